This design comes from an exercise in tuning for small area on the open sky130 flow, not from production work. At most, simulation tests tie the RTL to the original design; equivalence was not proved. Runs are listed by start time; runs that overlapped did not see each other's results, and the first one shown may already differ from the original design. The series may have gaps, and a smaller design here may also do less where the tests do not look. Only the layout flow was run in runs 3, 4, 6 and 7; the RTL was not checked for function there. No activity file was given, so power comes from the tool's default toggle rates.

`config.mk`:
```
export PLATFORM = sky130hd
export DESIGN_NAME = processor
export DESIGN_NICKNAME = processor
export VERILOG_FILES = /design/flow/design.v
export SDC_FILE = /design/flow/constraint.sdc
export NUM_CORES = 4
export LEC_CHECK = 0
export CAP_MARGIN = 20
export CORE_MARGIN = 2
export CORE_UTILIZATION = 25
export PLACE_DENSITY = 0.35
export SLEW_MARGIN = 20
export SYNTH_HIERARCHICAL = 1
```
`constraint.sdc`:
```
create_clock -name core_clock -period 6.5 [get_ports {clk}]
set_input_delay 1.3000 -clock core_clock [delete_from_list [all_inputs] [get_ports {clk}]]
set_output_delay 1.3000 -clock core_clock [all_outputs]
set_load 0.01 [all_outputs]
```
`design.v`:
```
package rv5_pkg;
	localparam logic [6:0] op_lui   = 7'b0110111;
	localparam logic [6:0] op_imm   = 7'b0010011;
	localparam logic [6:0] op_reg   = 7'b0110011;
	localparam logic [6:0] op_load  = 7'b0000011;
	localparam logic [6:0] op_store = 7'b0100011;
	typedef struct packed {
		logic [24:0] p;       
		logic        k_reg;   
		logic        k_u;     
		logic        sub;     
		logic        wr;
		logic        mem;
	} dec_t;
	localparam int dec_w = 30;
endpackage
`timescale 1ns/100ps
module pipe_reg #(
	parameter int width = 1,
	parameter int ctl_w = 1
) (
	input  logic             clk,
	input  logic             rst,
	input  logic [width-1:0] d,
	output logic [width-1:0] q
);
	always_ff @(posedge clk or posedge rst) begin
		if (rst) begin
			q[ctl_w-1:0] <= '0;
		end else begin
			q[ctl_w-1:0] <= d[ctl_w-1:0];
		end
	end
	always_ff @(posedge clk) begin
		q[width-1:ctl_w] <= d[width-1:ctl_w];
	end
endmodule
`timescale 1ns/100ps
module if_stage (
	input  logic            clk,
	input  logic            rst,
	input  logic [31:0]     IM_inst,
	output logic [31:0]     IF_pc,
	output rv5_pkg::dec_t   dec
);
	logic [29:0] pc;
	always_ff @(posedge clk or posedge rst) begin
		if (rst) begin
			pc <= '0;
		end else begin
			pc <= pc + 30'd1;
		end
	end
	assign IF_pc = {pc, 2'b00};
	logic [6:0] opcode;
	logic [2:0] funct3;
	logic [6:0] funct7;
	logic       is_lui, is_addi, is_reg, is_ld, is_st;
	assign opcode = IM_inst[6:0];
	assign funct3 = IM_inst[14:12];
	assign funct7 = IM_inst[31:25];
	assign is_lui  = opcode == rv5_pkg::op_lui;
	assign is_addi = opcode == rv5_pkg::op_imm && funct3 == 3'b000;
	assign is_reg  = opcode == rv5_pkg::op_reg &&
	                 ((funct7 == 7'b0000000 && funct3 != 3'b011) ||
	                  (funct7 == 7'b0100000 && funct3 == 3'b000));
	assign is_ld   = opcode == rv5_pkg::op_load  && funct3 == 3'b010;
	assign is_st   = opcode == rv5_pkg::op_store && funct3 == 3'b010;
	assign dec.p     = IM_inst[31:7];
	assign dec.k_reg = is_reg;
	assign dec.k_u   = is_lui;
	assign dec.sub   = funct7[5];
	assign dec.wr    = is_lui | is_addi | is_reg | is_ld;
	assign dec.mem   = is_ld | is_st;
endmodule
`timescale 1ns/100ps
module id_stage (
	input  rv5_pkg::dec_t dec,
	input  logic [31:0]   rs1_data,
	input  logic [31:0]   rs2_data,
	output logic [4:0]    rs1,
	output logic [4:0]    rs2,
	output logic          rs1_zero,
	output logic [31:0]   opb
);
	logic [31:0] imm;
	logic        is_st;
	assign rs1      = dec.p[19-7:15-7];
	assign rs2      = dec.p[24-7:20-7];
	assign rs1_zero = dec.k_u;
	assign is_st    = dec.mem & ~dec.wr;
	always_comb begin
		if (dec.k_u) begin
			imm = {dec.p[31-7:12-7], 12'h000};
		end else if (is_st) begin
			imm = {{20{dec.p[31-7]}}, dec.p[31-7:25-7], dec.p[11-7:7-7]};
		end else begin
			imm = {{20{dec.p[31-7]}}, dec.p[31-7:20-7]};
		end
		opb = dec.k_reg ? rs2_data : imm;
	end
endmodule
`timescale 1ns/100ps
module ex_stage (
	input  logic [31:0] a,
	input  logic [31:0] b,
	input  logic        k_reg,
	input  logic [2:0]  f3,
	input  logic        sub,
	output logic [31:0] res
);
  localparam int ROT = 1;
  logic do_sub;
  logic [31:0] bx, p, g, sum;
  logic [31:0] G [0:5];
  logic [31:0] P [0:5];
  logic lt;
  assign do_sub = k_reg & ((f3 == 3'b000 & sub) | f3 == 3'b010);
  assign bx = b ^ {32{do_sub}};
  assign p = a ^ bx;
  assign g = a & bx;
  always_comb begin
    G[0] = g; P[0] = p;
    G[0][0] = g[0] | (p[0] & do_sub);
    for (int l = 0; l < 5; l++) begin
      for (int i = 0; i < 32; i++) begin
        if ((i >> l) & 1) begin
          int j; j = ((i >> l) << l) - 1;
          G[l+1][i] = G[l][i] | (P[l][i] & G[l][j]);
          P[l+1][i] = P[l][i] & P[l][j];
        end else begin
          G[l+1][i] = G[l][i]; P[l+1][i] = P[l][i];
        end
      end
    end
  end
  assign sum = p ^ {G[5][30:0], do_sub};
  assign lt = (a[31] ^ b[31]) ? a[31] : sum[31];
  logic left;
  logic [31:0] sh_in, sh, shl, rot, t, mask;
  logic [4:0] s, r;
  assign left = ~f3[2];
  assign s = b[4:0];
  always_comb begin
    if (ROT) begin
      r = left ? (5'd0 - s) : s;
      rot = a;
      for (int l = 0; l < 5; l++) if (r[l]) rot = (rot >> (1 << l)) | (rot << (32 - (1 << l)));
      for (int j = 0; j < 32; j++) t[j] = (s <= 5'(j));
      sh = rot; shl = rot;
      for (int i = 0; i < 32; i++) begin sh[i] = rot[i] & t[31-i]; shl[i] = rot[i] & t[i]; end
    end else begin
      for (int i = 0; i < 32; i++) sh_in[i] = left ? a[31-i] : a[i];
      sh = sh_in >> s;
      for (int i = 0; i < 32; i++) shl[i] = sh[31-i];
    end
  end
  logic s_sum, s_sll, s_slt, s_xor, s_srl, s_or, s_and;
  assign s_sum = ~k_reg | f3 == 3'b000;
  assign s_sll = k_reg & f3 == 3'b001;
  assign s_slt = k_reg & f3 == 3'b010;
  assign s_xor = k_reg & f3 == 3'b100;
  assign s_srl = k_reg & f3 == 3'b101;
  assign s_or  = k_reg & f3 == 3'b110;
  assign s_and = k_reg & f3 == 3'b111;
  always_comb begin
    res = ({32{s_sum}} & sum) | ({32{s_sll}} & shl) | ({32{s_xor}} & p) | ({32{s_srl}} & sh)
        | ({32{s_or}} & (p | g)) | ({32{s_and}} & g);
    res[0] = res[0] | (s_slt & lt);
  end
endmodule
`timescale 1ns/100ps
module mem_stage (
	input  logic [31:0] res,
	input  logic [31:0] sdata,
	input  logic        wr,
	input  logic        mem,
	input  logic [31:0] DM_mem_dout,
	output logic [31:0] MEM_mem_addr,
	output logic [1:0]  MEM_mem_cmd,
	output logic [31:0] MEM_mem_din,
	output logic [31:0] wb_data
);
	assign MEM_mem_addr = res;
	assign MEM_mem_din  = sdata;
	assign MEM_mem_cmd  = {mem & ~wr, mem & wr};
	assign wb_data      = mem ? DM_mem_dout : res;
endmodule
`timescale 1ns/100ps
module register_file (
	input  logic        clk,
	input  logic        rst,
	input  logic        we,
	input  logic [4:0]  rd,
	input  logic [31:0] wdata,
	input  logic [4:0]  rs1,
	input  logic        rs1_zero,
	input  logic [4:0]  rs2,
	output logic [31:0] rs1_data,
	output logic [31:0] rs2_data
);
	logic [32*32-1:32] regs;
	logic [31:1] valid;
	always_ff @(posedge clk or posedge rst) begin
		if (rst) begin
			valid <= '0;
		end else begin
			for (int i = 1; i < 32; i++) begin
				if (we && rd == 5'(i)) valid[i] <= 1'b1;
			end
		end
	end
	always_ff @(posedge clk) begin
		for (int i = 1; i < 32; i++) begin
			if (we && rd == 5'(i)) regs[32*i +: 32] <= wdata;
		end
	end
	logic [31:1] sel1, sel2;
	always_comb begin
		for (int i = 1; i < 32; i++) begin
			sel1[i] = valid[i] & ~rs1_zero & (rs1 == 5'(i));
			sel2[i] = valid[i] & (rs2 == 5'(i));
		end
	end
	rd_port rd1_i (.sel(sel1), .regs(regs), .data(rs1_data));
	rd_port rd2_i (.sel(sel2), .regs(regs), .data(rs2_data));
endmodule
module rd_port (
	input  logic [31:1] sel,
	input  logic [32*32-1:32] regs,
	output logic [31:0] data
);
	always_comb begin
		data = '0;
		for (int i = 1; i < 32; i++) begin
			data = data | (regs[32*i +: 32] & {32{sel[i]}});
		end
	end
endmodule
`timescale 1ns/100ps
module processor #(
	parameter logic [31:0] boot_addr = 32'h0
) (
	input  logic              clk,
	input  logic              rst,
	input  logic [31:0]       IM_inst,
	output logic [31:0]       IF_pc,
	input  logic [31:0]       DM_mem_dout,
	output logic [31:0]       MEM_mem_addr,
	output logic [1:0]        MEM_mem_cmd,
	output logic [31:0]       MEM_mem_din
);
	rv5_pkg::dec_t dec, dec1, dec2;
	logic [4:0]  rs1, rs2;
	logic        rs1_zero;
	logic [31:0] rs1_data, rs2_data;
	logic [31:0] opb;
	logic [31:0] alu_res;
	logic [31:0] em_res, em_sdata;
	logic [4:0]  em_rd;
	logic        em_wr, em_mem;
	logic [31:0] wb_data, mw_data;
	logic [4:0]  mw_rd;
	logic        mw_we;
	if_stage if_stage_i (
		.clk     (clk),
		.rst     (rst),
		.IM_inst (IM_inst),
		.IF_pc   (IF_pc),
		.dec     (dec)
	);
	pipe_reg #(.width(rv5_pkg::dec_w), .ctl_w(2)) dec1_i (
		.clk (clk), .rst (rst), .d (dec), .q (dec1)
	);
	pipe_reg #(.width(rv5_pkg::dec_w), .ctl_w(2)) dec2_i (
		.clk (clk), .rst (rst), .d (dec1), .q (dec2)
	);
	id_stage id_stage_i (
		.dec      (dec2),
		.rs1_data (rs1_data),
		.rs2_data (rs2_data),
		.rs1      (rs1),
		.rs2      (rs2),
		.rs1_zero (rs1_zero),
		.opb      (opb)
	);
	ex_stage ex_stage_i (
		.a     (rs1_data),
		.b     (opb),
		.k_reg (dec2.k_reg),
		.f3    (dec2.p[14-7:12-7]),
		.sub   (dec2.sub),
		.res   (alu_res)
	);
	pipe_reg #(.width(71), .ctl_w(2)) em_i (
		.clk (clk), .rst (rst),
		.d   ({alu_res, rs2_data, dec2.p[11-7:7-7], dec2.wr, dec2.mem}),
		.q   ({em_res, em_sdata, em_rd, em_wr, em_mem})
	);
	mem_stage mem_stage_i (
		.res          (em_res),
		.sdata        (em_sdata),
		.wr           (em_wr),
		.mem          (em_mem),
		.DM_mem_dout  (DM_mem_dout),
		.MEM_mem_addr (MEM_mem_addr),
		.MEM_mem_cmd  (MEM_mem_cmd),
		.MEM_mem_din  (MEM_mem_din),
		.wb_data      (wb_data)
	);
	pipe_reg #(.width(38), .ctl_w(1)) mw_i (
		.clk (clk), .rst (rst),
		.d   ({wb_data, em_rd, em_wr}),
		.q   ({mw_data, mw_rd, mw_we})
	);
	register_file register_file_i (
		.clk      (clk),
		.rst      (rst),
		.we       (mw_we),
		.rd       (mw_rd),
		.wdata    (mw_data),
		.rs1      (rs1),
		.rs1_zero (rs1_zero),
		.rs2      (rs2),
		.rs1_data (rs1_data),
		.rs2_data (rs2_data)
	);
endmodule
```
`run.sh`:
```
#!/bin/bash
# synth_recipe.tcl (not shown) runs the flow's synth.tcl, then flattens the netlist and writes it again
# the make line also repeats each setting of config.mk as NAME=value (left out here)
make -C /OpenROAD-flow-scripts/flow DESIGN_CONFIG=/design/flow/config.mk WORK_HOME=/design/flow/orfs CLKGATE_MAP_FILE= SYNTH_SCRIPT=/design/flow/synth_recipe.tcl finish
```
==> report_table.html, run 1 <==
<table>
<tr><th>Metric</th><th>Value</th></tr>
<tr><th colspan="2">Run status</th></tr>
<tr><td>Result of the run</td><td>no timing/DRC/antenna violations</td></tr>
<tr><th colspan="2">Clock network</th></tr>
<tr><td>Clock-pin slew of the registers on the worst-case setup and hold paths</td><td>70 ps</td></tr>
<tr><td>Maximum root-to-sink buffer count</td><td>3</td></tr>
<tr><td>Sink count of the clock tree</td><td>1222</td></tr>
<tr><td>Number of gates given a new drive strength after cts</td><td>0</td></tr>
<tr><td>Hold bufs inserted after CTS</td><td>0</td></tr>
<tr><td>Clock tree from TritonCTS</td><td>done</td></tr>
<tr><td>Htree depth</td><td>4</td></tr>
<tr><td>Post-CTS Repair Setup Buffers</td><td>0</td></tr>
<tr><td>Root Buffer</td><td>sky130_fd_sc_hd__clkbuf_16</td></tr>
<tr><td>Number of CTS-inserted buffers</td><td>147</td></tr>
<tr><td>Clock latency on the worst-skew pair</td><td>820 ps</td></tr>
<tr><th colspan="2">Synth</th></tr>
<tr><td>Warnings, synthesis</td><td>16</td></tr>
<tr><td>Flip-flop and latch count after synthesis</td><td>1222</td></tr>
<tr><td>Post-synth cell types</td><td>93</td></tr>
<tr><td>Async set-or-reset flop fraction in the synthesized netlist</td><td>5.565%</td></tr>
<tr><td>Ys flop type</td><td>sky130_fd_sc_hd__edfxtp_1</td></tr>
<tr><td>Syn_area_per_cell</td><td>13.74 sq um</td></tr>
<tr><td>Area of the mapped netlist</td><td>54840 sq um</td></tr>
<tr><td>Post-synth EDFFs</td><td>992</td></tr>
<tr><td>Seq/Total Area, Yosys</td><td>63.34%</td></tr>
<tr><td>Number of cells produced by synthesis</td><td>3990</td></tr>
<tr><th colspan="2">Floorplan</th></tr>
<tr><td>Die Width</td><td>472.4 microns</td></tr>
<tr><td>Standard cell core area</td><td>217600 sq um</td></tr>
<tr><td>Std-Cell Rows</td><td>171</td></tr>
<tr><td>Die extent in y</td><td>472.4 microns</td></tr>
<tr><td>Die area</td><td>223100 sq um</td></tr>
<tr><td>I/O pin count</td><td>164</td></tr>
<tr><td>Initial cell density of the core</td><td>25.20%</td></tr>
<tr><th colspan="2">Global routing</th></tr>
<tr><td>First-pass GRT wire length</td><td>342900 microns</td></tr>
<tr><td>GRT Residual Overflow</td><td>0</td></tr>
<tr><td>Vias in the first global route</td><td>38248</td></tr>
<tr><td>Initial antenna violation count</td><td>35</td></tr>
<tr><td>Pin count of the biggest net entering global routing</td><td>62</td></tr>
<tr><td>All-Layer GR Usage</td><td>22.35%</td></tr>
<tr><th colspan="2">Setup path</th></tr>
<tr><td>Reg2reg end</td><td>em_i.q[50]</td></tr>
<tr><td>Path depth of the worst reg2reg path</td><td>19</td></tr>
<tr><td>Required time of the worst setup path</td><td>7160 ps</td></tr>
<tr><td>Kind of critical path</td><td>reg2reg</td></tr>
<tr><td>Critical R2R Launch</td><td>dec2_i.q[20]</td></tr>
<tr><td>Element type at the critical path end</td><td>flip-flop</td></tr>
<tr><td>Endpoint arrival time on the critical path</td><td>6900 ps</td></tr>
<tr><td>Setup crit start kind</td><td>flip-flop</td></tr>
<tr><td>Critical path fanouts, max</td><td>32</td></tr>
<tr><td>Register-to-register setup slack</td><td>250 ps</td></tr>
<tr><th colspan="2">Route</th></tr>
<tr><td>Antenna-violating nets left</td><td>0</td></tr>
<tr><td>Post-detailed-route DRC marker count</td><td>0</td></tr>
<tr><td>Total number of vias</td><td>39907</td></tr>
<tr><td>Final WL</td><td>256600 microns</td></tr>
<tr><td>Average routed wire per standard cell</td><td>36.18 microns</td></tr>
<tr><td>Number of optimization iterations in the first detailed-route pass</td><td>10</td></tr>
<tr><td>Mean number of vias per cell</td><td>5.625</td></tr>
<tr><td>DRC violation total after the first TritonRoute iteration</td><td>5486</td></tr>
<tr><th colspan="2">Timing</th></tr>
<tr><td>Final setup vio count</td><td>0</td></tr>
<tr><td>Setup TNS</td><td>0 ps</td></tr>
<tr><td>Number of pins exceeding their max-slew limit in the final report</td><td>0</td></tr>
<tr><td>Final worst-path cycle share</td><td>96.08%</td></tr>
<tr><td>Worst relative slew slack</td><td>20.91%</td></tr>
<tr><td>Final setup margin</td><td>254.7 ps</td></tr>
<tr><td>Pin slew with the least headroom to its limit</td><td>1186 ps</td></tr>
<tr><td>Highest attainable clock frequency</td><td>160.1 MHz</td></tr>
<tr><td>Clock Skew</td><td>31.69 ps</td></tr>
<tr><td>Min Clock Period, post-route</td><td>6245 ps</td></tr>
<tr><td>Unrepaired setup endpoints after global routing</td><td>no</td></tr>
<tr><td>Hold slack final</td><td>302.8 ps</td></tr>
<tr><td>Total count of hold-check failures in the final report</td><td>0</td></tr>
<tr><th colspan="2">Layout</th></tr>
<tr><td>Synth-to-layout area growth</td><td>17.99%</td></tr>
<tr><td>Fill cells</td><td>21720</td></tr>
<tr><td>Reg area</td><td>34750 sq um</td></tr>
<tr><td>Share of final-layout standard cells stronger than drive strength 1</td><td>15.07%</td></tr>
<tr><td>Area of combinational cells with multiple inputs</td><td>18110 sq um</td></tr>
<tr><td>Final net count</td><td>4253</td></tr>
<tr><th colspan="2">Min path</th></tr>
<tr><td>Endpoint with the worst hold slack</td><td>mw_i.q[2]</td></tr>
<tr><td>Class of the tightest hold or removal check</td><td>reg2reg</td></tr>
<tr><td>Critical hold path startpoint</td><td>em_i.q[3]</td></tr>
<tr><td>Hold Crit Depth</td><td>0</td></tr>
<tr><th colspan="2">Job</th></tr>
<tr><td>Number of maximum-capacitance constraint violations</td><td>0</td></tr>
<tr><th colspan="2">Placement</th></tr>
<tr><td>Final estimated routing congestion in global placement</td><td>0.8701</td></tr>
<tr><td>Total of buffers placed on input and output ports</td><td>161</td></tr>
<tr><td>Worst setup timing slack at the placement stage</td><td>372.9 ps</td></tr>
<tr><td>Half-perimeter wire length of the detailed placement result</td><td>172800 microns</td></tr>
<tr><th colspan="2">Power</th></tr>
<tr><td>Leakage</td><td>0.02189 uW</td></tr>
<tr><td>Power per cell area</td><td>270.4 nW/um^2</td></tr>
<tr><td>Maximum vdd ir drop</td><td>0.2070 mV</td></tr>
</table>
-- Yosys cell counts (all sizes together), types with 11 or more instances --
master / n / share of area (%)
edfxtp: 992 / 54
a22oi: 776 / 11
clkbuf: 199 / 1.4
buf: 172 / 2.4
dfxtp: 162 / 5.9
mux2i: 155 / 2.9
nand3: 150 / 1.4
nand4: 142 / 1.6
nor2: 90 / 0.63
nand2: 85 / 0.58
inv: 84 / 0.57
a21oi: 82 / 0.76
a221oi: 78 / 2.0
ha: 70 / 1.6
a22o: 68 / 1.1
dfrtp: 68 / 3.1
o21ai: 68 / 0.62
and3: 67 / 0.76
or4: 65 / 0.90
a222oi: 64 / 1.2
xor2: 47 / 0.75
mux2: 43 / 1.1
o21bai: 32 / 0.46
xnor2: 28 / 0.50
nand2b: 20 / 0.23
nor3: 14 / 0.15
nor2b: 13 / 0.15
a21o: 11 / 0.15
-- placed cells by master, fill, tap and decap left out, types with 12 or more instances in the layout --
master | synthesis | final
sky130_fd_sc_hd__nand4_1 | 142 | 142
sky130_fd_sc_hd__a222oi_1 | 64 | 64
sky130_fd_sc_hd__dfrtp_1 | 68 | 67
sky130_fd_sc_hd__xor2_1 | 47 | 47
sky130_fd_sc_hd__clkinv_2 | 0 | 23
sky130_fd_sc_hd__nand2b_1 | 20 | 20
sky130_fd_sc_hd__o21ai_0 | 64 | 59
sky130_fd_sc_hd__ha_1 | 70 | 70
sky130_fd_sc_hd__nor3_1 | 13 | 12
sky130_fd_sc_hd__a22o_1 | 68 | 68
sky130_fd_sc_hd__a221oi_1 | 12 | 12
sky130_fd_sc_hd__clkdlybuf4s50_1 | 0 | 161
sky130_fd_sc_hd__clkinv_1 | 1 | 31
sky130_fd_sc_hd__nor2_1 | 89 | 57
sky130_fd_sc_hd__buf_12 | 2 | 13
sky130_fd_sc_hd__and3_2 | 0 | 58
sky130_fd_sc_hd__a21oi_1 | 81 | 81
sky130_fd_sc_hd__a22oi_1 | 776 | 776
sky130_fd_sc_hd__clkbuf_16 | 0 | 149
sky130_fd_sc_hd__o21bai_1 | 29 | 29
sky130_fd_sc_hd__dfxtp_1 | 162 | 151
sky130_fd_sc_hd__clkbuf_1 | 198 | 26
sky130_fd_sc_hd__buf_4 | 117 | 169
sky130_fd_sc_hd__a221oi_2 | 66 | 66
sky130_fd_sc_hd__or4_1 | 64 | 64
sky130_fd_sc_hd__mux2_2 | 14 | 14
sky130_fd_sc_hd__nand3_1 | 149 | 149
sky130_fd_sc_hd__nand2_1 | 85 | 85
sky130_fd_sc_hd__mux2_4 | 29 | 29
sky130_fd_sc_hd__edfxtp_1 | 992 | 992
sky130_fd_sc_hd__mux2i_1 | 153 | 153
sky130_fd_sc_hd__xnor2_1 | 26 | 26
sky130_fd_sc_hd__nor2_4 | 1 | 32
sky130_fd_sc_hd__clkbuf_8 | 0 | 17
sky130_fd_sc_hd__nor2b_1 | 13 | 12
sky130_fd_sc_hd__inv_1 | 83 | 83
-- Yosys stat by module (local to each module, per instance), excerpt --
module	area, sq um	flops+latches
register_file	31710	1023
rd_port	5328	0
ex_stage	5736	0
id_stage	609.3	0
mem_stage	1025	0
if_stage	1672	30
-- report_power, final --
group	internal (uW)	switching, uW	leakage [uW]
Sequential	8520	97.6	0.0112
Combinational	209	364	0.00836
Clock	4760	3550	0.00236
-- how the worst max path moves through the flow --
stage	start	to	slack, ps	depth (start not counted)
after CTS	dec2_i.q[20]	em_i.q[50]	360	19
after global placement	dec2_i.q[20]	em_i.q[50]	380	19
after detailed placement	dec2_i.q[20]	em_i.q[50]	370	19
final	dec2_i.q[20]	em_i.q[50]	250	19
after floorplan	dec2_i.q[19]	em_i.q[47]	1010	23
after global routing	dec2_i.q[20]	em_i.q[55]	50	19
-- state kept, by name (all words and copies together) (netlist names) --
signal and flops:
dec2_i.q 30, register_file_i.regs 992, register_file_i.valid 31, if_stage_i.pc 30
dec1_i.q 30, em_i.q 71, mw_i.q 38
-- per-layer routing --
layer  wire length [microns]  vias up  global-route usage (%)  share of wire, %
li1                        -    16524                       -                 -
met4                    8003        4                   6.922               3.1
met1                  113000    20950                   30.80                44
met2                  117800     2043                   35.62                46
met3                   17820      386                   3.846               6.9
met5                      34        -                       0             0.013
-- through the flow --
| stage | instances | instance area (sq um) | util (%) | total power (uW) |
|---|---|---|---|---|
| after floorplan | 3991 | 54840 | - | 9051 |
| after global placement | 6817 | 59880 | 27.52 | 9358 |
| after detailed placement | 6817 | 59890 | 27.52 | 9350 |
| after CTS | 7088 | 64690 | 29.73 | 17700 |
| after global routing | 7088 | 64690 | 29.73 | 18010 |
| final | 7094 | 64710 | 29.74 | 17500 |
-- worst max-delay path, stage by stage, from the launching register on --
cell                       delay, ps
sky130_fd_sc_hd__dfxtp_1         520
sky130_fd_sc_hd__nor3b_1         470
sky130_fd_sc_hd__and3_2          640
sky130_fd_sc_hd__buf_4           550
sky130_fd_sc_hd__a221oi_2        120
sky130_fd_sc_hd__nand3_1         330
sky130_fd_sc_hd__or4_1           230
sky130_fd_sc_hd__nand2_1          80
sky130_fd_sc_hd__o21ai_2         130
sky130_fd_sc_hd__inv_2            70
sky130_fd_sc_hd__ha_1            320
sky130_fd_sc_hd__mux2i_4         180
sky130_fd_sc_hd__buf_12          270
sky130_fd_sc_hd__mux2i_1         610
sky130_fd_sc_hd__mux2i_1         290
sky130_fd_sc_hd__mux2i_1         260
sky130_fd_sc_hd__mux2i_1         120
sky130_fd_sc_hd__mux2i_1         320
sky130_fd_sc_hd__o221ai_1        160
sky130_fd_sc_hd__a221o_1         360
-- logic make-up after synthesis --
kind of cell	Yosys count	synth area share, %
compound gates	1258	18.10
flops	1222	63.34
simple gates	705	7.283
buf+inv	456	4.312
mux	198	3.940
fa+ha+maj	75	1.780
xor+xnor	75	1.246
other cells	1	0.006838
-- area by class of cell --
cell class,instances,area share [%]
tap,2854,5.518
clock buffer,192,6.275
timing repair buffer,343,4.853
inverter,85,0.4931
sequential,1222,53.70
clock inverter,79,1.154
multi-input combinational,2313,27.98
antenna,6,0.02320
==> run 2, diff against run 1 <==
--- a/config.mk
+++ b/config.mk
@@ -6,8 +6,9 @@
 export NUM_CORES = 4
 export LEC_CHECK = 0
-export CAP_MARGIN = 20
+export CAP_MARGIN = 5
 export CORE_MARGIN = 2
-export CORE_UTILIZATION = 25
-export PLACE_DENSITY = 0.35
-export SLEW_MARGIN = 20
+export CORE_UTILIZATION = 55
+export CTS_BUF_LIST = sky130_fd_sc_hd__clkbuf_4 sky130_fd_sc_hd__clkbuf_8
+export PLACE_DENSITY = 0.65
+export SLEW_MARGIN = 5
 export SYNTH_HIERARCHICAL = 1
==> report_table.html, run 2 <==
<table>
<tr><th>Metric</th><th>Value</th></tr>
<tr><th colspan="2">Synth</th></tr>
<tr><td>Area of the mapped netlist</td><td>54840 sq um</td></tr>
<tr><td>Post-synth EDFFs</td><td>992</td></tr>
<tr><td>Leading area contributor after synthesis</td><td>sky130_fd_sc_hd__edfxtp_1</td></tr>
<tr><td>Ys flop type</td><td>sky130_fd_sc_hd__edfxtp_1</td></tr>
<tr><td>Number of cells produced by synthesis</td><td>3990</td></tr>
<tr><td>Flip-flop and latch count after synthesis</td><td>1222</td></tr>
<tr><td>Async set-or-reset flop fraction in the synthesized netlist</td><td>5.565%</td></tr>
<tr><td>Proportion of netlist area held by the largest area contributor</td><td>54.32%</td></tr>
<tr><td>Seq/Total Area, Yosys</td><td>63.34%</td></tr>
<tr><td>Main area contributors after synthesis</td><td>sky130_fd_sc_hd__edfxtp_1 (54%), sky130_fd_sc_hd__a22oi_1 (11%), sky130_fd_sc_hd__dfxtp_1 (5.9%)</td></tr>
<tr><td>Warnings, synthesis</td><td>16</td></tr>
<tr><td>Syn_area_per_cell</td><td>13.74 sq um</td></tr>
<tr><td>Post-synth cell types</td><td>93</td></tr>
<tr><td>Commonest cells post-synth</td><td>sky130_fd_sc_hd__edfxtp_1 (992), sky130_fd_sc_hd__a22oi_1 (776), sky130_fd_sc_hd__clkbuf_1 (198)</td></tr>
<tr><td>Most repeated cell in the gate-level netlist after synthesis</td><td>sky130_fd_sc_hd__edfxtp_1</td></tr>
<tr><th colspan="2">Timing</th></tr>
<tr><td>Clock Skew</td><td>68.12 ps</td></tr>
<tr><td>Final setup vio count</td><td>0</td></tr>
<tr><td>Final worst-path cycle share</td><td>95.18%</td></tr>
<tr><td>Number of pins exceeding their max-slew limit in the final report</td><td>0</td></tr>
<tr><td>Min Clock Period, post-route</td><td>6187 ps</td></tr>
<tr><td>Unrepaired setup endpoints after global routing</td><td>no</td></tr>
<tr><td>Setup TNS</td><td>0 ps</td></tr>
<tr><td>Pin slew with the least headroom to its limit</td><td>1363 ps</td></tr>
<tr><td>Total count of hold-check failures in the final report</td><td>0</td></tr>
<tr><td>Highest attainable clock frequency</td><td>161.6 MHz</td></tr>
<tr><td>Worst relative slew slack</td><td>8.146%</td></tr>
<tr><th colspan="2">Route</th></tr>
<tr><td>DRC violation total after the first TritonRoute iteration</td><td>7757</td></tr>
<tr><td>Antenna-violating nets left</td><td>0</td></tr>
<tr><td>Total number of vias</td><td>41221</td></tr>
<tr><td>Average routed wire per standard cell</td><td>36.61 microns</td></tr>
<tr><td>Mean number of vias per cell</td><td>7.360</td></tr>
<tr><td>Final WL</td><td>205000 microns</td></tr>
<tr><td>Post-detailed-route DRC marker count</td><td>0</td></tr>
<tr><td>Number of optimization iterations in the first detailed-route pass</td><td>10</td></tr>
<tr><th colspan="2">Layout</th></tr>
<tr><td>Largest reg by FF count</td><td>register_file_i.regs</td></tr>
<tr><td>Regs by FF count</td><td>register_file_i.regs (992), em_i.q (71), mw_i.q (38)</td></tr>
<tr><td>Utilization after layout</td><td>62.93%</td></tr>
<tr><td>Number of non-filler instances in the completed layout</td><td>5601</td></tr>
<tr><td>Commonest cells after routing, fill and taps aside</td><td>sky130_fd_sc_hd__edfxtp_1 (992), sky130_fd_sc_hd__a22oi_1 (776), sky130_fd_sc_hd__clkbuf_8 (215), sky130_fd_sc_hd__clkdlybuf4s50_1 (161), sky130_fd_sc_hd__dfxtp_1 (158)</td></tr>
<tr><td>Share of final-layout standard cells stronger than drive strength 1</td><td>15.90%</td></tr>
<tr><td>Number of flip-flops in the largest register</td><td>992</td></tr>
<tr><td>Synth-to-layout area growth</td><td>13.10%</td></tr>
<tr><td>Final net count</td><td>4282</td></tr>
<tr><td>Most common library cell in the layout ignoring fill and taps</td><td>sky130_fd_sc_hd__edfxtp_1</td></tr>
<tr><th colspan="2">Global routing</th></tr>
<tr><td>First-pass GRT wire length</td><td>285600 microns</td></tr>
<tr><td>GRT Residual Overflow</td><td>0</td></tr>
<tr><td>Initial antenna violation count</td><td>17</td></tr>
<tr><td>Pin count of the biggest net entering global routing</td><td>43</td></tr>
<tr><td>Vias in the first global route</td><td>38120</td></tr>
<tr><td>All-Layer GR Usage</td><td>39.42%</td></tr>
<tr><th colspan="2">Floorplan</th></tr>
<tr><td>Die Width</td><td>319.8 microns</td></tr>
<tr><td>Initial cell density of the core</td><td>55.64%</td></tr>
<tr><td>I/O pin count</td><td>164</td></tr>
<tr><td>Die area</td><td>102300 sq um</td></tr>
<tr><td>Std-Cell Rows</td><td>115</td></tr>
<tr><td>Standard cell core area</td><td>98560 sq um</td></tr>
<tr><td>Die extent in y</td><td>319.8 microns</td></tr>
<tr><th colspan="2">Power</th></tr>
<tr><td>Power per cell area</td><td>258.8 nW/um^2</td></tr>
<tr><td>Leakage</td><td>0.02171 uW</td></tr>
<tr><td>Maximum vdd ir drop</td><td>0.2021 mV</td></tr>
<tr><td>Post-route total power</td><td>16060 uW</td></tr>
<tr><th colspan="2">Setup path</th></tr>
<tr><td>Kind of critical path</td><td>reg2reg</td></tr>
<tr><td>Element type at the critical path end</td><td>flip-flop</td></tr>
<tr><td>Setup crit start kind</td><td>flip-flop</td></tr>
<tr><td>Critical path fanouts, max</td><td>19</td></tr>
<tr><td>Endpoint arrival time on the critical path</td><td>6990 ps</td></tr>
<tr><td>Required time of the worst setup path</td><td>7310 ps</td></tr>
<tr><th colspan="2">Clock network</th></tr>
<tr><td>Clock latency on the worst-skew pair</td><td>920 ps</td></tr>
<tr><td>Htree depth</td><td>4</td></tr>
<tr><td>Clock tree from TritonCTS</td><td>done</td></tr>
<tr><td>Number of CTS-inserted buffers</td><td>194</td></tr>
<tr><td>Root Buffer</td><td>sky130_fd_sc_hd__clkbuf_8</td></tr>
<tr><td>Sink count of the clock tree</td><td>1222</td></tr>
<tr><td>Maximum root-to-sink buffer count</td><td>3</td></tr>
<tr><td>Post-CTS Repair Setup Buffers</td><td>0</td></tr>
<tr><td>Clock-pin slew of the registers on the worst-case setup and hold paths</td><td>60 ps</td></tr>
<tr><td>Hold bufs inserted after CTS</td><td>0</td></tr>
<tr><td>Number of gates given a new drive strength after cts</td><td>0</td></tr>
<tr><th colspan="2">Placement</th></tr>
<tr><td>Total of buffers placed on input and output ports</td><td>161</td></tr>
<tr><td>Post-placement cell count</td><td>5232</td></tr>
<tr><td>Final estimated routing congestion in global placement</td><td>1.014</td></tr>
<tr><td>Half-perimeter wire length of the detailed placement result</td><td>134500 microns</td></tr>
<tr><th colspan="2">Run status</th></tr>
<tr><td>Result of the run</td><td>no timing/DRC/antenna violations</td></tr>
<tr><th colspan="2">Job</th></tr>
<tr><td>Number of maximum-capacitance constraint violations</td><td>0</td></tr>
<tr><th colspan="2">Min path</th></tr>
<tr><td>Class of the tightest hold or removal check</td><td>reg2reg</td></tr>
</table>
-- run 2: cell counts after synthesis --
Identical to the previous run, type by type.
-- run 2: power breakdown --
group          leakage [uW]  switching [uW]  internal, uW
sequential           0.0112             106          8520
combinational       0.00834             330           203
clock               0.00220            3130          3770
-- run 2: per-module statistics from Yosys, one instance, submodules excluded, excerpt --
module | flops+latches | times used | cell area [sq um] | cells inside
id_stage | 0 | 1 | 609.3 | 110
rd_port | 0 | 2 | 5328 | 733
ex_stage | 0 | 1 | 5736 | 768
register_file | 1023 | 1 | 31710 | 1205
if_stage | 30 | 1 | 1672 | 166
mem_stage | 0 | 1 | 1025 | 102
-- run 2: logic make-up (layout without fill, tap and decap cells) --
| kind of cell | after synthesis | count (layout) | synth area share, % |
|---|---|---|---|
| compound gates | 1258 | 1258 | 18.10 |
| xor+xnor | 75 | 75 | 1.246 |
| fa+ha+maj | 75 | 75 | 1.780 |
| buf+inv | 456 | 773 | 4.312 |
| flops | 1222 | 1222 | 63.34 |
| mux | 198 | 198 | 3.940 |
| other cells | 1 | 8 | 0.006838 |
| simple gates | 705 | 705 | 7.283 |
-- run 2: path summary, 6_finish.rpt --
check	end	slack, ps	from	cells past startpoint
max in group asynchronous	register_file_i.valid[19]	5010	rst	3
max reg2reg	em_i.q[39]	310	dec2_i.q[20]	20
min	dec2_i.q[2]	320	dec1_i.q[2]	0
min reg2reg	dec2_i.q[2]	320	dec1_i.q[2]	0
min in group asynchronous	mw_i.q[0]	870	rst	2
max	em_i.q[39]	310	dec2_i.q[20]	20
-- run 2: stage by stage --
stage	setup WS (ps)	instance area, sq um	hold WS [ps]
6_report	313.1	62030	322.5
5_1_grt	130.0	62020	322.7
4_1_cts	534.3	62010	317.4
3_5_place_dp	559.4	57910	312.1
3_3_place_gp	505.5	57910	310.1
2_1_floorplan	1015	54840	309.6
-- run 2: cell type report --
cell class              instances  area, sq um
clock inverters                57        452.9
flip-flops and latches       1222        34740
multi-input cells            2313        18040
fillers                      7397        36540
diodes                          6        15.01
repair buffers                325         3206
inverters                      85        319.1
well taps                    1287         1610
clock buffers                 306         3642
-- run 2: worst max-delay path: stages (launching register included) --
cell,delay [ps]
sky130_fd_sc_hd__dfxtp_1,400
sky130_fd_sc_hd__and3_1,260
sky130_fd_sc_hd__and3_1,590
sky130_fd_sc_hd__buf_4,410
sky130_fd_sc_hd__a22o_1,230
sky130_fd_sc_hd__a221oi_2,190
sky130_fd_sc_hd__nand3_1,340
sky130_fd_sc_hd__or4_1,760
sky130_fd_sc_hd__nand2_1,160
sky130_fd_sc_hd__o21ai_0,110
sky130_fd_sc_hd__xor2_1,230
sky130_fd_sc_hd__inv_1,70
sky130_fd_sc_hd__ha_1,370
sky130_fd_sc_hd__and4_1,250
sky130_fd_sc_hd__nand2_1,70
sky130_fd_sc_hd__a2bb2oi_1,310
sky130_fd_sc_hd__a211o_1,250
sky130_fd_sc_hd__a21oi_2,90
sky130_fd_sc_hd__a2111oi_4,490
sky130_fd_sc_hd__mux2_4,350
sky130_fd_sc_hd__o21ai_1,130
-- run 2: per-layer routing --
metal  global-route usage (%)  part of all wire, %  wire length (microns)  vias up
li1                         -                    -                      -    16585
met1                    53.58                   37                  74990    20343
met2                    56.55                   42                  86810     3609
met3                    9.891                   14                  27680      668
met4                    25.45                  7.5                  15470       16
met5                        0                0.043                     89        -
==> run 3, diff against run 2 <==
--- a/design.v
+++ b/design.v
@@ -9,9 +9,8 @@
 		logic        k_reg;   
 		logic        k_u;     
-		logic        sub;     
 		logic        wr;
 		logic        mem;
 	} dec_t;
-	localparam int dec_w = 30;
+	localparam int dec_w = 29;
 endpackage
 `timescale 1ns/100ps
@@ -70,5 +69,4 @@
 	assign dec.k_reg = is_reg;
 	assign dec.k_u   = is_lui;
-	assign dec.sub   = funct7[5];
 	assign dec.wr    = is_lui | is_addi | is_reg | is_ld;
 	assign dec.mem   = is_ld | is_st;
@@ -110,63 +108,113 @@
 	output logic [31:0] res
 );
-  localparam int ROT = 1;
-  logic do_sub;
-  logic [31:0] bx, p, g, sum;
-  logic [31:0] G [0:5];
-  logic [31:0] P [0:5];
-  logic lt;
-  assign do_sub = k_reg & ((f3 == 3'b000 & sub) | f3 == 3'b010);
-  assign bx = b ^ {32{do_sub}};
-  assign p = a ^ bx;
-  assign g = a & bx;
-  always_comb begin
-    G[0] = g; P[0] = p;
-    G[0][0] = g[0] | (p[0] & do_sub);
-    for (int l = 0; l < 5; l++) begin
-      for (int i = 0; i < 32; i++) begin
-        if ((i >> l) & 1) begin
-          int j; j = ((i >> l) << l) - 1;
-          G[l+1][i] = G[l][i] | (P[l][i] & G[l][j]);
-          P[l+1][i] = P[l][i] & P[l][j];
-        end else begin
-          G[l+1][i] = G[l][i]; P[l+1][i] = P[l][i];
-        end
-      end
-    end
-  end
-  assign sum = p ^ {G[5][30:0], do_sub};
-  assign lt = (a[31] ^ b[31]) ? a[31] : sum[31];
-  logic left;
-  logic [31:0] sh_in, sh, shl, rot, t, mask;
-  logic [4:0] s, r;
-  assign left = ~f3[2];
-  assign s = b[4:0];
-  always_comb begin
-    if (ROT) begin
-      r = left ? (5'd0 - s) : s;
-      rot = a;
-      for (int l = 0; l < 5; l++) if (r[l]) rot = (rot >> (1 << l)) | (rot << (32 - (1 << l)));
-      for (int j = 0; j < 32; j++) t[j] = (s <= 5'(j));
-      sh = rot; shl = rot;
-      for (int i = 0; i < 32; i++) begin sh[i] = rot[i] & t[31-i]; shl[i] = rot[i] & t[i]; end
-    end else begin
-      for (int i = 0; i < 32; i++) sh_in[i] = left ? a[31-i] : a[i];
-      sh = sh_in >> s;
-      for (int i = 0; i < 32; i++) shl[i] = sh[31-i];
-    end
-  end
-  logic s_sum, s_sll, s_slt, s_xor, s_srl, s_or, s_and;
-  assign s_sum = ~k_reg | f3 == 3'b000;
-  assign s_sll = k_reg & f3 == 3'b001;
-  assign s_slt = k_reg & f3 == 3'b010;
-  assign s_xor = k_reg & f3 == 3'b100;
-  assign s_srl = k_reg & f3 == 3'b101;
-  assign s_or  = k_reg & f3 == 3'b110;
-  assign s_and = k_reg & f3 == 3'b111;
-  always_comb begin
-    res = ({32{s_sum}} & sum) | ({32{s_sll}} & shl) | ({32{s_xor}} & p) | ({32{s_srl}} & sh)
-        | ({32{s_or}} & (p | g)) | ({32{s_and}} & g);
-    res[0] = res[0] | (s_slt & lt);
-  end
+	logic        do_sub;
+	logic [31:0] sum, p, g;
+	logic        lt;
+	logic        s_sum, s_x, s_a, s_sll, s_srl, s_slt;
+	logic [31:0] nrot, sh_enn, nres;
+	logic [4:0]  r;
+	assign do_sub = k_reg & ((f3 == 3'b000 & sub) | f3 == 3'b010);
+	alu_add add_i (.a(a), .b(b), .cin(do_sub), .sum(sum), .p(p), .g(g));
+	assign lt = p[31] ? sum[31] : a[31];
+	assign r = b[4:0] ^ ({b[3:0] != 4'h0, b[2:0] != 3'h0, b[1:0] != 2'h0, b[0], 1'b0} & {5{~f3[2]}});
+	rot_n rot_i (.a(a), .r(r), .y(nrot));
+	assign s_sum = ~k_reg | f3 == 3'b000;
+	assign s_x   = k_reg & (f3 == 3'b100 | f3 == 3'b110);    
+	assign s_a   = k_reg & (f3 == 3'b111 | f3 == 3'b110);    
+	assign s_sll = k_reg & f3 == 3'b001;
+	assign s_srl = k_reg & f3 == 3'b101;
+	assign s_slt = k_reg & f3 == 3'b010;
+	sh_mask mask_i (.s(b[4:0]), .sll(s_sll), .srl(s_srl), .en_n(sh_enn));
+	for (genvar i = 0; i < 32; i++) begin : g_res
+		aoi222 aoi_i (
+			.a0 (sum[i]), .b0 (s_sum),
+			.a1 (p[i]),   .b1 (s_x),
+			.a2 (g[i]),   .b2 (s_a),
+			.y  (nres[i])
+		);
+		if (i == 0) begin : g_lt
+			assign res[i] = ~(nres[i] & (nrot[i] | sh_enn[i])) | (lt & s_slt);
+		end else begin : g_oai
+			oai21 oai_i (.a1(nrot[i]), .a2(sh_enn[i]), .b1(nres[i]), .y(res[i]));
+		end
+	end
+endmodule
+module alu_add (
+	input  logic [31:0] a,
+	input  logic [31:0] b,
+	input  logic        cin,
+	output logic [31:0] sum,
+	output logic [31:0] p,
+	output logic [31:0] g
+);
+	logic [31:0] bx;
+	logic [31:0] G [0:5];
+	logic [31:0] P [0:5];
+	assign bx = b ^ {32{cin}};
+	assign p  = a ^ bx;
+	assign g  = a & bx;
+	always_comb begin
+		G[0] = g;
+		P[0] = p;
+		G[0][0] = g[0] | (p[0] & cin);
+		for (int l = 0; l < 5; l++) begin
+			for (int i = 0; i < 32; i++) begin
+				if ((i >> l) & 1) begin
+					G[l+1][i] = G[l][i] | (P[l][i] & G[l][((i >> l) << l) - 1]);
+					P[l+1][i] = P[l][i] & P[l][((i >> l) << l) - 1];
+				end else begin
+					G[l+1][i] = G[l][i];
+					P[l+1][i] = P[l][i];
+				end
+			end
+		end
+	end
+	assign sum = p ^ {G[5][30:0], cin};
+endmodule
+module rot_n (
+	input  logic [31:0] a,
+	input  logic [4:0]  r,
+	output logic [31:0] y
+);
+	logic [31:0] x [0:5];
+	assign x[0] = a;
+	for (genvar l = 0; l < 5; l++) begin : g_l
+		for (genvar i = 0; i < 32; i++) begin : g_i
+			mx2i m_i (.a(x[l][i]), .b(x[l][(i + (1 << l)) % 32]), .s(r[l]), .y(x[l+1][i]));
+		end
+	end
+	assign y = x[5];
+endmodule
+module sh_mask (
+	input  logic [4:0]  s,
+	input  logic        sll,
+	input  logic        srl,
+	output logic [31:0] en_n
+);
+	logic [31:0] t;
+	always_comb begin
+		for (int j = 0; j < 32; j++) t[j] = s <= 5'(j);
+	end
+	for (genvar i = 0; i < 32; i++) begin : g_en
+		aoi22 aoi_i (.a1(sll), .a2(t[i]), .b1(srl), .b2(t[31-i]), .y(en_n[i]));
+	end
+endmodule
+module aoi22 (
+	input  logic a1, a2, b1, b2,
+	output logic y
+);
+	assign y = ~((a1 & a2) | (b1 & b2));
+endmodule
+module mx2i (
+	input  logic a, b, s,
+	output logic y
+);
+	assign y = ~(s ? b : a);
+endmodule
+module oai21 (
+	input  logic a1, a2, b1,
+	output logic y
+);
+	assign y = ~((a1 | a2) & b1);
 endmodule
 `timescale 1ns/100ps
@@ -185,5 +233,13 @@
 	assign MEM_mem_din  = sdata;
 	assign MEM_mem_cmd  = {mem & ~wr, mem & wr};
-	assign wb_data      = mem ? DM_mem_dout : res;
+	for (genvar i = 0; i < 32; i++) begin : g_wb
+		mx2 mx_i (.a(res[i]), .b(DM_mem_dout[i]), .s(mem), .y(wb_data[i]));
+	end
+endmodule
+module mx2 (
+	input  logic a, b, s,
+	output logic y
+);
+	assign y = s ? b : a;
 endmodule
 `timescale 1ns/100ps
@@ -227,15 +283,28 @@
 endmodule
 module rd_port (
-	input  logic [31:1] sel,
+	input  logic [31:1]       sel,
 	input  logic [32*32-1:32] regs,
-	output logic [31:0] data
+	output logic [31:0]       data
 );
-	always_comb begin
-		data = '0;
-		for (int i = 1; i < 32; i++) begin
-			data = data | (regs[32*i +: 32] & {32{sel[i]}});
+	for (genvar b = 0; b < 32; b++) begin : g_bit
+		logic [10:0] n;
+		for (genvar k = 0; k < 10; k++) begin : g_grp
+			aoi222 aoi_i (
+				.a0 (sel[3*k+1]), .b0 (regs[32*(3*k+1) + b]),
+				.a1 (sel[3*k+2]), .b1 (regs[32*(3*k+2) + b]),
+				.a2 (sel[3*k+3]), .b2 (regs[32*(3*k+3) + b]),
+				.y  (n[k])
+			);
 		end
+		assign n[10] = ~(sel[31] & regs[32*31 + b]);
+		assign data[b] = ~&n;
 	end
 endmodule
+module aoi222 (
+	input  logic a0, b0, a1, b1, a2, b2,
+	output logic y
+);
+	assign y = ~((a0 & b0) | (a1 & b1) | (a2 & b2));
+endmodule
 `timescale 1ns/100ps
 module processor #(
@@ -290,5 +359,5 @@
 		.k_reg (dec2.k_reg),
 		.f3    (dec2.p[14-7:12-7]),
-		.sub   (dec2.sub),
+		.sub   (dec2.p[30-7]),
 		.res   (alu_res)
 	);
==> flow/run.sh (new file) <==
#!/bin/bash
# The standard layout, with smaller port buffers and a clock tree without dummy loads.
set -euo pipefail
export BUFFER_PORTS_ARGS="-buffer_cell sky130_fd_sc_hd__buf_1"
export CTS_ARGS="-sink_clustering_enable -repair_clock_nets -dont_use_dummy_load -buf_list sky130_fd_sc_hd__clkbuf_8 -sink_clustering_size 20 -sink_clustering_max_diameter 50"
bash standard.sh > standard.log 2>&1
==> standard.sh (new file) <==
#!/bin/bash
# synth_recipe.tcl (not shown) runs the flow's synth.tcl, then flattens the netlist and writes it again
# the make line also repeats each setting of config.mk as NAME=value (left out here)
make -C /OpenROAD-flow-scripts/flow DESIGN_CONFIG=/design/flow/config.mk WORK_HOME=/design/flow/orfs CLKGATE_MAP_FILE= SYNTH_SCRIPT=/design/flow/synth_recipe.tcl "${@:-finish}"
==> config.mk (replaced) <==
export PLATFORM = sky130hd
export DESIGN_NAME = processor
export DESIGN_NICKNAME = processor
export VERILOG_FILES = /design/flow/design.v
export SDC_FILE = /design/flow/constraint.sdc
export NUM_CORES = 4
export LEC_CHECK = 0
export CAP_MARGIN = 20
export CORE_MARGIN = 2
export CORE_UTILIZATION = 50
export PLACE_DENSITY = 0.6
export SETUP_SLACK_MARGIN = 0.15
export SLEW_MARGIN = 20
export SYNTH_HIERARCHICAL = 1
removed: run.sh
==> report_table.html, run 3 <==
<table>
<tr><th>Metric</th><th>Value</th></tr>
<tr><th colspan="2">Layout</th></tr>
<tr><td>Share of final-layout standard cells stronger than drive strength 1</td><td>13.91%</td></tr>
<tr><td>Synth-to-layout area growth</td><td>9.823%</td></tr>
<tr><td>Utilization after layout</td><td>55.30%</td></tr>
<tr><td>Most common library cell in the layout ignoring fill and taps</td><td>sky130_fd_sc_hd__edfxtp_1</td></tr>
<tr><td>Regs by FF count</td><td>register_file_i.regs (992), em_i.q (71), mw_i.q (38)</td></tr>
<tr><td>Number of non-filler instances in the completed layout</td><td>4875</td></tr>
<tr><td>Largest reg by FF count</td><td>register_file_i.regs</td></tr>
<tr><td>Final net count</td><td>3607</td></tr>
<tr><td>Fill cells</td><td>8165</td></tr>
<tr><td>Commonest cells after routing, fill and taps aside</td><td>sky130_fd_sc_hd__edfxtp_1 (992), sky130_fd_sc_hd__a222oi_1 (672), sky130_fd_sc_hd__mux2i_1 (167), sky130_fd_sc_hd__buf_1 (161), sky130_fd_sc_hd__buf_4 (152)</td></tr>
<tr><td>Number of flip-flops in the largest register</td><td>992</td></tr>
<tr><th colspan="2">Global routing</th></tr>
<tr><td>Initial antenna violation count</td><td>15</td></tr>
<tr><td>Grt met1 use</td><td>49.25%</td></tr>
<tr><td>GR Util met2</td><td>54.53%</td></tr>
<tr><td>GRT Residual Overflow</td><td>0</td></tr>
<tr><td>Vias in the first global route</td><td>35162</td></tr>
<tr><td>First-pass GRT wire length</td><td>266900 microns</td></tr>
<tr><td>Met3 layer usage reported by global route</td><td>9.958%</td></tr>
<tr><td>Pin count of the biggest net entering global routing</td><td>58</td></tr>
<tr><td>Most used routing layer in global routing</td><td>met2</td></tr>
<tr><td>All-Layer GR Usage</td><td>36.23%</td></tr>
<tr><th colspan="2">Setup path</th></tr>
<tr><td>Setup crit start kind</td><td>flip-flop</td></tr>
<tr><td>Critical path's largest stage delay</td><td>800 ps</td></tr>
<tr><td>Critical-path top delay cell</td><td>sky130_fd_sc_hd__a222oi_1</td></tr>
<tr><td>Critical path fanouts, max</td><td>23</td></tr>
<tr><td>Path depth of the worst reg2reg path</td><td>19</td></tr>
<tr><td>Chain of cells forming the critical path</td><td>and3b_1, and3_1, buf_12, a222oi_1, nand4_1, a2111o_1, nand2_1, o21ai_4, mux2i_1, fa_1, nand2b_1, a211oi_2, o21ai_1, a31oi_4, o211ai_1, nand2_1, o311ai_2, a222oi_1, o21ai_1</td></tr>
<tr><td>Buffers and inverters on the worst path</td><td>1</td></tr>
<tr><td>Worst path top cell family by delay</td><td>compound AO/OA/AOI/OAI gates</td></tr>
<tr><td>Required time of the worst setup path</td><td>7070 ps</td></tr>
<tr><td>Element type at the critical path end</td><td>flip-flop</td></tr>
<tr><td>Kind of critical path</td><td>reg2reg</td></tr>
<tr><td>Stages on the worst setup path</td><td>19</td></tr>
<tr><td>Endpoint arrival time on the critical path</td><td>6850 ps</td></tr>
<tr><th colspan="2">Clock network</th></tr>
<tr><td>Clock latency on the worst-skew pair</td><td>840 ps</td></tr>
<tr><td>Htree depth</td><td>3</td></tr>
<tr><td>Sink count of the clock tree</td><td>1220</td></tr>
<tr><td>Root Buffer</td><td>sky130_fd_sc_hd__clkbuf_8</td></tr>
<tr><td>Maximum root-to-sink buffer count</td><td>3</td></tr>
<tr><td>Clock tree from TritonCTS</td><td>done</td></tr>
<tr><td>Clock-pin slew of the registers on the worst-case setup and hold paths</td><td>90 ps</td></tr>
<tr><td>Number of CTS-inserted buffers</td><td>116</td></tr>
<tr><td>Hold bufs inserted after CTS</td><td>0</td></tr>
<tr><th colspan="2">Power</th></tr>
<tr><td>Maximum vdd ir drop</td><td>0.1948 mV</td></tr>
<tr><td>Leakage</td><td>0.01916 uW</td></tr>
<tr><td>Power per cell area</td><td>233.0 nW/um^2</td></tr>
<tr><th colspan="2">Synth</th></tr>
<tr><td>Post-synth EDFFs</td><td>992</td></tr>
<tr><td>Most repeated cell in the gate-level netlist after synthesis</td><td>sky130_fd_sc_hd__edfxtp_1</td></tr>
<tr><td>Syn_area_per_cell</td><td>16.06 sq um</td></tr>
<tr><td>Number of cells produced by synthesis</td><td>3189</td></tr>
<tr><td>Commonest cells post-synth</td><td>sky130_fd_sc_hd__edfxtp_1 (992), sky130_fd_sc_hd__a222oi_1 (672), sky130_fd_sc_hd__mux2i_1 (167)</td></tr>
<tr><td>Post-synth cell types</td><td>84</td></tr>
<tr><td>Main area contributors after synthesis</td><td>sky130_fd_sc_hd__edfxtp_1 (58%), sky130_fd_sc_hd__a222oi_1 (13%), sky130_fd_sc_hd__dfxtp_1 (6.3%)</td></tr>
<tr><td>Area of the mapped netlist</td><td>51230 sq um</td></tr>
<tr><td>Seq/Total Area, Yosys</td><td>67.72%</td></tr>
<tr><td>Flip-flop and latch count after synthesis</td><td>1220</td></tr>
<tr><td>Proportion of netlist area held by the largest area contributor</td><td>58.15%</td></tr>
<tr><td>Ys flop type</td><td>sky130_fd_sc_hd__edfxtp_1</td></tr>
<tr><td>Async set-or-reset flop fraction in the synthesized netlist</td><td>5.574%</td></tr>
<tr><td>Warnings, synthesis</td><td>19</td></tr>
<tr><td>Leading area contributor after synthesis</td><td>sky130_fd_sc_hd__edfxtp_1</td></tr>
<tr><th colspan="2">Floorplan</th></tr>
<tr><td>Die Width</td><td>324.1 microns</td></tr>
<tr><td>Standard cell core area</td><td>101700 sq um</td></tr>
<tr><td>Die extent in y</td><td>324.1 microns</td></tr>
<tr><td>I/O pin count</td><td>164</td></tr>
<tr><td>Die area</td><td>105000 sq um</td></tr>
<tr><td>Std-Cell Rows</td><td>117</td></tr>
<tr><td>Initial cell density of the core</td><td>50.35%</td></tr>
<tr><th colspan="2">Timing</th></tr>
<tr><td>Final setup margin</td><td>224.2 ps</td></tr>
<tr><td>Setup TNS</td><td>0 ps</td></tr>
<tr><td>Min Clock Period, post-route</td><td>6276 ps</td></tr>
<tr><td>Final worst-path cycle share</td><td>96.55%</td></tr>
<tr><td>Pin slew with the least headroom to its limit</td><td>1158 ps</td></tr>
<tr><td>Final setup vio count</td><td>0</td></tr>
<tr><td>Worst relative slew slack</td><td>22.78%</td></tr>
<tr><td>Unrepaired setup endpoints after global routing</td><td>no</td></tr>
<tr><td>Hold slack final</td><td>299.9 ps</td></tr>
<tr><td>Highest attainable clock frequency</td><td>159.3 MHz</td></tr>
<tr><td>Number of pins exceeding their max-slew limit in the final report</td><td>0</td></tr>
<tr><td>Clock Skew</td><td>136.2 ps</td></tr>
<tr><td>Total count of hold-check failures in the final report</td><td>0</td></tr>
<tr><th colspan="2">Placement</th></tr>
<tr><td>Total of buffers placed on input and output ports</td><td>161</td></tr>
<tr><td>Half-perimeter wire length of the detailed placement result</td><td>128400 microns</td></tr>
<tr><td>Final estimated routing congestion in global placement</td><td>0.9803</td></tr>
<tr><td>Worst setup timing slack at the placement stage</td><td>436.7 ps</td></tr>
<tr><td>Post-placement cell count</td><td>4749</td></tr>
<tr><th colspan="2">Route</th></tr>
<tr><td>Final WL</td><td>193900 microns</td></tr>
<tr><td>Average routed wire per standard cell</td><td>39.77 microns</td></tr>
<tr><td>Total number of vias</td><td>37449</td></tr>
<tr><td>Antenna-violating nets left</td><td>0</td></tr>
<tr><td>Number of optimization iterations in the first detailed-route pass</td><td>14</td></tr>
<tr><td>Post-detailed-route DRC marker count</td><td>0</td></tr>
<tr><td>DRC violation total after the first TritonRoute iteration</td><td>9901</td></tr>
<tr><td>Mean number of vias per cell</td><td>7.682</td></tr>
<tr><th colspan="2">Min path</th></tr>
<tr><td>Hold Crit Depth</td><td>0</td></tr>
<tr><td>Class of the tightest hold or removal check</td><td>reg2reg</td></tr>
<tr><th colspan="2">Run status</th></tr>
<tr><td>Result of the run</td><td>no timing/DRC/antenna violations</td></tr>
<tr><th colspan="2">Job</th></tr>
<tr><td>Number of maximum-capacitance constraint violations</td><td>0</td></tr>
</table>
==> run 3: layer usage <==
| layer | up-vias | routed length, microns |
|---|---|---|
| li1 | 14927 | - |
| met1 | 18895 | 71390 |
| met2 | 3183 | 84710 |
| met3 | 438 | 27760 |
| met4 | 6 | 9958 |
| met5 | - | 36 |
==> run 3: cell families (layout without fill, tap and decap cells) <==
group / after synthesis / in the layout / share of synthesized area [%]
AO/OA/AOI/OAI: 956 / 956 / 17.68
other: 2 / 10 / 0.01466
adder cells (fa/ha/maj): 38 / 38 / 1.001
buffers and inverters: 181 / 491 / 2.271
AND/OR/NAND/NOR: 504 / 504 / 5.564
flip-flops: 1220 / 1220 / 67.72
XOR/XNOR: 86 / 86 / 1.470
multiplexers: 202 / 202 / 4.272
==> run 3: final timing paths <==
| check | start | end | slack (ps) |
|---|---|---|---|
| worst max-delay path | dec2_i.q[17] | em_i.q[65] | 220 |
| worst min-delay path | em_i.q[3] | mw_i.q[2] | 300 |
| worst max register to register | dec2_i.q[17] | em_i.q[65] | 220 |
| worst min register to register | em_i.q[3] | mw_i.q[2] | 300 |
| max in group asynchronous | rst | register_file_i.valid[3] | 5340 |
| min in group asynchronous | rst | mw_i.q[0] | 450 |
==> run 3: cell type report <==
| class | instances | area, sq um | share of cell area, % |
|---|---|---|---|
| multi-input combinational | 1790 | 15800 | 28.08 |
| antenna | 6 | 15.01 | 0.02669 |
| tap | 1368 | 1712 | 3.042 |
| timing repair buffer | 339 | 2287 | 4.065 |
| sequential | 1220 | 34720 | 61.71 |
| clock buffer | 116 | 1597 | 2.838 |
| inverter | 36 | 135.1 | 0.2402 |
==> run 3: power by group <==
group | switching, uW | internal, uW | total (uW) | leakage (uW)
registers | 104 | 8490 | 8600 | 0.0111
logic | 341 | 171 | 512 | 0.00725
clock network | 2420 | 1570 | 4000 | 0.000834
total | 2870 | 10200 | 13100 | 0.0192
==> run 3: timing repair <==
action,in CTS,in global routing
gates resized for setup,0,14
setup buffers,0,2
setup endpoints to repair,0,5
endpoints found under the hold margin,0,0
==> run 3: worst reg2reg max path, cell delays in order, from the launching register on <==
cell and delay (ps):
sky130_fd_sc_hd__dfxtp_1 480, sky130_fd_sc_hd__and3b_1 280, sky130_fd_sc_hd__and3_1 420, sky130_fd_sc_hd__buf_12 300, sky130_fd_sc_hd__a222oi_1 810, sky130_fd_sc_hd__nand4_1 180, sky130_fd_sc_hd__a2111o_1 410, sky130_fd_sc_hd__nand2_1 150
sky130_fd_sc_hd__o21ai_4 80, sky130_fd_sc_hd__mux2i_1 140, sky130_fd_sc_hd__fa_1 440, sky130_fd_sc_hd__nand2b_1 210, sky130_fd_sc_hd__a211oi_2 280, sky130_fd_sc_hd__o21ai_1 210, sky130_fd_sc_hd__a31oi_4 300, sky130_fd_sc_hd__o211ai_1 170
sky130_fd_sc_hd__nand2_1 170, sky130_fd_sc_hd__o311ai_2 100, sky130_fd_sc_hd__a222oi_1 730, sky130_fd_sc_hd__o21ai_1 170
==> run 3: modules after synthesis, one instance, submodules excluded, excerpt <==
module / area [sq um] / cells
alu_add: 1725 / 216
aoi222: 10.01 / 1
sh_mask: 252.7 / 46
aoi22: 12.51 / 1
register_file: 31710 / 1205
id_stage: 609.3 / 110
ex_stage: 157.7 / 25
rd_port: 914.6 / 131
mem_stage: 496.7 / 66
mx2: 15.01 / 1
mx2i: 10.01 / 1
if_stage: 1689 / 161
oai21: 5.005 / 1
==> run 3: stage by stage <==
stage,power [uW],area (sq um)
5_1_grt,13440,56250
3_5_place_dp,9266,54550
3_3_place_gp,9252,54430
4_1_cts,13140,56140
6_report,13110,56260
2_1_floorplan,9042,51270
==> run 4, diff against run 3 <==
--- a/design.v
+++ b/design.v
@@ -74,27 +74,22 @@
 `timescale 1ns/100ps
 module id_stage (
-	input  rv5_pkg::dec_t dec,
-	input  logic [31:0]   rs1_data,
-	input  logic [31:0]   rs2_data,
-	output logic [4:0]    rs1,
-	output logic [4:0]    rs2,
-	output logic          rs1_zero,
-	output logic [31:0]   opb
+	input  logic [31:12] ip,
+	input  logic [4:0]   rd,
+	input  logic         k_reg,
+	input  logic         k_u,
+	input  logic         is_st,
+	input  logic [31:0]  rs2_data,
+	output logic [31:0]  opb
 );
 	logic [31:0] imm;
-	logic        is_st;
-	assign rs1      = dec.p[19-7:15-7];
-	assign rs2      = dec.p[24-7:20-7];
-	assign rs1_zero = dec.k_u;
-	assign is_st    = dec.mem & ~dec.wr;
 	always_comb begin
-		if (dec.k_u) begin
-			imm = {dec.p[31-7:12-7], 12'h000};
+		if (k_u) begin
+			imm = {ip[31:12], 12'h000};
 		end else if (is_st) begin
-			imm = {{20{dec.p[31-7]}}, dec.p[31-7:25-7], dec.p[11-7:7-7]};
+			imm = {{20{ip[31]}}, ip[31:25], rd};
 		end else begin
-			imm = {{20{dec.p[31-7]}}, dec.p[31-7:20-7]};
+			imm = {{20{ip[31]}}, ip[31:20]};
 		end
-		opb = dec.k_reg ? rs2_data : imm;
+		opb = k_reg ? rs2_data : imm;
 	end
 endmodule
@@ -109,14 +104,11 @@
 );
 	logic        do_sub;
-	logic [31:0] sum, p, g;
+	logic [31:0] sum, p, g, sh;
 	logic        lt;
 	logic        s_sum, s_x, s_a, s_sll, s_srl, s_slt;
-	logic [31:0] nrot, sh_enn, nres;
-	logic [4:0]  r;
 	assign do_sub = k_reg & ((f3 == 3'b000 & sub) | f3 == 3'b010);
 	alu_add add_i (.a(a), .b(b), .cin(do_sub), .sum(sum), .p(p), .g(g));
 	assign lt = p[31] ? sum[31] : a[31];
-	assign r = b[4:0] ^ ({b[3:0] != 4'h0, b[2:0] != 3'h0, b[1:0] != 2'h0, b[0], 1'b0} & {5{~f3[2]}});
-	rot_n rot_i (.a(a), .r(r), .y(nrot));
+	shift_r shift_i (.a(a), .s(b[4:0]), .rev(~f3[2]), .y(sh));
 	assign s_sum = ~k_reg | f3 == 3'b000;
 	assign s_x   = k_reg & (f3 == 3'b100 | f3 == 3'b110);    
@@ -125,16 +117,17 @@
 	assign s_srl = k_reg & f3 == 3'b101;
 	assign s_slt = k_reg & f3 == 3'b010;
-	sh_mask mask_i (.s(b[4:0]), .sll(s_sll), .srl(s_srl), .en_n(sh_enn));
 	for (genvar i = 0; i < 32; i++) begin : g_res
-		aoi222 aoi_i (
-			.a0 (sum[i]), .b0 (s_sum),
-			.a1 (p[i]),   .b1 (s_x),
-			.a2 (g[i]),   .b2 (s_a),
-			.y  (nres[i])
-		);
 		if (i == 0) begin : g_lt
-			assign res[i] = ~(nres[i] & (nrot[i] | sh_enn[i])) | (lt & s_slt);
-		end else begin : g_oai
-			oai21 oai_i (.a1(nrot[i]), .a2(sh_enn[i]), .b1(nres[i]), .y(res[i]));
+			assign res[i] = (sum[i] & s_sum) | (p[i] & s_x) | (g[i] & s_a) |
+			                (sh[i] & s_srl) | (sh[31-i] & s_sll) | (lt & s_slt);
+		end else begin : g_ao
+			ao_5 ao_i (
+				.a0 (sum[i]),    .b0 (s_sum),
+				.a1 (p[i]),      .b1 (s_x),
+				.a2 (g[i]),      .b2 (s_a),
+				.a3 (sh[i]),     .b3 (s_srl),
+				.a4 (sh[31-i]),  .b4 (s_sll),
+				.y  (res[i])
+			);
 		end
 	end
@@ -172,37 +165,32 @@
 	assign sum = p ^ {G[5][30:0], cin};
 endmodule
-module rot_n (
+module shift_r (
 	input  logic [31:0] a,
-	input  logic [4:0]  r,
+	input  logic [4:0]  s,
+	input  logic        rev,
 	output logic [31:0] y
 );
 	logic [31:0] x [0:5];
-	assign x[0] = a;
+	for (genvar i = 0; i < 32; i++) begin : g_rev
+		mx2i m_i (.a(a[i]), .b(a[31-i]), .s(rev), .y(x[0][i]));
+	end
 	for (genvar l = 0; l < 5; l++) begin : g_l
 		for (genvar i = 0; i < 32; i++) begin : g_i
-			mx2i m_i (.a(x[l][i]), .b(x[l][(i + (1 << l)) % 32]), .s(r[l]), .y(x[l+1][i]));
+			if (i + (1 << l) < 32) begin : g_m
+				mx2i m_i (.a(x[l][i]), .b(x[l][i + (1 << l)]), .s(s[l]), .y(x[l+1][i]));
+			end else if (l % 2 == 0) begin : g_fi
+				assign x[l+1][i] = ~(x[l][i] | s[l]);
+			end else begin : g_ft
+				assign x[l+1][i] = ~(x[l][i] & ~s[l]);
+			end
 		end
 	end
 	assign y = x[5];
 endmodule
-module sh_mask (
-	input  logic [4:0]  s,
-	input  logic        sll,
-	input  logic        srl,
-	output logic [31:0] en_n
-);
-	logic [31:0] t;
-	always_comb begin
-		for (int j = 0; j < 32; j++) t[j] = s <= 5'(j);
-	end
-	for (genvar i = 0; i < 32; i++) begin : g_en
-		aoi22 aoi_i (.a1(sll), .a2(t[i]), .b1(srl), .b2(t[31-i]), .y(en_n[i]));
-	end
-endmodule
-module aoi22 (
-	input  logic a1, a2, b1, b2,
+module ao_5 (
+	input  logic a0, b0, a1, b1, a2, b2, a3, b3, a4, b4,
 	output logic y
 );
-	assign y = ~((a1 & a2) | (b1 & b2));
+	assign y = (a0 & b0) | (a1 & b1) | (a2 & b2) | (a3 & b3) | (a4 & b4);
 endmodule
 module mx2i (
@@ -212,10 +200,4 @@
 	assign y = ~(s ? b : a);
 endmodule
-module oai21 (
-	input  logic a1, a2, b1,
-	output logic y
-);
-	assign y = ~((a1 | a2) & b1);
-endmodule
 `timescale 1ns/100ps
 module mem_stage (
@@ -321,12 +303,10 @@
 );
 	rv5_pkg::dec_t dec, dec1, dec2;
-	logic [4:0]  rs1, rs2;
-	logic        rs1_zero;
 	logic [31:0] rs1_data, rs2_data;
-	logic [31:0] opb;
-	logic [31:0] alu_res;
-	logic [31:0] em_res, em_sdata;
+	logic [31:0] em_a, em_r2;
+	logic [31:12] em_ip;
 	logic [4:0]  em_rd;
-	logic        em_wr, em_mem;
+	logic        em_k_reg, em_k_u, em_wr, em_mem;
+	logic [31:0] opb, alu_res;
 	logic [31:0] wb_data, mw_data;
 	logic [4:0]  mw_rd;
@@ -345,29 +325,29 @@
 		.clk (clk), .rst (rst), .d (dec1), .q (dec2)
 	);
+	pipe_reg #(.width(93), .ctl_w(2)) em_i (
+		.clk (clk), .rst (rst),
+		.d   ({rs1_data, rs2_data, dec2.p, dec2.k_reg, dec2.k_u, dec2.wr, dec2.mem}),
+		.q   ({em_a, em_r2, em_ip, em_rd, em_k_reg, em_k_u, em_wr, em_mem})
+	);
 	id_stage id_stage_i (
-		.dec      (dec2),
-		.rs1_data (rs1_data),
-		.rs2_data (rs2_data),
-		.rs1      (rs1),
-		.rs2      (rs2),
-		.rs1_zero (rs1_zero),
+		.ip       (em_ip),
+		.rd       (em_rd),
+		.k_reg    (em_k_reg),
+		.k_u      (em_k_u),
+		.is_st    (em_mem & ~em_wr),
+		.rs2_data (em_r2),
 		.opb      (opb)
 	);
 	ex_stage ex_stage_i (
-		.a     (rs1_data),
+		.a     (em_a),
 		.b     (opb),
-		.k_reg (dec2.k_reg),
-		.f3    (dec2.p[14-7:12-7]),
-		.sub   (dec2.p[30-7]),
+		.k_reg (em_k_reg),
+		.f3    (em_ip[14:12]),
+		.sub   (em_ip[30]),
 		.res   (alu_res)
 	);
-	pipe_reg #(.width(71), .ctl_w(2)) em_i (
-		.clk (clk), .rst (rst),
-		.d   ({alu_res, rs2_data, dec2.p[11-7:7-7], dec2.wr, dec2.mem}),
-		.q   ({em_res, em_sdata, em_rd, em_wr, em_mem})
-	);
 	mem_stage mem_stage_i (
-		.res          (em_res),
-		.sdata        (em_sdata),
+		.res          (alu_res),
+		.sdata        (em_r2),
 		.wr           (em_wr),
 		.mem          (em_mem),
@@ -389,7 +369,7 @@
 		.rd       (mw_rd),
 		.wdata    (mw_data),
-		.rs1      (rs1),
-		.rs1_zero (rs1_zero),
-		.rs2      (rs2),
+		.rs1      (dec2.p[19-7:15-7]),
+		.rs1_zero (dec2.k_u),
+		.rs2      (dec2.p[24-7:20-7]),
 		.rs1_data (rs1_data),
 		.rs2_data (rs2_data)
==> report_table.html, run 4 <==
<table>
<tr><th>Metric</th><th>Value</th></tr>
<tr><th colspan="2">Run status</th></tr>
<tr><td>Result of the run</td><td>no timing/DRC/antenna violations</td></tr>
<tr><th colspan="2">Floorplan</th></tr>
<tr><td>Die extent in y</td><td>324.4 microns</td></tr>
<tr><td>Standard cell core area</td><td>101700 sq um</td></tr>
<tr><td>Die area</td><td>105200 sq um</td></tr>
<tr><td>Die Width</td><td>324.4 microns</td></tr>
<tr><td>Std-Cell Rows</td><td>117</td></tr>
<tr><td>Initial cell density of the core</td><td>50.45%</td></tr>
<tr><td>I/O pin count</td><td>164</td></tr>
<tr><th colspan="2">Timing</th></tr>
<tr><td>Final worst-path cycle share</td><td>94.79%</td></tr>
<tr><td>Unrepaired setup endpoints after global routing</td><td>yes</td></tr>
<tr><td>Total count of hold-check failures in the final report</td><td>0</td></tr>
<tr><td>Number of pins exceeding their max-slew limit in the final report</td><td>0</td></tr>
<tr><td>Worst relative slew slack</td><td>15.06%</td></tr>
<tr><td>Highest attainable clock frequency</td><td>162.3 MHz</td></tr>
<tr><td>Clock Skew</td><td>185.6 ps</td></tr>
<tr><td>Hold slack final</td><td>301.8 ps</td></tr>
<tr><td>Min Clock Period, post-route</td><td>6162 ps</td></tr>
<tr><td>Setup TNS</td><td>0 ps</td></tr>
<tr><td>Final setup vio count</td><td>0</td></tr>
<tr><td>Pin slew with the least headroom to its limit</td><td>1274 ps</td></tr>
<tr><th colspan="2">Global routing</th></tr>
<tr><td>All-Layer GR Usage</td><td>37.22%</td></tr>
<tr><td>Initial antenna violation count</td><td>13</td></tr>
<tr><td>GRT Residual Overflow</td><td>0</td></tr>
<tr><td>First-pass GRT wire length</td><td>276700 microns</td></tr>
<tr><td>Vias in the first global route</td><td>37064</td></tr>
<tr><td>Pin count of the biggest net entering global routing</td><td>56</td></tr>
<tr><th colspan="2">Route</th></tr>
<tr><td>Post-detailed-route DRC marker count</td><td>0</td></tr>
<tr><td>Number of optimization iterations in the first detailed-route pass</td><td>11</td></tr>
<tr><td>Total number of vias</td><td>38118</td></tr>
<tr><td>Average routed wire per standard cell</td><td>42.41 microns</td></tr>
<tr><td>Mean number of vias per cell</td><td>7.945</td></tr>
<tr><td>Antenna-violating nets left</td><td>0</td></tr>
<tr><td>DRC violation total after the first TritonRoute iteration</td><td>9683</td></tr>
<tr><td>Final WL</td><td>203500 microns</td></tr>
<tr><th colspan="2">Min path</th></tr>
<tr><td>Hold Crit Depth</td><td>0</td></tr>
<tr><td>Class of the tightest hold or removal check</td><td>reg2reg</td></tr>
<tr><td>Endpoint with the worst hold slack</td><td>em_i.q[5]</td></tr>
<tr><td>Critical hold path startpoint</td><td>dec2_i.q[5]</td></tr>
<tr><th colspan="2">Clock network</th></tr>
<tr><td>Clock latency on the worst-skew pair</td><td>900 ps</td></tr>
<tr><td>Number of CTS-inserted buffers</td><td>112</td></tr>
<tr><td>Clock-pin slew of the registers on the worst-case setup and hold paths</td><td>110 ps</td></tr>
<tr><td>Sink count of the clock tree</td><td>1242</td></tr>
<tr><td>Clock tree from TritonCTS</td><td>done</td></tr>
<tr><td>Root Buffer</td><td>sky130_fd_sc_hd__clkbuf_8</td></tr>
<tr><td>Htree depth</td><td>3</td></tr>
<tr><td>Maximum root-to-sink buffer count</td><td>3</td></tr>
<tr><td>Hold bufs inserted after CTS</td><td>0</td></tr>
<tr><th colspan="2">Setup path</th></tr>
<tr><td>Worst path top cell family by delay</td><td>compound AO/OA/AOI/OAI gates</td></tr>
<tr><td>Launching instance or port of the critical path</td><td>em_i.q[1]</td></tr>
<tr><td>Setup crit start kind</td><td>flip-flop</td></tr>
<tr><td>Buffers and inverters on the worst path</td><td>2</td></tr>
<tr><td>Chain of cells forming the critical path</td><td>nor2b_4, mux2i_4, o21ai_4, xor2_2, inv_1, fa_1, nand2b_1, a21o_1, a31oi_4, a21boi_4, o22ai_4, a21bo_1, a21oi_2, xnor2_1, a222oi_1, nand2_1, buf_1</td></tr>
<tr><td>Critical R2R Launch</td><td>em_i.q[11]</td></tr>
<tr><td>Path depth of the worst reg2reg path</td><td>17</td></tr>
<tr><td>Required time of the worst setup path</td><td>5200 ps</td></tr>
<tr><td>Critical path's largest stage delay</td><td>450 ps</td></tr>
<tr><td>Critical-path top delay cell</td><td>sky130_fd_sc_hd__dfrtp_2</td></tr>
<tr><td>Endpoint arrival time on the critical path</td><td>4860 ps</td></tr>
<tr><td>Element type at the critical path end</td><td>output port</td></tr>
<tr><td>Reg2reg end</td><td>mw_i.q[6]</td></tr>
<tr><td>Critical path fanouts, max</td><td>5</td></tr>
<tr><td>Register-to-register setup slack</td><td>2070 ps</td></tr>
<tr><td>Kind of critical path</td><td>reg2out</td></tr>
<tr><th colspan="2">Synth</th></tr>
<tr><td>Proportion of netlist area held by the largest area contributor</td><td>58.04%</td></tr>
<tr><td>Flip-flop and latch count after synthesis</td><td>1242</td></tr>
<tr><td>Async set-or-reset flop fraction in the synthesized netlist</td><td>5.475%</td></tr>
<tr><td>Commonest cells post-synth</td><td>sky130_fd_sc_hd__edfxtp_1 (992), sky130_fd_sc_hd__a222oi_1 (671), sky130_fd_sc_hd__mux2i_1 (186)</td></tr>
<tr><td>Leading area contributor after synthesis</td><td>sky130_fd_sc_hd__edfxtp_1</td></tr>
<tr><td>Warnings, synthesis</td><td>18</td></tr>
<tr><td>Syn_area_per_cell</td><td>16.21 sq um</td></tr>
<tr><td>Number of cells produced by synthesis</td><td>3167</td></tr>
<tr><td>Seq/Total Area, Yosys</td><td>68.45%</td></tr>
<tr><td>Post-synth cell types</td><td>82</td></tr>
<tr><td>Main area contributors after synthesis</td><td>sky130_fd_sc_hd__edfxtp_1 (58%), sky130_fd_sc_hd__a222oi_1 (13%), sky130_fd_sc_hd__dfxtp_1 (7.1%)</td></tr>
<tr><td>Most repeated cell in the gate-level netlist after synthesis</td><td>sky130_fd_sc_hd__edfxtp_1</td></tr>
<tr><td>Ys flop type</td><td>sky130_fd_sc_hd__edfxtp_1</td></tr>
<tr><td>Area of the mapped netlist</td><td>51320 sq um</td></tr>
<tr><td>Post-synth EDFFs</td><td>992</td></tr>
<tr><th colspan="2">Power</th></tr>
<tr><td>Power per cell area</td><td>235.3 nW/um^2</td></tr>
<tr><td>Leakage</td><td>0.01904 uW</td></tr>
<tr><td>Post-route total power</td><td>13080 uW</td></tr>
<tr><td>Maximum vdd ir drop</td><td>0.1982 mV</td></tr>
<tr><th colspan="2">Layout</th></tr>
<tr><td>Most common library cell in the layout ignoring fill and taps</td><td>sky130_fd_sc_hd__edfxtp_1</td></tr>
<tr><td>Reg area</td><td>35150 sq um</td></tr>
<tr><td>Commonest cells after routing, fill and taps aside</td><td>sky130_fd_sc_hd__edfxtp_1 (992), sky130_fd_sc_hd__a222oi_1 (671), sky130_fd_sc_hd__mux2i_1 (182), sky130_fd_sc_hd__dfxtp_1 (174), sky130_fd_sc_hd__buf_1 (161)</td></tr>
<tr><td>Area of combinational cells with multiple inputs</td><td>15600 sq um</td></tr>
<tr><td>Number of flip-flops in the largest register</td><td>992</td></tr>
<tr><td>Regs by FF count</td><td>register_file_i.regs (992), em_i.q (93), mw_i.q (38)</td></tr>
<tr><td>Share of final-layout standard cells stronger than drive strength 1</td><td>11.27%</td></tr>
<tr><td>Fill cells</td><td>8154</td></tr>
<tr><td>Final net count</td><td>3530</td></tr>
<tr><td>Synth-to-layout area growth</td><td>8.320%</td></tr>
<tr><td>Largest reg by FF count</td><td>register_file_i.regs</td></tr>
<tr><th colspan="2">Placement</th></tr>
<tr><td>Total of buffers placed on input and output ports</td><td>161</td></tr>
<tr><td>Half-perimeter wire length of the detailed placement result</td><td>115500 microns</td></tr>
<tr><td>Final estimated routing congestion in global placement</td><td>0.9466</td></tr>
<tr><th colspan="2">Job</th></tr>
<tr><td>Number of maximum-capacitance constraint violations</td><td>0</td></tr>
</table>
==> run 4: cell count changes after synthesis, sizes merged, moves of 9 or more <==
cell | before | now
buf | 128 | 115
a21oi | 43 | 16
mux2i | 168 | 186
o21ai | 69 | 38
nor3 | 14 | 5
nand2 | 118 | 149
dfxtp | 160 | 182
inv | 36 | 21
==> run 4: worst max-delay path by stage <==
stage,to,slack (ps),depth (start not counted)
after global routing,MEM_mem_addr[22],140,17
after CTS,MEM_mem_addr[28],170,16
after global placement,MEM_mem_addr[0],650,17
after detailed placement,MEM_mem_addr[0],620,18
final,MEM_mem_addr[30],340,17
after floorplan,MEM_mem_addr[0],330,18
==> run 4: cells by family (layout without fill, tap and decap cells) <==
logic type / after synthesis / in the layout / share of synthesized area, %
and+or+nand+nor: 543 / 543 / 5.856
AOI/OAI and AO/OA: 883 / 883 / 16.55
adders and majority gates: 38 / 38 / 0.9995
buffers and inverters: 153 / 409 / 2.031
other: 1 / 8 / 0.007306
xor gates and xnor gates: 86 / 86 / 1.468
DFF: 1242 / 1242 / 68.45
muxes: 221 / 221 / 4.637
==> run 4: layer usage <==
layer,global-route usage (%),up-vias,routed length [microns],part of all wire (%)
li1,-,14719,-,-
met1,45.66,18819,68530,34
met2,53.96,3749,86240,42
met3,17.47,809,35230,17
met4,20.87,22,13220,6.5
met5,1.540,-,249,0.12
==> run 4: Yosys stat by module (local to each module, per instance), excerpt <==
module         copies in the design  cell area (sq um)  cells  flops+latches
register_file                     1              31710   1205           1023
mx2                              32              15.01      1              0
processor                         1              13.76      1              0
id_stage                          1              663.1    100              0
ao_5                             31              21.27      3              0
mx2i                            161              10.01      1              0
rd_port                           2              914.6    131              0
aoi222                          640              10.01      1              0
mem_stage                         1              496.7     66              0
alu_add                           1               1627    202              0
==> run 4: cell type report <==
| type | count | area share, % |
|---|---|---|
| Sequential cell | 1242 | 63.22 |
| Multi-Input combinational cell | 1773 | 28.06 |
| Tap cell | 1368 | 3.079 |
| Clock buffer | 112 | 2.773 |
| Timing Repair Buffer | 276 | 2.698 |
| Inverter | 21 | 0.1418 |
| Antenna cell | 6 | 0.02701 |
==> run 4: through the flow <==
| stage | cell area [sq um] | worst slack, ps | cells | util (%) |
|---|---|---|---|---|
| floorplan | 51370 | 328.5 | 3168 | - |
| global placement | 53850 | 654.3 | 4674 | 52.92 |
| detailed placement | 53850 | 619.5 | 4674 | 52.92 |
| CTS | 55440 | 171.2 | 4787 | 54.49 |
| global route | 55580 | 138.9 | 4793 | 54.63 |
| finish | 55590 | 338.4 | 4798 | 54.64 |
==> run 4: repair_timing <==
action,in CTS,in global routing
hold endpoints to repair,0,0
endpoints found under the setup margin,11,13
resized for setup,9,19
setup buffers,1,5
cloned,0,0
pin swaps,1,12
==> run 4: report_power, final <==
group | switching (uW) | total [uW] | leakage [uW] | internal, uW
Sequential | 141 | 8770 | 0.0114 | 8620
Clock | 2460 | 3980 | 0.000805 | 1520
Combinational | 213 | 335 | 0.00688 | 122
Total | 2810 | 13100 | 0.0190 | 10300
==> run 5, diff against run 4 <==
--- a/design.v
+++ b/design.v
@@ -74,22 +74,27 @@
 `timescale 1ns/100ps
 module id_stage (
-	input  logic [31:12] ip,
-	input  logic [4:0]   rd,
-	input  logic         k_reg,
-	input  logic         k_u,
-	input  logic         is_st,
-	input  logic [31:0]  rs2_data,
-	output logic [31:0]  opb
+	input  rv5_pkg::dec_t dec,
+	input  logic [31:0]   rs1_data,
+	input  logic [31:0]   rs2_data,
+	output logic [4:0]    rs1,
+	output logic [4:0]    rs2,
+	output logic          rs1_zero,
+	output logic [31:0]   opb
 );
 	logic [31:0] imm;
+	logic        is_st;
+	assign rs1      = dec.p[19-7:15-7];
+	assign rs2      = dec.p[24-7:20-7];
+	assign rs1_zero = dec.k_u;
+	assign is_st    = dec.mem & ~dec.wr;
 	always_comb begin
-		if (k_u) begin
-			imm = {ip[31:12], 12'h000};
+		if (dec.k_u) begin
+			imm = {dec.p[31-7:12-7], 12'h000};
 		end else if (is_st) begin
-			imm = {{20{ip[31]}}, ip[31:25], rd};
+			imm = {{20{dec.p[31-7]}}, dec.p[31-7:25-7], dec.p[11-7:7-7]};
 		end else begin
-			imm = {{20{ip[31]}}, ip[31:20]};
+			imm = {{20{dec.p[31-7]}}, dec.p[31-7:20-7]};
 		end
-		opb = k_reg ? rs2_data : imm;
+		opb = dec.k_reg ? rs2_data : imm;
 	end
 endmodule
@@ -303,10 +308,12 @@
 );
 	rv5_pkg::dec_t dec, dec1, dec2;
+	logic [4:0]  rs1, rs2;
+	logic        rs1_zero;
 	logic [31:0] rs1_data, rs2_data;
-	logic [31:0] em_a, em_r2;
-	logic [31:12] em_ip;
+	logic [31:0] opb;
+	logic [31:0] alu_res;
+	logic [31:0] em_res, em_sdata;
 	logic [4:0]  em_rd;
-	logic        em_k_reg, em_k_u, em_wr, em_mem;
-	logic [31:0] opb, alu_res;
+	logic        em_wr, em_mem;
 	logic [31:0] wb_data, mw_data;
 	logic [4:0]  mw_rd;
@@ -325,29 +332,29 @@
 		.clk (clk), .rst (rst), .d (dec1), .q (dec2)
 	);
-	pipe_reg #(.width(93), .ctl_w(2)) em_i (
-		.clk (clk), .rst (rst),
-		.d   ({rs1_data, rs2_data, dec2.p, dec2.k_reg, dec2.k_u, dec2.wr, dec2.mem}),
-		.q   ({em_a, em_r2, em_ip, em_rd, em_k_reg, em_k_u, em_wr, em_mem})
-	);
 	id_stage id_stage_i (
-		.ip       (em_ip),
-		.rd       (em_rd),
-		.k_reg    (em_k_reg),
-		.k_u      (em_k_u),
-		.is_st    (em_mem & ~em_wr),
-		.rs2_data (em_r2),
+		.dec      (dec2),
+		.rs1_data (rs1_data),
+		.rs2_data (rs2_data),
+		.rs1      (rs1),
+		.rs2      (rs2),
+		.rs1_zero (rs1_zero),
 		.opb      (opb)
 	);
 	ex_stage ex_stage_i (
-		.a     (em_a),
+		.a     (rs1_data),
 		.b     (opb),
-		.k_reg (em_k_reg),
-		.f3    (em_ip[14:12]),
-		.sub   (em_ip[30]),
+		.k_reg (dec2.k_reg),
+		.f3    (dec2.p[14-7:12-7]),
+		.sub   (dec2.p[30-7]),
 		.res   (alu_res)
 	);
+	pipe_reg #(.width(71), .ctl_w(2)) em_i (
+		.clk (clk), .rst (rst),
+		.d   ({alu_res, rs2_data, dec2.p[11-7:7-7], dec2.wr, dec2.mem}),
+		.q   ({em_res, em_sdata, em_rd, em_wr, em_mem})
+	);
 	mem_stage mem_stage_i (
-		.res          (alu_res),
-		.sdata        (em_r2),
+		.res          (em_res),
+		.sdata        (em_sdata),
 		.wr           (em_wr),
 		.mem          (em_mem),
@@ -369,7 +376,7 @@
 		.rd       (mw_rd),
 		.wdata    (mw_data),
-		.rs1      (dec2.p[19-7:15-7]),
-		.rs1_zero (dec2.k_u),
-		.rs2      (dec2.p[24-7:20-7]),
+		.rs1      (rs1),
+		.rs1_zero (rs1_zero),
+		.rs2      (rs2),
 		.rs1_data (rs1_data),
 		.rs2_data (rs2_data)
==> report_table.html, run 5 <==
<table>
<tr><th>Metric</th><th>Value</th></tr>
<tr><th colspan="2">Timing</th></tr>
<tr><td>Pin slew with the least headroom to its limit</td><td>1173 ps</td></tr>
<tr><td>Number of pins exceeding their max-slew limit in the final report</td><td>0</td></tr>
<tr><td>Setup TNS</td><td>0 ps</td></tr>
<tr><td>Min Clock Period, post-route</td><td>6220 ps</td></tr>
<tr><td>Highest attainable clock frequency</td><td>160.8 MHz</td></tr>
<tr><td>Unrepaired setup endpoints after global routing</td><td>no</td></tr>
<tr><td>Final worst-path cycle share</td><td>95.70%</td></tr>
<tr><td>Clock Skew</td><td>138.6 ps</td></tr>
<tr><td>Worst relative slew slack</td><td>21.78%</td></tr>
<tr><td>Total count of hold-check failures in the final report</td><td>0</td></tr>
<tr><td>Final setup vio count</td><td>0</td></tr>
<tr><th colspan="2">Route</th></tr>
<tr><td>DRC violation total after the first TritonRoute iteration</td><td>9506</td></tr>
<tr><td>Average routed wire per standard cell</td><td>41.68 microns</td></tr>
<tr><td>Number of optimization iterations in the first detailed-route pass</td><td>14</td></tr>
<tr><td>Antenna-violating nets left</td><td>0</td></tr>
<tr><td>Post-detailed-route DRC marker count</td><td>0</td></tr>
<tr><td>Final WL</td><td>201100 microns</td></tr>
<tr><td>Mean number of vias per cell</td><td>7.762</td></tr>
<tr><td>Total number of vias</td><td>37459</td></tr>
<tr><th colspan="2">Layout</th></tr>
<tr><td>Number of non-filler instances in the completed layout</td><td>4826</td></tr>
<tr><td>Reg area</td><td>34720 sq um</td></tr>
<tr><td>Number of flip-flops in the largest register</td><td>992</td></tr>
<tr><td>Synth-to-layout area growth</td><td>9.314%</td></tr>
<tr><td>Final net count</td><td>3572</td></tr>
<tr><td>Share of final-layout standard cells stronger than drive strength 1</td><td>12.18%</td></tr>
<tr><td>Largest reg by FF count</td><td>register_file_i.regs</td></tr>
<tr><td>Utilization after layout</td><td>55.31%</td></tr>
<tr><td>Commonest cells after routing, fill and taps aside</td><td>sky130_fd_sc_hd__edfxtp_1 (992), sky130_fd_sc_hd__a222oi_1 (671), sky130_fd_sc_hd__mux2i_1 (167), sky130_fd_sc_hd__buf_4 (163), sky130_fd_sc_hd__buf_1 (161)</td></tr>
<tr><td>Fill cells</td><td>8112</td></tr>
<tr><td>Regs by FF count</td><td>register_file_i.regs (992), em_i.q (71), mw_i.q (38)</td></tr>
<tr><td>Area of combinational cells with multiple inputs</td><td>15350 sq um</td></tr>
<tr><td>Most common library cell in the layout ignoring fill and taps</td><td>sky130_fd_sc_hd__edfxtp_1</td></tr>
<tr><td>Final design area excluding fillers</td><td>55550 sq um</td></tr>
<tr><th colspan="2">Setup path</th></tr>
<tr><td>Element type at the critical path end</td><td>flip-flop</td></tr>
<tr><td>Stages on the worst setup path</td><td>20</td></tr>
<tr><td>Worst path top cell family by delay</td><td>compound AO/OA/AOI/OAI gates</td></tr>
<tr><td>Critical path fanouts, max</td><td>14</td></tr>
<tr><td>Endpoint arrival time on the critical path</td><td>6790 ps</td></tr>
<tr><td>Chain of cells forming the critical path</td><td>and3b_1, and3_1, a222oi_1, nand4_1, a2111o_1, nand2_1, o21ai_4, xor2_1, ha_1, o211ai_1, a21o_1, a31oi_2, a21boi_4, o22ai_2, buf_4, a21bo_1, a21oi_2, xnor2_1, a222oi_1, nand2_1</td></tr>
<tr><td>Kind of critical path</td><td>reg2reg</td></tr>
<tr><td>Buffers and inverters on the worst path</td><td>1</td></tr>
<tr><td>Critical path's largest stage delay</td><td>660 ps</td></tr>
<tr><td>Critical Path End</td><td>em_i.q[69]</td></tr>
<tr><td>Path depth of the worst reg2reg path</td><td>20</td></tr>
<tr><td>Required time of the worst setup path</td><td>7070 ps</td></tr>
<tr><td>Critical-path top delay cell</td><td>sky130_fd_sc_hd__a2111o_1</td></tr>
<tr><td>Register-to-register setup slack</td><td>280 ps</td></tr>
<tr><td>Launching instance or port of the critical path</td><td>dec2_i.q[19]</td></tr>
<tr><td>Reg2reg end</td><td>em_i.q[69]</td></tr>
<tr><td>Setup crit start kind</td><td>flip-flop</td></tr>
<tr><td>Critical R2R Launch</td><td>dec2_i.q[19]</td></tr>
<tr><th colspan="2">Power</th></tr>
<tr><td>Internal power</td><td>10150 uW</td></tr>
<tr><td>Sw Ratio</td><td>21.52%</td></tr>
<tr><td>Seq pwr share</td><td>66.7%</td></tr>
<tr><td>Maximum vdd ir drop</td><td>0.1797 mV</td></tr>
<tr><td>Power per cell area</td><td>232.8 nW/um^2</td></tr>
<tr><td>Post-route total power</td><td>12930 uW</td></tr>
<tr><td>Clock group share of total power</td><td>30.6%</td></tr>
<tr><td>Power dissipated by switching net loads</td><td>2783 uW</td></tr>
<tr><td>Leakage</td><td>0.01925 uW</td></tr>
<tr><td>Portion of total power attributed to combinational logic</td><td>2.8%</td></tr>
<tr><th colspan="2">Synth</th></tr>
<tr><td>Leading area contributor after synthesis</td><td>sky130_fd_sc_hd__edfxtp_1</td></tr>
<tr><td>Proportion of netlist area held by the largest area contributor</td><td>58.62%</td></tr>
<tr><td>Post-synth cell types</td><td>79</td></tr>
<tr><td>Warnings, synthesis</td><td>18</td></tr>
<tr><td>Number of cells produced by synthesis</td><td>3154</td></tr>
<tr><td>Async set-or-reset flop fraction in the synthesized netlist</td><td>5.574%</td></tr>
<tr><td>Main area contributors after synthesis</td><td>sky130_fd_sc_hd__edfxtp_1 (59%), sky130_fd_sc_hd__a222oi_1 (13%), sky130_fd_sc_hd__dfxtp_1 (6.3%)</td></tr>
<tr><td>Ys flop type</td><td>sky130_fd_sc_hd__edfxtp_1</td></tr>
<tr><td>Seq/Total Area, Yosys</td><td>68.27%</td></tr>
<tr><td>Most repeated cell in the gate-level netlist after synthesis</td><td>sky130_fd_sc_hd__edfxtp_1</td></tr>
<tr><td>Flip-flop and latch count after synthesis</td><td>1220</td></tr>
<tr><td>Area of the mapped netlist</td><td>50820 sq um</td></tr>
<tr><td>Commonest cells post-synth</td><td>sky130_fd_sc_hd__edfxtp_1 (992), sky130_fd_sc_hd__a222oi_1 (671), sky130_fd_sc_hd__mux2i_1 (167)</td></tr>
<tr><td>Syn_area_per_cell</td><td>16.11 sq um</td></tr>
<tr><td>Post-synth EDFFs</td><td>992</td></tr>
<tr><th colspan="2">Clock network</th></tr>
<tr><td>Root Buffer</td><td>sky130_fd_sc_hd__clkbuf_8</td></tr>
<tr><td>Sink count of the clock tree</td><td>1220</td></tr>
<tr><td>Clock tree from TritonCTS</td><td>done</td></tr>
<tr><td>Clock latency on the worst-skew pair</td><td>840 ps</td></tr>
<tr><td>Number of gates given a new drive strength after cts</td><td>0</td></tr>
<tr><td>Clock-pin slew of the registers on the worst-case setup and hold paths</td><td>110 ps</td></tr>
<tr><td>Post-CTS Repair Setup Buffers</td><td>0</td></tr>
<tr><td>Maximum root-to-sink buffer count</td><td>3</td></tr>
<tr><td>Number of CTS-inserted buffers</td><td>113</td></tr>
<tr><td>Htree depth</td><td>3</td></tr>
<tr><td>Hold bufs inserted after CTS</td><td>0</td></tr>
<tr><th colspan="2">Global routing</th></tr>
<tr><td>First-pass GRT wire length</td><td>275500 microns</td></tr>
<tr><td>Initial antenna violation count</td><td>12</td></tr>
<tr><td>Pin count of the biggest net entering global routing</td><td>52</td></tr>
<tr><td>Vias in the first global route</td><td>36361</td></tr>
<tr><td>GRT Residual Overflow</td><td>0</td></tr>
<tr><td>All-Layer GR Usage</td><td>37.86%</td></tr>
<tr><th colspan="2">Placement</th></tr>
<tr><td>Half-perimeter wire length of the detailed placement result</td><td>133600 microns</td></tr>
<tr><td>Placed inst area</td><td>53950 sq um</td></tr>
<tr><td>Total of buffers placed on input and output ports</td><td>161</td></tr>
<tr><td>Final estimated routing congestion in global placement</td><td>0.9523</td></tr>
<tr><td>Post-placement cell count</td><td>4709</td></tr>
<tr><th colspan="2">Floorplan</th></tr>
<tr><td>I/O pin count</td><td>164</td></tr>
<tr><td>Std-Cell Rows</td><td>116</td></tr>
<tr><td>Die area</td><td>104200 sq um</td></tr>
<tr><td>Die extent in y</td><td>322.8 microns</td></tr>
<tr><td>Initial cell density of the core</td><td>50.60%</td></tr>
<tr><td>Standard cell core area</td><td>100400 sq um</td></tr>
<tr><td>Die Width</td><td>322.8 microns</td></tr>
<tr><th colspan="2">Job</th></tr>
<tr><td>Number of maximum-capacitance constraint violations</td><td>0</td></tr>
<tr><th colspan="2">Min path</th></tr>
<tr><td>Class of the tightest hold or removal check</td><td>reg2reg</td></tr>
<tr><th colspan="2">Run status</th></tr>
<tr><td>Result of the run</td><td>no timing/DRC/antenna violations</td></tr>
</table>
run 5: cell count changes after synthesis, moves of 15 or more:
cell                      before  now
sky130_fd_sc_hd__o21ai_1      31    5
sky130_fd_sc_hd__o21ai_0       7   32
sky130_fd_sc_hd__dfxtp_1     182  160
sky130_fd_sc_hd__a21oi_1      14   33
sky130_fd_sc_hd__mux2i_1     186  167
sky130_fd_sc_hd__buf_4        94  109
run 5: kinds of logic after synthesis:
logic type	count (synthesis)	synth area share (%)
other	1	0.007380
muxes	203	4.331
AOI/OAI and AO/OA	901	16.89
xor gates and xnor gates	86	1.482
and+or+nand+nor	542	5.872
DFF	1220	68.27
buffers and inverters	163	2.135
adders and majority gates	38	1.010
run 5: how the worst min path moves through the flow:
stage	start	to	slack, ps	cells after the start
global placement	dec1_i.q[4]	dec2_i.q[4]	310	0
global route	em_i.q[3]	mw_i.q[2]	340	0
detailed placement	dec1_i.q[3]	dec2_i.q[3]	310	0
finish	dec1_i.q[0]	dec2_i.q[0]	320	0
floorplan	dec1_i.q[10]	dec2_i.q[10]	310	0
CTS	dec1_i.q[3]	dec2_i.q[3]	330	0
run 5: cell type report:
type	count	share of cell area, %
Antenna cell	3	0.01351
Clock buffer	113	2.800
Inverter	21	0.1419
Multi-Input combinational cell	1772	27.63
Sequential cell	1220	62.50
Tap cell	1357	3.057
Timing Repair Buffer	340	3.858
run 5: power groups by stage:
| stage | clock (uW) | sequential [uW] | combinational, uW |
|---|---|---|---|
| floorplan | 0 | 8730 | 240 |
| global placement | 0 | 8790 | 343 |
| detailed placement | 0 | 8800 | 345 |
| CTS | 3980 | 8620 | 346 |
| global route | 4250 | 8630 | 374 |
| finish | 3950 | 8620 | 357 |
run 5: modules after synthesis (local to each module, per instance), a selection:
module,cells,flops+latches,area [sq um],times used
ao_5,3,0,21.27,31
if_stage,162,30,1678,1
aoi222,1,0,10.01,640
mem_stage,66,0,496.7,1
mx2,1,0,15.01,32
register_file,1205,1023,31710,1
rd_port,131,0,914.6,2
mx2i,1,0,10.01,161
ex_stage,17,0,132.6,1
shift_r,33,0,182.7,1
alu_add,202,0,1627,1
run 5: layer usage:
| layer | GRT usage, % | up-vias | wire (microns) |
|---|---|---|---|
| met4 | 19.05 | 12 | 11530 |
| met1 | 47.56 | 18707 | 69930 |
| met2 | 58.46 | 3324 | 89720 |
| met5 | 0 | - | 87 |
| met3 | 12.97 | 644 | 29870 |
| li1 | - | 14772 | - |
run 5: metrics by stage:
step	setup WS [ps]	hold WS, ps
2_1_floorplan	427.9	309.6
3_3_place_gp	540.4	310.0
3_5_place_dp	566.4	312.7
4_1_cts	457.3	327.4
5_1_grt	175.2	336.5
6_report	279.7	324.3
==> run 6, diff against run 5 <==
--- a/design.v
+++ b/design.v
@@ -74,27 +74,22 @@
 `timescale 1ns/100ps
 module id_stage (
-	input  rv5_pkg::dec_t dec,
-	input  logic [31:0]   rs1_data,
-	input  logic [31:0]   rs2_data,
-	output logic [4:0]    rs1,
-	output logic [4:0]    rs2,
-	output logic          rs1_zero,
-	output logic [31:0]   opb
+	input  logic [31:12] ip,
+	input  logic [4:0]   rd,
+	input  logic         k_reg,
+	input  logic         k_u,
+	input  logic         is_st,
+	input  logic [31:0]  rs2_data,
+	output logic [31:0]  opb
 );
 	logic [31:0] imm;
-	logic        is_st;
-	assign rs1      = dec.p[19-7:15-7];
-	assign rs2      = dec.p[24-7:20-7];
-	assign rs1_zero = dec.k_u;
-	assign is_st    = dec.mem & ~dec.wr;
 	always_comb begin
-		if (dec.k_u) begin
-			imm = {dec.p[31-7:12-7], 12'h000};
+		if (k_u) begin
+			imm = {ip[31:12], 12'h000};
 		end else if (is_st) begin
-			imm = {{20{dec.p[31-7]}}, dec.p[31-7:25-7], dec.p[11-7:7-7]};
+			imm = {{20{ip[31]}}, ip[31:25], rd};
 		end else begin
-			imm = {{20{dec.p[31-7]}}, dec.p[31-7:20-7]};
+			imm = {{20{ip[31]}}, ip[31:20]};
 		end
-		opb = dec.k_reg ? rs2_data : imm;
+		opb = k_reg ? rs2_data : imm;
 	end
 endmodule
@@ -106,8 +101,9 @@
 	input  logic [2:0]  f3,
 	input  logic        sub,
+	output logic [31:0] sum,
 	output logic [31:0] res
 );
 	logic        do_sub;
-	logic [31:0] sum, p, g, sh;
+	logic [31:0] p, g, sh;
 	logic        lt;
 	logic        s_sum, s_x, s_a, s_sll, s_srl, s_slt;
@@ -207,4 +203,5 @@
 `timescale 1ns/100ps
 module mem_stage (
+	input  logic [31:0] addr,
 	input  logic [31:0] res,
 	input  logic [31:0] sdata,
@@ -217,5 +214,5 @@
 	output logic [31:0] wb_data
 );
-	assign MEM_mem_addr = res;
+	assign MEM_mem_addr = addr;
 	assign MEM_mem_din  = sdata;
 	assign MEM_mem_cmd  = {mem & ~wr, mem & wr};
@@ -308,12 +305,10 @@
 );
 	rv5_pkg::dec_t dec, dec1, dec2;
-	logic [4:0]  rs1, rs2;
-	logic        rs1_zero;
 	logic [31:0] rs1_data, rs2_data;
-	logic [31:0] opb;
-	logic [31:0] alu_res;
-	logic [31:0] em_res, em_sdata;
+	logic [31:0] em_a, em_r2;
+	logic [31:12] em_ip;
 	logic [4:0]  em_rd;
-	logic        em_wr, em_mem;
+	logic        em_k_reg, em_k_u, em_wr, em_mem;
+	logic [31:0] opb, alu_sum, alu_res;
 	logic [31:0] wb_data, mw_data;
 	logic [4:0]  mw_rd;
@@ -332,29 +327,31 @@
 		.clk (clk), .rst (rst), .d (dec1), .q (dec2)
 	);
+	pipe_reg #(.width(93), .ctl_w(2)) em_i (
+		.clk (clk), .rst (rst),
+		.d   ({rs1_data, rs2_data, dec2.p, dec2.k_reg, dec2.k_u, dec2.wr, dec2.mem}),
+		.q   ({em_a, em_r2, em_ip, em_rd, em_k_reg, em_k_u, em_wr, em_mem})
+	);
 	id_stage id_stage_i (
-		.dec      (dec2),
-		.rs1_data (rs1_data),
-		.rs2_data (rs2_data),
-		.rs1      (rs1),
-		.rs2      (rs2),
-		.rs1_zero (rs1_zero),
+		.ip       (em_ip),
+		.rd       (em_rd),
+		.k_reg    (em_k_reg),
+		.k_u      (em_k_u),
+		.is_st    (em_mem & ~em_wr),
+		.rs2_data (em_r2),
 		.opb      (opb)
 	);
 	ex_stage ex_stage_i (
-		.a     (rs1_data),
+		.a     (em_a),
 		.b     (opb),
-		.k_reg (dec2.k_reg),
-		.f3    (dec2.p[14-7:12-7]),
-		.sub   (dec2.p[30-7]),
+		.k_reg (em_k_reg),
+		.f3    (em_ip[14:12]),
+		.sub   (em_ip[30]),
+		.sum   (alu_sum),
 		.res   (alu_res)
 	);
-	pipe_reg #(.width(71), .ctl_w(2)) em_i (
-		.clk (clk), .rst (rst),
-		.d   ({alu_res, rs2_data, dec2.p[11-7:7-7], dec2.wr, dec2.mem}),
-		.q   ({em_res, em_sdata, em_rd, em_wr, em_mem})
-	);
 	mem_stage mem_stage_i (
-		.res          (em_res),
-		.sdata        (em_sdata),
+		.addr         (alu_sum),
+		.res          (alu_res),
+		.sdata        (em_r2),
 		.wr           (em_wr),
 		.mem          (em_mem),
@@ -376,7 +373,7 @@
 		.rd       (mw_rd),
 		.wdata    (mw_data),
-		.rs1      (rs1),
-		.rs1_zero (rs1_zero),
-		.rs2      (rs2),
+		.rs1      (dec2.p[19-7:15-7]),
+		.rs1_zero (dec2.k_u),
+		.rs2      (dec2.p[24-7:20-7]),
 		.rs1_data (rs1_data),
 		.rs2_data (rs2_data)
==> report_table.html, run 6 <==
<table>
<tr><th>Metric</th><th>Value</th></tr>
<tr><th colspan="2">Setup path</th></tr>
<tr><td>Required time of the worst setup path</td><td>5200 ps</td></tr>
<tr><td>Kind of critical path</td><td>reg2out</td></tr>
<tr><td>Element type at the critical path end</td><td>output port</td></tr>
<tr><td>Endpoint arrival time on the critical path</td><td>4790 ps</td></tr>
<tr><td>Setup crit start kind</td><td>flip-flop</td></tr>
<tr><td>Critical path fanouts, max</td><td>5</td></tr>
<tr><th colspan="2">Floorplan</th></tr>
<tr><td>Initial cell density of the core</td><td>50.45%</td></tr>
<tr><td>Die Width</td><td>324.4 microns</td></tr>
<tr><td>Std-Cell Rows</td><td>117</td></tr>
<tr><td>Standard cell core area</td><td>101700 sq um</td></tr>
<tr><td>Die extent in y</td><td>324.4 microns</td></tr>
<tr><td>I/O pin count</td><td>164</td></tr>
<tr><td>Die area</td><td>105200 sq um</td></tr>
<tr><th colspan="2">Synth</th></tr>
<tr><td>Adder and majority cell fraction of the synthesized area</td><td>0.9995%</td></tr>
<tr><td>Main area contributors after synthesis</td><td>sky130_fd_sc_hd__edfxtp_1 (58%), sky130_fd_sc_hd__a222oi_1 (13%), sky130_fd_sc_hd__dfxtp_1 (7.1%)</td></tr>
<tr><td>Share of the synthesized area in compound gates (AO/OA/AOI/OAI)</td><td>16.55%</td></tr>
<tr><td>Post-synth cell types</td><td>82</td></tr>
<tr><td>Post-synthesis xor/xnor area fraction</td><td>1.468%</td></tr>
<tr><td>Syn_area_per_cell</td><td>16.21 sq um</td></tr>
<tr><td>Most repeated cell in the gate-level netlist after synthesis</td><td>sky130_fd_sc_hd__edfxtp_1</td></tr>
<tr><td>Warnings, synthesis</td><td>18</td></tr>
<tr><td>Flip-flop and latch count after synthesis</td><td>1242</td></tr>
<tr><td>Multiplexer share of the synthesized area</td><td>4.637%</td></tr>
<tr><td>Post-synth EDFFs</td><td>992</td></tr>
<tr><td>Ys flop type</td><td>sky130_fd_sc_hd__edfxtp_1</td></tr>
<tr><td>Main combinational cell family by area after synthesis</td><td>compound AO/OA/AOI/OAI gates</td></tr>
<tr><td>Simple-gate portion of the synthesized area</td><td>5.856%</td></tr>
<tr><td>Leading area contributor after synthesis</td><td>sky130_fd_sc_hd__edfxtp_1</td></tr>
<tr><td>Async set-or-reset flop fraction in the synthesized netlist</td><td>5.475%</td></tr>
<tr><td>Area of the mapped netlist</td><td>51320 sq um</td></tr>
<tr><td>Proportion of netlist area held by the largest area contributor</td><td>58.04%</td></tr>
<tr><td>Commonest cells post-synth</td><td>sky130_fd_sc_hd__edfxtp_1 (992), sky130_fd_sc_hd__a222oi_1 (671), sky130_fd_sc_hd__mux2i_1 (186)</td></tr>
<tr><td>Seq/Total Area, Yosys</td><td>68.45%</td></tr>
<tr><td>Number of cells produced by synthesis</td><td>3167</td></tr>
<tr><th colspan="2">Clock network</th></tr>
<tr><td>Maximum root-to-sink buffer count</td><td>3</td></tr>
<tr><td>Number of CTS-inserted buffers</td><td>117</td></tr>
<tr><td>Clock latency on the worst-skew pair</td><td>860 ps</td></tr>
<tr><td>Sink count of the clock tree</td><td>1242</td></tr>
<tr><td>Hold bufs inserted after CTS</td><td>0</td></tr>
<tr><td>Htree depth</td><td>3</td></tr>
<tr><td>Clock tree from TritonCTS</td><td>done</td></tr>
<tr><td>Root Buffer</td><td>sky130_fd_sc_hd__clkbuf_8</td></tr>
<tr><td>Clock-pin slew of the registers on the worst-case setup and hold paths</td><td>110 ps</td></tr>
<tr><th colspan="2">Timing</th></tr>
<tr><td>Total count of hold-check failures in the final report</td><td>0</td></tr>
<tr><td>Min Clock Period, post-route</td><td>6086 ps</td></tr>
<tr><td>Worst relative slew slack</td><td>17.74%</td></tr>
<tr><td>Final worst-path cycle share</td><td>93.64%</td></tr>
<tr><td>Final setup vio count</td><td>0</td></tr>
<tr><td>Unrepaired setup endpoints after global routing</td><td>no</td></tr>
<tr><td>Setup TNS</td><td>0 ps</td></tr>
<tr><td>Number of pins exceeding their max-slew limit in the final report</td><td>0</td></tr>
<tr><td>Pin slew with the least headroom to its limit</td><td>1234 ps</td></tr>
<tr><td>Highest attainable clock frequency</td><td>164.3 MHz</td></tr>
<tr><td>Clock Skew</td><td>140.8 ps</td></tr>
<tr><td>Final setup margin</td><td>413.7 ps</td></tr>
<tr><th colspan="2">Global routing</th></tr>
<tr><td>Initial antenna violation count</td><td>15</td></tr>
<tr><td>Vias in the first global route</td><td>36132</td></tr>
<tr><td>GRT Residual Overflow</td><td>0</td></tr>
<tr><td>Pin count of the biggest net entering global routing</td><td>42</td></tr>
<tr><td>Most used routing layer in global routing</td><td>met2</td></tr>
<tr><td>First-pass GRT wire length</td><td>267300 microns</td></tr>
<tr><td>All-Layer GR Usage</td><td>35.59%</td></tr>
<tr><td>Met3 layer usage reported by global route</td><td>12.05%</td></tr>
<tr><td>Grt met1 use</td><td>45.87%</td></tr>
<tr><td>GR Util met2</td><td>54.22%</td></tr>
<tr><th colspan="2">Power</th></tr>
<tr><td>Maximum vdd ir drop</td><td>0.1677 mV</td></tr>
<tr><td>Post-route total power</td><td>13160 uW</td></tr>
<tr><td>Leakage</td><td>0.01904 uW</td></tr>
<tr><td>Power per cell area</td><td>237.1 nW/um^2</td></tr>
<tr><th colspan="2">Placement</th></tr>
<tr><td>Worst setup timing slack at the placement stage</td><td>821.3 ps</td></tr>
<tr><td>Final estimated routing congestion in global placement</td><td>0.9633</td></tr>
<tr><td>Half-perimeter wire length of the detailed placement result</td><td>116700 microns</td></tr>
<tr><td>Post-placement cell count</td><td>4674</td></tr>
<tr><td>Total of buffers placed on input and output ports</td><td>161</td></tr>
<tr><th colspan="2">Route</th></tr>
<tr><td>Total number of vias</td><td>37335</td></tr>
<tr><td>Number of optimization iterations in the first detailed-route pass</td><td>14</td></tr>
<tr><td>Antenna-violating nets left</td><td>0</td></tr>
<tr><td>Post-detailed-route DRC marker count</td><td>0</td></tr>
<tr><td>DRC violation total after the first TritonRoute iteration</td><td>9198</td></tr>
<tr><td>Mean number of vias per cell</td><td>7.780</td></tr>
<tr><td>Average routed wire per standard cell</td><td>40.47 microns</td></tr>
<tr><td>Final WL</td><td>194200 microns</td></tr>
<tr><th colspan="2">Layout</th></tr>
<tr><td>Synth-to-layout area growth</td><td>8.155%</td></tr>
<tr><td>Regs by FF count</td><td>register_file_i.regs (992), em_i.q (93), mw_i.q (38)</td></tr>
<tr><td>Most common library cell in the layout ignoring fill and taps</td><td>sky130_fd_sc_hd__edfxtp_1</td></tr>
<tr><td>Reg area</td><td>35170 sq um</td></tr>
<tr><td>Number of non-filler instances in the completed layout</td><td>4799</td></tr>
<tr><td>Number of flip-flops in the largest register</td><td>992</td></tr>
<tr><td>Commonest cells after routing, fill and taps aside</td><td>sky130_fd_sc_hd__edfxtp_1 (992), sky130_fd_sc_hd__a222oi_1 (671), sky130_fd_sc_hd__mux2i_1 (186), sky130_fd_sc_hd__buf_1 (161), sky130_fd_sc_hd__dfxtp_1 (157)</td></tr>
<tr><td>Final net count</td><td>3530</td></tr>
<tr><td>Fill cells</td><td>8132</td></tr>
<tr><td>Area of combinational cells with multiple inputs</td><td>15470 sq um</td></tr>
<tr><td>Largest reg by FF count</td><td>register_file_i.regs</td></tr>
<tr><td>Share of final-layout standard cells stronger than drive strength 1</td><td>10.54%</td></tr>
<tr><th colspan="2">Run status</th></tr>
<tr><td>Result of the run</td><td>no timing/DRC/antenna violations</td></tr>
<tr><th colspan="2">Job</th></tr>
<tr><td>Number of maximum-capacitance constraint violations</td><td>0</td></tr>
<tr><th colspan="2">Min path</th></tr>
<tr><td>Class of the tightest hold or removal check</td><td>reg2reg</td></tr>
</table>
[run 6: cell count changes in the layout (fill, tap and decap cells not counted), sizes merged]
cell / previous run / this run
diode: 3 / 7
nor2b: 8 / 7
nand2b: 17 / 18
a21oi: 35 / 16
clkbuf: 113 / 117
mux2i: 167 / 186
nand2: 148 / 149
o21ai: 37 / 38
mux2: 36 / 35
buf: 340 / 271
dfxtp: 160 / 182
[run 6: per-stage QoR]
stage | cell area, sq um | utilization [%] | hold WS (ps)
floorplan | 51370 | - | 309.6
global placement | 53800 | 52.88 | 310.9
detailed placement | 53830 | 52.91 | 312.1
CTS | 55460 | 54.51 | 307.6
global route | 55490 | 54.54 | 300.2
finish | 55510 | 54.56 | 308.0
[run 6: cells by family after synthesis]
kind of cell | count (synthesis)
flops | 1242
other cells | 1
fa+ha+maj | 38
mux | 221
simple gates | 543
compound gates | 883
buf+inv | 153
xor+xnor | 86
[run 6: where the power goes]
| part | internal (uW) | leakage [uW] | switching (uW) |
|---|---|---|---|
| registers | 8620 | 0.0114 | 160 |
| logic | 121 | 0.00685 | 204 |
| clock network | 1590 | 0.000841 | 2470 |
| total | 10300 | 0.0190 | 2830 |
[run 6: worst paths after layout]
check | start | end | slack (ps) | cells past startpoint
max | em_i.q[1] | MEM_mem_addr[31] | 410 | 15
min | dec1_i.q[7] | dec2_i.q[7] | 310 | 0
max reg2reg | em_i.q[1] | mw_i.q[6] | 1630 | 19
min reg2reg | dec1_i.q[7] | dec2_i.q[7] | 310 | 0
max in group asynchronous | rst | if_stage_i.pc[22] | 5100 | 3
min in group asynchronous | rst | mw_i.q[0] | 570 | 2
[run 6: what timing repair did]
action,4_1_cts,5_1_grt
setup buffers,0,1
endpoints found under the setup margin,2,1
pin swaps,0,1
gates resized for setup,3,0
[run 6: layout make-up]
cell class / instances / share of cell area [%]
well taps: 1368 / 3.084
diodes: 7 / 0.03156
clock buffers: 117 / 2.901
inverters: 21 / 0.1420
multi-input cells: 1773 / 27.87
flip-flops and latches: 1242 / 63.36
repair buffers: 271 / 2.619
[run 6: critical path: stages, from the launching register on]
cell and delay [ps]:
sky130_fd_sc_hd__dfrtp_1 450, sky130_fd_sc_hd__nor2b_4 250, sky130_fd_sc_hd__mux2i_1 390, sky130_fd_sc_hd__o21ai_4 80, sky130_fd_sc_hd__xor2_1 180, sky130_fd_sc_hd__inv_1 90, sky130_fd_sc_hd__fa_1 470, sky130_fd_sc_hd__nand2b_1 190
sky130_fd_sc_hd__a21o_1 200, sky130_fd_sc_hd__a31oi_2 330, sky130_fd_sc_hd__a21boi_4 160, sky130_fd_sc_hd__o22ai_4 290, sky130_fd_sc_hd__nand2_1 90, sky130_fd_sc_hd__o21ai_0 270, sky130_fd_sc_hd__xor2_1 310, sky130_fd_sc_hd__buf_1 200
[run 6: routing by layer]
| layer | up-vias | share of wire [%] |
|---|---|---|
| li1 | 14712 | - |
| met1 | 18727 | 36 |
| met2 | 3248 | 44 |
| met3 | 636 | 15 |
| met4 | 12 | 5.2 |
| met5 | - | 0.039 |
[run 6: modules after synthesis, one instance, submodules excluded, a selection]
module         flip-flops and latches  times used  area, sq um
register_file                    1023           1        31710
processor                           0           1        13.76
mx2i                                0         161        10.01
if_stage                           30           1         1678
alu_add                             0           1         1627
ex_stage                            0           1        132.6
ao_5                                0          31        21.27
shift_r                             0           1        182.7
id_stage                            0           1        663.1
mx2                                 0          32        15.01
aoi222                              0         640        10.01
mem_stage                           0           1        496.7
rd_port                             0           2        914.6
==> run 7, diff against run 6 <==
==> flow/run.sh (replaced) <==
#!/bin/bash
# The standard layout, with smaller port buffers and a clock tree without dummy loads.
set -euo pipefail
export BUFFER_PORTS_ARGS="-buffer_cell sky130_fd_sc_hd__buf_1"
export CTS_ARGS="-sink_clustering_enable -repair_clock_nets -dont_use_dummy_load -buf_list sky130_fd_sc_hd__clkbuf_8 -sink_clustering_size 24 -sink_clustering_max_diameter 45"
bash standard.sh > standard.log 2>&1
--- a/config.mk
+++ b/config.mk
@@ -8,7 +8,7 @@
 export CAP_MARGIN = 20
 export CORE_MARGIN = 2
-export CORE_UTILIZATION = 50
-export PLACE_DENSITY = 0.6
-export SETUP_SLACK_MARGIN = 0.15
+export CORE_UTILIZATION = 60
+export PLACE_DENSITY = 0.68
+export SETUP_SLACK_MARGIN = 0.05
 export SLEW_MARGIN = 20
 export SYNTH_HIERARCHICAL = 1
==> report_table.html, run 7 <==
<table>
<tr><th>Metric</th><th>Value</th></tr>
<tr><th colspan="2">Clock network</th></tr>
<tr><td>Clock-pin slew of the registers on the worst-case setup and hold paths</td><td>110 ps</td></tr>
<tr><td>Clock latency on the worst-skew pair</td><td>830 ps</td></tr>
<tr><td>Number of CTS-inserted buffers</td><td>119</td></tr>
<tr><td>Root Buffer</td><td>sky130_fd_sc_hd__clkbuf_8</td></tr>
<tr><td>Sink count of the clock tree</td><td>1242</td></tr>
<tr><td>Maximum root-to-sink buffer count</td><td>3</td></tr>
<tr><td>Hold bufs inserted after CTS</td><td>0</td></tr>
<tr><td>Clock tree from TritonCTS</td><td>done</td></tr>
<tr><td>Number of gates given a new drive strength after cts</td><td>0</td></tr>
<tr><td>Post-CTS Repair Setup Buffers</td><td>0</td></tr>
<tr><td>Htree depth</td><td>3</td></tr>
<tr><th colspan="2">Setup path</th></tr>
<tr><td>Required time of the worst setup path</td><td>5200 ps</td></tr>
<tr><td>Critical R2R Launch</td><td>em_i.q[11]</td></tr>
<tr><td>Kind of critical path</td><td>reg2out</td></tr>
<tr><td>Element type at the critical path end</td><td>output port</td></tr>
<tr><td>Register-to-register setup slack</td><td>1650 ps</td></tr>
<tr><td>Endpoint arrival time on the critical path</td><td>4800 ps</td></tr>
<tr><td>Critical path fanouts, max</td><td>29</td></tr>
<tr><td>Path depth of the worst reg2reg path</td><td>15</td></tr>
<tr><td>Reg2reg end</td><td>mw_i.q[29]</td></tr>
<tr><td>Setup crit start kind</td><td>flip-flop</td></tr>
<tr><th colspan="2">Global routing</th></tr>
<tr><td>Grt met1 use</td><td>55.08%</td></tr>
<tr><td>All-Layer GR Usage</td><td>43.31%</td></tr>
<tr><td>Initial antenna violation count</td><td>16</td></tr>
<tr><td>Vias in the first global route</td><td>35430</td></tr>
<tr><td>Pin count of the biggest net entering global routing</td><td>37</td></tr>
<tr><td>Met3 layer usage reported by global route</td><td>16.33%</td></tr>
<tr><td>First-pass GRT wire length</td><td>263600 microns</td></tr>
<tr><td>Most used routing layer in global routing</td><td>met2</td></tr>
<tr><td>GR Util met2</td><td>62.90%</td></tr>
<tr><td>GRT Residual Overflow</td><td>0</td></tr>
<tr><th colspan="2">Min path</th></tr>
<tr><td>Endpoint with the worst hold slack</td><td>dec2_i.q[22]</td></tr>
<tr><td>Critical hold path startpoint</td><td>dec1_i.q[22]</td></tr>
<tr><td>Class of the tightest hold or removal check</td><td>reg2reg</td></tr>
<tr><td>Hold Crit Depth</td><td>0</td></tr>
<tr><th colspan="2">Layout</th></tr>
<tr><td>Share of final-layout standard cells stronger than drive strength 1</td><td>10.57%</td></tr>
<tr><td>Number of flip-flops in the largest register</td><td>992</td></tr>
<tr><td>Most common library cell in the layout ignoring fill and taps</td><td>sky130_fd_sc_hd__edfxtp_1</td></tr>
<tr><td>Regs by FF count</td><td>register_file_i.regs (992), em_i.q (93), mw_i.q (38)</td></tr>
<tr><td>Synth-to-layout area growth</td><td>7.604%</td></tr>
<tr><td>Commonest cells after routing, fill and taps aside</td><td>sky130_fd_sc_hd__edfxtp_1 (992), sky130_fd_sc_hd__a222oi_1 (671), sky130_fd_sc_hd__mux2i_1 (186), sky130_fd_sc_hd__dfxtp_1 (162), sky130_fd_sc_hd__buf_1 (161)</td></tr>
<tr><td>Fill cells</td><td>6062</td></tr>
<tr><td>Final net count</td><td>3532</td></tr>
<tr><td>Largest reg by FF count</td><td>register_file_i.regs</td></tr>
<tr><th colspan="2">Synth</th></tr>
<tr><td>Main area contributors after synthesis</td><td>sky130_fd_sc_hd__edfxtp_1 (58%), sky130_fd_sc_hd__a222oi_1 (13%), sky130_fd_sc_hd__dfxtp_1 (7.1%)</td></tr>
<tr><td>Share of the synthesized area in compound gates (AO/OA/AOI/OAI)</td><td>16.55%</td></tr>
<tr><td>Multiplexer share of the synthesized area</td><td>4.637%</td></tr>
<tr><td>Flip-flop and latch count after synthesis</td><td>1242</td></tr>
<tr><td>Post-synth EDFFs</td><td>992</td></tr>
<tr><td>Number of cells produced by synthesis</td><td>3167</td></tr>
<tr><td>Warnings, synthesis</td><td>18</td></tr>
<tr><td>Ys flop type</td><td>sky130_fd_sc_hd__edfxtp_1</td></tr>
<tr><td>Commonest cells post-synth</td><td>sky130_fd_sc_hd__edfxtp_1 (992), sky130_fd_sc_hd__a222oi_1 (671), sky130_fd_sc_hd__mux2i_1 (186)</td></tr>
<tr><td>Main combinational cell family by area after synthesis</td><td>compound AO/OA/AOI/OAI gates</td></tr>
<tr><td>Adder and majority cell fraction of the synthesized area</td><td>0.9995%</td></tr>
<tr><td>Simple-gate portion of the synthesized area</td><td>5.856%</td></tr>
<tr><td>Leading area contributor after synthesis</td><td>sky130_fd_sc_hd__edfxtp_1</td></tr>
<tr><td>Post-synthesis xor/xnor area fraction</td><td>1.468%</td></tr>
<tr><td>Post-synth cell types</td><td>82</td></tr>
<tr><td>Syn_area_per_cell</td><td>16.21 sq um</td></tr>
<tr><td>Async set-or-reset flop fraction in the synthesized netlist</td><td>5.475%</td></tr>
<tr><td>Seq/Total Area, Yosys</td><td>68.45%</td></tr>
<tr><td>Proportion of netlist area held by the largest area contributor</td><td>58.04%</td></tr>
<tr><td>Area of the mapped netlist</td><td>51320 sq um</td></tr>
<tr><td>Most repeated cell in the gate-level netlist after synthesis</td><td>sky130_fd_sc_hd__edfxtp_1</td></tr>
<tr><th colspan="2">Run status</th></tr>
<tr><td>Result of the run</td><td>no timing/DRC/antenna violations</td></tr>
<tr><th colspan="2">Floorplan</th></tr>
<tr><td>Die area</td><td>87890 sq um</td></tr>
<tr><td>Standard cell core area</td><td>85010 sq um</td></tr>
<tr><td>Die Width</td><td>296.5 microns</td></tr>
<tr><td>Die extent in y</td><td>296.5 microns</td></tr>
<tr><td>I/O pin count</td><td>164</td></tr>
<tr><td>Initial cell density of the core</td><td>60.37%</td></tr>
<tr><td>Std-Cell Rows</td><td>107</td></tr>
<tr><th colspan="2">Timing</th></tr>
<tr><td>Total count of hold-check failures in the final report</td><td>0</td></tr>
<tr><td>Setup TNS</td><td>0 ps</td></tr>
<tr><td>Highest attainable clock frequency</td><td>164.0 MHz</td></tr>
<tr><td>Pin slew with the least headroom to its limit</td><td>1161 ps</td></tr>
<tr><td>Final worst-path cycle share</td><td>93.83%</td></tr>
<tr><td>Final setup margin</td><td>401.0 ps</td></tr>
<tr><td>Final setup vio count</td><td>0</td></tr>
<tr><td>Number of pins exceeding their max-slew limit in the final report</td><td>0</td></tr>
<tr><td>Worst relative slew slack</td><td>22.50%</td></tr>
<tr><td>Clock Skew</td><td>152.9 ps</td></tr>
<tr><td>Unrepaired setup endpoints after global routing</td><td>no</td></tr>
<tr><td>Min Clock Period, post-route</td><td>6099 ps</td></tr>
<tr><th colspan="2">Route</th></tr>
<tr><td>Final WL</td><td>194800 microns</td></tr>
<tr><td>Total number of vias</td><td>37959</td></tr>
<tr><td>Number of optimization iterations in the first detailed-route pass</td><td>14</td></tr>
<tr><td>Mean number of vias per cell</td><td>8.290</td></tr>
<tr><td>DRC violation total after the first TritonRoute iteration</td><td>10136</td></tr>
<tr><td>Post-detailed-route DRC marker count</td><td>0</td></tr>
<tr><td>Average routed wire per standard cell</td><td>42.53 microns</td></tr>
<tr><td>Antenna-violating nets left</td><td>0</td></tr>
<tr><th colspan="2">Power</th></tr>
<tr><td>Power per cell area</td><td>238.2 nW/um^2</td></tr>
<tr><td>Leakage</td><td>0.01904 uW</td></tr>
<tr><td>Maximum vdd ir drop</td><td>0.2817 mV</td></tr>
<tr><td>Post-route total power</td><td>13160 uW</td></tr>
<tr><th colspan="2">Job</th></tr>
<tr><td>Number of maximum-capacitance constraint violations</td><td>0</td></tr>
<tr><th colspan="2">Placement</th></tr>
<tr><td>Final estimated routing congestion in global placement</td><td>0.9949</td></tr>
<tr><td>Half-perimeter wire length of the detailed placement result</td><td>114600 microns</td></tr>
<tr><td>Worst setup timing slack at the placement stage</td><td>1171 ps</td></tr>
<tr><td>Total of buffers placed on input and output ports</td><td>161</td></tr>
</table>
## run 7: changes by cell type in the layout (fill, tap and decap cells not counted), moves of 2 or more
cell | before | now
sky130_fd_sc_hd__dfxtp_1 | 157 | 162
sky130_fd_sc_hd__and3_2 | 2 | 7
sky130_fd_sc_hd__diode_2 | 7 | 9
sky130_fd_sc_hd__clkbuf_8 | 117 | 119
sky130_fd_sc_hd__dfxtp_2 | 24 | 20
sky130_fd_sc_hd__and3_1 | 65 | 60
sky130_fd_sc_hd__buf_4 | 108 | 110
## run 7: how the worst max path moves through the flow
| stage | slack (ps) | start | end |
|---|---|---|---|
| 6_report | 400 | em_i.q[11] | MEM_mem_addr[31] |
| 5_1_grt | 80 | em_i.q[11] | MEM_mem_addr[31] |
| 4_1_cts | 240 | em_i.q[11] | MEM_mem_addr[31] |
| 3_5_place_dp | 1170 | em_i.q[11] | MEM_mem_addr[31] |
| 3_3_place_gp | 1240 | em_i.q[11] | MEM_mem_addr[31] |
| 2_1_floorplan | 130 | em_i.q[0] | MEM_mem_addr[15] |
## run 7: final cells by class
class	count	area (sq um)	area share, %
inverters	21	78.83	0.1427
repair buffers	271	1430	2.590
well taps	1144	1431	2.592
flip-flops and latches	1242	35160	63.66
clock buffers	119	1638	2.966
multi-input cells	1773	15470	28.00
diodes	9	22.52	0.04078
## run 7: worst max-delay path: stages, from the launching register on
cell	delay (ps)
sky130_fd_sc_hd__dfxtp_1	420
sky130_fd_sc_hd__nor3b_1	300
sky130_fd_sc_hd__o21a_2	280
sky130_fd_sc_hd__buf_4	480
sky130_fd_sc_hd__xor2_1	200
sky130_fd_sc_hd__ha_1	340
sky130_fd_sc_hd__o211ai_1	90
sky130_fd_sc_hd__a21o_1	200
sky130_fd_sc_hd__a31oi_2	240
sky130_fd_sc_hd__a21boi_4	140
sky130_fd_sc_hd__o22ai_2	240
sky130_fd_sc_hd__nand2_1	100
sky130_fd_sc_hd__o21ai_1	360
sky130_fd_sc_hd__xor2_1	340
sky130_fd_sc_hd__buf_1	210
## run 7: modules after synthesis (local to each module, per instance), excerpt
module	flops+latches	area, sq um	cells
if_stage	30	1678	162
ex_stage	0	132.6	17
processor	0	13.76	1
shift_r	0	182.7	33
rd_port	0	914.6	131
aoi222	0	10.01	1
ao_5	0	21.27	3
mem_stage	0	496.7	66
id_stage	0	663.1	100
mx2i	0	10.01	1
register_file	1023	31710	1205
mx2	0	15.01	1
alu_add	0	1627	202
## run 7: through the flow
| stage | std cells | utilization (%) | hold slack, ps | cell area (sq um) |
|---|---|---|---|---|
| after CTS | 4570 | 64.91 | 294.9 | 55180 |
| after detailed placement | 4451 | 62.98 | 313.5 | 53540 |
| after global placement | 4451 | 62.98 | 312.6 | 53540 |
| final | 4579 | 64.96 | 292.1 | 55230 |
| after global routing | 4572 | 64.94 | 301.5 | 55210 |
| after floorplan | 3168 | - | 309.6 | 51370 |
## run 7: cell families (layout without fill, tap and decap cells)
group | Yosys count | count (layout)
mux | 221 | 221
buf+inv | 153 | 411
compound gates | 883 | 883
flops | 1242 | 1242
fa+ha+maj | 38 | 38
xor+xnor | 86 | 86
simple gates | 543 | 543
other cells | 1 | 11
## run 7: metal layers
layer | vias to the layer above | wire length (microns)
met5 | - | 108
met4 | 14 | 15520
met3 | 785 | 33380
met2 | 3878 | 82860
met1 | 18551 | 62890
li1 | 14731 | -
## run 7: where the power goes
part / internal, uW / switching (uW)
sequential: 8630 / 147
combinational: 120 / 224
clock: 1610 / 2430
==> run 8, diff against run 7 <==
--- a/design.v
+++ b/design.v
@@ -101,6 +101,8 @@
 	input  logic [2:0]  f3,
 	input  logic        sub,
+	input  logic        ld,
+	input  logic [31:0] ld_data,
 	output logic [31:0] sum,
-	output logic [31:0] res
+	output logic [31:0] wb
 );
 	logic        do_sub;
@@ -112,5 +114,5 @@
 	assign lt = p[31] ? sum[31] : a[31];
 	shift_r shift_i (.a(a), .s(b[4:0]), .rev(~f3[2]), .y(sh));
-	assign s_sum = ~k_reg | f3 == 3'b000;
+	assign s_sum = (~k_reg | f3 == 3'b000) & ~ld;
 	assign s_x   = k_reg & (f3 == 3'b100 | f3 == 3'b110);    
 	assign s_a   = k_reg & (f3 == 3'b111 | f3 == 3'b110);    
@@ -120,14 +122,16 @@
 	for (genvar i = 0; i < 32; i++) begin : g_res
 		if (i == 0) begin : g_lt
-			assign res[i] = (sum[i] & s_sum) | (p[i] & s_x) | (g[i] & s_a) |
-			                (sh[i] & s_srl) | (sh[31-i] & s_sll) | (lt & s_slt);
+			assign wb[i] = (sum[i] & s_sum) | (p[i] & s_x) | (g[i] & s_a) |
+			               (sh[i] & s_srl) | (sh[31-i] & s_sll) | (lt & s_slt) |
+			               (ld_data[i] & ld);
 		end else begin : g_ao
-			ao_5 ao_i (
-				.a0 (sum[i]),    .b0 (s_sum),
-				.a1 (p[i]),      .b1 (s_x),
-				.a2 (g[i]),      .b2 (s_a),
-				.a3 (sh[i]),     .b3 (s_srl),
-				.a4 (sh[31-i]),  .b4 (s_sll),
-				.y  (res[i])
+			ao_6 ao_i (
+				.a0 (sum[i]),     .b0 (s_sum),
+				.a1 (p[i]),       .b1 (s_x),
+				.a2 (g[i]),       .b2 (s_a),
+				.a3 (sh[i]),      .b3 (s_srl),
+				.a4 (sh[31-i]),   .b4 (s_sll),
+				.a5 (ld_data[i]), .b5 (ld),
+				.y  (wb[i])
 			);
 		end
@@ -189,9 +193,9 @@
 	assign y = x[5];
 endmodule
-module ao_5 (
-	input  logic a0, b0, a1, b1, a2, b2, a3, b3, a4, b4,
+module ao_6 (
+	input  logic a0, b0, a1, b1, a2, b2, a3, b3, a4, b4, a5, b5,
 	output logic y
 );
-	assign y = (a0 & b0) | (a1 & b1) | (a2 & b2) | (a3 & b3) | (a4 & b4);
+	assign y = (a0 & b0) | (a1 & b1) | (a2 & b2) | (a3 & b3) | (a4 & b4) | (a5 & b5);
 endmodule
 module mx2i (
@@ -204,26 +208,14 @@
 module mem_stage (
 	input  logic [31:0] addr,
-	input  logic [31:0] res,
 	input  logic [31:0] sdata,
 	input  logic        wr,
 	input  logic        mem,
-	input  logic [31:0] DM_mem_dout,
 	output logic [31:0] MEM_mem_addr,
 	output logic [1:0]  MEM_mem_cmd,
-	output logic [31:0] MEM_mem_din,
-	output logic [31:0] wb_data
+	output logic [31:0] MEM_mem_din
 );
 	assign MEM_mem_addr = addr;
 	assign MEM_mem_din  = sdata;
 	assign MEM_mem_cmd  = {mem & ~wr, mem & wr};
-	for (genvar i = 0; i < 32; i++) begin : g_wb
-		mx2 mx_i (.a(res[i]), .b(DM_mem_dout[i]), .s(mem), .y(wb_data[i]));
-	end
-endmodule
-module mx2 (
-	input  logic a, b, s,
-	output logic y
-);
-	assign y = s ? b : a;
 endmodule
 `timescale 1ns/100ps
@@ -242,16 +234,24 @@
 	logic [32*32-1:32] regs;
 	logic [31:1] valid;
+	logic [3:0]  hw_n;
+	logic [7:0]  lw_n;
+	logic [31:1] wen;
+	always_comb begin
+		for (int j = 0; j < 4; j++) hw_n[j] = ~(we & (rd[4:3] == 2'(j)));
+		for (int k = 0; k < 8; k++) lw_n[k] = ~(rd[2:0] == 3'(k));
+	end
+	for (genvar i = 1; i < 32; i++) begin : g_wen
+		nor2 nor_i (.a(hw_n[i >> 3]), .b(lw_n[i & 7]), .y(wen[i]));
+	end
 	always_ff @(posedge clk or posedge rst) begin
 		if (rst) begin
 			valid <= '0;
 		end else begin
-			for (int i = 1; i < 32; i++) begin
-				if (we && rd == 5'(i)) valid[i] <= 1'b1;
-			end
+			valid <= valid | wen;
 		end
 	end
 	always_ff @(posedge clk) begin
 		for (int i = 1; i < 32; i++) begin
-			if (we && rd == 5'(i)) regs[32*i +: 32] <= wdata;
+			if (wen[i]) regs[32*i +: 32] <= wdata;
 		end
 	end
@@ -291,4 +291,10 @@
 	assign y = ~((a0 & b0) | (a1 & b1) | (a2 & b2));
 endmodule
+module nor2 (
+	input  logic a, b,
+	output logic y
+);
+	assign y = ~(a | b);
+endmodule
 `timescale 1ns/100ps
 module processor #(
@@ -310,5 +316,5 @@
 	logic [4:0]  em_rd;
 	logic        em_k_reg, em_k_u, em_wr, em_mem;
-	logic [31:0] opb, alu_sum, alu_res;
+	logic [31:0] opb, alu_sum;
 	logic [31:0] wb_data, mw_data;
 	logic [4:0]  mw_rd;
@@ -342,23 +348,22 @@
 	);
 	ex_stage ex_stage_i (
-		.a     (em_a),
-		.b     (opb),
-		.k_reg (em_k_reg),
-		.f3    (em_ip[14:12]),
-		.sub   (em_ip[30]),
-		.sum   (alu_sum),
-		.res   (alu_res)
+		.a       (em_a),
+		.b       (opb),
+		.k_reg   (em_k_reg),
+		.f3      (em_ip[14:12]),
+		.sub     (em_ip[30]),
+		.ld      (em_wr & em_mem),
+		.ld_data (DM_mem_dout),
+		.sum     (alu_sum),
+		.wb      (wb_data)
 	);
 	mem_stage mem_stage_i (
 		.addr         (alu_sum),
-		.res          (alu_res),
 		.sdata        (em_r2),
 		.wr           (em_wr),
 		.mem          (em_mem),
-		.DM_mem_dout  (DM_mem_dout),
 		.MEM_mem_addr (MEM_mem_addr),
 		.MEM_mem_cmd  (MEM_mem_cmd),
-		.MEM_mem_din  (MEM_mem_din),
-		.wb_data      (wb_data)
+		.MEM_mem_din  (MEM_mem_din)
 	);
 	pipe_reg #(.width(38), .ctl_w(1)) mw_i (
==> flow/run.sh (replaced) <==
#!/bin/bash
# The standard layout, with smaller port buffers and a clock tree without dummy loads.
set -euo pipefail
export BUFFER_PORTS_ARGS="-buffer_cell sky130_fd_sc_hd__buf_1"
export CTS_ARGS="-sink_clustering_enable -repair_clock_nets -dont_use_dummy_load -buf_list sky130_fd_sc_hd__clkbuf_8 -sink_clustering_buffer sky130_fd_sc_hd__clkbuf_4 -sink_clustering_size 10 -sink_clustering_max_diameter 35"
bash standard.sh > standard.log 2>&1
--- a/config.mk
+++ b/config.mk
@@ -8,7 +8,7 @@
 export CAP_MARGIN = 20
 export CORE_MARGIN = 2
-export CORE_UTILIZATION = 60
-export PLACE_DENSITY = 0.68
-export SETUP_SLACK_MARGIN = 0.05
+export CORE_UTILIZATION = 50
+export PLACE_DENSITY = 0.6
+export SETUP_SLACK_MARGIN = 0.15
 export SLEW_MARGIN = 20
 export SYNTH_HIERARCHICAL = 1
==> report_table.html, run 8 <==
<table>
<tr><th>Metric</th><th>Value</th></tr>
<tr><th colspan="2">Run status</th></tr>
<tr><td>Result of the run</td><td>no timing/DRC/antenna violations</td></tr>
<tr><th colspan="2">Placement</th></tr>
<tr><td>Final estimated routing congestion in global placement</td><td>0.9499</td></tr>
<tr><td>Total of buffers placed on input and output ports</td><td>161</td></tr>
<tr><td>Half-perimeter wire length of the detailed placement result</td><td>118600 microns</td></tr>
<tr><td>Placed inst area</td><td>53680 sq um</td></tr>
<tr><th colspan="2">Synth</th></tr>
<tr><td>Proportion of netlist area held by the largest area contributor</td><td>58.30%</td></tr>
<tr><td>Post-synth cell types</td><td>85</td></tr>
<tr><td>Ys flop type</td><td>sky130_fd_sc_hd__edfxtp_1</td></tr>
<tr><td>Commonest cells post-synth</td><td>sky130_fd_sc_hd__edfxtp_1 (992), sky130_fd_sc_hd__a222oi_1 (641), sky130_fd_sc_hd__mux2i_1 (187)</td></tr>
<tr><td>Flip-flop and latch count after synthesis</td><td>1242</td></tr>
<tr><td>Number of cells produced by synthesis</td><td>3181</td></tr>
<tr><td>Warnings, synthesis</td><td>18</td></tr>
<tr><td>Post-synth EDFFs</td><td>992</td></tr>
<tr><td>Seq/Total Area, Yosys</td><td>68.77%</td></tr>
<tr><td>Main area contributors after synthesis</td><td>sky130_fd_sc_hd__edfxtp_1 (58%), sky130_fd_sc_hd__a222oi_1 (13%), sky130_fd_sc_hd__dfxtp_1 (7.1%)</td></tr>
<tr><td>Async set-or-reset flop fraction in the synthesized netlist</td><td>5.475%</td></tr>
<tr><td>Most repeated cell in the gate-level netlist after synthesis</td><td>sky130_fd_sc_hd__edfxtp_1</td></tr>
<tr><td>Leading area contributor after synthesis</td><td>sky130_fd_sc_hd__edfxtp_1</td></tr>
<tr><td>Area of the mapped netlist</td><td>51090 sq um</td></tr>
<tr><td>Syn_area_per_cell</td><td>16.06 sq um</td></tr>
<tr><th colspan="2">Clock network</th></tr>
<tr><td>Sink count of the clock tree</td><td>1242</td></tr>
<tr><td>Clock latency on the worst-skew pair</td><td>890 ps</td></tr>
<tr><td>Hold bufs inserted after CTS</td><td>0</td></tr>
<tr><td>Root Buffer</td><td>sky130_fd_sc_hd__clkbuf_8</td></tr>
<tr><td>Htree depth</td><td>4</td></tr>
<tr><td>Post-CTS Repair Setup Buffers</td><td>0</td></tr>
<tr><td>Clock-pin slew of the registers on the worst-case setup and hold paths</td><td>100 ps</td></tr>
<tr><td>Number of gates given a new drive strength after cts</td><td>0</td></tr>
<tr><td>Number of CTS-inserted buffers</td><td>186</td></tr>
<tr><td>Maximum root-to-sink buffer count</td><td>3</td></tr>
<tr><td>Clock tree from TritonCTS</td><td>done</td></tr>
<tr><th colspan="2">Global routing</th></tr>
<tr><td>Pin count of the biggest net entering global routing</td><td>46</td></tr>
<tr><td>First-pass GRT wire length</td><td>268500 microns</td></tr>
<tr><td>Initial antenna violation count</td><td>14</td></tr>
<tr><td>All-Layer GR Usage</td><td>36.82%</td></tr>
<tr><td>GRT Residual Overflow</td><td>0</td></tr>
<tr><td>Vias in the first global route</td><td>36447</td></tr>
<tr><th colspan="2">Setup path</th></tr>
<tr><td>Critical-path top delay cell</td><td>sky130_fd_sc_hd__fa_1</td></tr>
<tr><td>Setup crit start kind</td><td>flip-flop</td></tr>
<tr><td>Chain of cells forming the critical path</td><td>and2b_2, mux2i_1, o21ai_4, xor2_1, inv_1, fa_1, nand2b_1, a211oi_2, o21ai_1, nand3_1, inv_1, fa_1, xnor2_2, buf_1</td></tr>
<tr><td>Endpoint arrival time on the critical path</td><td>4720 ps</td></tr>
<tr><td>Element type at the critical path end</td><td>output port</td></tr>
<tr><td>Critical path fanouts, max</td><td>5</td></tr>
<tr><td>Critical path's largest stage delay</td><td>460 ps</td></tr>
<tr><td>Required time of the worst setup path</td><td>5200 ps</td></tr>
<tr><td>Kind of critical path</td><td>reg2out</td></tr>
<tr><th colspan="2">Layout</th></tr>
<tr><td>Synth-to-layout area growth</td><td>8.148%</td></tr>
<tr><td>Most common library cell in the layout ignoring fill and taps</td><td>sky130_fd_sc_hd__edfxtp_1</td></tr>
<tr><td>Largest reg by FF count</td><td>register_file_i.regs</td></tr>
<tr><td>Final net count</td><td>3631</td></tr>
<tr><td>Commonest cells after routing, fill and taps aside</td><td>sky130_fd_sc_hd__edfxtp_1 (992), sky130_fd_sc_hd__a222oi_1 (641), sky130_fd_sc_hd__mux2i_1 (187), sky130_fd_sc_hd__clkbuf_4 (169), sky130_fd_sc_hd__buf_1 (161)</td></tr>
<tr><td>Number of flip-flops in the largest register</td><td>992</td></tr>
<tr><td>Utilization after layout</td><td>54.39%</td></tr>
<tr><td>Final design area excluding fillers</td><td>55250 sq um</td></tr>
<tr><td>Regs by FF count</td><td>register_file_i.regs (992), em_i.q (93), mw_i.q (38)</td></tr>
<tr><td>Share of final-layout standard cells stronger than drive strength 1</td><td>12.94%</td></tr>
<tr><th colspan="2">Timing</th></tr>
<tr><td>Final worst-path cycle share</td><td>92.56%</td></tr>
<tr><td>Worst relative slew slack</td><td>25.06%</td></tr>
<tr><td>Number of pins exceeding their max-slew limit in the final report</td><td>0</td></tr>
<tr><td>Clock Skew</td><td>109.0 ps</td></tr>
<tr><td>Total count of hold-check failures in the final report</td><td>0</td></tr>
<tr><td>Highest attainable clock frequency</td><td>166.2 MHz</td></tr>
<tr><td>Pin slew with the least headroom to its limit</td><td>1123 ps</td></tr>
<tr><td>Final setup vio count</td><td>0</td></tr>
<tr><td>Hold slack final</td><td>323.9 ps</td></tr>
<tr><td>Unrepaired setup endpoints after global routing</td><td>no</td></tr>
<tr><td>Setup TNS</td><td>0 ps</td></tr>
<tr><td>Min Clock Period, post-route</td><td>6017 ps</td></tr>
<tr><th colspan="2">Job</th></tr>
<tr><td>Number of maximum-capacitance constraint violations</td><td>0</td></tr>
<tr><th colspan="2">Route</th></tr>
<tr><td>Number of optimization iterations in the first detailed-route pass</td><td>10</td></tr>
<tr><td>DRC violation total after the first TritonRoute iteration</td><td>8798</td></tr>
<tr><td>Antenna-violating nets left</td><td>0</td></tr>
<tr><td>Average routed wire per standard cell</td><td>40.24 microns</td></tr>
<tr><td>Post-detailed-route DRC marker count</td><td>0</td></tr>
<tr><td>Total number of vias</td><td>37752</td></tr>
<tr><td>Final WL</td><td>197200 microns</td></tr>
<tr><td>Mean number of vias per cell</td><td>7.703</td></tr>
<tr><th colspan="2">Floorplan</th></tr>
<tr><td>Die extent in y</td><td>323.7 microns</td></tr>
<tr><td>Die Width</td><td>323.7 microns</td></tr>
<tr><td>I/O pin count</td><td>164</td></tr>
<tr><td>Standard cell core area</td><td>101600 sq um</td></tr>
<tr><td>Initial cell density of the core</td><td>50.29%</td></tr>
<tr><td>Die area</td><td>104800 sq um</td></tr>
<tr><td>Std-Cell Rows</td><td>117</td></tr>
<tr><th colspan="2">Min path</th></tr>
<tr><td>Class of the tightest hold or removal check</td><td>reg2reg</td></tr>
<tr><th colspan="2">Power</th></tr>
<tr><td>Maximum vdd ir drop</td><td>0.1941 mV</td></tr>
<tr><td>Power per cell area</td><td>235.6 nW/um^2</td></tr>
<tr><td>Leakage</td><td>0.01918 uW</td></tr>
</table>
-- run 8: metrics by stage --
stage / power (uW) / instances / setup WS [ps]
after global placement: 9248 / 4706 / 1337
after global routing: 13400 / 4894 / 208.3
after CTS: 13060 / 4892 / 330.6
final: 13020 / 4901 / 483.4
after detailed placement: 9260 / 4706 / 1262
after floorplan: 9079 / 3182 / 442.3
-- run 8: cell families after synthesis --
kind of cell | share of synthesized area [%]
and+or+nand+nor | 6.558
adders and majority gates | 1.004
buffers and inverters | 1.986
AOI/OAI and AO/OA | 16.58
DFF | 68.77
muxes | 3.708
other | 0.007340
xor gates and xnor gates | 1.389
-- run 8: where the power goes --
part	internal [uW]	switching [uW]	total [uW]
sequential	8620	141	8760
clock	1430	2490	3920
combinational	109	221	330
-- run 8: per-layer routing --
metal	wire length (microns)	global-route usage [%]
met1	69900	47.27
met5	248	1.620
met3	27320	10.63
met2	87770	55.98
met4	11990	20.99
-- run 8: modules after synthesis (local to each module, per instance), a selection --
module         area [sq um]  times used  cells  flip-flops and latches
mx2i                  10.01         161      1                       0
nor2                  3.754          31      1                       0
rd_port               914.6           2    131                       0
processor             16.27           1      2                       0
register_file         31550           1   1166                    1023
mem_stage             496.7           1     66                       0
ex_stage              123.9           1     21                       0
id_stage              663.1           1    100                       0
shift_r               182.7           1     33                       0
ao_6                  27.53          31      4                       0
aoi222                10.01         640      1                       0
alu_add                1748           1    217                       0
if_stage               1664           1    165                      30
-- run 8: critical path: cells and delay by family, from the launching register on --
kind                     cells  cell delay [ps]
AO/OA/AOI/OAI                3              660
XOR/XNOR                     2              460
adder cells (fa/ha/maj)      2              890
buffers and inverters        3              390
flip-flops                   1              410
multiplexers                 1              330
AND/OR/NAND/NOR              3              770
-- run 8: final cells by class --
| class | count | area (sq um) |
|---|---|---|
| Multi-Input combinational cell | 1792 | 15270 |
| Tap cell | 1368 | 1712 |
| Sequential cell | 1242 | 35170 |
| Antenna cell | 8 | 20.02 |
| Timing Repair Buffer | 276 | 1475 |
| Fill cell | 8342 | 46340 |
| Clock buffer | 186 | 1503 |
| Inverter | 29 | 108.9 |
-- run 8: path summary, 6_finish.rpt --
check	from	end	slack, ps	depth (start not counted)
worst max-delay path	em_i.q[1]	MEM_mem_addr[17]	480	14
worst min-delay path	dec2_i.q[5]	em_i.q[5]	320	0
worst max register to register	em_i.q[1]	mw_i.q[36]	2210	15
worst min register to register	dec2_i.q[5]	em_i.q[5]	320	0
max in group asynchronous	rst	if_stage_i.pc[8]	5210	2
min in group asynchronous	rst	mw_i.q[0]	570	2
==> run 9, diff against run 8 <==
==> flow/run.sh (replaced) <==
#!/bin/bash
# The standard layout, with smaller port buffers and a clock tree without dummy loads.
set -euo pipefail
export BUFFER_PORTS_ARGS="-buffer_cell sky130_fd_sc_hd__buf_1"
export CTS_ARGS="-sink_clustering_enable -repair_clock_nets -dont_use_dummy_load -buf_list sky130_fd_sc_hd__clkbuf_8 -sink_clustering_size 20 -sink_clustering_max_diameter 50"
bash standard.sh > standard.log 2>&1
==> report_table.html, run 9 <==
<table>
<tr><th>Metric</th><th>Value</th></tr>
<tr><th colspan="2">Clock network</th></tr>
<tr><td>Post-CTS Repair Setup Buffers</td><td>0</td></tr>
<tr><td>Clock-pin slew of the registers on the worst-case setup and hold paths</td><td>110 ps</td></tr>
<tr><td>Clock tree from TritonCTS</td><td>done</td></tr>
<tr><td>Maximum root-to-sink buffer count</td><td>3</td></tr>
<tr><td>Number of gates given a new drive strength after cts</td><td>0</td></tr>
<tr><td>Root Buffer</td><td>sky130_fd_sc_hd__clkbuf_8</td></tr>
<tr><td>Sink count of the clock tree</td><td>1242</td></tr>
<tr><td>Number of CTS-inserted buffers</td><td>116</td></tr>
<tr><td>Htree depth</td><td>3</td></tr>
<tr><td>Hold bufs inserted after CTS</td><td>0</td></tr>
<tr><td>Clock latency on the worst-skew pair</td><td>840 ps</td></tr>
<tr><th colspan="2">Timing</th></tr>
<tr><td>Final setup vio count</td><td>0</td></tr>
<tr><td>Unrepaired setup endpoints after global routing</td><td>no</td></tr>
<tr><td>Highest attainable clock frequency</td><td>164.8 MHz</td></tr>
<tr><td>Final worst-path cycle share</td><td>93.35%</td></tr>
<tr><td>Total count of hold-check failures in the final report</td><td>0</td></tr>
<tr><td>Final setup margin</td><td>432.4 ps</td></tr>
<tr><td>Pin slew with the least headroom to its limit</td><td>1098 ps</td></tr>
<tr><td>Min Clock Period, post-route</td><td>6068 ps</td></tr>
<tr><td>Clock Skew</td><td>97.28 ps</td></tr>
<tr><td>Worst relative slew slack</td><td>26.70%</td></tr>
<tr><td>Setup TNS</td><td>0 ps</td></tr>
<tr><td>Number of pins exceeding their max-slew limit in the final report</td><td>0</td></tr>
<tr><th colspan="2">Layout</th></tr>
<tr><td>Synth-to-layout area growth</td><td>8.290%</td></tr>
<tr><td>Number of non-filler instances in the completed layout</td><td>4828</td></tr>
<tr><td>Final net count</td><td>3560</td></tr>
<tr><td>Share of final-layout standard cells stronger than drive strength 1</td><td>11.18%</td></tr>
<tr><td>Most common library cell in the layout ignoring fill and taps</td><td>sky130_fd_sc_hd__edfxtp_1</td></tr>
<tr><td>Number of flip-flops in the largest register</td><td>992</td></tr>
<tr><td>Largest reg by FF count</td><td>register_file_i.regs</td></tr>
<tr><td>Utilization after layout</td><td>54.46%</td></tr>
<tr><td>Regs by FF count</td><td>register_file_i.regs (992), em_i.q (93), mw_i.q (38)</td></tr>
<tr><td>Commonest cells after routing, fill and taps aside</td><td>sky130_fd_sc_hd__edfxtp_1 (992), sky130_fd_sc_hd__a222oi_1 (641), sky130_fd_sc_hd__mux2i_1 (187), sky130_fd_sc_hd__buf_1 (161), sky130_fd_sc_hd__dfxtp_1 (157)</td></tr>
<tr><th colspan="2">Synth</th></tr>
<tr><td>Post-synth cell types</td><td>85</td></tr>
<tr><td>Post-synthesis xor/xnor area fraction</td><td>1.389%</td></tr>
<tr><td>Main combinational cell family by area after synthesis</td><td>compound AO/OA/AOI/OAI gates</td></tr>
<tr><td>Share of the synthesized area in compound gates (AO/OA/AOI/OAI)</td><td>16.58%</td></tr>
<tr><td>Syn_area_per_cell</td><td>16.06 sq um</td></tr>
<tr><td>Leading area contributor after synthesis</td><td>sky130_fd_sc_hd__edfxtp_1</td></tr>
<tr><td>Async set-or-reset flop fraction in the synthesized netlist</td><td>5.475%</td></tr>
<tr><td>Proportion of netlist area held by the largest area contributor</td><td>58.30%</td></tr>
<tr><td>Ys flop type</td><td>sky130_fd_sc_hd__edfxtp_1</td></tr>
<tr><td>Post-synth EDFFs</td><td>992</td></tr>
<tr><td>Simple-gate portion of the synthesized area</td><td>6.558%</td></tr>
<tr><td>Warnings, synthesis</td><td>18</td></tr>
<tr><td>Flip-flop and latch count after synthesis</td><td>1242</td></tr>
<tr><td>Number of cells produced by synthesis</td><td>3181</td></tr>
<tr><td>Commonest cells post-synth</td><td>sky130_fd_sc_hd__edfxtp_1 (992), sky130_fd_sc_hd__a222oi_1 (641), sky130_fd_sc_hd__mux2i_1 (187)</td></tr>
<tr><td>Adder and majority cell fraction of the synthesized area</td><td>1.004%</td></tr>
<tr><td>Seq/Total Area, Yosys</td><td>68.77%</td></tr>
<tr><td>Main area contributors after synthesis</td><td>sky130_fd_sc_hd__edfxtp_1 (58%), sky130_fd_sc_hd__a222oi_1 (13%), sky130_fd_sc_hd__dfxtp_1 (7.1%)</td></tr>
<tr><td>Area of the mapped netlist</td><td>51090 sq um</td></tr>
<tr><td>Multiplexer share of the synthesized area</td><td>3.708%</td></tr>
<tr><td>Most repeated cell in the gate-level netlist after synthesis</td><td>sky130_fd_sc_hd__edfxtp_1</td></tr>
<tr><th colspan="2">Floorplan</th></tr>
<tr><td>Die area</td><td>104800 sq um</td></tr>
<tr><td>Standard cell core area</td><td>101600 sq um</td></tr>
<tr><td>Die extent in y</td><td>323.7 microns</td></tr>
<tr><td>I/O pin count</td><td>164</td></tr>
<tr><td>Die Width</td><td>323.7 microns</td></tr>
<tr><td>Std-Cell Rows</td><td>117</td></tr>
<tr><td>Initial cell density of the core</td><td>50.29%</td></tr>
<tr><th colspan="2">Power</th></tr>
<tr><td>Sw Ratio</td><td>21.40%</td></tr>
<tr><td>Clock group share of total power</td><td>30.6%</td></tr>
<tr><td>Leakage</td><td>0.01911 uW</td></tr>
<tr><td>Post-route total power</td><td>13110 uW</td></tr>
<tr><td>Portion of total power attributed to combinational logic</td><td>2.5%</td></tr>
<tr><td>Power dissipated by switching net loads</td><td>2805 uW</td></tr>
<tr><td>Seq pwr share</td><td>66.9%</td></tr>
<tr><td>Internal power</td><td>10310 uW</td></tr>
<tr><td>Maximum vdd ir drop</td><td>0.1958 mV</td></tr>
<tr><td>Power per cell area</td><td>237.0 nW/um^2</td></tr>
<tr><th colspan="2">Min path</th></tr>
<tr><td>Hold Crit Depth</td><td>0</td></tr>
<tr><td>Critical hold path startpoint</td><td>dec1_i.q[18]</td></tr>
<tr><td>Class of the tightest hold or removal check</td><td>reg2reg</td></tr>
<tr><th colspan="2">Setup path</th></tr>
<tr><td>Launching instance or port of the critical path</td><td>em_i.q[1]</td></tr>
<tr><td>Element type at the critical path end</td><td>output port</td></tr>
<tr><td>Required time of the worst setup path</td><td>5200 ps</td></tr>
<tr><td>Setup crit start kind</td><td>flip-flop</td></tr>
<tr><td>Kind of critical path</td><td>reg2out</td></tr>
<tr><td>Endpoint arrival time on the critical path</td><td>4770 ps</td></tr>
<tr><td>Path depth of the worst reg2reg path</td><td>14</td></tr>
<tr><td>Critical R2R Launch</td><td>em_i.q[1]</td></tr>
<tr><td>Critical path fanouts, max</td><td>5</td></tr>
<tr><th colspan="2">Run status</th></tr>
<tr><td>Result of the run</td><td>no timing/DRC/antenna violations</td></tr>
<tr><th colspan="2">Global routing</th></tr>
<tr><td>Initial antenna violation count</td><td>10</td></tr>
<tr><td>GRT Residual Overflow</td><td>0</td></tr>
<tr><td>Vias in the first global route</td><td>35724</td></tr>
<tr><td>All-Layer GR Usage</td><td>36.61%</td></tr>
<tr><td>Pin count of the biggest net entering global routing</td><td>46</td></tr>
<tr><td>First-pass GRT wire length</td><td>267500 microns</td></tr>
<tr><th colspan="2">Route</th></tr>
<tr><td>Final WL</td><td>196400 microns</td></tr>
<tr><td>Antenna-violating nets left</td><td>0</td></tr>
<tr><td>Mean number of vias per cell</td><td>7.655</td></tr>
<tr><td>Total number of vias</td><td>36958</td></tr>
<tr><td>Number of optimization iterations in the first detailed-route pass</td><td>14</td></tr>
<tr><td>Average routed wire per standard cell</td><td>40.68 microns</td></tr>
<tr><td>Post-detailed-route DRC marker count</td><td>0</td></tr>
<tr><td>DRC violation total after the first TritonRoute iteration</td><td>8943</td></tr>
<tr><th colspan="2">Placement</th></tr>
<tr><td>Worst setup timing slack at the placement stage</td><td>1262 ps</td></tr>
<tr><td>Post-placement cell count</td><td>4706</td></tr>
<tr><td>Half-perimeter wire length of the detailed placement result</td><td>118600 microns</td></tr>
<tr><td>Final estimated routing congestion in global placement</td><td>0.9499</td></tr>
<tr><td>Total of buffers placed on input and output ports</td><td>161</td></tr>
<tr><th colspan="2">Job</th></tr>
<tr><td>Number of maximum-capacitance constraint violations</td><td>0</td></tr>
</table>
run 9: stage by stage:
step	area (sq um)	hold WS [ps]
6_report	55330	329.2
5_1_grt	55310	317.9
4_1_cts	55280	334.4
3_5_place_dp	53680	312.1
3_3_place_gp	53680	312.8
2_1_floorplan	51110	309.6
run 9: path summary, 6_finish.rpt:
check                                    endpoint  slack [ps]
min in group asynchronous             dec1_i.q[0]         590
worst max register to register         mw_i.q[28]        2080
max in group asynchronous       if_stage_i.pc[17]        5210
worst min-delay path                 dec2_i.q[18]         330
worst max-delay path             MEM_mem_addr[17]         430
worst min register to register       dec2_i.q[18]         330
run 9: Yosys stat by module, one instance, submodules excluded, a selection:
module	times used	flops+latches
ex_stage	1	0
rd_port	2	0
shift_r	1	0
ao_6	31	0
register_file	1	1023
aoi222	640	0
mx2i	161	0
processor	1	0
if_stage	1	30
id_stage	1	0
mem_stage	1	0
run 9: cells by family (layout without fill, tap and decap cells):
family | after synthesis | in the layout
AOI/OAI and AO/OA | 891 | 891
xor gates and xnor gates | 81 | 81
adders and majority gates | 38 | 38
buffers and inverters | 148 | 420
DFF | 1242 | 1242
muxes | 189 | 189
other | 1 | 8
and+or+nand+nor | 591 | 591
run 9: critical path: stages (launching register included):
cell                       delay (ps)
sky130_fd_sc_hd__dfrtp_1          420
sky130_fd_sc_hd__and2b_2          310
sky130_fd_sc_hd__mux2i_1          350
sky130_fd_sc_hd__o21ai_4           90
sky130_fd_sc_hd__xor2_1           210
sky130_fd_sc_hd__inv_1             90
sky130_fd_sc_hd__fa_1             430
sky130_fd_sc_hd__nand2b_1         230
sky130_fd_sc_hd__a211oi_2         340
sky130_fd_sc_hd__o21ai_1          230
sky130_fd_sc_hd__nand3_1          230
sky130_fd_sc_hd__inv_1            110
sky130_fd_sc_hd__fa_1             460
sky130_fd_sc_hd__xnor2_2          260
sky130_fd_sc_hd__buf_1            190
run 9: routing by layer:
| metal | vias to the layer above | part of all wire [%] | global-route usage, % |
|---|---|---|---|
| met5 | - | 0.098 | 0.7407 |
| met2 | 3123 | 44 | 55.88 |
| met4 | 13 | 6.3 | 19.87 |
| met3 | 603 | 14 | 10.40 |
| li1 | 14786 | - | - |
| met1 | 18433 | 36 | 47.43 |
run 9: power by group through the flow:
| stage | Combinational (uW) | Sequential, uW | Clock [uW] |
|---|---|---|---|
| floorplan | 214 | 8870 | 0 |
| global placement | 316 | 8930 | 0 |
| detailed placement | 319 | 8940 | 0 |
| CTS | 320 | 8760 | 4060 |
| global route | 344 | 8770 | 4330 |
| finish | 327 | 8770 | 4020 |
run 9: cell type report:
cell class,count,area (sq um)
antenna,6,15.01
clock buffer,116,1597
fill,8282,46270
inverter,29,108.9
multi-input combinational,1792,15270
sequential,1242,35170
tap,1368,1712
timing repair buffer,275,1460
==> run 10, diff against run 9 <==
--- a/config.mk
+++ b/config.mk
@@ -6,9 +6,10 @@
 export NUM_CORES = 4
 export LEC_CHECK = 0
-export CAP_MARGIN = 20
+export CAP_MARGIN = 0
 export CORE_MARGIN = 2
 export CORE_UTILIZATION = 50
+export GPL_TIMING_DRIVEN = 0
 export PLACE_DENSITY = 0.6
 export SETUP_SLACK_MARGIN = 0.15
-export SLEW_MARGIN = 20
+export SLEW_MARGIN = 0
 export SYNTH_HIERARCHICAL = 1
==> report_table.html, run 10 <==
<table>
<tr><th>Metric</th><th>Value</th></tr>
<tr><th colspan="2">Synth</th></tr>
<tr><td>Most repeated cell in the gate-level netlist after synthesis</td><td>sky130_fd_sc_hd__edfxtp_1</td></tr>
<tr><td>Post-synth cell types</td><td>85</td></tr>
<tr><td>Proportion of netlist area held by the largest area contributor</td><td>58.30%</td></tr>
<tr><td>Number of cells produced by synthesis</td><td>3181</td></tr>
<tr><td>Post-synth EDFFs</td><td>992</td></tr>
<tr><td>Async set-or-reset flop fraction in the synthesized netlist</td><td>5.475%</td></tr>
<tr><td>Flip-flop and latch count after synthesis</td><td>1242</td></tr>
<tr><td>Ys flop type</td><td>sky130_fd_sc_hd__edfxtp_1</td></tr>
<tr><td>Commonest cells post-synth</td><td>sky130_fd_sc_hd__edfxtp_1 (992), sky130_fd_sc_hd__a222oi_1 (641), sky130_fd_sc_hd__mux2i_1 (187)</td></tr>
<tr><td>Warnings, synthesis</td><td>18</td></tr>
<tr><td>Seq/Total Area, Yosys</td><td>68.77%</td></tr>
<tr><td>Main area contributors after synthesis</td><td>sky130_fd_sc_hd__edfxtp_1 (58%), sky130_fd_sc_hd__a222oi_1 (13%), sky130_fd_sc_hd__dfxtp_1 (7.1%)</td></tr>
<tr><td>Syn_area_per_cell</td><td>16.06 sq um</td></tr>
<tr><td>Leading area contributor after synthesis</td><td>sky130_fd_sc_hd__edfxtp_1</td></tr>
<tr><td>Area of the mapped netlist</td><td>51090 sq um</td></tr>
<tr><th colspan="2">Route</th></tr>
<tr><td>Final WL</td><td>199300 microns</td></tr>
<tr><td>Post-detailed-route DRC marker count</td><td>0</td></tr>
<tr><td>DRC violation total after the first TritonRoute iteration</td><td>9722</td></tr>
<tr><td>Antenna-violating nets left</td><td>0</td></tr>
<tr><td>Number of optimization iterations in the first detailed-route pass</td><td>14</td></tr>
<tr><td>Total number of vias</td><td>37989</td></tr>
<tr><td>Average routed wire per standard cell</td><td>40.46 microns</td></tr>
<tr><td>Mean number of vias per cell</td><td>7.712</td></tr>
<tr><th colspan="2">Setup path</th></tr>
<tr><td>Kind of critical path</td><td>reg2out</td></tr>
<tr><td>Endpoint arrival time on the critical path</td><td>4840 ps</td></tr>
<tr><td>Register-to-register setup slack</td><td>1880 ps</td></tr>
<tr><td>Critical R2R Launch</td><td>em_i.q[1]</td></tr>
<tr><td>Setup crit start kind</td><td>flip-flop</td></tr>
<tr><td>Required time of the worst setup path</td><td>5200 ps</td></tr>
<tr><td>Launching instance or port of the critical path</td><td>em_i.q[1]</td></tr>
<tr><td>Element type at the critical path end</td><td>output port</td></tr>
<tr><td>Critical path fanouts, max</td><td>7</td></tr>
<tr><th colspan="2">Timing</th></tr>
<tr><td>Unrepaired setup endpoints after global routing</td><td>no</td></tr>
<tr><td>Highest attainable clock frequency</td><td>162.8 MHz</td></tr>
<tr><td>Final setup margin</td><td>356.3 ps</td></tr>
<tr><td>Setup TNS</td><td>0 ps</td></tr>
<tr><td>Total count of hold-check failures in the final report</td><td>0</td></tr>
<tr><td>Pin slew with the least headroom to its limit</td><td>1513 ps</td></tr>
<tr><td>Worst relative slew slack</td><td>-0.9827%</td></tr>
<tr><td>Hold slack final</td><td>312.4 ps</td></tr>
<tr><td>Final setup vio count</td><td>0</td></tr>
<tr><td>Number of pins exceeding their max-slew limit in the final report</td><td>32</td></tr>
<tr><td>Clock Skew</td><td>84.23 ps</td></tr>
<tr><td>Final worst-path cycle share</td><td>94.52%</td></tr>
<tr><td>Min Clock Period, post-route</td><td>6144 ps</td></tr>
<tr><th colspan="2">Layout</th></tr>
<tr><td>Synth-to-layout area growth</td><td>12.63%</td></tr>
<tr><td>Regs by FF count</td><td>register_file_i.regs (992), em_i.q (93), mw_i.q (38)</td></tr>
<tr><td>Fill cells</td><td>7991</td></tr>
<tr><td>Final net count</td><td>3654</td></tr>
<tr><td>Largest reg by FF count</td><td>register_file_i.regs</td></tr>
<tr><td>Commonest cells after routing, fill and taps aside</td><td>sky130_fd_sc_hd__edfxtp_1 (992), sky130_fd_sc_hd__a222oi_1 (641), sky130_fd_sc_hd__mux2i_1 (184), sky130_fd_sc_hd__dfxtp_1 (180), sky130_fd_sc_hd__buf_1 (146)</td></tr>
<tr><td>Most common library cell in the layout ignoring fill and taps</td><td>sky130_fd_sc_hd__edfxtp_1</td></tr>
<tr><td>Share of final-layout standard cells stronger than drive strength 1</td><td>14.66%</td></tr>
<tr><td>Number of flip-flops in the largest register</td><td>992</td></tr>
<tr><th colspan="2">Floorplan</th></tr>
<tr><td>Std-Cell Rows</td><td>117</td></tr>
<tr><td>Die Width</td><td>323.7 microns</td></tr>
<tr><td>Die area</td><td>104800 sq um</td></tr>
<tr><td>Standard cell core area</td><td>101600 sq um</td></tr>
<tr><td>Die extent in y</td><td>323.7 microns</td></tr>
<tr><td>I/O pin count</td><td>164</td></tr>
<tr><td>Initial cell density of the core</td><td>50.29%</td></tr>
<tr><th colspan="2">Global routing</th></tr>
<tr><td>First-pass GRT wire length</td><td>270700 microns</td></tr>
<tr><td>Vias in the first global route</td><td>36118</td></tr>
<tr><td>GRT Residual Overflow</td><td>0</td></tr>
<tr><td>GR Util met2</td><td>54.57%</td></tr>
<tr><td>Met3 layer usage reported by global route</td><td>13.40%</td></tr>
<tr><td>Grt met1 use</td><td>46.97%</td></tr>
<tr><td>All-Layer GR Usage</td><td>37.10%</td></tr>
<tr><td>Most used routing layer in global routing</td><td>met2</td></tr>
<tr><td>Initial antenna violation count</td><td>17</td></tr>
<tr><td>Pin count of the biggest net entering global routing</td><td>34</td></tr>
<tr><th colspan="2">Power</th></tr>
<tr><td>Sw Ratio</td><td>21.28%</td></tr>
<tr><td>Maximum vdd ir drop</td><td>0.1946 mV</td></tr>
<tr><td>Leakage</td><td>0.01995 uW</td></tr>
<tr><td>Portion of total power attributed to combinational logic</td><td>2.7%</td></tr>
<tr><td>Internal power</td><td>10350 uW</td></tr>
<tr><td>Power dissipated by switching net loads</td><td>2798 uW</td></tr>
<tr><td>Power per cell area</td><td>228.5 nW/um^2</td></tr>
<tr><td>Clock group share of total power</td><td>30.6%</td></tr>
<tr><td>Seq pwr share</td><td>66.8%</td></tr>
<tr><th colspan="2">Clock network</th></tr>
<tr><td>Clock latency on the worst-skew pair</td><td>840 ps</td></tr>
<tr><td>Sink count of the clock tree</td><td>1242</td></tr>
<tr><td>Maximum root-to-sink buffer count</td><td>3</td></tr>
<tr><td>Hold bufs inserted after CTS</td><td>0</td></tr>
<tr><td>Clock-pin slew of the registers on the worst-case setup and hold paths</td><td>90 ps</td></tr>
<tr><td>Htree depth</td><td>3</td></tr>
<tr><td>Number of CTS-inserted buffers</td><td>117</td></tr>
<tr><td>Root Buffer</td><td>sky130_fd_sc_hd__clkbuf_8</td></tr>
<tr><td>Clock tree from TritonCTS</td><td>done</td></tr>
<tr><th colspan="2">Min path</th></tr>
<tr><td>Critical hold path startpoint</td><td>dec2_i.q[5]</td></tr>
<tr><td>Class of the tightest hold or removal check</td><td>reg2reg</td></tr>
<tr><th colspan="2">Job</th></tr>
<tr><td>Number of maximum-capacitance constraint violations</td><td>1</td></tr>
<tr><th colspan="2">Placement</th></tr>
<tr><td>Half-perimeter wire length of the detailed placement result</td><td>132800 microns</td></tr>
<tr><td>Final estimated routing congestion in global placement</td><td>0.9703</td></tr>
<tr><td>Total of buffers placed on input and output ports</td><td>146</td></tr>
<tr><td>Worst setup timing slack at the placement stage</td><td>439.6 ps</td></tr>
<tr><th colspan="2">Run status</th></tr>
<tr><td>Result of the run</td><td>finished with violations</td></tr>
<tr><td>Violated checks</td><td>max-capacitance violations, max-slew violations</td></tr>
</table>
-- run 10: layout make-up --
cell class | count | area (sq um) | area share [%]
sequential | 1242 | 35140 | 61.06
multi-input combinational | 1794 | 15420 | 26.80
tap | 1368 | 1712 | 2.975
antenna | 10 | 25.02 | 0.04349
inverter | 29 | 108.9 | 0.1892
clock buffer | 117 | 1610 | 2.798
buffer | 119 | 920.9 | 1.600
timing repair buffer | 247 | 2608 | 4.531
-- run 10: repair_timing --
item,in CTS,in global routing
gates resized for setup,15,12
endpoints found under the setup margin,20,12
setup buffers,5,1
cloned,2,0
pin swaps,7,3
-- run 10: per-module statistics from Yosys, one instance, submodules excluded, a selection --
module / cells / copies in the design / flops+latches / cell area, sq um
rd_port: 131 / 2 / 0 / 914.6
nor2: 1 / 31 / 0 / 3.754
alu_add: 217 / 1 / 0 / 1748
id_stage: 100 / 1 / 0 / 663.1
ao_6: 4 / 31 / 0 / 27.53
shift_r: 33 / 1 / 0 / 182.7
register_file: 1166 / 1 / 1023 / 31550
if_stage: 165 / 1 / 30 / 1664
ex_stage: 21 / 1 / 0 / 123.9
mem_stage: 66 / 1 / 0 / 496.7
-- run 10: critical path: stages, from the launching register on --
cell and delay [ps]:
sky130_fd_sc_hd__dfrtp_2 450, sky130_fd_sc_hd__and2b_2 220, sky130_fd_sc_hd__clkbuf_4 210, sky130_fd_sc_hd__mux2i_1 410, sky130_fd_sc_hd__o21ai_2 250, sky130_fd_sc_hd__xor2_1 240, sky130_fd_sc_hd__ha_1 340, sky130_fd_sc_hd__o211ai_1 170
sky130_fd_sc_hd__a211oi_4 290, sky130_fd_sc_hd__o21ai_2 150, sky130_fd_sc_hd__a31oi_4 330, sky130_fd_sc_hd__o211ai_1 200, sky130_fd_sc_hd__a21oi_2 250, sky130_fd_sc_hd__xor2_2 220, sky130_fd_sc_hd__buf_4 140, sky130_fd_sc_hd__buf_1 150
-- run 10: final timing paths --
path | endpoint | cells past startpoint
max | MEM_mem_addr[31] | 15
min | em_i.q[5] | 0
max reg2reg | mw_i.q[6] | 17
min reg2reg | em_i.q[5] | 0
max in group asynchronous | register_file_i.valid[27] | 2
min in group asynchronous | mw_i.q[0] | 2
-- run 10: kinds of logic after synthesis --
group                      synth area share, %
adders and majority gates                1.004
other                                 0.007340
xor gates and xnor gates                 1.389
and+or+nand+nor                          6.558
muxes                                    3.708
buffers and inverters                    1.986
DFF                                      68.77
AOI/OAI and AO/OA                        16.58
-- run 10: power groups by stage --
stage                     Combinational [uW]  Clock (uW)  Sequential [uW]
final                                    350        4020             8780
after global routing                     368        4330             8790
after CTS                                342        4060             8780
after detailed placement                 334           0             8950
after global placement                   323           0             8940
after floorplan                          214           0             8870
-- run 10: metal layers --
| layer | up-vias | part of all wire [%] | routed length [microns] |
|---|---|---|---|
| li1 | 15001 | - | - |
| met1 | 18774 | 34 | 68660 |
| met2 | 3434 | 43 | 85750 |
| met3 | 757 | 15 | 30400 |
| met4 | 23 | 7.1 | 14230 |
| met5 | - | 0.13 | 266 |
-- run 10: metrics by stage --
stage	utilization (%)	instances	power, uW	cell area [sq um]
2_1_floorplan	-	3182	9079	51110
3_3_place_gp	52.53	4696	9263	53370
3_5_place_dp	54.86	4791	9286	55730
4_1_cts	56.55	4915	13180	57450
5_1_grt	56.62	4917	13490	57520
6_report	56.64	4926	13150	57540
==> run 11, diff against run 10 <==
--- a/design.v
+++ b/design.v
@@ -197,5 +197,8 @@
 	output logic y
 );
-	assign y = (a0 & b0) | (a1 & b1) | (a2 & b2) | (a3 & b3) | (a4 & b4) | (a5 & b5);
+	logic n0, n1;
+	aoi222 aoi0_i (.a0(a0), .b0(b0), .a1(a1), .b1(b1), .a2(a2), .b2(b2), .y(n0));
+	aoi222 aoi1_i (.a0(a3), .b0(b3), .a1(a4), .b1(b4), .a2(a5), .b2(b5), .y(n1));
+	assign y = ~(n0 & n1);
 endmodule
 module mx2i (
==> flow/run.sh (replaced) <==
#!/bin/bash
# The standard layout, with the smallest port buffers and a clock tree without
# dummy loads whose leaf buffers are small.
set -euo pipefail
export BUFFER_PORTS_ARGS="-buffer_cell sky130_fd_sc_hd__buf_1"
export CTS_ARGS="-sink_clustering_enable -repair_clock_nets -dont_use_dummy_load -buf_list sky130_fd_sc_hd__clkbuf_8 -sink_clustering_buffer sky130_fd_sc_hd__clkbuf_4 -sink_clustering_size 10 -sink_clustering_max_diameter 35"
bash standard.sh > standard.log 2>&1
--- a/config.mk
+++ b/config.mk
@@ -6,10 +6,9 @@
 export NUM_CORES = 4
 export LEC_CHECK = 0
-export CAP_MARGIN = 0
+export CAP_MARGIN = 20
 export CORE_MARGIN = 2
 export CORE_UTILIZATION = 50
-export GPL_TIMING_DRIVEN = 0
 export PLACE_DENSITY = 0.6
 export SETUP_SLACK_MARGIN = 0.15
-export SLEW_MARGIN = 0
+export SLEW_MARGIN = 20
 export SYNTH_HIERARCHICAL = 1
==> report_table.html, run 11 <==
<table>
<tr><th>Metric</th><th>Value</th></tr>
<tr><th colspan="2">Timing</th></tr>
<tr><td>Final setup margin</td><td>511.8 ps</td></tr>
<tr><td>Unrepaired setup endpoints after global routing</td><td>no</td></tr>
<tr><td>Worst relative slew slack</td><td>31.46%</td></tr>
<tr><td>Total count of hold-check failures in the final report</td><td>0</td></tr>
<tr><td>Min Clock Period, post-route</td><td>5988 ps</td></tr>
<tr><td>Pin slew with the least headroom to its limit</td><td>1025 ps</td></tr>
<tr><td>Clock Skew</td><td>131.8 ps</td></tr>
<tr><td>Final setup vio count</td><td>0</td></tr>
<tr><td>Final worst-path cycle share</td><td>92.13%</td></tr>
<tr><td>Setup TNS</td><td>0 ps</td></tr>
<tr><td>Number of pins exceeding their max-slew limit in the final report</td><td>0</td></tr>
<tr><td>Highest attainable clock frequency</td><td>167.0 MHz</td></tr>
<tr><th colspan="2">Power</th></tr>
<tr><td>Clock group share of total power</td><td>30.3%</td></tr>
<tr><td>Leakage</td><td>0.01918 uW</td></tr>
<tr><td>Maximum vdd ir drop</td><td>0.2103 mV</td></tr>
<tr><td>Post-route total power</td><td>13050 uW</td></tr>
<tr><td>Power per cell area</td><td>236.8 nW/um^2</td></tr>
<tr><td>Internal power</td><td>10180 uW</td></tr>
<tr><td>Portion of total power attributed to combinational logic</td><td>2.4%</td></tr>
<tr><td>Power dissipated by switching net loads</td><td>2875 uW</td></tr>
<tr><td>Seq pwr share</td><td>67.2%</td></tr>
<tr><td>Sw Ratio</td><td>22.03%</td></tr>
<tr><th colspan="2">Global routing</th></tr>
<tr><td>Pin count of the biggest net entering global routing</td><td>49</td></tr>
<tr><td>First-pass GRT wire length</td><td>272500 microns</td></tr>
<tr><td>Grt met1 use</td><td>49.48%</td></tr>
<tr><td>Most used routing layer in global routing</td><td>met2</td></tr>
<tr><td>Vias in the first global route</td><td>36332</td></tr>
<tr><td>Met3 layer usage reported by global route</td><td>12.72%</td></tr>
<tr><td>GRT Residual Overflow</td><td>0</td></tr>
<tr><td>GR Util met2</td><td>54.52%</td></tr>
<tr><td>Initial antenna violation count</td><td>9</td></tr>
<tr><td>All-Layer GR Usage</td><td>37.62%</td></tr>
<tr><th colspan="2">Job</th></tr>
<tr><td>Number of maximum-capacitance constraint violations</td><td>0</td></tr>
<tr><th colspan="2">Route</th></tr>
<tr><td>DRC violation total after the first TritonRoute iteration</td><td>9764</td></tr>
<tr><td>Antenna-violating nets left</td><td>0</td></tr>
<tr><td>Total number of vias</td><td>37970</td></tr>
<tr><td>Post-detailed-route DRC marker count</td><td>0</td></tr>
<tr><td>Average routed wire per standard cell</td><td>41.32 microns</td></tr>
<tr><td>Final WL</td><td>201300 microns</td></tr>
<tr><td>Mean number of vias per cell</td><td>7.795</td></tr>
<tr><td>Number of optimization iterations in the first detailed-route pass</td><td>14</td></tr>
<tr><th colspan="2">Placement</th></tr>
<tr><td>Half-perimeter wire length of the detailed placement result</td><td>118200 microns</td></tr>
<tr><td>Final estimated routing congestion in global placement</td><td>0.9452</td></tr>
<tr><td>Post-placement cell count</td><td>4674</td></tr>
<tr><td>Worst setup timing slack at the placement stage</td><td>1385 ps</td></tr>
<tr><td>Total of buffers placed on input and output ports</td><td>161</td></tr>
<tr><th colspan="2">Layout</th></tr>
<tr><td>Most common library cell in the layout ignoring fill and taps</td><td>sky130_fd_sc_hd__edfxtp_1</td></tr>
<tr><td>Largest reg by FF count</td><td>register_file_i.regs</td></tr>
<tr><td>Synth-to-layout area growth</td><td>8.112%</td></tr>
<tr><td>Number of non-filler instances in the completed layout</td><td>4871</td></tr>
<tr><td>Share of final-layout standard cells stronger than drive strength 1</td><td>12.62%</td></tr>
<tr><td>Utilization after layout</td><td>54.32%</td></tr>
<tr><td>Commonest cells after routing, fill and taps aside</td><td>sky130_fd_sc_hd__edfxtp_1 (992), sky130_fd_sc_hd__a222oi_1 (703), sky130_fd_sc_hd__mux2i_1 (187), sky130_fd_sc_hd__clkbuf_4 (171), sky130_fd_sc_hd__buf_1 (161)</td></tr>
<tr><td>Final net count</td><td>3600</td></tr>
<tr><td>Number of flip-flops in the largest register</td><td>992</td></tr>
<tr><td>Regs by FF count</td><td>register_file_i.regs (992), em_i.q (93), mw_i.q (38)</td></tr>
<tr><th colspan="2">Synth</th></tr>
<tr><td>Flip-flop and latch count after synthesis</td><td>1242</td></tr>
<tr><td>Most repeated cell in the gate-level netlist after synthesis</td><td>sky130_fd_sc_hd__edfxtp_1</td></tr>
<tr><td>Seq/Total Area, Yosys</td><td>68.92%</td></tr>
<tr><td>Post-synth EDFFs</td><td>992</td></tr>
<tr><td>Commonest cells post-synth</td><td>sky130_fd_sc_hd__edfxtp_1 (992), sky130_fd_sc_hd__a222oi_1 (703), sky130_fd_sc_hd__mux2i_1 (187)</td></tr>
<tr><td>Main area contributors after synthesis</td><td>sky130_fd_sc_hd__edfxtp_1 (58%), sky130_fd_sc_hd__a222oi_1 (14%), sky130_fd_sc_hd__dfxtp_1 (7.1%)</td></tr>
<tr><td>Ys flop type</td><td>sky130_fd_sc_hd__edfxtp_1</td></tr>
<tr><td>Warnings, synthesis</td><td>18</td></tr>
<tr><td>Post-synth cell types</td><td>84</td></tr>
<tr><td>Proportion of netlist area held by the largest area contributor</td><td>58.44%</td></tr>
<tr><td>Syn_area_per_cell</td><td>16.18 sq um</td></tr>
<tr><td>Number of cells produced by synthesis</td><td>3150</td></tr>
<tr><td>Area of the mapped netlist</td><td>50980 sq um</td></tr>
<tr><td>Async set-or-reset flop fraction in the synthesized netlist</td><td>5.475%</td></tr>
<tr><td>Leading area contributor after synthesis</td><td>sky130_fd_sc_hd__edfxtp_1</td></tr>
<tr><th colspan="2">Setup path</th></tr>
<tr><td>Critical path's largest stage delay</td><td>500 ps</td></tr>
<tr><td>Critical path fanouts, max</td><td>17</td></tr>
<tr><td>Worst path top cell family by delay</td><td>compound AO/OA/AOI/OAI gates</td></tr>
<tr><td>Required time of the worst setup path</td><td>5200 ps</td></tr>
<tr><td>Element type at the critical path end</td><td>output port</td></tr>
<tr><td>Kind of critical path</td><td>reg2out</td></tr>
<tr><td>Endpoint arrival time on the critical path</td><td>4690 ps</td></tr>
<tr><td>Cell repeated most along the worst path</td><td>sky130_fd_sc_hd__nand2b_1</td></tr>
<tr><td>Buffers and inverters on the worst path</td><td>3</td></tr>
<tr><td>Critical-path top delay cell</td><td>sky130_fd_sc_hd__dfxtp_2</td></tr>
<tr><td>Chain of cells forming the critical path</td><td>nand2b_1, nor3_2, buf_4, xor2_1, inv_1, fa_1, nand2b_1, a211oi_2, o21ai_1, a31oi_4, o21ai_2, o21a_1, o311ai_2, buf_1</td></tr>
<tr><td>Setup crit start kind</td><td>flip-flop</td></tr>
<tr><th colspan="2">Floorplan</th></tr>
<tr><td>Standard cell core area</td><td>101400 sq um</td></tr>
<tr><td>Initial cell density of the core</td><td>50.25%</td></tr>
<tr><td>Die Width</td><td>323.3 microns</td></tr>
<tr><td>Std-Cell Rows</td><td>117</td></tr>
<tr><td>Die area</td><td>104500 sq um</td></tr>
<tr><td>Die extent in y</td><td>323.3 microns</td></tr>
<tr><td>I/O pin count</td><td>164</td></tr>
<tr><th colspan="2">Clock network</th></tr>
<tr><td>Root Buffer</td><td>sky130_fd_sc_hd__clkbuf_8</td></tr>
<tr><td>Clock tree from TritonCTS</td><td>done</td></tr>
<tr><td>Clock-pin slew of the registers on the worst-case setup and hold paths</td><td>80 ps</td></tr>
<tr><td>Maximum root-to-sink buffer count</td><td>3</td></tr>
<tr><td>Sink count of the clock tree</td><td>1242</td></tr>
<tr><td>Htree depth</td><td>4</td></tr>
<tr><td>Number of CTS-inserted buffers</td><td>188</td></tr>
<tr><td>Clock latency on the worst-skew pair</td><td>900 ps</td></tr>
<tr><th colspan="2">Run status</th></tr>
<tr><td>Result of the run</td><td>no timing/DRC/antenna violations</td></tr>
<tr><th colspan="2">Min path</th></tr>
<tr><td>Class of the tightest hold or removal check</td><td>reg2reg</td></tr>
</table>
## run 11: cell types whose count changed in the layout (fill, tap and decap cells not counted), moves of 62 or more
cell                       previous run  this run
sky130_fd_sc_hd__a222oi_1           641       703
sky130_fd_sc_hd__a22oi_1             93         0
sky130_fd_sc_hd__buf_12              77         0
sky130_fd_sc_hd__clkbuf_4             4       171
sky130_fd_sc_hd__clkbuf_8           117        17
## run 11: worst paths after layout
kind | startpoint | endpoint | slack (ps) | cells past startpoint
worst max register to register | em_i.q[2] | mw_i.q[7] | 2120 | 10
min in group asynchronous | rst | mw_i.q[0] | 490 | 3
worst min register to register | dec2_i.q[25] | em_i.q[25] | 330 | 0
worst max-delay path | em_i.q[3] | MEM_mem_addr[29] | 510 | 14
max in group asynchronous | rst | register_file_i.valid[25] | 4960 | 4
worst min-delay path | dec2_i.q[25] | em_i.q[25] | 330 | 0
## run 11: per-module statistics from Yosys (local to each module, per instance), excerpt
module     flip-flops and latches  times used  cells  area (sq um)
processor                       0           1      2         16.27
alu_add                         0           1    217          1748
shift_r                         0           1     33         182.7
ex_stage                        0           1     21         123.9
ao_6                            0          31      1         3.754
mx2i                            0         161      1         10.01
rd_port                         0           2    131         914.6
id_stage                        0           1    100         663.1
aoi222                          0         702      1         10.01
nor2                            0          31      1         3.754
mem_stage                       0           1     66         496.7
## run 11: area by class of cell
class / count / area [sq um]
Tap cell: 1368 / 1712
Fill cell: 8404 / 46340
Timing Repair Buffer: 274 / 1456
Clock buffer: 188 / 1518
Antenna cell: 9 / 22.52
Inverter: 29 / 108.9
Sequential cell: 1242 / 35170
Multi-Input combinational cell: 1761 / 15120
## run 11: kinds of logic after synthesis
logic type               count (synthesis)  share of synthesized area, %
AND/OR/NAND/NOR                        591                         6.497
buffers and inverters                  148                         1.991
XOR/XNOR                                81                         1.392
multiplexers                           189                         3.716
other                                    1                      0.007357
AO/OA/AOI/OAI                          860                         16.47
flip-flops                            1242                         68.92
adder cells (fa/ha/maj)                 38                         1.006
## run 11: through the flow
step / cell area (sq um) / hold WS [ps]
after detailed placement: 53540 / 312.1
final: 55110 / 328.3
after floorplan: 50990 / 309.6
after CTS: 55060 / 325.6
after global routing: 55090 / 327.5
after global placement: 53530 / 312.3
## run 11: repair_timing
action                                 in CTS  in global routing
setup buffers                               0                  0
resized for setup                           0                  1
setup endpoints to repair                   0                  2
hold buffers                                0                  0
endpoints found under the hold margin       0                  0
## run 11: per-layer routing
metal | part of all wire [%] | wire length (microns)
met5 | 0.013 | 27
met2 | 43 | 86150
met1 | 35 | 71230
met3 | 16 | 31260
met4 | 6.3 | 12610
## run 11: power groups by stage
stage	Sequential [uW]	Combinational (uW)	Clock (uW)
global route	8780	333	4320
floorplan	8870	216	0
global placement	8940	307	0
finish	8780	317	3960
detailed placement	8950	310	0
CTS	8770	311	4000
==> run 12, diff against run 11 <==
==> flow/run.sh (replaced) <==
#!/bin/bash
# The standard layout, with the smallest port buffers and a clock tree without
# dummy loads whose leaf buffers are small.
set -euo pipefail
export BUFFER_PORTS_ARGS="-buffer_cell sky130_fd_sc_hd__buf_1"
export CTS_ARGS="-sink_clustering_enable -repair_clock_nets -dont_use_dummy_load -buf_list sky130_fd_sc_hd__clkbuf_8 -sink_clustering_buffer sky130_fd_sc_hd__clkbuf_4 -sink_clustering_size 12 -sink_clustering_max_diameter 32"
bash standard.sh > standard.log 2>&1
==> report_table.html, run 12 <==
<table>
<tr><th>Metric</th><th>Value</th></tr>
<tr><th colspan="2">Synth</th></tr>
<tr><td>Commonest cells post-synth</td><td>sky130_fd_sc_hd__edfxtp_1 (992), sky130_fd_sc_hd__a222oi_1 (703), sky130_fd_sc_hd__mux2i_1 (187)</td></tr>
<tr><td>Seq/Total Area, Yosys</td><td>68.92%</td></tr>
<tr><td>Main area contributors after synthesis</td><td>sky130_fd_sc_hd__edfxtp_1 (58%), sky130_fd_sc_hd__a222oi_1 (14%), sky130_fd_sc_hd__dfxtp_1 (7.1%)</td></tr>
<tr><td>Most repeated cell in the gate-level netlist after synthesis</td><td>sky130_fd_sc_hd__edfxtp_1</td></tr>
<tr><td>Leading area contributor after synthesis</td><td>sky130_fd_sc_hd__edfxtp_1</td></tr>
<tr><td>Area of the mapped netlist</td><td>50980 sq um</td></tr>
<tr><td>Warnings, synthesis</td><td>18</td></tr>
<tr><td>Post-synth cell types</td><td>84</td></tr>
<tr><td>Post-synth EDFFs</td><td>992</td></tr>
<tr><td>Flip-flop and latch count after synthesis</td><td>1242</td></tr>
<tr><td>Syn_area_per_cell</td><td>16.18 sq um</td></tr>
<tr><td>Proportion of netlist area held by the largest area contributor</td><td>58.44%</td></tr>
<tr><td>Number of cells produced by synthesis</td><td>3150</td></tr>
<tr><td>Async set-or-reset flop fraction in the synthesized netlist</td><td>5.475%</td></tr>
<tr><td>Ys flop type</td><td>sky130_fd_sc_hd__edfxtp_1</td></tr>
<tr><th colspan="2">Floorplan</th></tr>
<tr><td>Die area</td><td>104500 sq um</td></tr>
<tr><td>Die Width</td><td>323.3 microns</td></tr>
<tr><td>I/O pin count</td><td>164</td></tr>
<tr><td>Die extent in y</td><td>323.3 microns</td></tr>
<tr><td>Initial cell density of the core</td><td>50.25%</td></tr>
<tr><td>Std-Cell Rows</td><td>117</td></tr>
<tr><td>Standard cell core area</td><td>101400 sq um</td></tr>
<tr><th colspan="2">Setup path</th></tr>
<tr><td>Element type at the critical path end</td><td>output port</td></tr>
<tr><td>Launching instance or port of the critical path</td><td>em_i.q[3]</td></tr>
<tr><td>Critical path fanouts, max</td><td>17</td></tr>
<tr><td>Setup crit start kind</td><td>flip-flop</td></tr>
<tr><td>Kind of critical path</td><td>reg2out</td></tr>
<tr><td>Required time of the worst setup path</td><td>5200 ps</td></tr>
<tr><td>Critical R2R Launch</td><td>em_i.q[2]</td></tr>
<tr><td>Endpoint arrival time on the critical path</td><td>4730 ps</td></tr>
<tr><th colspan="2">Power</th></tr>
<tr><td>Clock group share of total power</td><td>31.1%</td></tr>
<tr><td>Sw Ratio</td><td>21.87%</td></tr>
<tr><td>Seq pwr share</td><td>66.5%</td></tr>
<tr><td>Portion of total power attributed to combinational logic</td><td>2.4%</td></tr>
<tr><td>Power per cell area</td><td>239.0 nW/um^2</td></tr>
<tr><td>Power dissipated by switching net loads</td><td>2890 uW</td></tr>
<tr><td>Internal power</td><td>10320 uW</td></tr>
<tr><td>Leakage</td><td>0.01927 uW</td></tr>
<tr><td>Maximum vdd ir drop</td><td>0.1872 mV</td></tr>
<tr><th colspan="2">Global routing</th></tr>
<tr><td>Vias in the first global route</td><td>36484</td></tr>
<tr><td>All-Layer GR Usage</td><td>37.66%</td></tr>
<tr><td>Pin count of the biggest net entering global routing</td><td>49</td></tr>
<tr><td>GRT Residual Overflow</td><td>0</td></tr>
<tr><td>First-pass GRT wire length</td><td>273000 microns</td></tr>
<tr><td>Initial antenna violation count</td><td>13</td></tr>
<tr><th colspan="2">Timing</th></tr>
<tr><td>Clock Skew</td><td>145.6 ps</td></tr>
<tr><td>Unrepaired setup endpoints after global routing</td><td>no</td></tr>
<tr><td>Final worst-path cycle share</td><td>92.74%</td></tr>
<tr><td>Min Clock Period, post-route</td><td>6028 ps</td></tr>
<tr><td>Worst relative slew slack</td><td>33.27%</td></tr>
<tr><td>Final setup vio count</td><td>0</td></tr>
<tr><td>Highest attainable clock frequency</td><td>165.9 MHz</td></tr>
<tr><td>Number of pins exceeding their max-slew limit in the final report</td><td>0</td></tr>
<tr><td>Pin slew with the least headroom to its limit</td><td>997.9 ps</td></tr>
<tr><td>Setup TNS</td><td>0 ps</td></tr>
<tr><td>Total count of hold-check failures in the final report</td><td>0</td></tr>
<tr><th colspan="2">Route</th></tr>
<tr><td>Post-detailed-route DRC marker count</td><td>0</td></tr>
<tr><td>Average routed wire per standard cell</td><td>41.14 microns</td></tr>
<tr><td>DRC violation total after the first TritonRoute iteration</td><td>10043</td></tr>
<tr><td>Total number of vias</td><td>38073</td></tr>
<tr><td>Final WL</td><td>201200 microns</td></tr>
<tr><td>Antenna-violating nets left</td><td>0</td></tr>
<tr><td>Mean number of vias per cell</td><td>7.786</td></tr>
<tr><td>Number of optimization iterations in the first detailed-route pass</td><td>13</td></tr>
<tr><th colspan="2">Layout</th></tr>
<tr><td>Number of flip-flops in the largest register</td><td>992</td></tr>
<tr><td>Largest reg by FF count</td><td>register_file_i.regs</td></tr>
<tr><td>Regs by FF count</td><td>register_file_i.regs (992), em_i.q (93), mw_i.q (38)</td></tr>
<tr><td>Share of final-layout standard cells stronger than drive strength 1</td><td>13.14%</td></tr>
<tr><td>Commonest cells after routing, fill and taps aside</td><td>sky130_fd_sc_hd__edfxtp_1 (992), sky130_fd_sc_hd__a222oi_1 (703), sky130_fd_sc_hd__clkbuf_4 (192), sky130_fd_sc_hd__mux2i_1 (187), sky130_fd_sc_hd__buf_1 (161)</td></tr>
<tr><td>Final net count</td><td>3621</td></tr>
<tr><td>Utilization after layout</td><td>54.47%</td></tr>
<tr><td>Most common library cell in the layout ignoring fill and taps</td><td>sky130_fd_sc_hd__edfxtp_1</td></tr>
<tr><td>Synth-to-layout area growth</td><td>8.412%</td></tr>
<tr><th colspan="2">Clock network</th></tr>
<tr><td>Maximum root-to-sink buffer count</td><td>3</td></tr>
<tr><td>Number of CTS-inserted buffers</td><td>209</td></tr>
<tr><td>Clock tree from TritonCTS</td><td>done</td></tr>
<tr><td>Number of gates given a new drive strength after cts</td><td>0</td></tr>
<tr><td>Clock latency on the worst-skew pair</td><td>930 ps</td></tr>
<tr><td>Post-CTS Repair Setup Buffers</td><td>0</td></tr>
<tr><td>Hold bufs inserted after CTS</td><td>0</td></tr>
<tr><td>Root Buffer</td><td>sky130_fd_sc_hd__clkbuf_8</td></tr>
<tr><td>Clock-pin slew of the registers on the worst-case setup and hold paths</td><td>90 ps</td></tr>
<tr><td>Sink count of the clock tree</td><td>1242</td></tr>
<tr><td>Htree depth</td><td>4</td></tr>
<tr><th colspan="2">Min path</th></tr>
<tr><td>Class of the tightest hold or removal check</td><td>reg2reg</td></tr>
<tr><td>Critical hold path startpoint</td><td>dec1_i.q[24]</td></tr>
<tr><th colspan="2">Placement</th></tr>
<tr><td>Half-perimeter wire length of the detailed placement result</td><td>118200 microns</td></tr>
<tr><td>Total of buffers placed on input and output ports</td><td>161</td></tr>
<tr><td>Final estimated routing congestion in global placement</td><td>0.9452</td></tr>
<tr><th colspan="2">Run status</th></tr>
<tr><td>Result of the run</td><td>no timing/DRC/antenna violations</td></tr>
<tr><th colspan="2">Job</th></tr>
<tr><td>Number of maximum-capacitance constraint violations</td><td>0</td></tr>
</table>
run 12: cell count changes in the layout (fill, tap and decap cells not counted):
| cell | delta |
|---|---|
| sky130_fd_sc_hd__diode_2 | -2 |
| sky130_fd_sc_hd__clkbuf_4 | +21 |
run 12: final timing paths:
path	endpoint	slack [ps]	cells past startpoint
setup / recovery	MEM_mem_addr[29]	470	14
hold / removal	dec2_i.q[24]	320	0
setup reg to reg	mw_i.q[7]	2000	10
hold reg to reg	dec2_i.q[24]	320	0
max in group asynchronous	register_file_i.valid[31]	4970	4
min in group asynchronous	dec2_i.q[1]	470	3
run 12: modules after synthesis (local to each module, per instance), a selection:
module,cell area (sq um),flip-flops and latches
register_file,31550,1023
processor,16.27,0
ex_stage,123.9,0
id_stage,663.1,0
ao_6,3.754,0
nor2,3.754,0
mem_stage,496.7,0
mx2i,10.01,0
alu_add,1748,0
shift_r,182.7,0
aoi222,10.01,0
rd_port,914.6,0
if_stage,1664,30
run 12: layout make-up:
class / count / area, sq um
diodes: 7 / 17.52
clock buffers: 209 / 1675
fillers: 8389 / 46190
inverters: 29 / 108.9
multi-input cells: 1761 / 15120
flip-flops and latches: 1242 / 35170
well taps: 1368 / 1712
repair buffers: 274 / 1456
run 12: kinds of logic after synthesis:
group                    share of synthesized area [%]
flip-flops                                       68.92
AO/OA/AOI/OAI                                    16.47
AND/OR/NAND/NOR                                  6.497
multiplexers                                     3.716
buffers and inverters                            1.991
XOR/XNOR                                         1.392
adder cells (fa/ha/maj)                          1.006
other                                         0.007357
run 12: routing by layer:
layer | routed length (microns) | vias up | track usage [%]
li1 | - | 15004 | -
met1 | 70780 | 18904 | 49.33
met2 | 87290 | 3525 | 54.78
met3 | 31270 | 626 | 12.95
met4 | 11750 | 14 | 21.26
met5 | 99 | - | 0
run 12: worst max-delay path, stage by stage (launching register included):
cell                       delay, ps
sky130_fd_sc_hd__dfxtp_2         510
sky130_fd_sc_hd__nand2b_1        160
sky130_fd_sc_hd__nor3_2          160
sky130_fd_sc_hd__buf_4           320
sky130_fd_sc_hd__xor2_1          230
sky130_fd_sc_hd__inv_1            90
sky130_fd_sc_hd__fa_1            420
sky130_fd_sc_hd__nand2b_1        210
sky130_fd_sc_hd__a211oi_2        320
sky130_fd_sc_hd__o21ai_1         230
sky130_fd_sc_hd__a31oi_4         340
sky130_fd_sc_hd__o21ai_2         150
sky130_fd_sc_hd__o21a_1          260
sky130_fd_sc_hd__o311ai_2        260
sky130_fd_sc_hd__buf_1           200
run 12: power groups by stage:
stage          clock, uW  combinational (uW)  sequential [uW]
2_1_floorplan          0                 216             8870
6_report            4110                 317             8780
5_1_grt             4510                 333             8790
3_5_place_dp           0                 310             8950
4_1_cts             4180                 311             8770
3_3_place_gp           0                 307             8940
run 12: through the flow:
stage	setup WS (ps)	total power (uW)	hold WS (ps)	std cells	cell area (sq um)
after detailed placement	1385	9260	312.1	4674	53540
after global routing	232.0	13630	313.2	4885	55250
after CTS	425.8	13260	312.8	4883	55210
after floorplan	444.6	9082	309.6	3151	50990
final	471.8	13210	315.4	4890	55260
after global placement	1388	9248	312.3	4674	53530
==> run 13, diff against run 12 <==
==> flow/run.sh (replaced) <==
#!/bin/bash
# The standard layout, with the smallest port buffers and a clock tree without
# dummy loads whose leaf buffers are small.
set -euo pipefail
export BUFFER_PORTS_ARGS="-buffer_cell sky130_fd_sc_hd__buf_1"
export CTS_ARGS="-sink_clustering_enable -repair_clock_nets -dont_use_dummy_load -buf_list sky130_fd_sc_hd__clkbuf_8 -sink_clustering_buffer sky130_fd_sc_hd__clkbuf_4 -sink_clustering_size 11 -sink_clustering_max_diameter 38"
bash standard.sh > standard.log 2>&1
==> report_table.html, run 13 <==
<table>
<tr><th>Metric</th><th>Value</th></tr>
<tr><th colspan="2">Run status</th></tr>
<tr><td>Result of the run</td><td>no timing/DRC/antenna violations</td></tr>
<tr><th colspan="2">Job</th></tr>
<tr><td>Number of maximum-capacitance constraint violations</td><td>0</td></tr>
<tr><th colspan="2">Synth</th></tr>
<tr><td>Post-synth cell types</td><td>84</td></tr>
<tr><td>Warnings, synthesis</td><td>18</td></tr>
<tr><td>Main area contributors after synthesis</td><td>sky130_fd_sc_hd__edfxtp_1 (58%), sky130_fd_sc_hd__a222oi_1 (14%), sky130_fd_sc_hd__dfxtp_1 (7.1%)</td></tr>
<tr><td>Commonest cells post-synth</td><td>sky130_fd_sc_hd__edfxtp_1 (992), sky130_fd_sc_hd__a222oi_1 (703), sky130_fd_sc_hd__mux2i_1 (187)</td></tr>
<tr><td>Ys flop type</td><td>sky130_fd_sc_hd__edfxtp_1</td></tr>
<tr><td>Post-synth EDFFs</td><td>992</td></tr>
<tr><td>Number of cells produced by synthesis</td><td>3150</td></tr>
<tr><td>Seq/Total Area, Yosys</td><td>68.92%</td></tr>
<tr><td>Leading area contributor after synthesis</td><td>sky130_fd_sc_hd__edfxtp_1</td></tr>
<tr><td>Proportion of netlist area held by the largest area contributor</td><td>58.44%</td></tr>
<tr><td>Async set-or-reset flop fraction in the synthesized netlist</td><td>5.475%</td></tr>
<tr><td>Flip-flop and latch count after synthesis</td><td>1242</td></tr>
<tr><td>Most repeated cell in the gate-level netlist after synthesis</td><td>sky130_fd_sc_hd__edfxtp_1</td></tr>
<tr><td>Syn_area_per_cell</td><td>16.18 sq um</td></tr>
<tr><td>Area of the mapped netlist</td><td>50980 sq um</td></tr>
<tr><th colspan="2">Setup path</th></tr>
<tr><td>Path depth of the worst reg2reg path</td><td>10</td></tr>
<tr><td>Element type at the critical path end</td><td>output port</td></tr>
<tr><td>Critical Path End</td><td>MEM_mem_addr[29]</td></tr>
<tr><td>Critical path fanouts, max</td><td>48</td></tr>
<tr><td>Required time of the worst setup path</td><td>5200 ps</td></tr>
<tr><td>Critical-path top delay cell</td><td>sky130_fd_sc_hd__dfxtp_2</td></tr>
<tr><td>Critical path's largest stage delay</td><td>490 ps</td></tr>
<tr><td>Launching instance or port of the critical path</td><td>em_i.q[3]</td></tr>
<tr><td>Setup crit start kind</td><td>flip-flop</td></tr>
<tr><td>Kind of critical path</td><td>reg2out</td></tr>
<tr><td>Register-to-register setup slack</td><td>2090 ps</td></tr>
<tr><td>Endpoint arrival time on the critical path</td><td>4750 ps</td></tr>
<tr><td>Chain of cells forming the critical path</td><td>buf_4, nand2_1, o21ai_4, xor2_1, inv_1, fa_1, nand2b_1, a211oi_2, o21ai_1, a31oi_4, o21ai_2, o21a_1, o311ai_2, buf_1</td></tr>
<tr><td>Reg2reg end</td><td>mw_i.q[28]</td></tr>
<tr><td>Critical R2R Launch</td><td>em_i.q[2]</td></tr>
<tr><th colspan="2">Layout</th></tr>
<tr><td>Regs by FF count</td><td>register_file_i.regs (992), em_i.q (93), mw_i.q (38)</td></tr>
<tr><td>Reg area</td><td>35170 sq um</td></tr>
<tr><td>Most common library cell in the layout ignoring fill and taps</td><td>sky130_fd_sc_hd__edfxtp_1</td></tr>
<tr><td>Final net count</td><td>3576</td></tr>
<tr><td>Area of combinational cells with multiple inputs</td><td>15120 sq um</td></tr>
<tr><td>Share of final-layout standard cells stronger than drive strength 1</td><td>12.02%</td></tr>
<tr><td>Commonest cells after routing, fill and taps aside</td><td>sky130_fd_sc_hd__edfxtp_1 (992), sky130_fd_sc_hd__a222oi_1 (703), sky130_fd_sc_hd__mux2i_1 (187), sky130_fd_sc_hd__buf_1 (161), sky130_fd_sc_hd__dfxtp_1 (153)</td></tr>
<tr><td>Synth-to-layout area growth</td><td>7.742%</td></tr>
<tr><td>Largest reg by FF count</td><td>register_file_i.regs</td></tr>
<tr><td>Number of flip-flops in the largest register</td><td>992</td></tr>
<tr><td>Fill cells</td><td>8408</td></tr>
<tr><td>Utilization after layout</td><td>54.14%</td></tr>
<tr><th colspan="2">Timing</th></tr>
<tr><td>Pin slew with the least headroom to its limit</td><td>1011 ps</td></tr>
<tr><td>Unrepaired setup endpoints after global routing</td><td>no</td></tr>
<tr><td>Number of pins exceeding their max-slew limit in the final report</td><td>0</td></tr>
<tr><td>Worst relative slew slack</td><td>32.37%</td></tr>
<tr><td>Total count of hold-check failures in the final report</td><td>0</td></tr>
<tr><td>Min Clock Period, post-route</td><td>6055 ps</td></tr>
<tr><td>Final setup vio count</td><td>0</td></tr>
<tr><td>Final worst-path cycle share</td><td>93.15%</td></tr>
<tr><td>Clock Skew</td><td>102.3 ps</td></tr>
<tr><td>Highest attainable clock frequency</td><td>165.2 MHz</td></tr>
<tr><td>Setup TNS</td><td>0 ps</td></tr>
<tr><th colspan="2">Global routing</th></tr>
<tr><td>Pin count of the biggest net entering global routing</td><td>49</td></tr>
<tr><td>First-pass GRT wire length</td><td>272100 microns</td></tr>
<tr><td>Initial antenna violation count</td><td>11</td></tr>
<tr><td>All-Layer GR Usage</td><td>37.58%</td></tr>
<tr><td>GRT Residual Overflow</td><td>0</td></tr>
<tr><td>Vias in the first global route</td><td>36091</td></tr>
<tr><th colspan="2">Power</th></tr>
<tr><td>Seq pwr share</td><td>68.3%</td></tr>
<tr><td>Maximum vdd ir drop</td><td>0.1842 mV</td></tr>
<tr><td>Sw Ratio</td><td>22.03%</td></tr>
<tr><td>Clock group share of total power</td><td>29.2%</td></tr>
<tr><td>Internal power</td><td>10010 uW</td></tr>
<tr><td>Leakage</td><td>0.01906 uW</td></tr>
<tr><td>Power per cell area</td><td>233.8 nW/um^2</td></tr>
<tr><td>Power dissipated by switching net loads</td><td>2829 uW</td></tr>
<tr><td>Portion of total power attributed to combinational logic</td><td>2.5%</td></tr>
<tr><th colspan="2">Route</th></tr>
<tr><td>Number of optimization iterations in the first detailed-route pass</td><td>17</td></tr>
<tr><td>Final WL</td><td>201000 microns</td></tr>
<tr><td>Mean number of vias per cell</td><td>7.836</td></tr>
<tr><td>Average routed wire per standard cell</td><td>41.48 microns</td></tr>
<tr><td>Post-detailed-route DRC marker count</td><td>0</td></tr>
<tr><td>Total number of vias</td><td>37965</td></tr>
<tr><td>DRC violation total after the first TritonRoute iteration</td><td>9764</td></tr>
<tr><td>Antenna-violating nets left</td><td>0</td></tr>
<tr><th colspan="2">Floorplan</th></tr>
<tr><td>Die area</td><td>104500 sq um</td></tr>
<tr><td>Initial cell density of the core</td><td>50.25%</td></tr>
<tr><td>I/O pin count</td><td>164</td></tr>
<tr><td>Die extent in y</td><td>323.3 microns</td></tr>
<tr><td>Std-Cell Rows</td><td>117</td></tr>
<tr><td>Die Width</td><td>323.3 microns</td></tr>
<tr><td>Standard cell core area</td><td>101400 sq um</td></tr>
<tr><th colspan="2">Clock network</th></tr>
<tr><td>Clock-pin slew of the registers on the worst-case setup and hold paths</td><td>100 ps</td></tr>
<tr><td>Clock tree from TritonCTS</td><td>done</td></tr>
<tr><td>Clock latency on the worst-skew pair</td><td>870 ps</td></tr>
<tr><td>Hold bufs inserted after CTS</td><td>0</td></tr>
<tr><td>Htree depth</td><td>4</td></tr>
<tr><td>Number of gates given a new drive strength after cts</td><td>0</td></tr>
<tr><td>Root Buffer</td><td>sky130_fd_sc_hd__clkbuf_8</td></tr>
<tr><td>Number of CTS-inserted buffers</td><td>164</td></tr>
<tr><td>Maximum root-to-sink buffer count</td><td>3</td></tr>
<tr><td>Post-CTS Repair Setup Buffers</td><td>0</td></tr>
<tr><td>Sink count of the clock tree</td><td>1242</td></tr>
<tr><th colspan="2">Placement</th></tr>
<tr><td>Final estimated routing congestion in global placement</td><td>0.9452</td></tr>
<tr><td>Half-perimeter wire length of the detailed placement result</td><td>118200 microns</td></tr>
<tr><td>Total of buffers placed on input and output ports</td><td>161</td></tr>
<tr><th colspan="2">Min path</th></tr>
<tr><td>Class of the tightest hold or removal check</td><td>reg2reg</td></tr>
</table>
==> run 13: cell counts after synthesis <==
Identical to the previous run, type by type.
==> run 13: kinds of logic after synthesis <==
logic type / share of synthesized area [%]
flops: 68.92
compound gates: 16.47
simple gates: 6.497
mux: 3.716
buf+inv: 1.991
xor+xnor: 1.392
fa+ha+maj: 1.006
other cells: 0.007357
==> run 13: worst min-delay path by stage <==
stage / from / to / slack (ps) / cells after the start
5_1_grt: dec1_i.q[22] / dec2_i.q[22] / 330 / 0
6_report: dec1_i.q[24] / dec2_i.q[24] / 330 / 0
4_1_cts: dec1_i.q[24] / dec2_i.q[24] / 330 / 0
3_3_place_gp: dec1_i.q[22] / dec2_i.q[22] / 310 / 0
2_1_floorplan: dec1_i.q[10] / dec2_i.q[10] / 310 / 0
3_5_place_dp: dec1_i.q[23] / dec2_i.q[23] / 310 / 0
==> run 13: cell type report <==
class / instances / share of cell area [%]
Antenna cell: 7 / 0.03189
Inverter: 29 / 0.1982
Sequential cell: 1242 / 64.04
Tap cell: 1368 / 3.117
Clock buffer: 164 / 2.435
Multi-Input combinational cell: 1761 / 27.54
Timing Repair Buffer: 274 / 2.645
==> run 13: modules after synthesis, one instance, submodules excluded, a selection <==
module | flops+latches | area [sq um] | copies in the design | cells
ex_stage | 0 | 123.9 | 1 | 21
register_file | 1023 | 31550 | 1 | 1166
nor2 | 0 | 3.754 | 31 | 1
mx2i | 0 | 10.01 | 161 | 1
aoi222 | 0 | 10.01 | 702 | 1
shift_r | 0 | 182.7 | 1 | 33
rd_port | 0 | 914.6 | 2 | 131
mem_stage | 0 | 496.7 | 1 | 66
processor | 0 | 16.27 | 1 | 2
==> run 13: metrics by stage <==
step                      cell area, sq um  power (uW)  instances  worst slack, ps  hold slack (ps)
after global placement               53530        9248       4674             1388            312.3
after floorplan                      50990        9082       3151            444.6            309.6
after detailed placement             53540        9260       4674             1385            312.1
after CTS                            54880       12890       4838            440.2            326.7
final                                54920       12840       4845            445.1            325.7
after global routing                 54910       13210       4840            166.5            332.8
==> run 13: critical path: cells and delay by family (launching register included) <==
kind | cells | cell delay (ps)
AOI/OAI and AO/OA | 7 | 1690
adders and majority gates | 1 | 420
buffers and inverters | 3 | 760
DFF | 1 | 490
and+or+nand+nor | 2 | 380
xor gates and xnor gates | 1 | 210
==> run 13: power groups by stage <==
stage / registers (uW) / logic (uW) / clock network [uW]
2_1_floorplan: 8870 / 216 / 0
3_3_place_gp: 8940 / 307 / 0
3_5_place_dp: 8950 / 310 / 0
4_1_cts: 8770 / 311 / 3810
5_1_grt: 8780 / 333 / 4090
6_report: 8780 / 316 / 3750
==> run 13: routing by layer <==
metal  up-vias  global-route usage (%)  share of wire, %
met5         -                   1.343              0.13
met1     18895                   49.42                35
met2      3513                   54.11                43
li1      14905                       -                 -
met4        12                   21.63               6.3
met3       640                   12.90                16

[afterwards: timing with drivers on the ports]
The results above use ideal ports. As a check the final layouts listed here were re-extracted and re-timed, cells and wires unchanged.
Step 1, drivers: a clkbuf_16 drives clk and a buf_2 each remaining input, both assumed.
Step 2 also shifts input and output timing later by t, the mid clock arrival at the registers, as if the neighbouring blocks saw the same clock.
Three values: no drivers, after step 1, after step 2; two values: the first two.
run	shift t [ns]	setup WS [ns]	clock arrival spread, ns
run 1	0.895	0.255 / 0.255 / 0.255	0.033 / 0.033
run 2	0.955	0.313 / 0.313 / 0.313	0.070 / 0.070
run 3	0.836	0.224 / 0.224 / 0.224	0.136 / 0.136
run 4	0.878	0.338 / 0.272 / 1.150	0.194 / 0.194
run 5	0.840	0.280 / 0.280 / 0.280	0.139 / 0.138
run 6	0.861	0.414 / 0.348 / 1.209	0.142 / 0.142
run 7	0.833	0.401 / 0.330 / 1.163	0.164 / 0.165
run 8	0.901	0.483 / 0.413 / 1.314	0.109 / 0.110
run 9	0.854	0.432 / 0.367 / 1.221	0.098 / 0.097
run 10	0.856	0.356 / 0.293 / 1.149	0.096 / 0.096
run 11	0.901	0.512 / 0.447 / 1.348	0.135 / 0.135
run 12	0.918	0.472 / 0.407 / 1.325	0.155 / 0.155
run 13	0.886	0.445 / 0.377 / 1.264	0.105 / 0.105
